From an optimization exercise on the open Yosys and OpenROAD flow, aimed at small area and a short achievable clock period; shortcuts taken in it are not production practice. RTL that was checked went through simulation tests only; none was proved equivalent to the original. Order is by start time. A run may have started before the one above it ended, and the first run may already hold edits. Some runs may be left out. An edit can pass the tests and still lose a function that they never use. Only the layout flow was run in runs 3 to 8; the RTL was not checked for function there. No activity file was given, so power comes from the tool's default toggle rates.

==> design.v <==
package rob_pkg;
   typedef enum logic [1:0] {
      kind_alu    = 2'd0,
      kind_load   = 2'd1,
      kind_branch = 2'd2,
      kind_none   = 2'd3
   } inst_kind_t;
   typedef logic [$clog2(16):0] rob_ptr_t;
   typedef struct packed {
      inst_kind_t          kind;
      logic [5-1:0]   dest;        
      logic [32-1:0]    value;       
      logic                busy;
      logic                ready;
      logic                pred_taken;
      logic [32-1:0]    pred_pc;
      logic [32-1:0]    taken_pc;    
      logic [32-1:0]    pc4;         
   } rob_entry_t;
   localparam int ENTRY_W = 2 + 5 + 4*32 + 3;
endpackage
`timescale 1ns/1ps
module result_bus (
   input  logic                  clk,
   input  logic                  rst,
   input  logic                  alu_req,
   input  logic [4-1:0] alu_tag,
   input  logic [32-1:0]      alu_value,
   input  logic                  load_req,
   input  logic [4-1:0] load_tag,
   input  logic [32-1:0]      load_value,
   output logic                  alu_grant,
   output logic                  load_grant,
   output logic                  cdb_valid,
   output logic [4-1:0] cdb_tag,
   output logic [32-1:0]      cdb_value
);
   logic last_load;   
   assign alu_grant  = alu_req & (~load_req | last_load);
   assign load_grant = load_req & (~alu_req | ~last_load);
   always_ff @(posedge clk or negedge rst) begin
      if (!rst) begin
         last_load <= 1'b1;   
      end else if (alu_grant) begin
         last_load <= 1'b0;
      end else if (load_grant) begin
         last_load <= 1'b1;
      end
   end
   assign cdb_valid = alu_grant | load_grant;
   assign cdb_tag   = load_grant ? load_tag : alu_tag;
   assign cdb_value = load_grant ? load_value : alu_value;
endmodule
`timescale 1ns/1ps
module branch_check (
   input  logic is_branch,
   input  logic ready,
   input  logic pred_taken,
   input  logic tgt_diff,     
   input  logic taken,        
   output logic mispredict,
   output logic use_pc4       
);
   assign mispredict = is_branch && ready &&
                       ((taken != pred_taken) || (pred_taken && tgt_diff));
   assign use_pc4    = pred_taken && !taken;
endmodule
`timescale 1ns/1ps
module rob_core (
   input  logic                  clk,
   input  logic                  rst,
   input  logic [1:0]            issue_kind,
   input  logic [5-1:0]     issue_dest,
   input  logic [32-1:0]      issue_pc4,
   input  logic [32-1:0]      issue_offset,   
   input  logic                  issue_pred_taken,
   input  logic [32-1:0]      issue_pred_pc,
   input  logic                  cdb_valid,
   input  logic [4-1:0] cdb_tag,
   input  logic [32-1:0]      cdb_value,
   output logic                  stall,
   output logic [4-1:0] alloc_tag,
   output logic                  commit_valid,
   output logic [5-1:0]     commit_dest,
   output logic [32-1:0]      commit_value,
   output logic                  mispredict,
   output logic [32-1:0]      pc_resolved
);
   localparam int N = 16;
   logic [32-1:0] word_a [0:N-1];
   logic [32-1:0] word_b [0:N-1];
   logic [N-1:0]     rdy;
   logic [N-1:0]     br;
   logic [N-1:0]     ptk;
   logic [N-1:0]     tdiff;
   logic [N-1:0]     tkn;
   logic [N-1:0]     misp_vec;
   logic [N-1:0]     pc4_vec;
   rob_pkg::rob_ptr_t     head_ptr;
   rob_pkg::rob_ptr_t     tail_ptr;
   logic [4-1:0] head_idx;
   logic [4-1:0] tail_idx;
   logic full;
   logic head_valid;
   logic retire;
   logic commit_next;
   logic issue_ok;
   logic [32-1:0] taken_pc;
   logic [32-1:0] new_b;
   logic             new_br;
   logic             new_tdiff;
   logic             cdb_taken;
   assign head_idx = head_ptr[4-1:0];
   assign tail_idx = tail_ptr[4-1:0];
   assign full       = (head_ptr[4] != tail_ptr[4]) && (head_idx == tail_idx);
   assign head_valid = head_ptr != tail_ptr;
   assign stall      = full;
   assign alloc_tag  = tail_idx;
   for (genvar i = 0; i < N; i++) begin : g_res
      branch_check i_bc (
         .is_branch  (br[i]),
         .ready      (rdy[i]),
         .pred_taken (ptk[i]),
         .tgt_diff   (tdiff[i]),
         .taken      (tkn[i]),
         .mispredict (misp_vec[i]),
         .use_pc4    (pc4_vec[i])
      );
   end
   assign mispredict  = head_valid && misp_vec[head_idx];
   assign pc_resolved = pc4_vec[head_idx] ? word_a[head_idx] : word_b[head_idx];
   assign retire      = head_valid && rdy[head_idx] && !mispredict;
   assign commit_next = retire && !br[head_idx];
   assign issue_ok    = !full && !mispredict && issue_kind != rob_pkg::kind_none;
   always_ff @(posedge clk or negedge rst) begin
      if (!rst) begin
         head_ptr     <= '0;
         tail_ptr     <= '0;
         commit_valid <= 1'b0;
      end else if (mispredict) begin
         head_ptr     <= tail_ptr;
         commit_valid <= 1'b0;
      end else begin
         if (retire) head_ptr <= head_ptr + 1'b1;
         if (issue_ok) tail_ptr <= tail_ptr + 1'b1;
         commit_valid <= commit_next;
      end
   end
   assign taken_pc  = issue_pc4 + issue_offset;
   assign new_br    = issue_kind == rob_pkg::kind_branch;
   assign new_tdiff = issue_pred_pc != taken_pc;
   assign new_b     = {taken_pc[32-1:5], new_br ? taken_pc[5-1:0] : issue_dest};
   assign cdb_taken = |cdb_value;
   always_ff @(posedge clk) begin
      for (int i = 0; i < N; i++) begin
         if (!full && tail_idx == i) begin
            word_a[i] <= issue_pc4;
            word_b[i] <= new_b;
            br[i]     <= new_br;
            ptk[i]    <= issue_pred_taken;
            tdiff[i]  <= new_tdiff;
            rdy[i]    <= 1'b0;
         end else if (cdb_valid && cdb_tag == i) begin
            if (!br[i]) word_a[i] <= cdb_value;
            rdy[i] <= 1'b1;
         end
         if (cdb_valid && cdb_tag == i) begin
            tkn[i] <= cdb_taken;
         end
      end
   end
   always_ff @(posedge clk) begin
      if (commit_next) begin
         commit_dest  <= word_b[head_idx][5-1:0];
         commit_value <= word_a[head_idx];
      end
   end
endmodule
`timescale 1ns/1ps
module rob_top (
   input  logic                  clk,
   input  logic                  rst,
   input  logic [1:0]            issue_kind,
   input  logic [5-1:0]     issue_dest,
   input  logic [32-1:0]      issue_pc4,
   input  logic [32-1:0]      issue_offset,
   input  logic                  issue_pred_taken,
   input  logic [32-1:0]      issue_pred_pc,
   input  logic                  alu_req,
   input  logic [4-1:0] alu_tag,
   input  logic [32-1:0]      alu_value,
   input  logic                  load_req,
   input  logic [4-1:0] load_tag,
   input  logic [32-1:0]      load_value,
   output logic                  alu_grant,
   output logic                  load_grant,
   output logic                  stall,
   output logic [4-1:0] alloc_tag,
   output logic                  commit_valid,
   output logic [5-1:0]     commit_dest,
   output logic [32-1:0]      commit_value,
   output logic                  mispredict,
   output logic [32-1:0]      pc_resolved
);
   logic                  cdb_valid;
   logic [4-1:0] cdb_tag;
   logic [32-1:0]      cdb_value;
   result_bus i_result_bus (
      .clk        (clk),
      .rst        (rst),
      .alu_req    (alu_req),
      .alu_tag    (alu_tag),
      .alu_value  (alu_value),
      .load_req   (load_req),
      .load_tag   (load_tag),
      .load_value (load_value),
      .alu_grant  (alu_grant),
      .load_grant (load_grant),
      .cdb_valid  (cdb_valid),
      .cdb_tag    (cdb_tag),
      .cdb_value  (cdb_value)
   );
   rob_core i_rob_core (
      .clk              (clk),
      .rst              (rst),
      .issue_kind       (issue_kind),
      .issue_dest       (issue_dest),
      .issue_pc4        (issue_pc4),
      .issue_offset     (issue_offset),
      .issue_pred_taken (issue_pred_taken),
      .issue_pred_pc    (issue_pred_pc),
      .cdb_valid        (cdb_valid),
      .cdb_tag          (cdb_tag),
      .cdb_value        (cdb_value),
      .stall            (stall),
      .alloc_tag        (alloc_tag),
      .commit_valid     (commit_valid),
      .commit_dest      (commit_dest),
      .commit_value     (commit_value),
      .mispredict       (mispredict),
      .pc_resolved      (pc_resolved)
   );
endmodule
==> run.sh <==
#!/bin/bash
# synth_recipe.tcl (not shown) runs the flow's synth.tcl, then flattens the netlist and writes it again
# the make line also repeats each setting of config.mk as NAME=value (left out here)
make -C /OpenROAD-flow-scripts/flow DESIGN_CONFIG=/design/flow/config.mk WORK_HOME=/design/flow/orfs CLKGATE_MAP_FILE= SYNTH_SCRIPT=/design/flow/synth_recipe.tcl finish
==> config.mk <==
export PLATFORM = sky130hd
export DESIGN_NAME = rob_top
export DESIGN_NICKNAME = rob_top
export VERILOG_FILES = /design/flow/design.v
export SDC_FILE = /design/flow/constraint.sdc
export NUM_CORES = 4
export LEC_CHECK = 0
export CAP_MARGIN = 20
export CORE_MARGIN = 2
export CORE_UTILIZATION = 30
export PLACE_DENSITY = 0.45
export SETUP_SLACK_MARGIN = 0.3
export SLEW_MARGIN = 20
==> constraint.sdc <==
create_clock -name core_clock -period 8.0 [get_ports {clk}]
set_input_delay 1.6000 -clock core_clock [delete_from_list [all_inputs] [get_ports {clk}]]
set_output_delay 1.6000 -clock core_clock [all_outputs]
set_load 0.01 [all_outputs]
==> run summary, run 1 <==
crit-path max FO -> 31
GPL Wtd Cong -> 0.834
IO Pins -> 258
setup violators final -> 0
first-pass GRT wire length -> 290000 um
initial antenna violation count -> 3
outcome -> finished clean
synth warn -> 4
Post-Route WL -> 211000 um
Setup Fix Bufs, Post-CTS -> 0
cts repair resizes -> 0
leakage power -> 19.9 nW
clock skew -> 0.0377 ns
CP endpoint kind -> output pin
Seq. cell area -> 34400 um2
Mapped Nets -> 4192
Slew @ Worst Pin -> 1.18 ns
setup slack at placement -> 1.20 ns
clock sink total -> 1153
area grow syn2layout -> 20.0%
vias in the first global route -> 35481
DR vias/cell -> 5.67
Mapped Avg Cell Area -> 12.8 um2
initial core utilization -> 30.2%
critical path's largest stage delay -> 0.91 ns
dpl hpwl -> 121000 um
Hold Crit Class -> reg -> reg
pin count of the biggest net entering global routing -> 67
Final TNS setup -> 0 ns
GRT Total Usage -> 24.1%
Seq/Total Area, Yosys -> 68.1%
post-synthesis cell type count -> 70
Fillers -> 16125
DRC violations left -> 0
kind of critical path -> reg -> out
post-synth top area share -> 66.9%
CTS buffer count -> 135
share of layout cells above drive strength 1 -> 11.6%
root buffer cell -> clkbuf_16
Max IR drop VDD -> 0.000258 V
total die area -> 172000 um2
Slew Viols, Final -> 0
H-Tree Level Count -> 4
Max-cap violations -> 0
ys async rst share -> 1.04%
Port Buffers -> 257
crit start category -> register
required time worst endpoint -> 6.40 ns
#FFs+latches synth -> 1153
die height -> 414 um
Final min period -> 6.96 ns
slowest cell on the critical path -> a41oi_1
CTS max path bufs -> 3
GRT overflow -> 0
Worst-path clk slew -> 0.06 ns
RSZ-0062 raised after global routing -> no
Multi-input gate area -> 15000 um2
antenna-violating nets left -> 0
Die X -> 414 um
Yosys top cell by area -> edfxtp_1
1st-pass router iterations -> 7
ratio of final minimum period to clock period -> 87.0%
crit-path cells -> buf_4, inv_1, ha_1, and2_4, buf_4, a22o_1, a221oi_1, a41oi_1, nand2_1, o21ai_0, clkdlybuf4s50_1
DRT iter0 DRCs -> 5213
Finished Core Util -> 36.2%
Worst-Skew Late Latency -> 0.80 ns
hold buffers post-CTS -> 0
Core ar. -> 167000 um2
site row count -> 150
Crit path arrival time -> 5.36 ns
CTS tree -> done
per-cell routed wire length -> 32.7 um
PD cells -> 402 nW/um2
Cell Area, Synth -> 50500 um2
Post-synth EDFFs -> 1125
total number of vias -> 36681
Fmax -> 144 MHz
Nets -> 4392
Synth Instances -> 3956
final hold violation count -> 0
synth top area cells -> edfxtp_1 67%, a21oi_1 5.6%, nor2_1 4.7%, a22oi_1 2.7%, clkbuf_1 1.9%
Top FF cell, synth -> edfxtp_1
final worst setup slack -> 1.04 ns
Top cell by count, worst path -> buf_4
relative slew slack -> 20.8%
[path summary, 6_finish.rpt]
kind,startpoint,to,slack (ns),depth (start not counted)
max in group asynchronous,rst,i_rob_core.tail_ptr[4]$_DFFE_PN0P_,6.33,1
hold / removal,i_rob_core.rdy[3]$_SDFFE_PP0P_,i_rob_core.rdy[3]$_SDFFE_PP0P_,0.50,2
min in group asynchronous,rst,i_rob_core.commit_valid$_DFF_PN0_,1.24,1
setup reg to reg,i_result_bus.last_load$_DFFE_PN1P_,i_rob_core.tkn[7]$_DFFE_PP_,3.35,6
hold reg to reg,i_rob_core.rdy[3]$_SDFFE_PP0P_,i_rob_core.rdy[3]$_SDFFE_PP0P_,0.50,2
setup / recovery,i_rob_core.head_ptr[0]$_DFFE_PN0P_,pc_resolved[25],1.04,11
[cells in the mapped netlist, types with 6 or more instances]
library cell,count
clkbuf_1,262
nand3_1,41
dfxtp_1,16
and2_1,13
nand2_1,95
o21bai_1,6
a21o_1,6
dfrtp_1,11
inv_1,50
edfxtp_1,1125
and3_1,49
mux2i_1,37
a22oi_1,184
mux4_2,15
mux2_2,14
a211oi_1,12
nand4_1,65
nor2_1,637
a31oi_1,14
a21oi_1,566
xnor2_1,49
ha_1,55
nor3_1,10
xor2_1,24
a22o_1,107
o31ai_1,22
a222oi_1,56
buf_4,7
o21ai_0,80
buf_1,95
nor2b_1,6
nand4b_1,6
a221oi_1,101
nand2b_1,8
a41oi_1,29
buf_2,13
[stage by stage]
step | instances | cell area, um2 | hold WS, ns | total power [mW]
global route | 6466 | 60600 | 0.523 | 25.2
CTS | 6465 | 60500 | 0.499 | 24.4
global placement | 6220 | 56400 | 0.479 | 18.5
floorplan | 3956 | 50500 | 0.456 | 13.3
detailed placement | 6222 | 56400 | 0.486 | 18.6
finish | 6469 | 60600 | 0.497 | 24.3
[where the power goes]
group	switching, mW	internal, mW	leakage (nW)	total, mW
Combinational	6.71	2.84	7.40	9.56
Clock	2.59	3.30	1.99	5.89
Sequential	0.371	8.53	10.5	8.90
[cell families after synthesis]
group,after synthesis,synth area share [%]
compound gates,1227,16.1
xor+xnor,73,1.27
fa+ha+maj,56,1.40
buf+inv,431,3.35
flops,1153,68.1
mux,66,1.71
simple gates,950,8.08
[cells in the final DEF (no fill, tap or decap), types with 49 or more instances in the layout]
cell type | Yosys | routed
buf_4 | 7 | 176
a21oi_1 | 566 | 566
o21ai_0 | 80 | 76
a22o_1 | 107 | 107
nor2_1 | 637 | 635
a221oi_1 | 101 | 101
ha_1 | 55 | 55
edfxtp_1 | 1125 | 1125
a22oi_1 | 184 | 184
clkbuf_1 | 262 | 49
nand4_1 | 65 | 65
clkdlybuf4s50_1 | 0 | 257
a222oi_1 | 56 | 56
nand2_1 | 95 | 95
clkbuf_16 | 0 | 138
[worst max-delay path: cells and delay by family, from the launching register on]
kind                     cells  cell delay (ns)
AO/OA/AOI/OAI                4             1.30
flip-flops                   1             0.40
buffers and inverters        4             1.73
adder cells (fa/ha/maj)      1             0.34
AND/OR/NAND/NOR              2             0.76
[layout make-up]
type	instances	share of cell area, %
Antenna cell	3	0.0124
Clock buffer	190	6.07
Clock inverter	53	0.725
Inverter	50	0.322
Multi-Input combinational cell	2372	24.8
Sequential cell	1153	56.8
Tap cell	2204	4.55
Timing Repair Buffer	444	6.74
[flip-flops by register name (all words and copies together) (netlist names)]
register / cells
i_result_bus.last_load: 1
i_rob_core.commit_valid: 1
i_rob_core.head_ptr: 5
i_rob_core.tdiff: 16
i_rob_core.commit_value: 32
i_rob_core.tkn: 16
i_rob_core.commit_dest: 5
i_rob_core.word_a: 512
i_rob_core.ptk: 16
i_rob_core.rdy: 16
i_rob_core.br: 16
i_rob_core.tail_ptr: 5
i_rob_core.word_b: 512
[per-layer routing]
layer | routed length (um) | GRT usage, % | vias to the layer above
li1 | - | - | 15654
met1 | 86700 | 32.1 | 18934
met2 | 101000 | 39.8 | 1793
met3 | 14900 | 3.06 | 300
met4 | 8750 | 9.52 | 0
met5 | 0 | 0 | -
==> run 2: changes to the inputs <==
--- a/design.v
+++ b/design.v
@@ -56,14 +56,11 @@
    input  logic is_branch,
    input  logic ready,
    input  logic pred_taken,
-   input  logic tgt_diff,     
+   input  logic sure_miss,    
    input  logic taken,        
-   output logic mispredict,
-   output logic use_pc4       
-);
-   assign mispredict = is_branch && ready &&
-                       ((taken != pred_taken) || (pred_taken && tgt_diff));
-   assign use_pc4    = pred_taken && !taken;
+   output logic mispredict
+);
+   assign mispredict = is_branch && ready && ((taken != pred_taken) || sure_miss);
 endmodule
 `timescale 1ns/1ps
 module rob_core (
@@ -87,15 +84,14 @@
    output logic [32-1:0]      pc_resolved
 );
    localparam int N = 16;
-   logic [32-1:0] word_a [0:N-1];
-   logic [32-1:0] word_b [0:N-1];
-   logic [N-1:0]     rdy;
-   logic [N-1:0]     br;
-   logic [N-1:0]     ptk;
-   logic [N-1:0]     tdiff;
-   logic [N-1:0]     tkn;
-   logic [N-1:0]     misp_vec;
-   logic [N-1:0]     pc4_vec;
+   logic [32-1:0]  word_a [0:N-1];
+   logic [5-1:0] info   [0:N-1];
+   logic [N-1:0]      rdy;
+   logic [N-1:0]      br;
+   logic [N-1:0]      tkn;
+   logic [N-1:0]      misp_vec;
+   logic [32-1:0]  alt_pc;       
+   logic              alt_busy;     
    rob_pkg::rob_ptr_t     head_ptr;
    rob_pkg::rob_ptr_t     tail_ptr;
    logic [4-1:0] head_idx;
@@ -105,11 +101,12 @@
    logic retire;
    logic commit_next;
    logic issue_ok;
-   logic [32-1:0] taken_pc;
-   logic [32-1:0] new_b;
-   logic             new_br;
-   logic             new_tdiff;
-   logic             cdb_taken;
+   logic [32-1:0]  taken_pc;
+   logic [32-1:0]  new_a;
+   logic [5-1:0] new_info;
+   logic              new_br;
+   logic              new_sure;
+   logic              cdb_taken;
    assign head_idx = head_ptr[4-1:0];
    assign tail_idx = tail_ptr[4-1:0];
    assign full       = (head_ptr[4] != tail_ptr[4]) && (head_idx == tail_idx);
@@ -120,15 +117,14 @@
       branch_check i_bc (
          .is_branch  (br[i]),
          .ready      (rdy[i]),
-         .pred_taken (ptk[i]),
-         .tgt_diff   (tdiff[i]),
+         .pred_taken (info[i][0]),
+         .sure_miss  (info[i][1]),
          .taken      (tkn[i]),
-         .mispredict (misp_vec[i]),
-         .use_pc4    (pc4_vec[i])
+         .mispredict (misp_vec[i])
       );
    end
    assign mispredict  = head_valid && misp_vec[head_idx];
-   assign pc_resolved = pc4_vec[head_idx] ? word_a[head_idx] : word_b[head_idx];
+   assign pc_resolved = (info[head_idx][1] && tkn[head_idx]) ? alt_pc : word_a[head_idx];
    assign retire      = head_valid && rdy[head_idx] && !mispredict;
    assign commit_next = retire && !br[head_idx];
    assign issue_ok    = !full && !mispredict && issue_kind != rob_pkg::kind_none;
@@ -137,28 +133,35 @@
          head_ptr     <= '0;
          tail_ptr     <= '0;
          commit_valid <= 1'b0;
+         alt_busy     <= 1'b0;
       end else if (mispredict) begin
          head_ptr     <= tail_ptr;
          commit_valid <= 1'b0;
+         alt_busy     <= 1'b0;
       end else begin
          if (retire) head_ptr <= head_ptr + 1'b1;
          if (issue_ok) tail_ptr <= tail_ptr + 1'b1;
          commit_valid <= commit_next;
+         if (issue_ok && new_sure) alt_busy <= 1'b1;
       end
    end
    assign taken_pc  = issue_pc4 + issue_offset;
    assign new_br    = issue_kind == rob_pkg::kind_branch;
-   assign new_tdiff = issue_pred_pc != taken_pc;
-   assign new_b     = {taken_pc[32-1:5], new_br ? taken_pc[5-1:0] : issue_dest};
+   assign new_sure  = new_br && issue_pred_taken && issue_pred_pc != taken_pc;
+   assign new_a     = issue_pred_taken ? issue_pc4 : taken_pc;
+   assign new_info  = new_br ? {3'b000, new_sure, issue_pred_taken} : issue_dest;
    assign cdb_taken = |cdb_value;
+   always_ff @(posedge clk) begin
+      if (!alt_busy && !full && !mispredict && new_sure) begin
+         alt_pc <= taken_pc;
+      end
+   end
    always_ff @(posedge clk) begin
       for (int i = 0; i < N; i++) begin
          if (!full && tail_idx == i) begin
-            word_a[i] <= issue_pc4;
-            word_b[i] <= new_b;
+            word_a[i] <= new_a;
+            info[i]   <= new_info;
             br[i]     <= new_br;
-            ptk[i]    <= issue_pred_taken;
-            tdiff[i]  <= new_tdiff;
             rdy[i]    <= 1'b0;
          end else if (cdb_valid && cdb_tag == i) begin
             if (!br[i]) word_a[i] <= cdb_value;
@@ -171,7 +174,7 @@
    end
    always_ff @(posedge clk) begin
       if (commit_next) begin
-         commit_dest  <= word_b[head_idx][5-1:0];
+         commit_dest  <= info[head_idx];
          commit_value <= word_a[head_idx];
       end
    end
==> run 2 against run 1 <==
  * Still clean
  * Cell count shrank 21%
  * Area after synthesis shrank 29%
  * Sequential share of layout area shrank 7.4 points
  * Clock power shrank 35%
  * Register-to-register slack gained 0.12 ns
  * Synthesized cell count shrank 18%
  * Sequential power shrank 35%
  * Critical path depth shrank 2
  * Fmax grew 1.1%
  * Cell area shrank 28%
  * Critical path type unchanged
  * Largest power group unchanged
==> run summary, run 2 <==
GRT overflow -> 0
required time worst endpoint -> 6.40 ns
first-pass GRT wire length -> 221000 um
DR vias/cell -> 5.66
Core ar. -> 119000 um2
Max-cap violations -> 0
slowest cell on the critical path -> and2_2
Port Buffers -> 257
Reg2Reg Depth -> 10
PD cells -> 394 nW/um2
Fillers -> 11879
GRT Total Usage -> 25.5%
Mapped Nets -> 3458
Seq/Total Area, Yosys -> 59.6%
ys async rst share -> 1.80%
CP endpoint kind -> output pin
post-synth top area share -> 57.8%
initial core utilization -> 30.1%
clock skew -> 0.0394 ns
DRT iter0 DRCs -> 3859
largest reg by FF count -> i_rob_core.word_a
biggest regs -> i_rob_core.word_a x512, i_rob_core.info x80
worst r2r src -> i_rob_core.head_ptr[2]$_DFFE_PN0P_
leakage power -> 14.7 nW
site row count -> 127
most frequent cell after synthesis -> edfxtp_1
total die area -> 123000 um2
share of layout cells above drive strength 1 -> 11.7%
post-synthesis cell type count -> 87
Mapped Avg Cell Area -> 11.1 um2
simple-gate area share of the yosys netlist -> 10.9%
Setup Fix Bufs, Post-CTS -> 0
Cell Area, Synth -> 36000 um2
Final min period -> 6.88 ns
Top FF cell, synth -> edfxtp_1
antenna-violating nets left -> 0
RSZ-0062 raised after global routing -> no
Synth Instances -> 3238
Fmax -> 145 MHz
largest family of logic cells by synthesized area -> compound AO/OA/AOI/OAI gates
dpl hpwl -> 97800 um
Sw Share -> 41.2%
Critical path origin -> i_rob_core.head_ptr[3]$_DFFE_PN0P_
GPL Wtd Cong -> 0.906
IO Pins -> 258
Post-synth EDFFs -> 693
most common cell after layout, fill and taps aside -> edfxtp_1
sw power -> 7.06 mW
CTS max path bufs -> 3
critical path's largest stage delay -> 0.72 ns
synth warn -> 6
crit path to -> pc_resolved[26]
area grow syn2layout -> 20.8%
xor-xnor portion of the synthesized cell area -> 2.43%
crit start category -> register
outcome -> finished clean
Compound-Gate Fraction of Synth Area -> 17.8%
root buffer cell -> clkbuf_16
vias in the first global route -> 27605
Die X -> 351 um
Finished Core Util -> 36.4%
top post-synthesis cells by count -> 693 x edfxtp_1, 654 x nor2_1, 569 x a21oi_1
clock sink total -> 722
commonest non-fill, non-tap cells in the layout -> 693 x edfxtp_1, 652 x nor2_1, 569 x a21oi_1, 256 x clkdlybuf4s50_1, 127 x a22oi_1
reg2reg end -> i_rob_core.word_a[13][12]$_DFFE_PP_
initial antenna violation count -> 5
ratio of final minimum period to clock period -> 86.0%
final instance area -> 43500 um2
Final TNS setup -> 0 ns
synth top area cells -> edfxtp_1 58%, a21oi_1 7.9%, nor2_1 6.8%, clkbuf_1 2.7%, a22oi_1 2.6%
Cells after DPL -> 4936
Top cell by count, worst path -> nor2_1
Worst-path clk slew -> 0.06 ns
Gate power share -> 43.7%
post-synthesis mux area share -> 4.26%
Max IR drop VDD -> 0.000270 V
Yosys top cell by area -> edfxtp_1
setup violators final -> 0
hold buffers post-CTS -> 0
Clock power frac -> 22.3%
1st-pass router iterations -> 12
Crit. path cell count -> 9
total number of vias -> 28837
CTS buffer count -> 84
die height -> 351 um
#FFs+latches synth -> 722
Post-Route WL -> 159000 um
H-Tree Level Count -> 3
Crit path arrival time -> 5.28 ns
Finished Layout Cells -> 5094
buffer and inverter count on the worst path -> 2
total internal power -> 10.1 mW
kind of critical path -> reg -> out
Hold Crit Class -> reg -> reg
Placed Instance Area -> 40800 um2
Nets -> 3630
Slew @ Worst Pin -> 1.12 ns
crit-path cells -> nor2_1, and2_2, buf_4, a22oi_1, nand4_1, nor2_1, a21oi_1, mux2_2, clkdlybuf4s50_1
per-cell routed wire length -> 31.3 um
Worst-Skew Late Latency -> 0.67 ns
relative slew slack -> 25.2%
final hold violation count -> 0
sequential share of power -> 34.0%
adder and majority cell fraction of the synthesized area -> 1.41%
Top delay family on crit path -> simple AND/OR/NAND/NOR gates
pin count of the biggest net entering global routing -> 44
DRC violations left -> 0
Reg2Reg Setup Slack -> 3.47 ns
CTS tree -> done
Largest register FFs -> 512
cts repair resizes -> 0
Slew Viols, Final -> 0
total power -> 17.1 mW
crit-path max FO -> 23
run 2: cell count changes after synthesis, moves of 17 or more:
| cell | delta |
|---|---|
| mux2_2 | +49 |
| and3_1 | -20 |
| a22o_1 | -59 |
| a222oi_1 | -25 |
| o21ai_0 | -47 |
| nand4_1 | -33 |
| xor2_1 | +17 |
| nand2_1 | -26 |
| a221oi_1 | -47 |
| nor2_1 | +17 |
| a22oi_1 | -57 |
| edfxtp_1 | -432 |
| buf_1 | -72 |
run 2: power groups by stage:
stage	Clock, mW	Sequential [mW]	Combinational, mW
2_1_floorplan	0	5.83	3.62
3_3_place_gp	0	5.89	7.42
3_5_place_dp	0	5.89	7.44
4_1_cts	3.86	5.82	7.46
5_1_grt	4.01	5.88	7.81
6_report	3.82	5.82	7.49
run 2: area by class of cell:
cell class                 count  area [um2]  area share [%]
inverter                      40         150           0.345
clock inverter                45         410           0.943
multi-input combinational   2179       13700            31.4
clock buffer                 111        2250            5.18
tap                         1612        2020            4.64
sequential                   722       21500            49.3
timing repair buffer         383        3560            8.19
antenna                        2        5.00          0.0115
run 2: worst min-delay path, stage by stage (launching register included):
cell	delay [ns]
dfxtp_1	0.32
nor2_1	0.10
nor2_1	0.04
run 2: worst min path at each step:
stage,start,endpoint,slack [ns],cells past startpoint
after floorplan,i_rob_core.alt_busy$_DFFE_PN0P_,i_rob_core.alt_busy$_DFFE_PN0P_,0.46,2
after global placement,i_rob_core.rdy[2]$_SDFFE_PP0P_,i_rob_core.rdy[2]$_SDFFE_PP0P_,0.49,2
after detailed placement,i_rob_core.rdy[6]$_SDFFE_PP0P_,i_rob_core.rdy[6]$_SDFFE_PP0P_,0.48,2
after CTS,i_rob_core.rdy[6]$_SDFFE_PP0P_,i_rob_core.rdy[6]$_SDFFE_PP0P_,0.50,2
after global routing,i_rob_core.rdy[4]$_SDFFE_PP0P_,i_rob_core.rdy[4]$_SDFFE_PP0P_,0.53,2
final,i_rob_core.rdy[14]$_SDFFE_PP0P_,i_rob_core.rdy[14]$_SDFFE_PP0P_,0.51,2
run 2: per-layer routing:
metal / part of all wire [%] / wire (um) / track usage (%) / vias up
li1: - / - / - / 12558
met1: 42 / 67500 / 35.4 / 14537
met2: 47 / 74300 / 41.2 / 1493
met3: 7.5 / 12000 / 3.32 / 249
met4: 3.5 / 5560 / 8.26 / 0
met5: 0 / 0 / 0 / -
run 2: cell families (layout without fill, tap and decap cells):
group                    count (synthesis)  count (layout)
AO/OA/AOI/OAI                         1005            1005
AND/OR/NAND/NOR                        919             919
flip-flops                             722             722
buffers and inverters                  337             579
multiplexers                           128             128
XOR/XNOR                                87              87
adder cells (fa/ha/maj)                 40              40
other                                    0               2
run 2: metrics by stage:
| step | worst slack (ns) | hold WS [ns] |
|---|---|---|
| floorplan | 0.626 | 0.456 |
| global placement | 1.43 | 0.490 |
| detailed placement | 1.38 | 0.485 |
| CTS | 1.22 | 0.498 |
| global route | 1.13 | 0.535 |
| finish | 1.12 | 0.505 |
==> run 3: changes to the inputs <==
--- a/design.v
+++ b/design.v
@@ -156,18 +156,35 @@
          alt_pc <= taken_pc;
       end
    end
-   always_ff @(posedge clk) begin
+   logic [N-1:0] iss_sel;    
+   logic [N-1:0] cdb_sel;    
+   logic [N-1:0] val_sel;    
+   logic [N-1:0] keep_a;
+   always_comb begin
       for (int i = 0; i < N; i++) begin
-         if (!full && tail_idx == i) begin
-            word_a[i] <= new_a;
-            info[i]   <= new_info;
-            br[i]     <= new_br;
-            rdy[i]    <= 1'b0;
-         end else if (cdb_valid && cdb_tag == i) begin
-            if (!br[i]) word_a[i] <= cdb_value;
-            rdy[i] <= 1'b1;
+         iss_sel[i] = !full && tail_idx == i;
+         cdb_sel[i] = cdb_valid && cdb_tag == i;
+         val_sel[i] = cdb_sel[i] && !br[i] && !iss_sel[i];
+         keep_a[i]  = !iss_sel[i] && !val_sel[i];
+      end
+   end
+   always_ff @(posedge clk) begin
+      for (int i = 0; i < N; i++) begin
+         word_a[i] <= ({32{iss_sel[i]}} & new_a) |
+                      ({32{val_sel[i]}} & cdb_value) |
+                      ({32{keep_a[i]}}  & word_a[i]);
+      end
+   end
+   always_ff @(posedge clk) begin
+      for (int i = 0; i < N; i++) begin
+         if (iss_sel[i]) begin
+            info[i] <= new_info;
+            br[i]   <= new_br;
+            rdy[i]  <= 1'b0;
+         end else if (cdb_sel[i]) begin
+            rdy[i]  <= 1'b1;
          end
-         if (cdb_valid && cdb_tag == i) begin
+         if (cdb_sel[i]) begin
             tkn[i] <= cdb_taken;
          end
       end
--- a/config.mk
+++ b/config.mk
@@ -5,9 +5,10 @@
 export SDC_FILE = /design/flow/constraint.sdc
 export NUM_CORES = 4
 export LEC_CHECK = 0
+export ABC_CLOCK_PERIOD_IN_PS = 4000
 export CAP_MARGIN = 20
 export CORE_MARGIN = 2
 export CORE_UTILIZATION = 30
 export PLACE_DENSITY = 0.45
-export SETUP_SLACK_MARGIN = 0.3
+export SETUP_SLACK_MARGIN = 4.0
 export SLEW_MARGIN = 20
==> run 3 against run 2 <==
  * Still clean on timing, DRC and antenna
  * Cell count rose by 11%
  * Die area down 3.9%
  * Sequential cell count unchanged
  * Core utilization increased by 4.5 points
  * Power increased by 23%
  * First-iteration DRC count up 1.2%
  * Register-to-register slack better by 0.66 ns
  * Area after synthesis decreased by 3.9%
  * Sequential power grew 14%
  * Largest cell class is now multi-input combinational cells
  * Largest power group unchanged
  * Highest routed layer is now met5
==> run summary, run 3 <==
total number of vias -> 33723
Fmax -> 197 MHz
synth top area cells -> dfxtp_1 31%, edfxtp_1 16%, o211ai_1 11%, o21ai_0 7.9%, nand2_1 6.5%
Largest register FFs -> 512
GRT overflow -> 0
ys async rst share -> 1.80%
clock sink total -> 722
crit-path max FO -> 6
ratio of final minimum period to clock period -> 63.5%
synth warn -> 6
Crit path arrival time -> 3.48 ns
Seq. cell area -> 16300 um2
Top FF cell, synth -> dfxtp_1
Final TNS setup -> 0 ns
first-pass GRT wire length -> 240000 um
total die area -> 118000 um2
IO Pins -> 258
Max-cap violations -> 0
final worst setup slack -> 2.92 ns
crit start category -> register
sw power -> 8.36 mW
most common cell after layout, fill and taps aside -> nand2_1
setup slack at placement -> 1.78 ns
Clock power frac -> 19.4%
DRC violations left -> 0
top post-synthesis cells by count -> 595 x nand2_1, 546 x o21ai_0, 528 x dfxtp_1
vias in the first global route -> 31718
final instance area -> 46800 um2
Die X -> 344 um
final hold violation count -> 0
area grow syn2layout -> 35.2%
Cells after DPL -> 5304
Multi-input gate area -> 19100 um2
Post-Route WL -> 171000 um
relative slew slack -> 23.2%
most frequent cell after synthesis -> nand2_1
Final min period -> 5.08 ns
Nets -> 4310
CTS tree -> done
DRT iter0 DRCs -> 3907
GRT Total Usage -> 28.1%
Synth Instances -> 3801
required time worst endpoint -> 6.40 ns
antenna-violating nets left -> 0
clock skew -> 0.0359 ns
pin count of the biggest net entering global routing -> 66
kind of critical path -> reg -> out
Worst-Skew Late Latency -> 0.67 ns
Slew Viols, Final -> 0
1st-pass router iterations -> 6
Mapped Nets -> 4021
Post-synth EDFFs -> 181
Hold Crit Class -> reg -> reg
H-Tree Level Count -> 3
biggest regs -> i_rob_core.word_a x512, i_rob_core.info x80
largest reg by FF count -> i_rob_core.word_a
total internal power -> 12.7 mW
post-synth top area share -> 30.5%
initial antenna violation count -> 3
Port Buffers -> 257
PD cells -> 449 nW/um2
site row count -> 124
RSZ-0062 raised after global routing -> yes
share of layout cells above drive strength 1 -> 21.3%
total power -> 21.0 mW
per-cell routed wire length -> 30.2 um
commonest non-fill, non-tap cells in the layout -> 573 x nand2_1, 528 x dfxtp_1, 519 x o211ai_1, 476 x o21ai_0, 197 x buf_4
root buffer cell -> clkbuf_16
Fillers -> 11039
Seq/Total Area, Yosys -> 47.2%
Sw Share -> 39.8%
Yosys top cell by area -> dfxtp_1
GPL Wtd Cong -> 0.904
DR vias/cell -> 5.95
Cell Area, Synth -> 34600 um2
Core ar. -> 114000 um2
Placed Instance Area -> 39100 um2
initial core utilization -> 30.3%
post-synthesis cell type count -> 76
Mapped Avg Cell Area -> 9.11 um2
dpl hpwl -> 94600 um
outcome -> finished clean
#FFs+latches synth -> 722
Slew @ Worst Pin -> 1.15 ns
Max IR drop VDD -> 0.000222 V
CTS max path bufs -> 3
Worst-path clk slew -> 0.06 ns
setup violators final -> 0
Gate power share -> 49.1%
Finished Layout Cells -> 5672
CTS buffer count -> 83
leakage power -> 16.4 nW
CP endpoint kind -> output pin
sequential share of power -> 31.5%
die height -> 344 um
run 3: cell count changes after synthesis, sizes merged, moves of 21 or more:
cell,change
clkbuf,+113
mux2i,+22
nand2,+525
buf,-21
o21ai,+508
dfxtp,+512
edfxtp,-512
o211ai,+507
a21oi,-512
nor3,+22
nor2,-518
nand3,-31
mux2,-30
run 3: worst max-delay path, stage by stage (launching register included):
cell and delay (ns):
dfrtp_1 0.41, buf_12 0.15, buf_12 0.14, ha_4 0.19, buf_4 0.17, nor3_4 0.24, nand2_4 0.18, a21oi_4 0.24
and2_4 0.35, buf_6 0.17, buf_6 0.12, mux2_4 0.32, buf_6 0.13
run 3: kinds of logic (layout without fill, tap and decap cells):
group	count (synthesis)	in the layout	synth area share (%)
AO/OA/AOI/OAI	1496	1496	29.0
XOR/XNOR	90	90	2.44
adder cells (fa/ha/maj)	40	40	1.47
buffers and inverters	426	778	4.67
flip-flops	722	722	47.2
multiplexers	121	121	4.16
other	0	5	0
AND/OR/NAND/NOR	906	908	11.1
run 3: final cells by class:
class / instances / share of cell area, %
multi-input cells: 2655 / 40.8
flip-flops and latches: 722 / 34.9
well taps: 1512 / 4.04
clock inverters: 31 / 0.930
repair buffers: 591 / 13.8
inverters: 37 / 0.356
diodes: 5 / 0.0267
clock buffers: 119 / 5.18
run 3: metal layers:
| layer | wire length [um] | track usage (%) |
|---|---|---|
| met2 | 77600 | 44.2 |
| met5 | 20 | 0 |
| met4 | 7850 | 11.6 |
| met1 | 73300 | 38.4 |
| met3 | 12600 | 4.27 |
run 3: power groups by stage:
| stage | clock network (mW) | logic, mW | registers (mW) |
|---|---|---|---|
| 2_1_floorplan | 0 | 4.59 | 6.37 |
| 3_3_place_gp | 0 | 7.93 | 6.64 |
| 3_5_place_dp | 0 | 7.98 | 6.63 |
| 4_1_cts | 4.12 | 9.61 | 6.60 |
| 5_1_grt | 4.26 | 10.9 | 6.81 |
| 6_report | 4.08 | 10.3 | 6.63 |
run 3: worst paths after layout:
path | startpoint | slack (ns) | endpoint | depth (start not counted)
hold / removal | i_result_bus.last_load$_DFFE_PN1P_ | 0.50 | i_result_bus.last_load$_DFFE_PN1P_ | 2
min in group asynchronous | rst | 1.42 | i_rob_core.alt_busy$_DFFE_PN0P_ | 1
setup / recovery | i_rob_core.head_ptr[0]$_DFFE_PN0P_ | 2.92 | pc_resolved[12] | 12
setup reg to reg | i_rob_core.head_ptr[0]$_DFFE_PN0P_ | 4.13 | i_rob_core.br[6]$_DFFE_PP_ | 11
hold reg to reg | i_result_bus.last_load$_DFFE_PN1P_ | 0.50 | i_result_bus.last_load$_DFFE_PN1P_ | 2
max in group asynchronous | rst | 5.97 | i_rob_core.head_ptr[3]$_DFFE_PN0P_ | 1
run 3: stage by stage:
stage / hold slack (ns) / utilization (%)
2_1_floorplan: 0.457 / -
3_3_place_gp: 0.477 / 34.2
3_5_place_dp: 0.475 / 34.2
4_1_cts: 0.499 / 39.7
5_1_grt: 0.528 / 40.9
6_report: 0.498 / 40.9
run 3: repair_timing:
action                                  4_1_cts  5_1_grt
hold endpoints to repair                      0        0
gates cloned                                 19        3
setup buffers                               129       62
resized for setup                           573      260
endpoints found under the setup margin      574      357
hold buffers                                  0        0
pin swaps                                    80       93
==> run 4: changes to the inputs <==
--- a/design.v
+++ b/design.v
@@ -5,7 +5,8 @@
       kind_branch = 2'd2,
       kind_none   = 2'd3
    } inst_kind_t;
-   typedef logic [$clog2(16):0] rob_ptr_t;
+   localparam int ROB_PTR_W = $clog2(16) + 1;
+   typedef logic [ROB_PTR_W-1:0] rob_ptr_t;
    typedef struct packed {
       inst_kind_t          kind;
       logic [5-1:0]   dest;        
@@ -58,9 +59,16 @@
    input  logic pred_taken,
    input  logic sure_miss,    
    input  logic taken,        
-   output logic mispredict
+   input  logic res_write,    
+   input  logic res_taken,    
+   output logic mispredict,   
+   output logic use_alt       
 );
-   assign mispredict = is_branch && ready && ((taken != pred_taken) || sure_miss);
+   logic taken_nx;
+   assign taken_nx   = res_write ? res_taken : taken;
+   assign mispredict = is_branch && (ready || res_write) &&
+                       ((taken_nx != pred_taken) || sure_miss);
+   assign use_alt    = sure_miss && taken_nx;
 endmodule
 `timescale 1ns/1ps
 module rob_core (
@@ -113,21 +121,54 @@
    assign head_valid = head_ptr != tail_ptr;
    assign stall      = full;
    assign alloc_tag  = tail_idx;
+   logic [N-1:0]          cdb_sel;    
+   logic [N-1:0]          alt_vec;
+   logic [4-1:0] next_idx;   
+   logic [rob_pkg::ROB_PTR_W-1:0] count;
+   logic                  misp_q;
+   logic                  alt_q;
+   logic [32-1:0]      pc_q;
    for (genvar i = 0; i < N; i++) begin : g_res
+      assign cdb_sel[i] = cdb_valid && cdb_tag == i;
       branch_check i_bc (
          .is_branch  (br[i]),
          .ready      (rdy[i]),
          .pred_taken (info[i][0]),
          .sure_miss  (info[i][1]),
          .taken      (tkn[i]),
-         .mispredict (misp_vec[i])
+         .res_write  (cdb_sel[i]),
+         .res_taken  (cdb_taken),
+         .mispredict (misp_vec[i]),
+         .use_alt    (alt_vec[i])
       );
    end
-   assign mispredict  = head_valid && misp_vec[head_idx];
-   assign pc_resolved = (info[head_idx][1] && tkn[head_idx]) ? alt_pc : word_a[head_idx];
+   assign next_idx = head_idx + 1'b1;
+   assign count    = tail_ptr - head_ptr;
+   assign mispredict  = misp_q;
+   assign pc_resolved = alt_q ? alt_pc : pc_q;
    assign retire      = head_valid && rdy[head_idx] && !mispredict;
    assign commit_next = retire && !br[head_idx];
    assign issue_ok    = !full && !mispredict && issue_kind != rob_pkg::kind_none;
+   always_ff @(posedge clk or negedge rst) begin
+      if (!rst) begin
+         misp_q <= 1'b0;
+      end else if (mispredict) begin
+         misp_q <= 1'b0;
+      end else if (retire) begin
+         misp_q <= |count[rob_pkg::ROB_PTR_W-1:1] && misp_vec[next_idx];
+      end else begin
+         misp_q <= head_valid && misp_vec[head_idx];
+      end
+   end
+   always_ff @(posedge clk) begin
+      if (retire) begin
+         alt_q <= alt_vec[next_idx];
+         pc_q  <= word_a[next_idx];
+      end else begin
+         alt_q <= alt_vec[head_idx];
+         pc_q  <= word_a[head_idx];
+      end
+   end
    always_ff @(posedge clk or negedge rst) begin
       if (!rst) begin
          head_ptr     <= '0;
@@ -157,13 +198,11 @@
       end
    end
    logic [N-1:0] iss_sel;    
-   logic [N-1:0] cdb_sel;    
    logic [N-1:0] val_sel;    
    logic [N-1:0] keep_a;
    always_comb begin
       for (int i = 0; i < N; i++) begin
          iss_sel[i] = !full && tail_idx == i;
-         cdb_sel[i] = cdb_valid && cdb_tag == i;
          val_sel[i] = cdb_sel[i] && !br[i] && !iss_sel[i];
          keep_a[i]  = !iss_sel[i] && !val_sel[i];
       end
==> run 4 against run 3 <==
  * Still clean on timing, DRC and antenna
  * Core utilization fell by 3.0 points
  * Area after synthesis rose by 17%
  * Cell area rose by 8.4%
  * Count of clock-buffer cells in the layout rose by 16
  * Combinational power barely moved
  * Non-clock buffer count fell by 53
  * Sequential share of layout area fell by 1.7 points
  * Fmax rose by 5.7%
  * Via count rose by 25%
  * Clock skew rose by 0.00066 ns
  * Critical path type is now in -> reg
  * Critical endpoint is now i_rob_core.alt_pc[30]$_DFFE_PP_
  * Highest routed layer unchanged
==> run summary, run 4 <==
outcome -> finished clean
Core ar. -> 134000 um2
Post-Route WL -> 230000 um
Worst-path clk slew -> 0.06 ns
DR vias/cell -> 6.07
Top FF cell, synth -> dfxtp_1
root buffer cell -> clkbuf_16
first-pass GRT wire length -> 315000 um
crit start category -> input port
commonest non-fill, non-tap cells in the layout -> 970 x nand2_1, 919 x o21ai_0, 576 x dfxtp_1, 238 x buf_4, 187 x a22oi_1
WHS Path Cells -> 2
Slew @ Worst Pin -> 1.20 ns
largest reg by FF count -> i_rob_core.word_a
relative slew slack -> 20.0%
Cell Area, Synth -> 40400 um2
site row count -> 134
area grow syn2layout -> 25.6%
initial core utilization -> 30.2%
RSZ-0062 raised after global routing -> yes
kind of critical path -> in -> reg
Final TNS setup -> 0 ns
Fmax -> 208 MHz
crit-path max FO -> 8
Reg2Reg Depth -> 14
biggest regs -> i_rob_core.word_a x512, i_rob_core.info x80
Mapped Nets -> 5128
most common cell after layout, fill and taps aside -> nand2_1
ratio of final minimum period to clock period -> 60.1%
clock skew -> 0.0366 ns
#FFs+latches synth -> 756
Nets -> 5305
Worst-Skew Late Latency -> 0.73 ns
GPL Wtd Cong -> 0.933
Yosys top cell by area -> dfxtp_1
CP endpoint kind -> register
required time worst endpoint -> 8.46 ns
Mapped Avg Cell Area -> 8.24 um2
die height -> 371 um
antenna-violating nets left -> 0
H-Tree Level Count -> 3
CTS buffer count -> 92
dpl hpwl -> 140000 um
Post-synth EDFFs -> 165
Max-cap violations -> 0
Seq/Total Area, Yosys -> 41.7%
Max IR drop VDD -> 0.000323 V
synth top area cells -> dfxtp_1 29%, edfxtp_1 12%, o21ai_0 12%, nand2_1 9.1%, clkbuf_1 3.7%
hold buffers post-CTS -> 0
CTS tree -> done
DRT iter0 DRCs -> 6166
initial antenna violation count -> 5
PD cells -> 426 nW/um2
IO Pins -> 258
final hold violation count -> 0
share of layout cells above drive strength 1 -> 15.6%
leakage power -> 17.4 nW
per-cell routed wire length -> 33.3 um
Crit path arrival time -> 5.26 ns
total die area -> 138000 um2
Die X -> 371 um
Slew Viols, Final -> 0
GRT Total Usage -> 32.3%
pin count of the biggest net entering global routing -> 65
Synth Instances -> 4902
Finished Core Util -> 38.0%
CTS max path bufs -> 3
Hold Crit Class -> reg -> reg
setup violators final -> 0
top post-synthesis cells by count -> 979 x nand2_1, 929 x o21ai_0, 577 x dfxtp_1
total number of vias -> 42068
most frequent cell after synthesis -> nand2_1
DRC violations left -> 0
Final min period -> 4.80 ns
1st-pass router iterations -> 7
Largest register FFs -> 512
post-synthesis cell type count -> 98
Port Buffers -> 257
clock sink total -> 756
ys async rst share -> 1.85%
vias in the first global route -> 39001
GRT overflow -> 0
synth warn -> 6
post-synth top area share -> 28.6%
-- run 4: cell count changes after synthesis, moves of 50 or more --
cell,before,now
nand2_1,595,979
a221oi_1,55,105
a22oi_1,114,188
o211ai_1,519,153
nand3_1,17,75
a22o_1,57,135
o21ai_0,546,929
-- run 4: path summary, 6_finish.rpt --
| path | startpoint | end | slack [ns] |
|---|---|---|---|
| max reg2reg | i_rob_core.head_ptr[1]$_DFFE_PN0P_ | i_rob_core.pc_q[30]$_DFF_P_ | 3.97 |
| max | issue_offset[0] | i_rob_core.alt_pc[30]$_DFFE_PP_ | 3.20 |
| max in group asynchronous | rst | i_rob_core.head_ptr[1]$_DFFE_PN0P_ | 5.92 |
| min in group asynchronous | rst | i_rob_core.misp_q$_DFF_PN0_ | 1.43 |
| min reg2reg | i_rob_core.rdy[3]$_SDFFE_PP0N_ | i_rob_core.rdy[3]$_SDFFE_PP0N_ | 0.50 |
| min | i_rob_core.rdy[3]$_SDFFE_PP0N_ | i_rob_core.rdy[3]$_SDFFE_PP0N_ | 0.50 |
-- run 4: cell type report --
cell class	count	area, um2
diodes	2	5.00
clock buffers	135	2670
clock inverters	37	372
fillers	13446	82900
inverters	66	273
multi-input cells	3625	23300
flip-flops and latches	756	16900
well taps	1768	2210
repair buffers	538	5100
-- run 4: cells by family (layout without fill, tap and decap cells) --
kind of cell	count (synthesis)	after routing	share of synthesized area, %
xor gates and xnor gates	84	84	1.96
AOI/OAI and AO/OA	1853	1854	29.6
DFF	756	756	41.7
and+or+nand+nor	1500	1503	16.1
buffers and inverters	525	776	5.06
other	0	2	0
adders and majority gates	46	46	1.46
muxes	138	138	4.09
-- run 4: per-stage QoR --
step	hold WS, ns	total power [mW]	std cells	worst slack, ns	instance area [um2]
final	0.498	21.6	6927	3.20	50700
after global routing	0.509	22.4	6927	3.11	50700
after CTS	0.492	21.3	6890	3.24	50100
after detailed placement	0.482	16.6	6612	1.30	45000
after global placement	0.470	16.6	6611	1.41	45000
after floorplan	0.441	12.1	4902	2.91	40600
-- run 4: where the power goes --
part / switching (mW) / internal, mW
Clock: 1.84 / 2.45
Sequential: 1.43 / 5.87
Combinational: 6.51 / 3.54
-- run 4: repair_timing --
action,in CTS,in global routing
setup buffers,96,34
gates resized for setup,280,125
cloned,10,1
endpoints found under the setup margin,641,266
pin swaps,71,59
-- run 4: critical path, stage by stage --
cell,delay (ns)
buf_6,0.08
ha_4,0.14
inv_2,0.04
fa_2,0.36
nand2b_4,0.18
a21oi_4,0.23
o311ai_4,0.19
buf_4,0.19
a221o_1,0.37
o21ai_2,0.15
o2111ai_2,0.16
nor4_2,0.29
nand4_1,0.23
nor4_4,0.34
buf_6,0.14
buf_6,0.09
nor4_4,0.03
buf_6,0.16
buf_12,0.14
buf_12,0.14
-- run 4: per-layer routing --
metal  routed length [um]  share of wire, %  track usage (%)
met1                94000                41             42.8
met2               102000                44             50.2
met3                19800               8.6             5.23
met4                14600               6.3             17.3
met5                   31             0.013                0
==> run 5: changes to the inputs <==
--- a/design.v
+++ b/design.v
@@ -122,12 +122,16 @@
    assign stall      = full;
    assign alloc_tag  = tail_idx;
    logic [N-1:0]          cdb_sel;    
+   logic [N-1:0]          iss_sel;    
+   logic [N-1:0]          val_sel;    
+   logic [N-1:0]          keep_a;
    logic [N-1:0]          alt_vec;
    logic [4-1:0] next_idx;   
    logic [rob_pkg::ROB_PTR_W-1:0] count;
    logic                  misp_q;
    logic                  alt_q;
-   logic [32-1:0]      pc_q;
+   logic [32-1:0]      head_a;     
+   logic                  empty_nx;   
    for (genvar i = 0; i < N; i++) begin : g_res
       assign cdb_sel[i] = cdb_valid && cdb_tag == i;
       branch_check i_bc (
@@ -145,7 +149,7 @@
    assign next_idx = head_idx + 1'b1;
    assign count    = tail_ptr - head_ptr;
    assign mispredict  = misp_q;
-   assign pc_resolved = alt_q ? alt_pc : pc_q;
+   assign pc_resolved = alt_q ? alt_pc : head_a;
    assign retire      = head_valid && rdy[head_idx] && !mispredict;
    assign commit_next = retire && !br[head_idx];
    assign issue_ok    = !full && !mispredict && issue_kind != rob_pkg::kind_none;
@@ -161,12 +165,16 @@
       end
    end
    always_ff @(posedge clk) begin
-      if (retire) begin
-         alt_q <= alt_vec[next_idx];
-         pc_q  <= word_a[next_idx];
-      end else begin
-         alt_q <= alt_vec[head_idx];
-         pc_q  <= word_a[head_idx];
+      alt_q <= retire ? alt_vec[next_idx] : alt_vec[head_idx];
+   end
+   assign empty_nx = retire ? (count == 1) : (count == 0);
+   always_ff @(posedge clk) begin
+      if (empty_nx) begin
+         head_a <= new_a;
+      end else if (retire) begin
+         head_a <= val_sel[next_idx] ? cdb_value : word_a[next_idx];
+      end else if (val_sel[head_idx]) begin
+         head_a <= cdb_value;
       end
    end
    always_ff @(posedge clk or negedge rst) begin
@@ -186,9 +194,16 @@
          if (issue_ok && new_sure) alt_busy <= 1'b1;
       end
    end
-   assign taken_pc  = issue_pc4 + issue_offset;
+   logic target_ne;
+   target_add i_target (
+      .a      (issue_pc4),
+      .b      (issue_offset),
+      .c      (issue_pred_pc),
+      .sum    (taken_pc),
+      .sum_ne (target_ne)
+   );
    assign new_br    = issue_kind == rob_pkg::kind_branch;
-   assign new_sure  = new_br && issue_pred_taken && issue_pred_pc != taken_pc;
+   assign new_sure  = new_br && issue_pred_taken && target_ne;
    assign new_a     = issue_pred_taken ? issue_pc4 : taken_pc;
    assign new_info  = new_br ? {3'b000, new_sure, issue_pred_taken} : issue_dest;
    assign cdb_taken = |cdb_value;
@@ -197,9 +212,6 @@
          alt_pc <= taken_pc;
       end
    end
-   logic [N-1:0] iss_sel;    
-   logic [N-1:0] val_sel;    
-   logic [N-1:0] keep_a;
    always_comb begin
       for (int i = 0; i < N; i++) begin
          iss_sel[i] = !full && tail_idx == i;
@@ -231,8 +243,40 @@
    always_ff @(posedge clk) begin
       if (commit_next) begin
          commit_dest  <= info[head_idx];
-         commit_value <= word_a[head_idx];
+         commit_value <= head_a;
+      end
+   end
+endmodule
+module target_add (
+   input  logic [32-1:0] a,
+   input  logic [32-1:0] b,
+   input  logic [32-1:0] c,       
+   output logic [32-1:0] sum,
+   output logic             sum_ne   
+);
+   localparam int LV = $clog2(32);
+   logic [32-1:0] g [0:LV];
+   logic [32-1:0] p [0:LV];
+   logic [32-1:0] need;    
+   logic [32-1:0] gives;   
+   always_comb begin
+      g[0] = a & b;
+      p[0] = a ^ b;
+      for (int k = 0; k < LV; k++) begin
+         for (int i = 0; i < 32; i++) begin
+            if (i[k]) begin
+               g[k+1][i] = g[k][i] | (p[k][i] & g[k][((i >> k) << k) - 1]);
+               p[k+1][i] = p[k][i] & p[k][((i >> k) << k) - 1];
+            end else begin
+               g[k+1][i] = g[k][i];
+               p[k+1][i] = p[k][i];
+            end
+         end
       end
+      sum = p[0] ^ {g[LV][32-2:0], 1'b0};
+      need  = p[0] ^ c;
+      gives = g[0] | (p[0] & need);
+      sum_ne = need[0] || (need[32-1:1] != gives[32-2:0]);
    end
 endmodule
 `timescale 1ns/1ps
--- a/config.mk
+++ b/config.mk
@@ -5,7 +5,6 @@
 export SDC_FILE = /design/flow/constraint.sdc
 export NUM_CORES = 4
 export LEC_CHECK = 0
-export ABC_CLOCK_PERIOD_IN_PS = 4000
 export CAP_MARGIN = 20
 export CORE_MARGIN = 2
 export CORE_UTILIZATION = 30
==> run 5 against run 4 <==
  * Area after synthesis shrank 5.3%
  * Largest cell class unchanged
  * Clock skew shrank 0.0086 ns
  * Critical path depth shrank 3
  * Cell area shrank 2.1%
  * Via count shrank 13%
  * Synthesized cell count shrank 13%
  * Sequential power shrank 2.9%
  * Sequential share of layout area grew 1.4 points
  * Worst hold slack lost 0.025 ns
  * Count of clock-buffer cells in the layout shrank 15
  * Core utilization grew 1.1 points
  * Global-route usage shrank 5.0 points
==> run summary, run 5 <==
outcome -> finished clean
Fillers -> 12578
Crit path arrival time -> 4.62 ns
Max-cap violations -> 0
largest family of logic cells by synthesized area -> compound AO/OA/AOI/OAI gates
clock skew -> 0.0280 ns
DRT iter0 DRCs -> 4093
PD cells -> 424 nW/um2
pin count of the biggest net entering global routing -> 65
Synth Instances -> 4247
Compound-Gate Fraction of Synth Area -> 25.9%
required time worst endpoint -> 8.52 ns
Max IR drop VDD -> 0.000236 V
Seq/Total Area, Yosys -> 44.9%
#FFs+latches synth -> 756
worst r2r src -> i_rob_core.head_ptr[1]$_DFFE_PN0P_
CTS buffer count -> 86
simple-gate area share of the yosys netlist -> 12.8%
first-pass GRT wire length -> 261000 um
RSZ-0062 raised after global routing -> yes
Worst-path clk slew -> 0.06 ns
Mapped Avg Cell Area -> 9.01 um2
Final min period -> 4.09 ns
crit-path max FO -> 8
ratio of final minimum period to clock period -> 51.2%
leakage power -> 17.7 nW
top post-synthesis cells by count -> 726 x nand2_1, 618 x o21ai_0, 545 x dfxtp_1
per-cell routed wire length -> 29.7 um
commonest non-fill, non-tap cells in the layout -> 695 x nand2_1, 544 x dfxtp_1, 480 x o21ai_0, 470 x o211ai_1, 197 x edfxtp_1
Diodes inserted -> 0
1st-pass router iterations -> 6
Slew @ Worst Pin -> 1.08 ns
post-synth top area share -> 28.5%
Yosys top cell by area -> dfxtp_1
post-synthesis mux area share -> 6.20%
Cell Area, Synth -> 38200 um2
Critical path origin -> issue_offset[0]
die height -> 361 um
DR vias/cell -> 5.88
Reg2Reg Depth -> 10
initial core utilization -> 30.1%
Post-Route WL -> 185000 um
share of layout cells above drive strength 1 -> 19.9%
adder and majority cell fraction of the synthesized area -> 3.34%
crit path to -> i_rob_core.word_a[10][14]$_DFF_P_
Post-synth EDFFs -> 197
clock sink total -> 756
GPL Wtd Cong -> 0.894
xor-xnor portion of the synthesized cell area -> 1.79%
dpl hpwl -> 108000 um
total die area -> 130000 um2
root buffer cell -> clkbuf_16
most common cell after layout, fill and taps aside -> nand2_1
IO Pins -> 258
area grow syn2layout -> 29.9%
initial antenna violation count -> 4
Fmax -> 244 MHz
Largest register FFs -> 512
Mapped Nets -> 4507
reg2reg end -> i_rob_core.head_a[15]$_DFFE_PP_
Slew Viols, Final -> 0
CP endpoint kind -> register
CTS max path bufs -> 3
worst hold start -> i_rob_core.head_a[6]$_DFFE_PP_
total number of vias -> 36656
Placed Instance Area -> 43000 um2
Final TNS setup -> 0 ns
final instance area -> 49700 um2
site row count -> 131
setup violators final -> 0
biggest regs -> i_rob_core.word_a x512, i_rob_core.info x80
kind of critical path -> in -> reg
DRC violations left -> 0
GRT Total Usage -> 27.3%
Worst-Skew Late Latency -> 0.68 ns
synth top area cells -> dfxtp_1 29%, edfxtp_1 15%, o211ai_1 9.2%, o21ai_0 8.1%, nand2_1 7.1%
H-Tree Level Count -> 3
Core ar. -> 127000 um2
Die X -> 361 um
largest reg by FF count -> i_rob_core.word_a
post-synthesis cell type count -> 78
most frequent cell after synthesis -> nand2_1
vias in the first global route -> 34760
synth warn -> 9
CTS tree -> done
Nets -> 4759
relative slew slack -> 28.1%
Top FF cell, synth -> dfxtp_1
antenna-violating nets left -> 0
Hold Crit Class -> reg -> reg
Reg2Reg Setup Slack -> 4.01 ns
GRT overflow -> 0
crit start category -> input port
final hold violation count -> 0
Port Buffers -> 257
ys async rst share -> 1.85%
## run 5: cell count changes in the layout (fill, tap and decap cells not counted), sizes merged, moves of 61 or more
cell and change:
a22o -133, o211ai +317, nand2 -252, a221oi -86
a21oi -61, o21ai -337
## run 5: worst max-delay path, stage by stage
cell and delay [ns]:
buf_8 0.10, ha_4 0.15, fa_2 0.35, a21oi_2 0.15
and4b_2 0.27, nor4_4 0.38, buf_4 0.18, buf_6 0.08
o31a_1 0.19, o21bai_4 0.10, a31oi_2 0.20, buf_4 0.17
xnor2_4 0.08, mux2i_4 0.16, buf_4 0.20, clkbuf_16 0.16
o21ai_0 0.08
## run 5: layout make-up
| cell class | instances | area, um2 | share of cell area, % |
|---|---|---|---|
| clock inverters | 36 | 269 | 0.541 |
| repair buffers | 560 | 5930 | 11.9 |
| clock buffers | 120 | 2530 | 5.10 |
| well taps | 1662 | 2080 | 4.19 |
| inverters | 105 | 417 | 0.839 |
| flip-flops and latches | 756 | 17200 | 34.6 |
| multi-input cells | 2990 | 21300 | 42.8 |
## run 5: stage by stage
| step | power (mW) | utilization, % | hold WS, ns | std cells | setup WS (ns) |
|---|---|---|---|---|---|
| after global placement | 15.6 | 33.9 | 0.468 | 5905 | 1.39 |
| after CTS | 20.5 | 37.8 | 0.480 | 6167 | 3.90 |
| final | 21.0 | 39.1 | 0.473 | 6229 | 3.91 |
| after floorplan | 12.1 | - | 0.422 | 4247 | 3.57 |
| after detailed placement | 15.6 | 33.9 | 0.457 | 5905 | 1.33 |
| after global routing | 22.0 | 39.1 | 0.486 | 6229 | 3.84 |
## run 5: timing repair
item | in CTS | in global routing
endpoints found under the hold margin | 0 | 0
gates cloned | 18 | 11
setup buffers | 88 | 51
gates resized for setup | 368 | 363
endpoints found under the setup margin | 697 | 396
pin swaps | 62 | 94
hold buffers | 0 | 0
## run 5: worst min path at each step
stage	slack (ns)	end	cells after the start
detailed placement	0.46	i_rob_core.commit_value[12]$_DFFE_PP_	0
CTS	0.48	i_rob_core.commit_value[16]$_DFFE_PP_	0
floorplan	0.42	i_rob_core.commit_value[0]$_DFFE_PP_	0
finish	0.47	i_rob_core.commit_value[6]$_DFFE_PP_	0
global route	0.49	i_rob_core.commit_value[31]$_DFFE_PP_	0
global placement	0.47	i_rob_core.commit_value[31]$_DFFE_PP_	0
## run 5: where the power goes
group / total [mW] / switching [mW] / internal [mW]
logic: 9.93 / 5.86 / 4.07
registers: 7.09 / 1.08 / 6.01
clock network: 4.03 / 1.75 / 2.28
## run 5: routing by layer
layer / part of all wire [%] / routed length [um] / track usage [%]
met4: 4.1 / 7520 / 10.0
met1: 43 / 79200 / 37.2
met5: 0.027 / 50 / 0
met2: 45 / 83500 / 42.9
met3: 8.0 / 14700 / 5.01
## run 5: kinds of logic (layout without fill, tap and decap cells)
kind of cell / count (synthesis) / count (layout)
fa+ha+maj: 80 / 80
buf+inv: 506 / 821
simple gates: 1133 / 1136
compound gates: 1505 / 1507
mux: 189 / 189
flops: 756 / 756
xor+xnor: 78 / 78
==> run 6: changes to the inputs <==
--- a/design.v
+++ b/design.v
@@ -117,7 +117,9 @@
    logic              cdb_taken;
    assign head_idx = head_ptr[4-1:0];
    assign tail_idx = tail_ptr[4-1:0];
-   assign full       = (head_ptr[4] != tail_ptr[4]) && (head_idx == tail_idx);
+   logic [N-1:0] head_oh;    
+   logic [N-1:0] next_oh;    
+   assign next_oh = {head_oh[N-2:0], head_oh[N-1]};
    assign head_valid = head_ptr != tail_ptr;
    assign stall      = full;
    assign alloc_tag  = tail_idx;
@@ -126,8 +128,7 @@
    logic [N-1:0]          val_sel;    
    logic [N-1:0]          keep_a;
    logic [N-1:0]          alt_vec;
-   logic [4-1:0] next_idx;   
-   logic [rob_pkg::ROB_PTR_W-1:0] count;
+    logic [rob_pkg::ROB_PTR_W-1:0] count;
    logic                  misp_q;
    logic                  alt_q;
    logic [32-1:0]      head_a;     
@@ -146,12 +147,34 @@
          .use_alt    (alt_vec[i])
       );
    end
-   assign next_idx = head_idx + 1'b1;
+   logic             rdy_h, br_h, misp_h, misp_n, alt_h, alt_n;
+   logic [5-1:0] info_h;
+   logic [32-1:0]  word_a_n;
+   always_comb begin
+      rdy_h    = 1'b0;
+      br_h     = 1'b0;
+      misp_h   = 1'b0;
+      misp_n   = 1'b0;
+      alt_h    = 1'b0;
+      alt_n    = 1'b0;
+      info_h   = '0;
+      word_a_n = '0;
+      for (int i = 0; i < N; i++) begin
+         rdy_h    |= head_oh[i] & rdy[i];
+         br_h     |= head_oh[i] & br[i];
+         misp_h   |= head_oh[i] & misp_vec[i];
+         misp_n   |= next_oh[i] & misp_vec[i];
+         alt_h    |= head_oh[i] & alt_vec[i];
+         alt_n    |= next_oh[i] & alt_vec[i];
+         info_h   |= {5{head_oh[i]}} & info[i];
+         word_a_n |= {32{next_oh[i]}} & word_a[i];
+      end
+   end
    assign count    = tail_ptr - head_ptr;
    assign mispredict  = misp_q;
    assign pc_resolved = alt_q ? alt_pc : head_a;
-   assign retire      = head_valid && rdy[head_idx] && !mispredict;
-   assign commit_next = retire && !br[head_idx];
+   assign retire      = head_valid && rdy_h && !mispredict;
+   assign commit_next = retire && !br_h;
    assign issue_ok    = !full && !mispredict && issue_kind != rob_pkg::kind_none;
    always_ff @(posedge clk or negedge rst) begin
       if (!rst) begin
@@ -159,37 +182,43 @@
       end else if (mispredict) begin
          misp_q <= 1'b0;
       end else if (retire) begin
-         misp_q <= |count[rob_pkg::ROB_PTR_W-1:1] && misp_vec[next_idx];
+         misp_q <= |count[rob_pkg::ROB_PTR_W-1:1] && misp_n;
       end else begin
-         misp_q <= head_valid && misp_vec[head_idx];
+         misp_q <= head_valid && misp_h;
       end
    end
    always_ff @(posedge clk) begin
-      alt_q <= retire ? alt_vec[next_idx] : alt_vec[head_idx];
+      alt_q <= retire ? alt_n : alt_h;
    end
    assign empty_nx = retire ? (count == 1) : (count == 0);
    always_ff @(posedge clk) begin
       if (empty_nx) begin
          head_a <= new_a;
       end else if (retire) begin
-         head_a <= val_sel[next_idx] ? cdb_value : word_a[next_idx];
-      end else if (val_sel[head_idx]) begin
+         head_a <= |(val_sel & next_oh) ? cdb_value : word_a_n;
+      end else if (|(val_sel & head_oh)) begin
          head_a <= cdb_value;
       end
    end
    always_ff @(posedge clk or negedge rst) begin
       if (!rst) begin
          head_ptr     <= '0;
+         head_oh      <= N'(1);
          tail_ptr     <= '0;
+         full         <= 1'b0;
          commit_valid <= 1'b0;
          alt_busy     <= 1'b0;
       end else if (mispredict) begin
          head_ptr     <= tail_ptr;
+         head_oh      <= N'(1) << tail_idx;
+         full         <= 1'b0;
          commit_valid <= 1'b0;
          alt_busy     <= 1'b0;
       end else begin
          if (retire) head_ptr <= head_ptr + 1'b1;
+         if (retire) head_oh <= next_oh;
          if (issue_ok) tail_ptr <= tail_ptr + 1'b1;
+         full <= !retire && (full || (issue_ok && count == N - 1));
          commit_valid <= commit_next;
          if (issue_ok && new_sure) alt_busy <= 1'b1;
       end
@@ -242,7 +271,7 @@
    end
    always_ff @(posedge clk) begin
       if (commit_next) begin
-         commit_dest  <= info[head_idx];
+         commit_dest  <= info_h;
          commit_value <= head_a;
       end
    end
--- a/config.mk
+++ b/config.mk
@@ -7,7 +7,9 @@
 export LEC_CHECK = 0
 export CAP_MARGIN = 20
 export CORE_MARGIN = 2
-export CORE_UTILIZATION = 30
-export PLACE_DENSITY = 0.45
+export CORE_UTILIZATION = 45
+export CTS_BUF_LIST = sky130_fd_sc_hd__clkbuf_4 sky130_fd_sc_hd__clkbuf_8
+export CTS_CLUSTER_SIZE = 30
+export PLACE_DENSITY = 0.6
 export SETUP_SLACK_MARGIN = 4.0
 export SLEW_MARGIN = 20
==> run 6 against run 5 <==
  * Sequential cell count up 17
  * Sequential power grew 4.7%
  * Via count is 0.45% higher
  * Count of clock-buffer cells in the layout grew 82
  * Still clean on timing, DRC and antenna
  * Fmax up 2.0%
  * Register-to-register slack better by 0.16 ns
  * Combinational power decreased by 18%
  * Core utilization rose by 16 points
  * Cell count shrank 11%
  * Clock skew rose by 0.029 ns
  * Largest cell class unchanged
  * Largest power group unchanged
  * Sequential share of layout area grew 3.4 points
==> run summary, run 6 <==
outcome -> finished clean
Cell Area, Synth -> 37900 um2
post-synthesis cell type count -> 84
per-cell routed wire length -> 30.3 um
reg2reg end -> i_rob_core.head_a[11]$_DFFE_PP_
synth warn -> 9
DR vias/cell -> 6.64
clock sink total -> 773
setup slack at placement -> 1.61 ns
total die area -> 86600 um2
slowest cell on the critical path -> clkdlybuf4s50_1
initial antenna violation count -> 3
setup violators final -> 0
ys async rst share -> 4.01%
hold buffers post-CTS -> 0
share of layout cells above drive strength 1 -> 15.2%
clock skew -> 0.0572 ns
WHS Path Cells -> 2
pin count of the biggest net entering global routing -> 66
Crit path arrival time -> 4.70 ns
Fmax -> 249 MHz
Max IR drop VDD -> 0.000232 V
1st-pass router iterations -> 8
dpl hpwl -> 90500 um
simple-gate area share of the yosys netlist -> 12.2%
Top delay family on crit path -> simple AND/OR/NAND/NOR gates
Slew Viols, Final -> 0
Final TNS setup -> 0 ns
GRT Total Usage -> 37.4%
Post-synth EDFFs -> 197
kind of critical path -> in -> reg
ratio of final minimum period to clock period -> 50.2%
final worst setup slack -> 3.99 ns
total number of vias -> 36820
synth top area cells -> dfxtp_1 29%, edfxtp_1 16%, o211ai_1 9.3%, o21ai_0 7.4%, nand2_1 6.3%
Post-Route WL -> 168000 um
commonest non-fill, non-tap cells in the layout -> 627 x nand2_1, 552 x o21ai_0, 544 x dfxtp_1, 468 x o211ai_1, 211 x clkdlybuf4s50_1
vias in the first global route -> 34001
adder and majority cell fraction of the synthesized area -> 3.31%
final hold violation count -> 0
Yosys top cell by area -> dfxtp_1
relative slew slack -> 18.2%
largest family of logic cells by synthesized area -> compound AO/OA/AOI/OAI gates
crit-path max FO -> 3
top post-synthesis cells by count -> 638 x nand2_1, 563 x o21ai_0, 545 x dfxtp_1
required time worst endpoint -> 8.68 ns
DRT iter0 DRCs -> 5145
critical path's largest stage delay -> 0.47 ns
site row count -> 106
buffer and inverter count on the worst path -> 2
Synth Instances -> 4151
worst r2r src -> i_rob_core.tail_ptr[2]$_DFFE_PN0P_
Multi-input gate area -> 19700 um2
area grow syn2layout -> 22.3%
Largest register FFs -> 512
post-synthesis mux area share -> 4.29%
CP endpoint kind -> register
Port Buffers -> 257
CTS max path bufs -> 3
CTS tree -> done
biggest regs -> i_rob_core.word_a x512, i_rob_core.info x80
Core ar. -> 83600 um2
Reg2Reg Depth -> 12
most common cell after layout, fill and taps aside -> nand2_1
antenna-violating nets left -> 0
leakage power -> 16.5 nW
#FFs+latches synth -> 773
initial core utilization -> 45.4%
IO Pins -> 258
RSZ-0062 raised after global routing -> yes
first-pass GRT wire length -> 237000 um
Hold Crit Class -> reg -> reg
Seq. cell area -> 17600 um2
most frequent cell after synthesis -> nand2_1
Worst-Skew Late Latency -> 0.84 ns
PD cells -> 418 nW/um2
Mapped Avg Cell Area -> 9.13 um2
GRT overflow -> 0
Mapped Nets -> 4409
DRC violations left -> 0
CTS buffer count -> 133
largest reg by FF count -> i_rob_core.word_a
Die X -> 294 um
crit-path cells -> clkdlybuf4s50_1, nor4_4, nand4_1, nor3_4, buf_6, nor2_4, mux2_4, xor2_2, o2111a_1, or3_1, nor4_2, o32ai_2
Compound-Gate Fraction of Synth Area -> 26.7%
Max-cap violations -> 0
xor-xnor portion of the synthesized cell area -> 2.06%
worst hold start -> i_rob_core.rdy[5]$_SDFFE_PP0P_
GPL Wtd Cong -> 1.00
Final min period -> 4.01 ns
Reg2Reg Setup Slack -> 4.17 ns
H-Tree Level Count -> 4
post-synth top area share -> 28.8%
Top FF cell, synth -> dfxtp_1
root buffer cell -> clkbuf_8
total power -> 19.4 mW
Worst-path clk slew -> 0.06 ns
Hold Path End -> i_rob_core.rdy[5]$_SDFFE_PP0P_
Nets -> 4614
Seq/Total Area, Yosys -> 46.4%
Slew @ Worst Pin -> 1.23 ns
Fillers -> 7457
crit start category -> input port
die height -> 294 um
[run 6: worst max-delay path by stage]
stage / start / endpoint / slack [ns] / depth (start not counted)
floorplan: load_req / i_rob_core.head_a[0]$_DFFE_PP_ / 3.40 / 11
global placement: load_value[14] / i_rob_core.misp_q$_DFF_PN0_ / 1.18 / 11
detailed placement: alu_req / i_rob_core.head_a[6]$_DFFE_PP_ / 1.61 / 12
CTS: issue_offset[0] / i_rob_core.head_a[23]$_DFFE_PP_ / 3.95 / 15
global route: load_value[8] / i_rob_core.misp_q$_DFF_PN0_ / 3.92 / 13
finish: alu_value[30] / i_rob_core.misp_q$_DFF_PN0_ / 3.99 / 12
[run 6: logic make-up (layout without fill, tap and decap cells)]
kind of cell / Yosys count / count (layout)
flops: 773 / 773
other cells: 0 / 3
buf+inv: 483 / 780
compound gates: 1520 / 1524
mux: 153 / 154
xor+xnor: 89 / 89
fa+ha+maj: 78 / 78
simple gates: 1055 / 1062
[run 6: per-layer routing]
layer	track usage, %	vias to the layer above	wire length [um]
li1	-	15914	-
met1	50.1	17726	65900
met3	8.85	603	20500
met5	0	-	0
met4	22.1	0	11400
met2	54.8	2577	70300
[run 6: repair_timing]
action / 4_1_cts / 5_1_grt
pin swaps: 27 / 40
endpoints found under the setup margin: 510 / 390
setup buffers: 41 / 27
gates cloned: 8 / 9
resized for setup: 129 / 114
[run 6: power by group]
part / internal (mW) / total, mW / switching [mW]
sequential: 6.17 / 7.42 / 1.25
combinational: 3.32 / 8.14 / 4.81
clock: 2.05 / 3.82 / 1.77
total: 11.5 / 19.4 / 7.83
[run 6: cell type report]
type	instances	share of cell area, %
antenna	3	0.0162
sequential	773	38.0
clock inverter	37	0.623
timing repair buffer	457	9.91
clock buffer	202	5.31
multi-input combinational	2907	42.5
tap	1080	2.91
inverter	84	0.696
[run 6: worst register-to-register path, stage by stage, from the launching register on]
cell	delay [ns]
dfrtp_4	0.65
buf_4	0.28
ha_1	0.36
nand4_1	0.12
nor2_1	0.07
or3_1	0.46
buf_4	0.24
xnor2_1	0.14
nand2_2	0.29
nand3_1	0.15
nor4_1	0.34
nand4_1	0.19
buf_4	0.29
[run 6: metrics by stage]
stage / instances / utilization (%) / cell area (um2) / hold WS, ns
after floorplan: 4151 / - / 38200 / 0.422
after global placement: 5212 / 49.9 / 41700 / 0.436
after detailed placement: 5216 / 50.0 / 41700 / 0.449
after CTS: 5504 / 54.5 / 45500 / 0.467
after global routing: 5542 / 55.5 / 46400 / 0.484
final: 5543 / 55.5 / 46400 / 0.479
==> run 7: changes to the inputs <==
==> flow/run.sh (new file) <==
#!/bin/bash
# The standard layout, with the port buffers made from plain buf_2 cells
# (buffer_ports otherwise picks a delay buffer); the resizer still sizes
# them afterwards. Each tool's output goes to a log file here.
set -euo pipefail
bash standard.sh "BUFFER_PORTS_ARGS=-buffer_cell sky130_fd_sc_hd__buf_2" finish > standard_flow.log 2>&1
==> standard.sh (new file) <==
#!/bin/bash
# synth_recipe.tcl (not shown) runs the flow's synth.tcl, then flattens the netlist and writes it again
# the make line also repeats each setting of config.mk as NAME=value (left out here)
make -C /OpenROAD-flow-scripts/flow DESIGN_CONFIG=/design/flow/config.mk WORK_HOME=/design/flow/orfs CLKGATE_MAP_FILE= SYNTH_SCRIPT=/design/flow/synth_recipe.tcl "${@:-finish}"
removed: run.sh
==> run 7 against run 6 <==
  * Cell count shrank 0.76%
  * Worst hold slack worse by 0.0019 ns
  * Power shrank 3.4%
  * Clock skew fell by 0.0086 ns
  * Still clean on timing, DRC and antenna
  * Highest routed layer unchanged
  * Largest cell class unchanged
  * First-iteration DRC count is 4.7% higher
  * Largest power group is now registers
  * Non-clock buffer count down 43
  * Clock power increased by 3%
==> run summary, run 7 <==
Yosys top cell by area -> dfxtp_1
GRT Total Usage -> 35.8%
#FFs+latches synth -> 773
DR vias/cell -> 6.53
Port Buffers -> 257
Worst-path clk slew -> 0.07 ns
post-synth top area share -> 28.8%
root buffer cell -> clkbuf_8
GPL Wtd Cong -> 0.991
setup violators final -> 0
Crit path arrival time -> 4.56 ns
synth warn -> 9
post-synthesis cell type count -> 84
Max IR drop VDD -> 0.000256 V
Hold Crit Class -> reg -> reg
H-Tree Level Count -> 4
slowest cell on the critical path -> or3_1
clock skew -> 0.0486 ns
commonest non-fill, non-tap cells in the layout -> 628 x nand2_1, 552 x o21ai_0, 544 x dfxtp_1, 468 x o211ai_1, 257 x buf_2
share of layout cells above drive strength 1 -> 19.4%
leakage power -> 15.9 nW
pin count of the biggest net entering global routing -> 66
DRC violations left -> 0
hold buffers post-CTS -> 0
most frequent cell after synthesis -> nand2_1
site row count -> 106
synth top area cells -> dfxtp_1 29%, edfxtp_1 16%, o211ai_1 9.3%, o21ai_0 7.4%, nand2_1 6.3%
die height -> 294 um
Top cell by count, worst path -> or3_1
CTS buffer count -> 136
Fmax -> 249 MHz
1st-pass router iterations -> 6
first-pass GRT wire length -> 228000 um
IO Pins -> 258
crit path to -> i_rob_core.head_a[17]$_DFFE_PP_
Cell Area, Synth -> 37900 um2
Final TNS setup -> 0 ns
final hold violation count -> 0
critical path's largest stage delay -> 0.39 ns
ys async rst share -> 4.01%
Mapped Nets -> 4409
crit start category -> input port
Slew Viols, Final -> 0
antenna-violating nets left -> 0
DRT iter0 DRCs -> 5388
required time worst endpoint -> 8.54 ns
Worst-Skew Late Latency -> 0.81 ns
Post-synth EDFFs -> 197
Crit. path cell count -> 13
Nets -> 4565
dpl hpwl -> 90500 um
RSZ-0062 raised after global routing -> yes
top post-synthesis cells by count -> 638 x nand2_1, 563 x o21ai_0, 545 x dfxtp_1
Seq/Total Area, Yosys -> 46.4%
Fillers -> 7598
Reg2Reg Setup Slack -> 4.18 ns
initial core utilization -> 45.4%
outcome -> finished clean
Reg2Reg Depth -> 9
kind of critical path -> in -> reg
reg2reg end -> i_rob_core.head_a[17]$_DFFE_PP_
Mapped Avg Cell Area -> 9.13 um2
per-cell routed wire length -> 29.1 um
Final min period -> 4.01 ns
buffer and inverter count on the worst path -> 3
Die X -> 294 um
total number of vias -> 35941
worst hold start -> i_rob_core.rdy[12]$_SDFFE_PP0P_
Top FF cell, synth -> dfxtp_1
initial antenna violation count -> 6
Top delay family on crit path -> simple AND/OR/NAND/NOR gates
GRT overflow -> 0
relative slew slack -> 13.2%
CTS tree -> done
CP endpoint kind -> register
Core ar. -> 83600 um2
area grow syn2layout -> 16.5%
Finished Core Util -> 52.9%
total die area -> 86600 um2
clock sink total -> 773
biggest regs -> i_rob_core.word_a x512, i_rob_core.info x80
vias in the first global route -> 33150
PD cells -> 424 nW/um2
Max-cap violations -> 0
CTS max path bufs -> 3
largest reg by FF count -> i_rob_core.word_a
crit-path cells -> buf_2, a21bo_4, buf_16, mux2i_4, or3_1, nor2_4, nand3_1, nand4_1, nor3_4, nand3_4, buf_4, or3_1, a31o_1
worst r2r src -> i_rob_core.tail_ptr[3]$_DFFE_PN0P_
Critical path origin -> load_req
most common cell after layout, fill and taps aside -> nand2_1
crit-path max FO -> 15
Synth Instances -> 4151
ratio of final minimum period to clock period -> 50.2%
Largest register FFs -> 512
Post-Route WL -> 160000 um
Slew @ Worst Pin -> 1.30 ns
[run 7: cell count changes in the layout (fill, tap and decap cells not counted), moves of 6 or more]
cell,previous run,this run
dlymetal6s2s_1,31,0
buf_12,21,10
dlygate4sd2_1,9,0
clkbuf_8,152,168
buf_4,153,131
clkdlybuf4s50_1,211,0
buf_2,1,257
ha_1,31,37
buf_6,17,7
[run 7: power breakdown]
group          internal (mW)  total, mW  leakage, nW  switching [mW]
registers               6.17       7.40         6.78            1.23
logic                   2.84       7.39         7.59            4.55
clock network           2.19       3.93         1.55            1.74
[run 7: tightest hold or removal path, cell delays in order, from the launching register on]
cell     delay (ns)
dfxtp_1        0.32
inv_1          0.05
a21oi_1        0.05
[run 7: logic make-up (layout without fill, tap and decap cells)]
| kind of cell | count (synthesis) | in the layout | synth area share (%) |
|---|---|---|---|
| AOI/OAI and AO/OA | 1520 | 1520 | 26.7 |
| xor gates and xnor gates | 89 | 89 | 2.06 |
| muxes | 153 | 153 | 4.29 |
| and+or+nand+nor | 1055 | 1058 | 12.2 |
| adders and majority gates | 78 | 78 | 3.31 |
| buffers and inverters | 483 | 748 | 4.96 |
| other | 0 | 2 | 0 |
| DFF | 773 | 773 | 46.4 |
[run 7: area by class of cell]
type	count	area (um2)	share of cell area (%)
multi-input cells	2898	19200	43.5
flip-flops and latches	773	17600	39.9
repair buffers	414	2720	6.16
clock buffers	216	2660	6.02
well taps	1080	1350	3.06
inverters	84	318	0.719
clock inverters	34	274	0.620
diodes	2	5.00	0.0113
[run 7: per-stage QoR]
stage | instances | worst slack [ns] | hold slack [ns] | cell area [um2] | total power [mW]
4_1_cts | 5486 | 4.00 | 0.468 | 43800 | 18.4
5_1_grt | 5500 | 3.96 | 0.490 | 44200 | 19.6
6_report | 5501 | 3.99 | 0.477 | 44200 | 18.7
3_3_place_gp | 5213 | 1.42 | 0.455 | 40400 | 14.2
3_5_place_dp | 5217 | 2.01 | 0.458 | 40500 | 14.3
2_1_floorplan | 4151 | 3.40 | 0.422 | 38200 | 11.6
[run 7: how the worst min path moves through the flow]
stage,to,slack (ns),cells past startpoint
final,i_rob_core.rdy[12]$_SDFFE_PP0P_,0.48,2
after global routing,i_rob_core.rdy[8]$_SDFFE_PP0P_,0.49,2
after CTS,i_rob_core.rdy[12]$_SDFFE_PP0P_,0.47,2
after detailed placement,i_rob_core.rdy[12]$_SDFFE_PP0P_,0.46,2
after global placement,i_rob_core.rdy[12]$_SDFFE_PP0P_,0.46,2
after floorplan,i_rob_core.commit_value[0]$_DFFE_PP_,0.42,0
[run 7: per-layer routing]
metal	track usage [%]	wire length (um)
met1	47.4	62900
met2	55.3	70200
met3	7.83	18400
met4	17.6	8830
met5	0	0
[run 7: repair_timing]
action,4_1_cts,5_1_grt
setup buffers,17,9
resized for setup,49,44
setup endpoints to repair,140,190
gates cloned,2,3
pin swaps,5,6
==> run 8: changes to the inputs <==
--- a/config.mk
+++ b/config.mk
@@ -11,5 +11,5 @@
 export CTS_BUF_LIST = sky130_fd_sc_hd__clkbuf_4 sky130_fd_sc_hd__clkbuf_8
 export CTS_CLUSTER_SIZE = 30
 export PLACE_DENSITY = 0.6
-export SETUP_SLACK_MARGIN = 4.0
+export SETUP_SLACK_MARGIN = 3.7
 export SLEW_MARGIN = 20
==> run 8 against run 7 <==
  * Critical path type unchanged
  * Critical endpoint is now i_rob_core.head_a[12]$_DFFE_PP_
  * First-iteration DRC count decreased by 10%
  * Sequential share of layout area increased by 0.34 points
  * Sequential cell count stayed put
  * Power decreased by 0.62%
  * Sequential power up 1%
  * Combinational power shrank 3.1%
  * Count of clock-buffer cells in the layout fell by 5
  * Routed wire length rose by 2.2%
==> run summary, run 8 <==
GRT Total Usage -> 36.8%
area grow syn2layout -> 15.5%
Fmax -> 232 MHz
Nets -> 4565
Final min period -> 4.32 ns
dpl hpwl -> 93300 um
Slew @ Worst Pin -> 1.20 ns
CTS tree -> done
biggest regs -> i_rob_core.word_a x512, i_rob_core.info x80
Hold Crit Class -> reg -> reg
top post-synthesis cells by count -> 638 x nand2_1, 563 x o21ai_0, 545 x dfxtp_1
root buffer cell -> clkbuf_8
initial core utilization -> 45.4%
Synth Instances -> 4151
post-synth top area share -> 28.8%
total die area -> 86600 um2
share of layout cells above drive strength 1 -> 18.6%
vias in the first global route -> 33222
Cells after DPL -> 5211
total number of vias -> 36259
die height -> 294 um
reg2reg end -> i_rob_core.head_a[12]$_DFFE_PP_
site row count -> 106
wire length on met1 -> 65200 um
IO Pins -> 258
Multi-input gate area -> 19100 um2
Final TNS setup -> 0 ns
CTS buffer count -> 137
PD cells -> 425 nW/um2
most frequent cell after synthesis -> nand2_1
final hold violation count -> 0
worst hold start -> i_rob_core.head_a[30]$_DFFE_PP_
Placed Instance Area -> 40400 um2
Yosys top cell by area -> dfxtp_1
final instance area -> 43800 um2
Cell Area, Synth -> 37900 um2
CP endpoint kind -> register
ratio of final minimum period to clock period -> 54.0%
#FFs+latches synth -> 773
Seq/Total Area, Yosys -> 46.4%
Worst-Skew Late Latency -> 0.82 ns
GRT overflow -> 0
Post-Route WL -> 164000 um
antenna-violating nets left -> 0
Top FF cell, synth -> dfxtp_1
relative slew slack -> 20.0%
outcome -> finished clean
synth warn -> 9
Reg2Reg Depth -> 12
Die X -> 294 um
RSZ-0062 raised after global routing -> no
per-cell routed wire length -> 29.8 um
Finished Core Util -> 52.4%
1st-pass router iterations -> 7
largest reg by FF count -> i_rob_core.word_a
Post-synth EDFFs -> 197
DRC violations left -> 0
setup slack at placement -> 1.39 ns
ys async rst share -> 4.01%
DRT iter0 DRCs -> 4838
initial antenna violation count -> 6
Worst-path clk slew -> 0.06 ns
Largest register FFs -> 512
Seq. cell area -> 17600 um2
Crit path arrival time -> 4.86 ns
kind of critical path -> in -> reg
Slew Viols, Final -> 0
Max IR drop VDD -> 0.000331 V
Hold Path End -> i_rob_core.commit_value[30]$_DFFE_PP_
Fillers -> 7703
Mapped Nets -> 4409
Reg2Reg Setup Slack -> 3.90 ns
top sig layer -> met5
required time worst endpoint -> 8.55 ns
synth top area cells -> dfxtp_1 29%, edfxtp_1 16%, o211ai_1 9.3%, o21ai_0 7.4%, nand2_1 6.3%
Finished Layout Cells -> 5496
clock sink total -> 773
H-Tree Level Count -> 4
Max-cap violations -> 0
Mapped Avg Cell Area -> 9.13 um2
first-pass GRT wire length -> 234000 um
worst r2r src -> i_rob_core.tail_ptr[1]$_DFFE_PN0P_
crit start category -> input port
GPL Wtd Cong -> 0.957
Core ar. -> 83600 um2
DR vias/cell -> 6.60
post-synthesis cell type count -> 84
setup violators final -> 0
most common cell after layout, fill and taps aside -> nand2_1
Met2 Wirelength -> 69400 um
clock skew -> 0.0324 ns
final worst setup slack -> 3.68 ns
commonest non-fill, non-tap cells in the layout -> 629 x nand2_1, 563 x o21ai_0, 544 x dfxtp_1, 468 x o211ai_1, 256 x buf_2
Port Buffers -> 257
WHS Path Cells -> 0
wire length on met3 -> 19800 um
CTS max path bufs -> 3
crit-path max FO -> 12
pin count of the biggest net entering global routing -> 66
leakage power -> 15.9 nW
[run 8: critical path, stage by stage]
cell      delay [ns]
clkbuf_4        0.24
a21bo_4         0.29
inv_4           0.15
a32oi_2         0.41
buf_4           0.21
or3_4           0.17
nor2_4          0.05
nand3_1         0.11
nand3_1         0.14
nor3_4          0.30
nand3_4         0.27
buf_4           0.30
or3_1           0.37
a31o_1          0.22
[run 8: how the worst max path moves through the flow]
stage,startpoint,endpoint
2_1_floorplan,load_req,i_rob_core.head_a[0]$_DFFE_PP_
3_3_place_gp,load_value[13],i_rob_core.misp_q$_DFF_PN0_
3_5_place_dp,load_req,i_rob_core.head_a[23]$_DFFE_PP_
4_1_cts,alu_req,i_rob_core.head_a[17]$_DFFE_PP_
5_1_grt,alu_req,i_rob_core.head_a[20]$_DFFE_PP_
6_report,alu_req,i_rob_core.head_a[12]$_DFFE_PP_
[run 8: logic make-up (layout without fill, tap and decap cells)]
group	count (synthesis)	count (layout)	synth area share, %
compound gates	1520	1524	26.7
xor+xnor	89	89	2.06
fa+ha+maj	78	78	3.31
buf+inv	483	736	4.96
flops	773	773	46.4
mux	153	153	4.29
other cells	0	3	0
simple gates	1055	1060	12.2
[run 8: repair_timing]
action / CTS / global route
endpoints found under the setup margin: 180 / 115
pin swaps: 6 / 5
gates resized for setup: 15 / 25
hold buffers: 0 / 0
gates cloned: 8 / 3
setup buffers: 10 / 15
[run 8: per-layer routing]
layer	track usage (%)	up-vias
met4	18.0	2
met3	8.01	548
met1	50.6	17344
met5	0	-
met2	54.9	2550
li1	-	15815
[run 8: metrics by stage]
step           total power, mW  hold WS (ns)
2_1_floorplan             11.6         0.422
3_3_place_gp              14.2         0.444
3_5_place_dp              14.3         0.446
4_1_cts                   18.4         0.458
5_1_grt                   19.5         0.469
6_report                  18.6         0.450
[run 8: layout make-up]
type / instances / area share (%)
flip-flops and latches: 773 / 40.2
well taps: 1080 / 3.08
diodes: 3 / 0.0171
repair buffers: 407 / 5.68
multi-input cells: 2904 / 43.6
inverters: 84 / 0.725
clock buffers: 211 / 6.01
clock inverters: 34 / 0.617
[run 8: power by group]
group          internal [mW]  switching (mW)
sequential              6.17            1.33
clock                   2.18            1.78
combinational           2.74            4.42
==> run 9: changes to the inputs <==
--- a/design.v
+++ b/design.v
@@ -34,9 +34,11 @@
    output logic                  load_grant,
    output logic                  cdb_valid,
    output logic [4-1:0] cdb_tag,
-   output logic [32-1:0]      cdb_value
+   output logic [32-1:0]      cdb_value,
+   output logic                  cdb_taken    
 );
    logic last_load;   
+   logic take_alu;    
    assign alu_grant  = alu_req & (~load_req | last_load);
    assign load_grant = load_req & (~alu_req | ~last_load);
    always_ff @(posedge clk or negedge rst) begin
@@ -48,9 +50,11 @@
          last_load <= 1'b1;
       end
    end
-   assign cdb_valid = alu_grant | load_grant;
-   assign cdb_tag   = load_grant ? load_tag : alu_tag;
-   assign cdb_value = load_grant ? load_value : alu_value;
+   assign take_alu  = ~load_req | (alu_req & last_load);
+   assign cdb_valid = alu_req | load_req;
+   assign cdb_tag   = take_alu ? alu_tag : load_tag;
+   assign cdb_value = take_alu ? alu_value : load_value;
+   assign cdb_taken = take_alu ? |alu_value : |load_value;
 endmodule
 `timescale 1ns/1ps
 module branch_check (
@@ -61,8 +65,8 @@
    input  logic taken,        
    input  logic res_write,    
    input  logic res_taken,    
-   output logic mispredict,   
-   output logic use_alt       
+   output logic mispredict,
+   output logic use_alt
 );
    logic taken_nx;
    assign taken_nx   = res_write ? res_taken : taken;
@@ -83,6 +87,7 @@
    input  logic                  cdb_valid,
    input  logic [4-1:0] cdb_tag,
    input  logic [32-1:0]      cdb_value,
+   input  logic                  cdb_taken,
    output logic                  stall,
    output logic [4-1:0] alloc_tag,
    output logic                  commit_valid,
@@ -97,85 +102,95 @@
    logic [N-1:0]      rdy;
    logic [N-1:0]      br;
    logic [N-1:0]      tkn;
-   logic [N-1:0]      misp_vec;
    logic [32-1:0]  alt_pc;       
    logic              alt_busy;     
-   rob_pkg::rob_ptr_t     head_ptr;
-   rob_pkg::rob_ptr_t     tail_ptr;
-   logic [4-1:0] head_idx;
-   logic [4-1:0] tail_idx;
+   rob_pkg::rob_ptr_t             head_ptr;
+   rob_pkg::rob_ptr_t             tail_ptr;
+   logic [4-1:0]         head_idx;
+   logic [4-1:0]         next_idx;   
+   logic [4-1:0]         tail_idx;
+   logic [N-1:0]                  head_oh;    
+   logic [N-1:0]                  next_oh;    
+   logic [rob_pkg::ROB_PTR_W-1:0] count;
    logic full;
    logic head_valid;
    logic retire;
    logic commit_next;
    logic issue_ok;
    logic [32-1:0]  taken_pc;
+   logic              target_ne;
    logic [32-1:0]  new_a;
    logic [5-1:0] new_info;
    logic              new_br;
    logic              new_sure;
-   logic              cdb_taken;
    assign head_idx = head_ptr[4-1:0];
    assign tail_idx = tail_ptr[4-1:0];
-   logic [N-1:0] head_oh;    
-   logic [N-1:0] next_oh;    
-   assign next_oh = {head_oh[N-2:0], head_oh[N-1]};
+   assign next_idx = head_idx + 1'b1;
+   assign next_oh  = {head_oh[N-2:0], head_oh[N-1]};
+   assign count    = tail_ptr - head_ptr;
    assign head_valid = head_ptr != tail_ptr;
    assign stall      = full;
    assign alloc_tag  = tail_idx;
-   logic [N-1:0]          cdb_sel;    
-   logic [N-1:0]          iss_sel;    
-   logic [N-1:0]          val_sel;    
-   logic [N-1:0]          keep_a;
-   logic [N-1:0]          alt_vec;
-    logic [rob_pkg::ROB_PTR_W-1:0] count;
-   logic                  misp_q;
-   logic                  alt_q;
-   logic [32-1:0]      head_a;     
-   logic                  empty_nx;   
-   for (genvar i = 0; i < N; i++) begin : g_res
-      assign cdb_sel[i] = cdb_valid && cdb_tag == i;
-      branch_check i_bc (
-         .is_branch  (br[i]),
-         .ready      (rdy[i]),
-         .pred_taken (info[i][0]),
-         .sure_miss  (info[i][1]),
-         .taken      (tkn[i]),
-         .res_write  (cdb_sel[i]),
-         .res_taken  (cdb_taken),
-         .mispredict (misp_vec[i]),
-         .use_alt    (alt_vec[i])
-      );
-   end
-   logic             rdy_h, br_h, misp_h, misp_n, alt_h, alt_n;
+   logic              rdy_h, br_h, ptk_h, sure_h, tkn_h;
+   logic              rdy_n, br_n, ptk_n, sure_n, tkn_n;
    logic [5-1:0] info_h;
    logic [32-1:0]  word_a_n;
    always_comb begin
-      rdy_h    = 1'b0;
-      br_h     = 1'b0;
-      misp_h   = 1'b0;
-      misp_n   = 1'b0;
-      alt_h    = 1'b0;
-      alt_n    = 1'b0;
+      rdy_h = 1'b0; br_h = 1'b0; ptk_h = 1'b0; sure_h = 1'b0; tkn_h = 1'b0;
+      rdy_n = 1'b0; br_n = 1'b0; ptk_n = 1'b0; sure_n = 1'b0; tkn_n = 1'b0;
       info_h   = '0;
       word_a_n = '0;
       for (int i = 0; i < N; i++) begin
          rdy_h    |= head_oh[i] & rdy[i];
          br_h     |= head_oh[i] & br[i];
-         misp_h   |= head_oh[i] & misp_vec[i];
-         misp_n   |= next_oh[i] & misp_vec[i];
-         alt_h    |= head_oh[i] & alt_vec[i];
-         alt_n    |= next_oh[i] & alt_vec[i];
+         ptk_h    |= head_oh[i] & info[i][0];
+         sure_h   |= head_oh[i] & info[i][1];
+         tkn_h    |= head_oh[i] & tkn[i];
+         rdy_n    |= next_oh[i] & rdy[i];
+         br_n     |= next_oh[i] & br[i];
+         ptk_n    |= next_oh[i] & info[i][0];
+         sure_n   |= next_oh[i] & info[i][1];
+         tkn_n    |= next_oh[i] & tkn[i];
          info_h   |= {5{head_oh[i]}} & info[i];
          word_a_n |= {32{next_oh[i]}} & word_a[i];
       end
    end
-   assign count    = tail_ptr - head_ptr;
-   assign mispredict  = misp_q;
-   assign pc_resolved = alt_q ? alt_pc : head_a;
    assign retire      = head_valid && rdy_h && !mispredict;
    assign commit_next = retire && !br_h;
    assign issue_ok    = !full && !mispredict && issue_kind != rob_pkg::kind_none;
+   logic hit_h, hit_n;         
+   logic misp_h, misp_n, alt_h, alt_n;
+   logic misp_q;
+   logic alt_q;
+   logic [32-1:0] head_a;   
+   logic empty_nx;             
+   logic hit_nx;               
+   assign hit_h = cdb_valid && cdb_tag == head_idx;
+   assign hit_n = cdb_valid && cdb_tag == next_idx;
+   branch_check i_bc_head (
+      .is_branch  (br_h),
+      .ready      (rdy_h),
+      .pred_taken (ptk_h),
+      .sure_miss  (sure_h),
+      .taken      (tkn_h),
+      .res_write  (hit_h),
+      .res_taken  (cdb_taken),
+      .mispredict (misp_h),
+      .use_alt    (alt_h)
+   );
+   branch_check i_bc_next (
+      .is_branch  (br_n),
+      .ready      (rdy_n),
+      .pred_taken (ptk_n),
+      .sure_miss  (sure_n),
+      .taken      (tkn_n),
+      .res_write  (hit_n),
+      .res_taken  (cdb_taken),
+      .mispredict (misp_n),
+      .use_alt    (alt_n)
+   );
+   assign mispredict  = misp_q;
+   assign pc_resolved = alt_q ? alt_pc : head_a;
    always_ff @(posedge clk or negedge rst) begin
       if (!rst) begin
          misp_q <= 1'b0;
@@ -191,13 +206,14 @@
       alt_q <= retire ? alt_n : alt_h;
    end
    assign empty_nx = retire ? (count == 1) : (count == 0);
+   assign hit_nx   = !empty_nx && (retire ? hit_n && !br_n : hit_h && !br_h);
    always_ff @(posedge clk) begin
-      if (empty_nx) begin
+      if (hit_nx) begin
+         head_a <= cdb_value;
+      end else if (empty_nx) begin
          head_a <= new_a;
       end else if (retire) begin
-         head_a <= |(val_sel & next_oh) ? cdb_value : word_a_n;
-      end else if (|(val_sel & head_oh)) begin
-         head_a <= cdb_value;
+         head_a <= word_a_n;
       end
    end
    always_ff @(posedge clk or negedge rst) begin
@@ -223,7 +239,6 @@
          if (issue_ok && new_sure) alt_busy <= 1'b1;
       end
    end
-   logic target_ne;
    target_add i_target (
       .a      (issue_pc4),
       .b      (issue_offset),
@@ -231,19 +246,23 @@
       .sum    (taken_pc),
       .sum_ne (target_ne)
    );
-   assign new_br    = issue_kind == rob_pkg::kind_branch;
-   assign new_sure  = new_br && issue_pred_taken && target_ne;
-   assign new_a     = issue_pred_taken ? issue_pc4 : taken_pc;
-   assign new_info  = new_br ? {3'b000, new_sure, issue_pred_taken} : issue_dest;
-   assign cdb_taken = |cdb_value;
+   assign new_br   = issue_kind == rob_pkg::kind_branch;
+   assign new_sure = new_br && issue_pred_taken && target_ne;
+   assign new_a    = issue_pred_taken ? issue_pc4 : taken_pc;
+   assign new_info = new_br ? {3'b000, new_sure, issue_pred_taken} : issue_dest;
    always_ff @(posedge clk) begin
       if (!alt_busy && !full && !mispredict && new_sure) begin
          alt_pc <= taken_pc;
       end
    end
+   logic [N-1:0] iss_sel;    
+   logic [N-1:0] cdb_sel;    
+   logic [N-1:0] val_sel;    
+   logic [N-1:0] keep_a;
    always_comb begin
       for (int i = 0; i < N; i++) begin
          iss_sel[i] = !full && tail_idx == i;
+         cdb_sel[i] = cdb_valid && cdb_tag == i;
          val_sel[i] = cdb_sel[i] && !br[i] && !iss_sel[i];
          keep_a[i]  = !iss_sel[i] && !val_sel[i];
       end
@@ -337,6 +356,7 @@
    logic                  cdb_valid;
    logic [4-1:0] cdb_tag;
    logic [32-1:0]      cdb_value;
+   logic                  cdb_taken;
    result_bus i_result_bus (
       .clk        (clk),
       .rst        (rst),
@@ -350,7 +370,8 @@
       .load_grant (load_grant),
       .cdb_valid  (cdb_valid),
       .cdb_tag    (cdb_tag),
-      .cdb_value  (cdb_value)
+      .cdb_value  (cdb_value),
+      .cdb_taken  (cdb_taken)
    );
    rob_core i_rob_core (
       .clk              (clk),
@@ -364,6 +385,7 @@
       .cdb_valid        (cdb_valid),
       .cdb_tag          (cdb_tag),
       .cdb_value        (cdb_value),
+      .cdb_taken        (cdb_taken),
       .stall            (stall),
       .alloc_tag        (alloc_tag),
       .commit_valid     (commit_valid),
--- a/config.mk
+++ b/config.mk
@@ -8,8 +8,9 @@
 export CAP_MARGIN = 20
 export CORE_MARGIN = 2
 export CORE_UTILIZATION = 45
-export CTS_BUF_LIST = sky130_fd_sc_hd__clkbuf_4 sky130_fd_sc_hd__clkbuf_8
-export CTS_CLUSTER_SIZE = 30
+export CTS_BUF_LIST = sky130_fd_sc_hd__clkbuf_8 sky130_fd_sc_hd__clkbuf_16
+export CTS_CLUSTER_DIAMETER = 100
+export CTS_CLUSTER_SIZE = 24
 export PLACE_DENSITY = 0.6
-export SETUP_SLACK_MARGIN = 3.7
+export SETUP_SLACK_MARGIN = 4.0
 export SLEW_MARGIN = 20
==> run 9 against run 8 <==
  * Worst hold slack better by 0.0049 ns
  * Sequential power shrank 13%
  * Routed wire length down 3.3%
  * Largest cell class unchanged
  * Critical endpoint is now load_grant
  * Synthesized cell count down 0.89%
  * Count of clock-buffer cells in the layout fell by 170
  * Sequential cell count did not move
  * Highest routed layer unchanged
  * Sequential share of layout area up 1.2 points
  * First-iteration DRC count is 6.9% lower
==> run summary, run 9 <==
outcome -> finished clean
CTS max path bufs -> 3
Finished Core Util -> 50.5%
Yosys top cell by area -> dfxtp_1
final hold violation count -> 0
most common cell after layout, fill and taps aside -> nand2_1
Worst-path clk slew -> 0.10 ns
Cell Area, Synth -> 38500 um2
clock sink total -> 773
share of layout cells above drive strength 1 -> 15.3%
first-pass GRT wire length -> 225000 um
Die X -> 296 um
Met2 Wirelength -> 69400 um
root buffer cell -> clkbuf_16
Slew Viols, Final -> 0
IO Pins -> 258
initial antenna violation count -> 9
dpl hpwl -> 88700 um
CTS buffer count -> 39
Reg2Reg Setup Slack -> 4.21 ns
RSZ-0062 raised after global routing -> yes
Fmax -> 241 MHz
area grow syn2layout -> 11.5%
Port Buffers -> 257
total die area -> 87800 um2
site row count -> 107
hold buffers post-CTS -> 0
Crit path arrival time -> 2.54 ns
per-cell routed wire length -> 29.6 um
Seq/Total Area, Yosys -> 46.2%
Gate power share -> 30.2%
total power -> 12.7 mW
relative slew slack -> 19.9%
Hold WS -> 0.455 ns
Post-Route WL -> 158000 um
Worst-Skew Late Latency -> 0.63 ns
post-synth top area share -> 27.5%
Largest register FFs -> 512
CP endpoint kind -> output pin
Slew @ Worst Pin -> 1.20 ns
GRT overflow -> 0
reg2reg end -> i_rob_core.head_a[6]$_DFFE_PP_
Nets -> 4437
Final min period -> 4.14 ns
1st-pass router iterations -> 6
sw power -> 4.46 mW
worst hold start -> i_rob_core.head_a[6]$_DFFE_PP_
initial core utilization -> 45.3%
CTS tree -> done
Final TNS setup -> 0 ns
clock skew -> 0.0380 ns
Top FF cell, synth -> dfxtp_1
Reg2Reg Depth -> 10
antenna-violating nets left -> 0
Max-cap violations -> 0
most frequent cell after synthesis -> nand2_1
Hold Crit Class -> reg -> reg
total number of vias -> 35499
Post-synth EDFFs -> 213
synth warn -> 7
crit-path max FO -> 13
WHS Path Cells -> 0
commonest non-fill, non-tap cells in the layout -> 563 x nand2_1, 528 x dfxtp_1, 523 x o21ai_0, 433 x o211ai_1, 255 x buf_2
pin count of the biggest net entering global routing -> 65
Sw Share -> 35.2%
crit start category -> input port
wire length on met1 -> 62500 um
H-Tree Level Count -> 2
kind of critical path -> in -> out
worst r2r src -> i_rob_core.tail_ptr[0]$_DFFE_PN0P_
required time worst endpoint -> 6.40 ns
DRC violations left -> 0
DRT iter0 DRCs -> 4506
Mapped Avg Cell Area -> 9.35 um2
Hold Path End -> i_rob_core.commit_value[6]$_DFFE_PP_
wire length on met3 -> 17400 um
#FFs+latches synth -> 773
sequential share of power -> 51.5%
leakage power -> 15.2 nW
synth top area cells -> dfxtp_1 28%, edfxtp_1 17%, o211ai_1 8.5%, o21ai_0 6.8%, nand2_1 5.7%
PD cells -> 296 nW/um2
post-synthesis cell type count -> 90
top post-synthesis cells by count -> 580 x nand2_1, 529 x dfxtp_1, 526 x o21ai_0
GRT Total Usage -> 34.9%
die height -> 296 um
Clock power frac -> 18.3%
Max IR drop VDD -> 0.000165 V
largest reg by FF count -> i_rob_core.word_a
vias in the first global route -> 32725
biggest regs -> i_rob_core.word_a x512, i_rob_core.info x80
total internal power -> 8.23 mW
DR vias/cell -> 6.64
Mapped Nets -> 4372
ys async rst share -> 4.01%
ratio of final minimum period to clock period -> 51.8%
top sig layer -> met5
GPL Wtd Cong -> 0.869
Synth Instances -> 4114
setup violators final -> 0
Core ar. -> 84900 um2
run 9: power groups by stage:
stage                     clock, mW  combinational [mW]  sequential [mW]
after global routing           2.46                4.21             6.69
after floorplan                   0                2.64             6.28
after CTS                      2.33                3.68             6.51
final                          2.32                3.83             6.54
after detailed placement          0                3.59             6.58
after global placement            0                3.48             6.57
run 9: cell type report:
| type | count | area, um2 |
|---|---|---|
| fillers | 7902 | 42000 |
| multi-input cells | 2855 | 19200 |
| diodes | 6 | 15.0 |
| flip-flops and latches | 773 | 17800 |
| repair buffers | 430 | 3030 |
| inverters | 80 | 313 |
| well taps | 1144 | 1430 |
| clock buffers | 41 | 1030 |
| clock inverters | 21 | 113 |
run 9: through the flow:
stage,std cells,setup WS (ns),area (um2)
after floorplan,4114,3.78,38600
after global placement,5228,2.62,40700
after detailed placement,5229,2.54,40700
after CTS,5317,3.65,42400
after global routing,5345,3.86,42900
final,5350,3.86,42900
run 9: critical path, stage by stage:
cell      delay, ns
buf_2          0.12
a21bo_4        0.26
clkinv_8       0.17
buf_16         0.21
buf_2          0.16
run 9: what timing repair did:
action	CTS	global route
gates resized for setup	26	21
setup buffers	25	21
endpoints found under the setup margin	556	179
cloned	1	4
pin swaps	10	8
hold endpoints to repair	0	0
run 9: kinds of logic after synthesis:
group	synth area share (%)
compound gates	29.0
mux	3.73
flops	46.2
xor+xnor	1.81
simple gates	10.8
fa+ha+maj	3.26
buf+inv	5.16
run 9: layer usage:
| layer | track usage, % | vias to the layer above |
|---|---|---|
| met5 | 0 | - |
| met4 | 15.7 | 8 |
| met3 | 5.62 | 491 |
| met2 | 54.6 | 2351 |
| met1 | 47.6 | 17051 |
| li1 | - | 15598 |
run 9: worst max path at each step:
stage                            start                          endpoint  slack (ns)  cells past startpoint
final                         load_req                        load_grant        3.86                      5
after global routing          load_req                        load_grant        3.86                      5
after CTS                     load_req                        load_grant        3.65                      5
after detailed placement      load_req  i_rob_core.word_a[7][30]$_DFF_P_        2.54                     11
after global placement        load_req  i_rob_core.word_a[7][29]$_DFF_P_        2.62                     10
after floorplan           issue_pc4[0]   i_rob_core.head_a[21]$_DFFE_PP_        3.78                     12
==> run 10: changes to the inputs <==
--- a/design.v
+++ b/design.v
@@ -50,7 +50,7 @@
          last_load <= 1'b1;
       end
    end
-   assign take_alu  = ~load_req | (alu_req & last_load);
+   assign take_alu  = last_load ? (alu_req | ~load_req) : (alu_req & ~load_req);
    assign cdb_valid = alu_req | load_req;
    assign cdb_tag   = take_alu ? alu_tag : load_tag;
    assign cdb_value = take_alu ? alu_value : load_value;
==> run 10 against run 9 <==
  * Still clean on timing, DRC and antenna
  * Core utilization increased by 0.56 points
  * First-iteration DRC count decreased by 6.9%
  * Global-route usage decreased by 1.4 points
  * Sequential cell count stayed put
  * Combinational power is 95% higher
  * Cell area down 2.0%
  * Die area shrank 2.7%
  * Count of clock-buffer cells in the layout is 1 higher
  * Cell count decreased by 2.0%
==> run summary, run 10 <==
total number of vias -> 33988
Top delay family on crit path -> compound AO/OA/AOI/OAI gates
clock sink total -> 773
crit start category -> input port
critical path's largest stage delay -> 0.37 ns
Placed Instance Area -> 39800 um2
relative slew slack -> 24.2%
Max IR drop VDD -> 0.000302 V
area grow syn2layout -> 12.3%
synth top area cells -> dfxtp_1 28%, edfxtp_1 17%, o211ai_1 8.1%, o21ai_0 7.2%, nand2_1 6.8%
PD cells -> 405 nW/um2
synth warn -> 7
Reg2Reg Setup Slack -> 4.11 ns
Mapped Nets -> 4332
Core ar. -> 82200 um2
IO Pins -> 258
most frequent cell after synthesis -> nand2_1
slowest cell on the critical path -> a211oi_4
Top FF cell, synth -> dfxtp_1
Fillers -> 7539
buffer and inverter count on the worst path -> 6
Post-Route WL -> 147000 um
DRT iter0 DRCs -> 4197
final instance area -> 42000 um2
vias in the first global route -> 31437
Slew @ Worst Pin -> 1.14 ns
most common cell after layout, fill and taps aside -> nand2_1
Largest register FFs -> 512
H-Tree Level Count -> 2
Crit path arrival time -> 4.61 ns
Hold Crit Class -> reg -> reg
sequential share of power -> 42.7%
total die area -> 85500 um2
site row count -> 105
Nets -> 4413
Mapped Avg Cell Area -> 9.18 um2
Top cell by count, worst path -> buf_12
Seq/Total Area, Yosys -> 47.5%
setup violators final -> 0
CTS buffer count -> 38
dpl hpwl -> 86200 um
1st-pass router iterations -> 6
GRT overflow -> 0
GPL Wtd Cong -> 0.914
Cell Area, Synth -> 37400 um2
kind of critical path -> in -> reg
leakage power -> 15.0 nW
crit-path cells -> buf_8, ha_4, inv_2, fa_2, nand2b_4, a21o_1, a211oi_4, o41ai_4, buf_4, buf_6, o211ai_1, a21oi_2, xnor2_2, mux2i_4, buf_12, buf_12, o21ai_1
initial antenna violation count -> 2
Die X -> 292 um
die height -> 292 um
root buffer cell -> clkbuf_16
Clock power frac -> 13.5%
Max-cap violations -> 0
RSZ-0062 raised after global routing -> yes
first-pass GRT wire length -> 214000 um
required time worst endpoint -> 8.53 ns
Synth Instances -> 4074
post-synth top area share -> 28.3%
pin count of the biggest net entering global routing -> 65
Diodes inserted -> 0
Final TNS setup -> 0 ns
Final min period -> 4.07 ns
sw power -> 7.11 mW
Yosys top cell by area -> dfxtp_1
CP endpoint kind -> register
final hold violation count -> 0
post-synthesis cell type count -> 75
largest reg by FF count -> i_rob_core.word_a
Worst-Skew Late Latency -> 0.61 ns
biggest regs -> i_rob_core.word_a x512, i_rob_core.info x80
commonest non-fill, non-tap cells in the layout -> 662 x nand2_1, 529 x dfxtp_1, 497 x o21ai_0, 404 x o211ai_1, 255 x buf_2
per-cell routed wire length -> 28.1 um
CTS max path bufs -> 3
total internal power -> 9.92 mW
Post-synth EDFFs -> 213
ratio of final minimum period to clock period -> 50.9%
GRT Total Usage -> 33.5%
top post-synthesis cells by count -> 680 x nand2_1, 539 x o21ai_0, 529 x dfxtp_1
Port Buffers -> 257
Gate power share -> 43.8%
Worst-path clk slew -> 0.10 ns
share of layout cells above drive strength 1 -> 16.1%
CTS tree -> done
DR vias/cell -> 6.48
Fmax -> 246 MHz
initial core utilization -> 45.5%
#FFs+latches synth -> 773
DRC violations left -> 0
antenna-violating nets left -> 0
Sw Share -> 41.8%
outcome -> finished clean
Slew Viols, Final -> 0
ys async rst share -> 4.01%
clock skew -> 0.0190 ns
crit-path max FO -> 8
## run 10: changes by cell type after synthesis, moves of 29 or more
cell | previous run | this run
a22oi_1 | 30 | 182
nand2_1 | 580 | 680
a22o_1 | 168 | 90
a221oi_1 | 166 | 89
o21ai_1 | 54 | 117
a211oi_1 | 50 | 3
buf_2 | 76 | 42
o31ai_1 | 34 | 4
o211ai_1 | 433 | 404
## run 10: routing by layer
| metal | vias to the layer above | wire length, um | track usage (%) |
|---|---|---|---|
| li1 | 15187 | - | - |
| met1 | 16473 | 60900 | 46.5 |
| met4 | 0 | 7650 | 13.9 |
| met2 | 1936 | 64700 | 52.6 |
| met3 | 392 | 14200 | 4.86 |
| met5 | - | 0 | 0 |
## run 10: final timing paths
kind / depth (start not counted) / to / from
worst max-delay path: 17 / i_rob_core.word_a[13][26]$_DFF_P_ / issue_offset[0]
max in group asynchronous: 1 / i_rob_core.head_oh[5]$_DFFE_PN0P_ / rst
worst min register to register: 0 / i_rob_core.commit_value[19]$_DFFE_PP_ / i_rob_core.head_a[19]$_DFFE_PP_
worst min-delay path: 0 / i_rob_core.commit_value[19]$_DFFE_PP_ / i_rob_core.head_a[19]$_DFFE_PP_
worst max register to register: 9 / i_rob_core.head_a[29]$_DFFE_PP_ / i_rob_core.head_oh[4]$_DFFE_PN0P_
min in group asynchronous: 1 / i_rob_core.tail_ptr[2]$_DFFE_PN0P_ / rst
## run 10: cells by family after synthesis
kind of cell | after synthesis | share of synthesized area, %
compound gates | 1533 | 26.8
simple gates | 1027 | 11.9
flops | 773 | 47.5
buf+inv | 449 | 4.73
mux | 141 | 3.97
fa+ha+maj | 78 | 3.35
xor+xnor | 73 | 1.77
## run 10: per-stage QoR
stage / utilization, % / power (mW) / hold WS (ns) / cells / setup WS, ns
2_1_floorplan: - / 11.5 / 0.422 / 4074 / 3.83
3_3_place_gp: 48.4 / 14.1 / 0.439 / 5147 / 2.79
3_5_place_dp: 48.4 / 14.2 / 0.448 / 5147 / 2.71
4_1_cts: 50.4 / 16.7 / 0.472 / 5227 / 3.94
5_1_grt: 51.1 / 17.9 / 0.489 / 5245 / 3.87
6_report: 51.1 / 17.0 / 0.468 / 5245 / 3.93
## run 10: repair_timing
item                                    4_1_cts  5_1_grt
setup buffers                                19       14
endpoints found under the setup margin      517      512
gates cloned                                  1        2
pin swaps                                     9       45
hold buffers                                  0        0
gates resized for setup                      41      102
## run 10: power by group through the flow
stage | clock network, mW | logic [mW] | registers [mW]
after detailed placement | 0 | 6.94 | 7.31
after CTS | 2.30 | 7.13 | 7.24
after floorplan | 0 | 4.63 | 6.91
after global placement | 0 | 6.82 | 7.32
final | 2.30 | 7.46 | 7.28
after global routing | 2.44 | 8.00 | 7.45
## run 10: final cells by class
type,count,area (um2),share of cell area (%)
Inverter,74,280,0.667
Clock inverter,18,80.1,0.191
Timing Repair Buffer,415,2870,6.83
Clock buffer,42,1040,2.47
Multi-Input combinational cell,2853,18600,44.3
Sequential cell,773,17800,42.3
Tap cell,1070,1340,3.19
## run 10: worst register-to-register path, stage by stage, from the launching register on
cell and delay, ns:
dfrtp_2 1.05, buf_4 0.60, a22o_1 0.24, a221oi_1 0.05, nand4_1 0.36, nor4_2 0.10
mux2i_4 0.18, buf_12 0.38, mux2i_1 0.57, mux2_2 0.25
==> run 11: changes to the inputs <==
==> flow/run.sh (replaced) <==
#!/bin/bash
# The standard layout, with the port buffers made from plain buf_1 cells
# (buffer_ports otherwise picks a delay buffer); the resizer still sizes
# them afterwards. Each tool's output goes to a log file here.
set -euo pipefail
bash standard.sh "BUFFER_PORTS_ARGS=-buffer_cell sky130_fd_sc_hd__buf_1" finish > standard_flow.log 2>&1
--- a/config.mk
+++ b/config.mk
@@ -7,10 +7,10 @@
 export LEC_CHECK = 0
 export CAP_MARGIN = 20
 export CORE_MARGIN = 2
-export CORE_UTILIZATION = 45
+export CORE_UTILIZATION = 55
 export CTS_BUF_LIST = sky130_fd_sc_hd__clkbuf_8 sky130_fd_sc_hd__clkbuf_16
 export CTS_CLUSTER_DIAMETER = 100
 export CTS_CLUSTER_SIZE = 24
-export PLACE_DENSITY = 0.6
+export PLACE_DENSITY = 0.7
 export SETUP_SLACK_MARGIN = 4.0
 export SLEW_MARGIN = 20
==> run 11 against run 10 <==
  * Cell count shrank 3.6%
  * Global-route usage rose by 5.6 points
  * Highest routed layer unchanged
  * Cell area down 1.1%
  * Area after synthesis unchanged
  * First-iteration DRC count grew 14%
  * Critical path type unchanged
  * Clock skew increased by 0.012 ns
  * Non-clock buffer count is the same
  * Synthesized cell count stayed put
  * Clock power barely moved
  * Sequential cell count unchanged
  * Still clean on timing, DRC and antenna
  * Combinational power shrank 3.6%
  * Via count is 0.90% higher
  * Largest power group is now registers
==> run summary, run 11 <==
Hold Crit Class -> reg -> reg
Post-Route WL -> 141000 um
Final TNS setup -> 0 ns
slowest cell on the critical path -> o41ai_4
total internal power -> 9.80 mW
relative slew slack -> 23.5%
ratio of final minimum period to clock period -> 50.7%
dpl hpwl -> 79600 um
area grow syn2layout -> 11.1%
synth top area cells -> dfxtp_1 28%, edfxtp_1 17%, o211ai_1 8.1%, o21ai_0 7.2%, nand2_1 6.8%
Core ar. -> 67300 um2
sw power -> 7.04 mW
GRT Total Usage -> 39.2%
GRT overflow -> 0
vias in the first global route -> 31700
Slew @ Worst Pin -> 1.15 ns
Slew Viols, Final -> 0
Seq/Total Area, Yosys -> 47.5%
crit-path cells -> buf_8, ha_4, inv_4, fa_2, nand2b_4, a21o_1, a211oi_4, o41ai_4, o21ai_2, buf_4, buf_6, a21oi_4, o41ai_4, xor2_4, buf_6, buf_12, o21ai_2
crit start category -> input port
Gate power share -> 42.7%
Cells after DPL -> 4935
site row count -> 95
die height -> 265 um
GPL Wtd Cong -> 0.902
most frequent cell after synthesis -> nand2_1
required time worst endpoint -> 8.49 ns
per-cell routed wire length -> 27.9 um
CTS buffer count -> 38
Clock power frac -> 13.6%
clock skew -> 0.0307 ns
crit-path max FO -> 7
outcome -> finished clean
initial core utilization -> 55.6%
total number of vias -> 34294
Largest register FFs -> 512
commonest non-fill, non-tap cells in the layout -> 662 x nand2_1, 528 x dfxtp_1, 509 x o21ai_0, 404 x o211ai_1, 237 x buf_1
Placed Instance Area -> 39100 um2
sequential share of power -> 43.7%
#FFs+latches synth -> 773
DRT iter0 DRCs -> 4798
biggest regs -> i_rob_core.word_a x512, i_rob_core.info x80
clock sink total -> 773
Yosys top cell by area -> dfxtp_1
synth warn -> 7
share of layout cells above drive strength 1 -> 9.97%
Top FF cell, synth -> dfxtp_1
Worst-path clk slew -> 0.10 ns
DRC violations left -> 0
final hold violation count -> 0
Finished Core Util -> 61.8%
Finished Layout Cells -> 5056
DR vias/cell -> 6.78
Mapped Avg Cell Area -> 9.18 um2
most common cell after layout, fill and taps aside -> nand2_1
pin count of the biggest net entering global routing -> 65
first-pass GRT wire length -> 207000 um
PD cells -> 405 nW/um2
root buffer cell -> clkbuf_16
Synth Instances -> 4074
Max IR drop VDD -> 0.000265 V
RSZ-0062 raised after global routing -> yes
H-Tree Level Count -> 2
1st-pass router iterations -> 8
setup violators final -> 0
Worst-Skew Late Latency -> 0.61 ns
CP endpoint kind -> register
Nets -> 4413
hold buffers post-CTS -> 0
Mapped Nets -> 4332
total die area -> 70100 um2
CTS max path bufs -> 3
Crit path arrival time -> 4.55 ns
CTS tree -> done
final instance area -> 41600 um2
Max-cap violations -> 0
Cell Area, Synth -> 37400 um2
Die X -> 265 um
Final min period -> 4.06 ns
IO Pins -> 258
leakage power -> 14.5 nW
Port Buffers -> 257
top post-synthesis cells by count -> 680 x nand2_1, 539 x o21ai_0, 529 x dfxtp_1
post-synthesis cell type count -> 75
kind of critical path -> in -> reg
post-synth top area share -> 28.3%
critical path's largest stage delay -> 0.44 ns
largest reg by FF count -> i_rob_core.word_a
initial antenna violation count -> 0
ys async rst share -> 4.01%
Post-synth EDFFs -> 213
antenna-violating nets left -> 0
Sw Share -> 41.8%
Fmax -> 246 MHz
run 11: cell counts after synthesis:
Identical to the previous run, type by type.
run 11: metal layers:
layer / GRT usage, % / part of all wire [%] / vias up
met1: 54.6 / 39 / 16148
met5: 0 / 0 / -
met4: 15.9 / 4.8 / 0
met3: 10.0 / 14 / 469
li1: - / - / 15166
met2: 58.3 / 42 / 2511
run 11: cell type report:
| class | instances | area, um2 |
|---|---|---|
| flip-flops and latches | 773 | 17800 |
| fillers | 5678 | 25700 |
| repair buffers | 415 | 2650 |
| clock inverters | 26 | 136 |
| multi-input cells | 2853 | 18600 |
| diodes | 1 | 2.50 |
| clock buffers | 41 | 1010 |
| well taps | 873 | 1090 |
| inverters | 74 | 283 |
run 11: kinds of logic (layout without fill, tap and decap cells):
kind of cell / after synthesis / count (layout) / synth area share, %
other: 0 / 1 / 0
muxes: 141 / 141 / 3.97
adders and majority gates: 78 / 78 / 3.35
xor gates and xnor gates: 73 / 73 / 1.77
buffers and inverters: 449 / 556 / 4.73
DFF: 773 / 773 / 47.5
AOI/OAI and AO/OA: 1533 / 1533 / 26.8
and+or+nand+nor: 1027 / 1028 / 11.9
run 11: critical path, delay by kind of cell:
| family | cells | cell delay [ns] |
|---|---|---|
| compound gates | 7 | 1.44 |
| xor+xnor | 1 | 0.23 |
| fa+ha+maj | 2 | 0.48 |
| buf+inv | 6 | 0.64 |
| simple gates | 1 | 0.15 |
run 11: worst paths after layout:
| kind | from | to | slack, ns | cells past startpoint |
|---|---|---|---|---|
| worst max-delay path | issue_offset[0] | i_rob_core.word_a[15][31]$_DFF_P_ | 3.94 | 17 |
| min in group asynchronous | rst | i_rob_core.alt_busy$_DFFE_PN0P_ | 1.07 | 1 |
| max in group asynchronous | rst | i_rob_core.head_oh[15]$_DFFE_PN0P_ | 6.36 | 1 |
| worst max register to register | i_rob_core.head_oh[7]$_DFFE_PN0P_ | i_rob_core.head_a[24]$_DFFE_PP_ | 4.14 | 9 |
| worst min-delay path | i_rob_core.head_a[6]$_DFFE_PP_ | i_rob_core.commit_value[6]$_DFFE_PP_ | 0.47 | 0 |
| worst min register to register | i_rob_core.head_a[6]$_DFFE_PP_ | i_rob_core.commit_value[6]$_DFFE_PP_ | 0.47 | 0 |
run 11: power groups by stage:
stage / Sequential (mW) / Clock, mW / Combinational (mW)
after floorplan: 6.91 / 0 / 4.63
after global placement: 7.34 / 0 / 6.52
after detailed placement: 7.35 / 0 / 6.65
after CTS: 7.29 / 2.27 / 6.83
after global routing: 7.52 / 2.41 / 7.75
final: 7.36 / 2.28 / 7.19
run 11: through the flow:
| step | hold WS [ns] | setup slack (ns) | total power [mW] |
|---|---|---|---|
| after detailed placement | 0.440 | 2.74 | 14.0 |
| after floorplan | 0.422 | 3.83 | 11.5 |
| after global routing | 0.495 | 3.89 | 17.7 |
| final | 0.473 | 3.94 | 16.8 |
| after global placement | 0.458 | 2.81 | 13.9 |
| after CTS | 0.482 | 3.96 | 16.4 |
run 11: repair_timing:
item	4_1_cts	5_1_grt
setup buffers	29	18
resized for setup	63	92
pin swaps	14	20
gates cloned	2	3
setup endpoints to repair	593	521
==> run 12: changes to the inputs <==
--- a/design.v
+++ b/design.v
@@ -50,7 +50,7 @@
          last_load <= 1'b1;
       end
    end
-   assign take_alu  = last_load ? (alu_req | ~load_req) : (alu_req & ~load_req);
+   assign take_alu  = ~load_req | (alu_req & last_load);
    assign cdb_valid = alu_req | load_req;
    assign cdb_tag   = take_alu ? alu_tag : load_tag;
    assign cdb_value = take_alu ? alu_value : load_value;
==> run 12 against run 11 <==
  * Combinational power shrank 47%
  * Register-to-register slack improved by 0.05 ns
  * Power is 25% lower
  * Critical endpoint is now load_grant
  * Largest cell class unchanged
  * Sequential power is 11% lower
==> run summary, run 12 <==
DRT iter0 DRCs -> 5337
Cell Area, Synth -> 38500 um2
antenna-violating nets left -> 0
Yosys top cell by area -> dfxtp_1
CTS tree -> done
first-pass GRT wire length -> 219000 um
relative slew slack -> 20.6%
clock sink total -> 773
ratio of final minimum period to clock period -> 49.5%
Hold Crit Class -> reg -> reg
Port Buffers -> 257
DR vias/cell -> 7.04
critical path's largest stage delay -> 0.23 ns
top post-synthesis cells by count -> 580 x nand2_1, 529 x dfxtp_1, 526 x o21ai_0
H-Tree Level Count -> 2
synth warn -> 7
Max-cap violations -> 0
#FFs+latches synth -> 773
Cells after DPL -> 5012
Mapped Avg Cell Area -> 9.35 um2
Worst-Skew Late Latency -> 0.62 ns
site row count -> 96
sw power -> 4.44 mW
Final min period -> 3.96 ns
required time worst endpoint -> 6.40 ns
Top delay family on crit path -> buffers and inverters
Post-synth EDFFs -> 213
Top cell by count, worst path -> buf_2
total die area -> 72100 um2
area grow syn2layout -> 9.97%
total internal power -> 8.21 mW
Largest register FFs -> 512
Fmax -> 253 MHz
Top FF cell, synth -> dfxtp_1
Max IR drop VDD -> 0.000175 V
total number of vias -> 36140
Finished Layout Cells -> 5135
most frequent cell after synthesis -> nand2_1
Crit path arrival time -> 2.36 ns
biggest regs -> i_rob_core.word_a x512, i_rob_core.info x80
CTS buffer count -> 39
post-synthesis cell type count -> 90
Post-Route WL -> 151000 um
vias in the first global route -> 33310
buffer and inverter count on the worst path -> 4
root buffer cell -> clkbuf_16
final hold violation count -> 0
die height -> 268 um
Seq/Total Area, Yosys -> 46.2%
GRT Total Usage -> 41.1%
post-synth top area share -> 27.5%
crit-path max FO -> 5
Synth Instances -> 4114
1st-pass router iterations -> 6
GRT overflow -> 0
crit-path cells -> buf_2, a21bo_4, clkinv_8, buf_16, buf_2
RSZ-0062 raised after global routing -> no
Final TNS setup -> 0 ns
commonest non-fill, non-tap cells in the layout -> 563 x nand2_1, 528 x dfxtp_1, 524 x o21ai_0, 433 x o211ai_1, 243 x buf_1
outcome -> finished clean
Die X -> 268 um
initial antenna violation count -> 3
Mapped Nets -> 4372
CP endpoint kind -> output pin
Hold WS -> 0.460 ns
largest reg by FF count -> i_rob_core.word_a
share of layout cells above drive strength 1 -> 9.55%
Worst-path clk slew -> 0.10 ns
Nets -> 4434
Slew @ Worst Pin -> 1.19 ns
IO Pins -> 258
GPL Wtd Cong -> 0.950
Placed Instance Area -> 40100 um2
DRC violations left -> 0
leakage power -> 14.5 nW
Slew Viols, Final -> 0
final instance area -> 42300 um2
sequential share of power -> 51.8%
dpl hpwl -> 87600 um
most common cell after layout, fill and taps aside -> nand2_1
per-cell routed wire length -> 29.5 um
slowest cell on the critical path -> a21bo_4
ys async rst share -> 4.01%
setup violators final -> 0
Sw Share -> 35.1%
synth top area cells -> dfxtp_1 28%, edfxtp_1 17%, o211ai_1 8.5%, o21ai_0 6.8%, nand2_1 5.7%
initial core utilization -> 55.8%
Clock power frac -> 18.2%
Core ar. -> 68900 um2
CTS max path bufs -> 3
crit start category -> input port
clock skew -> 0.0359 ns
pin count of the biggest net entering global routing -> 65
PD cells -> 299 nW/um2
Fillers -> 5839
kind of critical path -> in -> out
Gate power share -> 30.0%
==> run 12: worst reg2reg max path, cell delays in order (launching register included) <==
cell and delay [ns]:
dfrtp_1 0.48, inv_1 0.18, ha_1 0.19, inv_1 0.06
fa_1 0.41, a21o_1 0.17, a21oi_1 0.17, xor2_1 0.10
a2111oi_1 0.69, and3_2 0.62, or3_4 0.25, buf_12 0.18
==> run 12: cell families (layout without fill, tap and decap cells) <==
family,after synthesis,count (layout),share of synthesized area [%]
compound gates,1628,1628,29.0
simple gates,941,943,10.8
flops,773,773,46.2
buf+inv,487,571,5.16
mux,134,134,3.73
fa+ha+maj,78,78,3.26
xor+xnor,73,73,1.81
other cells,0,4,0
==> run 12: power by group through the flow <==
stage / combinational [mW] / clock, mW / sequential, mW
floorplan: 2.64 / 0 / 6.28
global placement: 3.40 / 0 / 6.55
detailed placement: 3.51 / 0 / 6.57
CTS: 3.67 / 2.30 / 6.51
global route: 4.15 / 2.43 / 6.69
finish: 3.80 / 2.31 / 6.55
==> run 12: final timing paths <==
check	cells after the start	from	endpoint	slack [ns]
max	5	load_req	load_grant	4.04
min	0	i_rob_core.head_a[17]$_DFFE_PP_	i_rob_core.commit_value[17]$_DFFE_PP_	0.46
max reg2reg	11	i_rob_core.tail_ptr[0]$_DFFE_PN0P_	i_rob_core.head_a[15]$_DFFE_PP_	4.19
min reg2reg	0	i_rob_core.head_a[17]$_DFFE_PP_	i_rob_core.commit_value[17]$_DFFE_PP_	0.46
max in group asynchronous	1	rst	i_rob_core.head_oh[8]$_DFFE_PN0P_	6.34
min in group asynchronous	1	rst	i_rob_core.tail_ptr[3]$_DFFE_PN0P_	1.07
==> run 12: what timing repair did <==
item	in CTS	in global routing
gates resized for setup	34	27
cloned	4	1
pin swaps	17	13
setup buffers	36	11
hold buffers	0	0
setup endpoints to repair	533	200
==> run 12: through the flow <==
| step | power (mW) | setup WS (ns) | utilization, % |
|---|---|---|---|
| floorplan | 8.92 | 3.78 | - |
| global placement | 9.95 | 2.10 | 58.1 |
| detailed placement | 10.1 | 2.03 | 58.1 |
| CTS | 12.5 | 4.01 | 60.9 |
| global route | 13.3 | 3.97 | 61.3 |
| finish | 12.7 | 4.04 | 61.3 |
==> run 12: layout make-up <==
cell class	count	area (um2)	share of cell area, %
flip-flops and latches	773	17800	42.1
repair buffers	426	2660	6.28
clock inverters	23	121	0.287
well taps	931	1160	2.75
clock buffers	42	1040	2.46
diodes	4	10.0	0.0237
inverters	80	313	0.740
multi-input cells	2856	19200	45.4
==> run 12: metal layers <==
layer	vias to the layer above	part of all wire [%]	GRT usage, %	wire length [um]
li1	15579	-	-	-
met1	17233	37	52.9	55900
met2	2647	43	62.0	64600
met3	679	13	10.4	19800
met4	2	7.3	25.8	11000
met5	-	0.0086	0	13
==> run 13: changes to the inputs <==
--- a/design.v
+++ b/design.v
@@ -50,7 +50,7 @@
          last_load <= 1'b1;
       end
    end
-   assign take_alu  = ~load_req | (alu_req & last_load);
+   assign take_alu  = last_load ? (alu_req | ~load_req) : (alu_req & ~load_req);
    assign cdb_valid = alu_req | load_req;
    assign cdb_tag   = take_alu ? alu_tag : load_tag;
    assign cdb_value = take_alu ? alu_value : load_value;
--- a/config.mk
+++ b/config.mk
@@ -7,10 +7,10 @@
 export LEC_CHECK = 0
 export CAP_MARGIN = 20
 export CORE_MARGIN = 2
-export CORE_UTILIZATION = 55
+export CORE_UTILIZATION = 65
 export CTS_BUF_LIST = sky130_fd_sc_hd__clkbuf_8 sky130_fd_sc_hd__clkbuf_16
 export CTS_CLUSTER_DIAMETER = 100
 export CTS_CLUSTER_SIZE = 24
-export PLACE_DENSITY = 0.7
+export PLACE_DENSITY = 0.8
 export SETUP_SLACK_MARGIN = 4.0
 export SLEW_MARGIN = 20
==> run 13 against run 12 <==
  * Die area down 17%
  * Count of clock-buffer cells in the layout fell by 3
  * Combinational power up 94%
  * Critical endpoint is now i_rob_core.word_a[15][31]$_DFF_P_
  * Still clean
  * Global-route usage up 4.5 points
  * Clock skew rose by 0.0019 ns
==> run summary, run 13 <==
site row count -> 87
pin count of the biggest net entering global routing -> 65
most frequent cell after synthesis -> nand2_1
post-synth top area share -> 28.3%
DRC violations left -> 0
most common cell after layout, fill and taps aside -> nand2_1
Post-Route WL -> 139000 um
per-cell routed wire length -> 28.1 um
relative slew slack -> 23.1%
DR vias/cell -> 7.14
final hold violation count -> 0
Port Buffers -> 257
GPL Wtd Cong -> 0.975
CTS buffer count -> 38
synth warn -> 7
Mapped Nets -> 4332
outcome -> finished clean
Top FF cell, synth -> dfxtp_1
Worst-Skew Late Latency -> 0.62 ns
clock skew -> 0.0378 ns
Mapped Avg Cell Area -> 9.18 um2
final worst setup slack -> 3.86 ns
first-pass GRT wire length -> 205000 um
crit start category -> input port
CTS max path bufs -> 3
Synth Instances -> 4074
area grow syn2layout -> 10.7%
total die area -> 59500 um2
vias in the first global route -> 32840
crit-path max FO -> 8
ys async rst share -> 4.01%
Slew Viols, Final -> 0
antenna-violating nets left -> 0
Final min period -> 4.14 ns
synth top area cells -> dfxtp_1 28%, edfxtp_1 17%, o211ai_1 8.1%, o21ai_0 7.2%, nand2_1 6.8%
Core ar. -> 56600 um2
setup slack at placement -> 2.56 ns
Worst-path clk slew -> 0.10 ns
root buffer cell -> clkbuf_16
Max-cap violations -> 0
GRT overflow -> 0
Finished Core Util -> 73.2%
kind of critical path -> in -> reg
setup violators final -> 0
IO Pins -> 258
Largest register FFs -> 512
die height -> 244 um
clock sink total -> 773
CTS tree -> done
Nets -> 4417
Die X -> 244 um
Max IR drop VDD -> 0.000269 V
initial antenna violation count -> 4
share of layout cells above drive strength 1 -> 10.4%
top post-synthesis cells by count -> 680 x nand2_1, 539 x o21ai_0, 529 x dfxtp_1
1st-pass router iterations -> 7
ratio of final minimum period to clock period -> 51.7%
total power -> 16.9 mW
Crit path arrival time -> 4.61 ns
Fmax -> 242 MHz
H-Tree Level Count -> 2
leakage power -> 14.4 nW
Final TNS setup -> 0 ns
Slew @ Worst Pin -> 1.15 ns
required time worst endpoint -> 8.48 ns
GRT Total Usage -> 45.6%
Post-synth EDFFs -> 213
Cell Area, Synth -> 37400 um2
DRT iter0 DRCs -> 5888
RSZ-0062 raised after global routing -> yes
largest reg by FF count -> i_rob_core.word_a
biggest regs -> i_rob_core.word_a x512, i_rob_core.info x80
CP endpoint kind -> register
dpl hpwl -> 81600 um
PD cells -> 407 nW/um2
Yosys top cell by area -> dfxtp_1
#FFs+latches synth -> 773
post-synthesis cell type count -> 75
total number of vias -> 35290
Hold Crit Class -> reg -> reg
commonest non-fill, non-tap cells in the layout -> 663 x nand2_1, 528 x dfxtp_1, 510 x o21ai_0, 404 x o211ai_1, 236 x buf_1
Seq/Total Area, Yosys -> 47.5%
initial core utilization -> 66.1%
-- run 13: changes by cell type after synthesis, moves of 15 or more --
cell	before	now
a22oi_1	30	182
nand2_1	580	680
a22o_1	168	90
a221oi_1	166	89
o21ai_1	54	117
a211oi_1	50	3
buf_2	76	42
o31ai_1	34	4
o211ai_1	433	404
nand3_1	40	63
a21oi_1	70	53
nand4_1	56	39
o22ai_1	29	14
-- run 13: critical path, cell delays in order --
cell and delay (ns):
buf_8 0.08, ha_4 0.12, inv_2 0.03, fa_2 0.38, nand2b_4 0.16, a21o_1 0.22
a211oi_4 0.29, o41ai_4 0.12, buf_4 0.18, o21ai_4 0.21, a21oi_2 0.10, o41ai_4 0.45
xor2_4 0.31, buf_6 0.16, buf_12 0.13, o21ai_1 0.06
-- run 13: where the power goes --
part,switching (mW),leakage [nW],total [mW],internal (mW)
clock network,1.31,0.606,2.21,0.899
registers,1.15,6.81,7.29,6.14
logic,4.67,7.00,7.37,2.70
-- run 13: area by class of cell --
class | instances | area, um2
Antenna cell | 3 | 7.51
Clock buffer | 39 | 976
Clock inverter | 24 | 109
Fill cell | 4208 | 15200
Inverter | 74 | 280
Multi-Input combinational cell | 2854 | 18600
Sequential cell | 773 | 17800
Tap cell | 756 | 946
Timing Repair Buffer | 418 | 2670
-- run 13: repair_timing --
item	CTS	global route
gates cloned	4	1
resized for setup	70	102
pin swaps	13	29
setup buffers	25	20
hold buffers	0	0
setup endpoints to repair	617	563
-- run 13: logic make-up (layout without fill, tap and decap cells) --
group,count (synthesis),in the layout,synth area share [%]
fa+ha+maj,78,78,3.35
simple gates,1027,1029,11.9
other cells,0,3,0
mux,141,141,3.97
compound gates,1533,1533,26.8
xor+xnor,73,73,1.77
flops,773,773,47.5
buf+inv,449,555,4.73
-- run 13: per-stage QoR --
stage / std cells / hold slack [ns] / instance area [um2]
global route: 4940 / 0.485 / 41400
CTS: 4917 / 0.471 / 40800
floorplan: 4074 / 0.422 / 37700
finish: 4941 / 0.469 / 41400
global placement: 4825 / 0.431 / 39000
detailed placement: 4825 / 0.443 / 39000
-- run 13: path summary, 6_finish.rpt --
path                       slack [ns]  cells past startpoint                                    end                                from
min reg2reg                      0.47                      0  i_rob_core.commit_value[30]$_DFFE_PP_     i_rob_core.head_a[30]$_DFFE_PP_
max reg2reg                      3.99                      8        i_rob_core.head_a[22]$_DFFE_PP_  i_rob_core.head_oh[12]$_DFFE_PN0P_
min                              0.47                      0  i_rob_core.commit_value[30]$_DFFE_PP_     i_rob_core.head_a[30]$_DFFE_PP_
max in group asynchronous        6.38                      1     i_rob_core.head_oh[10]$_DFFE_PN0P_                                 rst
min in group asynchronous        1.06                      1      i_rob_core.commit_valid$_DFF_PN0_                                 rst
max                              3.86                     16      i_rob_core.word_a[15][31]$_DFF_P_                     issue_offset[0]
-- run 13: routing by layer --
layer	up-vias	global-route usage, %	part of all wire (%)
met5	-	0	0.0072
met4	2	23.7	6.3
met3	673	14.5	17
met2	3058	66.1	42
met1	16380	61.2	36
li1	15177	-	-
==> run 14: changes to the inputs <==
--- a/config.mk
+++ b/config.mk
@@ -7,10 +7,10 @@
 export LEC_CHECK = 0
 export CAP_MARGIN = 20
 export CORE_MARGIN = 2
-export CORE_UTILIZATION = 65
+export CORE_UTILIZATION = 55
 export CTS_BUF_LIST = sky130_fd_sc_hd__clkbuf_8 sky130_fd_sc_hd__clkbuf_16
 export CTS_CLUSTER_DIAMETER = 100
 export CTS_CLUSTER_SIZE = 24
-export PLACE_DENSITY = 0.8
-export SETUP_SLACK_MARGIN = 4.0
+export PLACE_DENSITY = 0.7
+export SETUP_SLACK_MARGIN = 4.2
 export SLEW_MARGIN = 20
==> run 14 against run 13 <==
  * Still clean on timing, DRC and antenna
  * Sequential power about the same
  * Critical path depth shrank 7
  * Worst hold slack got worse by 0.0036 ns
  * Synthesized cell count did not move
  * Clock skew fell by 0.0057 ns
  * Fmax rose by 6.3%
  * Global-route usage down 6.4 points
  * Register-to-register slack improved by 0.33 ns
  * Sequential share of layout area shrank 0.80 points
  * Critical path type unchanged
==> run summary, run 14 <==
Compound-Gate Fraction of Synth Area -> 26.8%
IO Pins -> 258
top post-synthesis cells by count -> 680 x nand2_1, 539 x o21ai_0, 529 x dfxtp_1
worst hold start -> i_rob_core.head_a[21]$_DFFE_PP_
H-Tree Level Count -> 2
commonest non-fill, non-tap cells in the layout -> 647 x nand2_1, 529 x dfxtp_1, 407 x o21ai_0, 404 x o211ai_1, 224 x buf_1
Mapped Avg Cell Area -> 9.18 um2
biggest regs -> i_rob_core.word_a x512, i_rob_core.info x80
outcome -> finished clean
CTS max path bufs -> 3
site row count -> 95
area grow syn2layout -> 12.8%
post-synth top area share -> 28.3%
synth warn -> 7
CP endpoint kind -> register
DR vias/cell -> 6.85
pin count of the biggest net entering global routing -> 65
adder and majority cell fraction of the synthesized area -> 3.35%
kind of critical path -> in -> reg
Fmax -> 257 MHz
CTS buffer count -> 38
antenna-violating nets left -> 0
relative slew slack -> 19.2%
clock skew -> 0.0320 ns
1st-pass router iterations -> 8
Nets -> 4422
Slew @ Worst Pin -> 1.21 ns
total number of vias -> 34660
simple-gate area share of the yosys netlist -> 11.9%
Post-Route WL -> 142000 um
Max-cap violations -> 0
Top FF cell, synth -> dfxtp_1
GRT overflow -> 0
root buffer cell -> clkbuf_16
hold buffers post-CTS -> 0
reg2reg end -> i_rob_core.head_a[9]$_DFFE_PP_
Reg2Reg Depth -> 8
Max IR drop VDD -> 0.000267 V
Fillers -> 5538
Core ar. -> 67300 um2
Hold Path End -> i_rob_core.commit_value[21]$_DFFE_PP_
DRC violations left -> 0
per-cell routed wire length -> 28.1 um
CTS tree -> done
Worst-path clk slew -> 0.10 ns
worst r2r src -> i_rob_core.head_oh[0]$_DFFE_PN1P_
ys async rst share -> 4.01%
initial antenna violation count -> 1
required time worst endpoint -> 8.36 ns
ratio of final minimum period to clock period -> 48.6%
Finished Core Util -> 62.7%
Largest register FFs -> 512
Seq/Total Area, Yosys -> 47.5%
total die area -> 70100 um2
Final TNS setup -> 0 ns
Critical path origin -> issue_pc4[4]
RSZ-0062 raised after global routing -> yes
Cell Area, Synth -> 37400 um2
Die X -> 265 um
xor-xnor portion of the synthesized cell area -> 1.77%
Port Buffers -> 257
dpl hpwl -> 81400 um
crit-path max FO -> 8
most common cell after layout, fill and taps aside -> nand2_1
setup violators final -> 0
initial core utilization -> 55.6%
GRT Total Usage -> 39.2%
leakage power -> 14.7 nW
post-synthesis mux area share -> 3.97%
Mapped Nets -> 4332
Crit path arrival time -> 4.25 ns
synth top area cells -> dfxtp_1 28%, edfxtp_1 17%, o211ai_1 8.1%, o21ai_0 7.2%, nand2_1 6.8%
share of layout cells above drive strength 1 -> 12.1%
Placed Instance Area -> 39200 um2
final hold violation count -> 0
Yosys top cell by area -> dfxtp_1
largest reg by FF count -> i_rob_core.word_a
Worst-Skew Late Latency -> 0.62 ns
post-synthesis cell type count -> 75
GPL Wtd Cong -> 0.960
vias in the first global route -> 32100
Slew Viols, Final -> 0
WHS Path Cells -> 0
crit start category -> input port
#FFs+latches synth -> 773
first-pass GRT wire length -> 207000 um
Reg2Reg Setup Slack -> 4.32 ns
final worst setup slack -> 4.11 ns
die height -> 265 um
Hold Crit Class -> reg -> reg
Synth Instances -> 4074
most frequent cell after synthesis -> nand2_1
DRT iter0 DRCs -> 4923
clock sink total -> 773
setup slack at placement -> 2.78 ns
final instance area -> 42200 um2
Post-synth EDFFs -> 213
largest family of logic cells by synthesized area -> compound AO/OA/AOI/OAI gates
PD cells -> 400 nW/um2
Final min period -> 3.89 ns
Hold WS -> 0.466 ns
[run 14: how the worst max path moves through the flow]
stage / cells past startpoint / slack (ns) / endpoint
after detailed placement: 11 / 2.78 / i_rob_core.head_a[31]$_DFFE_PP_
after CTS: 16 / 4.10 / i_rob_core.word_a[6][31]$_DFF_P_
after global routing: 12 / 4.06 / i_rob_core.alt_pc[5]$_DFFE_PP_
after floorplan: 12 / 3.83 / i_rob_core.head_a[17]$_DFFE_PP_
after global placement: 11 / 2.88 / i_rob_core.head_a[31]$_DFFE_PP_
final: 9 / 4.11 / i_rob_core.alt_pc[2]$_DFFE_PP_
[run 14: layer usage]
metal | vias to the layer above | global-route usage (%) | routed length (um)
li1 | 15217 | - | -
met1 | 16450 | 51.8 | 52900
met2 | 2396 | 60.9 | 62700
met3 | 597 | 6.99 | 17300
met4 | 0 | 22.0 | 9300
met5 | - | 0 | 0
[run 14: metrics by stage]
step,power [mW],cells
detailed placement,14.0,4933
finish,16.9,5058
global route,17.7,5057
floorplan,11.6,4074
CTS,16.4,5037
global placement,13.8,4933
[run 14: cells by family after synthesis]
| family | Yosys count |
|---|---|
| DFF | 773 |
| muxes | 141 |
| adders and majority gates | 78 |
| xor gates and xnor gates | 73 |
| buffers and inverters | 449 |
| AOI/OAI and AO/OA | 1533 |
| and+or+nand+nor | 1027 |
[run 14: final cells by class]
class | count | area [um2] | share of cell area (%)
inverters | 74 | 283 | 0.670
diodes | 1 | 2.50 | 0.00593
well taps | 873 | 1090 | 2.59
multi-input cells | 2854 | 18900 | 44.9
clock buffers | 41 | 1030 | 2.43
repair buffers | 423 | 2970 | 7.04
flip-flops and latches | 773 | 17800 | 42.1
clock inverters | 19 | 96.3 | 0.228
[run 14: critical path, cell delays in order]
cell	delay, ns
buf_1	0.25
fa_1	0.47
xnor2_1	0.15
nor4_2	0.51
nand4_1	0.52
nand3_4	0.30
nor4_4	0.08
buf_12	0.18
clkbuf_16	0.18
[run 14: power breakdown]
part / total, mW / switching, mW / internal (mW)
registers: 7.26 / 1.12 / 6.14
logic: 7.36 / 4.58 / 2.78
clock network: 2.28 / 1.33 / 0.952
[run 14: timing repair]
action / 4_1_cts / 5_1_grt
setup buffers: 38 / 14
gates cloned: 6 / 6
endpoints found under the setup margin: 628 / 527
pin swaps: 28 / 37
resized for setup: 108 / 150
==> run 15: changes to the inputs <==
--- a/config.mk
+++ b/config.mk
@@ -7,10 +7,10 @@
 export LEC_CHECK = 0
 export CAP_MARGIN = 20
 export CORE_MARGIN = 2
-export CORE_UTILIZATION = 55
+export CORE_UTILIZATION = 50
 export CTS_BUF_LIST = sky130_fd_sc_hd__clkbuf_8 sky130_fd_sc_hd__clkbuf_16
 export CTS_CLUSTER_DIAMETER = 100
 export CTS_CLUSTER_SIZE = 24
-export PLACE_DENSITY = 0.7
+export PLACE_DENSITY = 0.65
 export SETUP_SLACK_MARGIN = 4.2
 export SLEW_MARGIN = 20
==> run 15 against run 14 <==
  * Die area rose by 9.8%
  * Synthesized cell count stayed put
  * Register-to-register slack got worse by 0.11 ns
  * Sequential power grew 0.7%
  * Via count rose by 0.21%
  * Count of clock-buffer cells in the layout decreased by 1
==> run summary, run 15 <==
share of layout cells above drive strength 1 -> 14.4%
Max IR drop VDD -> 0.000245 V
die height -> 278 um
#FFs+latches synth -> 773
most common cell after layout, fill and taps aside -> nand2_1
total die area -> 77000 um2
most frequent cell after synthesis -> nand2_1
vias in the first global route -> 31749
relative slew slack -> 16.5%
initial antenna violation count -> 3
Nets -> 4453
Placed Instance Area -> 39300 um2
Hold Crit Class -> reg -> reg
Cell Area, Synth -> 37400 um2
Slew @ Worst Pin -> 1.25 ns
Port Buffers -> 257
first-pass GRT wire length -> 213000 um
CTS tree -> done
crit-path cells -> buf_4, inv_1, fa_2, nand2b_4, a21o_1, a211oi_4, o41ai_4, buf_6, buf_6, o211ai_1, buf_4, buf_4, a21oi_2, mux2i_4, buf_12, a21oi_1
Clock power frac -> 13.0%
Top cell by count, worst path -> buf_4
total power -> 17.3 mW
sw power -> 7.23 mW
final instance area -> 43200 um2
clock sink total -> 773
total number of vias -> 34734
Fmax -> 251 MHz
DRC violations left -> 0
synth top area cells -> dfxtp_1 28%, edfxtp_1 17%, o211ai_1 8.1%, o21ai_0 7.2%, nand2_1 6.8%
Sw Share -> 41.9%
dpl hpwl -> 82000 um
setup violators final -> 0
Finished Core Util -> 58.1%
Seq/Total Area, Yosys -> 47.5%
Yosys top cell by area -> dfxtp_1
Finished Layout Cells -> 5191
Worst-Skew Late Latency -> 0.63 ns
Final min period -> 3.98 ns
Reg2Reg Depth -> 10
synth warn -> 7
Gate power share -> 44.7%
ratio of final minimum period to clock period -> 49.8%
WHS Path Cells -> 0
site row count -> 100
Top FF cell, synth -> dfxtp_1
Max-cap violations -> 0
worst r2r src -> i_rob_core.head_oh[9]$_DFFE_PN0P_
IO Pins -> 258
commonest non-fill, non-tap cells in the layout -> 653 x nand2_1, 528 x dfxtp_1, 404 x o211ai_1, 376 x o21ai_0, 226 x buf_1
crit-path max FO -> 8
per-cell routed wire length -> 28.7 um
Mapped Avg Cell Area -> 9.18 um2
Hold Path End -> i_rob_core.commit_value[3]$_DFFE_PP_
Slew Viols, Final -> 0
RSZ-0062 raised after global routing -> yes
kind of critical path -> in -> reg
Synth Instances -> 4074
leakage power -> 15.0 nW
ys async rst share -> 4.01%
critical path's largest stage delay -> 0.40 ns
Post-synth EDFFs -> 213
Reg2Reg Setup Slack -> 4.21 ns
hold buffers post-CTS -> 0
outcome -> finished clean
DRT iter0 DRCs -> 4686
largest reg by FF count -> i_rob_core.word_a
post-synthesis cell type count -> 75
worst hold start -> i_rob_core.head_a[3]$_DFFE_PP_
setup slack at placement -> 2.32 ns
area grow syn2layout -> 15.4%
Hold WS -> 0.463 ns
Post-Route WL -> 149000 um
GRT overflow -> 0
DR vias/cell -> 6.69
CP endpoint kind -> register
Crit path arrival time -> 4.35 ns
biggest regs -> i_rob_core.word_a x512, i_rob_core.info x80
GPL Wtd Cong -> 0.942
1st-pass router iterations -> 7
reg2reg end -> i_rob_core.head_a[4]$_DFFE_PP_
Worst-path clk slew -> 0.10 ns
GRT Total Usage -> 36.9%
H-Tree Level Count -> 2
Cells after DPL -> 5025
post-synth top area share -> 28.3%
top post-synthesis cells by count -> 680 x nand2_1, 539 x o21ai_0, 529 x dfxtp_1
sequential share of power -> 42.3%
final worst setup slack -> 4.02 ns
Largest register FFs -> 512
Final TNS setup -> 0 ns
CTS max path bufs -> 3
initial core utilization -> 50.3%
antenna-violating nets left -> 0
CTS buffer count -> 38
PD cells -> 400 nW/um2
required time worst endpoint -> 8.37 ns
Die X -> 278 um
slowest cell on the critical path -> fa_2
root buffer cell -> clkbuf_16
final hold violation count -> 0
Mapped Nets -> 4332
pin count of the biggest net entering global routing -> 65
Core ar. -> 74300 um2
clock skew -> 0.0364 ns
total internal power -> 10.0 mW
crit start category -> input port
==> run 15: timing repair <==
action / CTS / global route
resized for setup: 174 / 227
setup buffers: 50 / 33
pin swaps: 53 / 52
gates cloned: 6 / 9
endpoints found under the setup margin: 644 / 562
==> run 15: per-layer routing <==
metal	share of wire (%)	vias up	track usage, %
met5	0	-	0
met3	12	528	6.06
met1	38	16574	50.1
met4	5.9	0	17.3
met2	44	2342	57.9
li1	-	15290	-
==> run 15: worst max-delay path: cells and delay by family <==
kind	cells	cell delay, ns
adders and majority gates	1	0.40
and+or+nand+nor	1	0.15
buffers and inverters	7	0.91
AOI/OAI and AO/OA	6	1.00
muxes	1	0.27
==> run 15: how the worst max path moves through the flow <==
stage	startpoint	end	slack, ns	cells after the start
2_1_floorplan	issue_pc4[0]	i_rob_core.head_a[17]$_DFFE_PP_	3.83	12
3_3_place_gp	alu_req	i_rob_core.head_a[9]$_DFFE_PP_	2.47	9
3_5_place_dp	alu_req	i_rob_core.head_a[17]$_DFFE_PP_	2.32	9
4_1_cts	issue_offset[0]	i_rob_core.word_a[7][31]$_DFF_P_	4.07	15
5_1_grt	issue_pc4[0]	i_rob_core.head_a[25]$_DFFE_PP_	3.95	17
6_report	issue_pc4[1]	i_rob_core.head_a[25]$_DFFE_PP_	4.02	16
==> run 15: logic make-up after synthesis <==
family	count (synthesis)	synth area share (%)
multiplexers	141	3.97
adder cells (fa/ha/maj)	78	3.35
buffers and inverters	449	4.73
XOR/XNOR	73	1.77
flip-flops	773	47.5
AND/OR/NAND/NOR	1027	11.9
AO/OA/AOI/OAI	1533	26.8
==> run 15: area by class of cell <==
type                    count  area, um2
fillers                  6471      31100
multi-input cells        2853      19400
flip-flops and latches    773      17800
repair buffers            455       3420
well taps                 969       1210
clock buffers              40        990
inverters                  74        284
clock inverters            25        106
diodes                      2       5.00
==> run 15: power groups by stage <==
stage	combinational, mW	clock, mW	sequential [mW]
6_report	7.71	2.24	7.31
5_1_grt	8.26	2.37	7.47
3_3_place_gp	6.66	0	7.31
2_1_floorplan	4.70	0	6.91
4_1_cts	7.17	2.25	7.25
3_5_place_dp	6.78	0	7.32
==> run 16: changes to the inputs <==
--- a/config.mk
+++ b/config.mk
@@ -7,10 +7,10 @@
 export LEC_CHECK = 0
 export CAP_MARGIN = 20
 export CORE_MARGIN = 2
-export CORE_UTILIZATION = 50
+export CORE_UTILIZATION = 55
 export CTS_BUF_LIST = sky130_fd_sc_hd__clkbuf_8 sky130_fd_sc_hd__clkbuf_16
-export CTS_CLUSTER_DIAMETER = 100
-export CTS_CLUSTER_SIZE = 24
-export PLACE_DENSITY = 0.65
+export CTS_CLUSTER_DIAMETER = 90
+export CTS_CLUSTER_SIZE = 30
+export PLACE_DENSITY = 0.7
 export SETUP_SLACK_MARGIN = 4.2
 export SLEW_MARGIN = 20
==> run 16 against run 15 <==
  * Count of clock-buffer cells in the layout fell by 1
  * Cell count fell by 2.8%
  * Combinational power fell by 4.9%
  * Routed wire length fell by 4.3%
  * Core utilization rose by 4.3 points
  * Fmax rose by 1.3%
  * Sequential share of layout area rose by 1.2 points
  * Sequential cell count did not move
  * Power fell by 2.4%
  * Largest power group unchanged
==> run summary, run 16 <==
H-Tree Level Count -> 2
kind of critical path -> in -> reg
Worst-path clk slew -> 0.12 ns
relative slew slack -> 21.3%
Slew @ Worst Pin -> 1.18 ns
1st-pass router iterations -> 8
clock sink total -> 773
synth warn -> 7
total internal power -> 9.80 mW
dpl hpwl -> 81400 um
Synth Instances -> 4074
Mapped Nets -> 4332
CTS buffer count -> 34
share of layout cells above drive strength 1 -> 11.2%
total number of vias -> 34599
Finished Layout Cells -> 5045
Final TNS setup -> 0 ns
CTS max path bufs -> 3
Core ar. -> 67300 um2
per-cell routed wire length -> 28.2 um
DRT iter0 DRCs -> 5234
Seq/Total Area, Yosys -> 47.5%
root buffer cell -> clkbuf_16
most common cell after layout, fill and taps aside -> nand2_1
site row count -> 95
CP endpoint kind -> register
sw power -> 7.04 mW
ys async rst share -> 4.01%
top post-synthesis cells by count -> 680 x nand2_1, 539 x o21ai_0, 529 x dfxtp_1
Clock power frac -> 13.4%
#FFs+latches synth -> 773
first-pass GRT wire length -> 207000 um
Yosys top cell by area -> dfxtp_1
required time worst endpoint -> 8.47 ns
largest reg by FF count -> i_rob_core.word_a
Gate power share -> 43.5%
Port Buffers -> 257
Post-Route WL -> 142000 um
Sw Share -> 41.8%
Largest register FFs -> 512
biggest regs -> i_rob_core.word_a x512, i_rob_core.info x80
hold buffers post-CTS -> 0
crit start category -> input port
outcome -> finished clean
Top FF cell, synth -> dfxtp_1
Seq. cell area -> 17800 um2
leakage power -> 14.6 nW
clock skew -> 0.0388 ns
DR vias/cell -> 6.86
Fillers -> 5530
GRT overflow -> 0
area grow syn2layout -> 12.3%
ratio of final minimum period to clock period -> 49.2%
Fmax -> 254 MHz
Multi-input gate area -> 18900 um2
sequential share of power -> 43.1%
Hold Crit Class -> reg -> reg
DRC violations left -> 0
post-synthesis cell type count -> 75
CTS tree -> done
Mapped Avg Cell Area -> 9.18 um2
Die X -> 265 um
pin count of the biggest net entering global routing -> 65
final hold violation count -> 0
die height -> 265 um
most frequent cell after synthesis -> nand2_1
Slew Viols, Final -> 0
Worst-Skew Late Latency -> 0.62 ns
vias in the first global route -> 32024
GPL Wtd Cong -> 0.960
Cells after DPL -> 4933
initial core utilization -> 55.6%
RSZ-0062 raised after global routing -> yes
antenna-violating nets left -> 0
GRT Total Usage -> 39.3%
IO Pins -> 258
Crit path arrival time -> 4.41 ns
commonest non-fill, non-tap cells in the layout -> 662 x nand2_1, 529 x dfxtp_1, 426 x o21ai_0, 404 x o211ai_1, 225 x buf_1
Post-synth EDFFs -> 213
Nets -> 4409
post-synth top area share -> 28.3%
Cell Area, Synth -> 37400 um2
crit-path max FO -> 8
Max IR drop VDD -> 0.000267 V
total die area -> 70100 um2
PD cells -> 401 nW/um2
setup violators final -> 0
initial antenna violation count -> 1
Final min period -> 3.93 ns
synth top area cells -> dfxtp_1 28%, edfxtp_1 17%, o211ai_1 8.1%, o21ai_0 7.2%, nand2_1 6.8%
Max-cap violations -> 0
run 16: timing repair:
item / 4_1_cts / 5_1_grt
pin swaps: 26 / 24
setup buffers: 37 / 8
gates resized for setup: 115 / 88
gates cloned: 6 / 4
setup endpoints to repair: 628 / 525
run 16: critical path, cell delays in order:
cell and delay, ns:
buf_8 0.08, ha_4 0.12, inv_2 0.03, fa_2 0.33, nand2b_4 0.16, a21o_1 0.19
a211oi_4 0.27, o41ai_4 0.09, buf_6 0.16, buf_4 0.14, o211ai_1 0.31, a21oi_2 0.13
xnor2_2 0.18, mux2i_4 0.31, clkbuf_16 0.24, o21ai_1 0.07
run 16: path summary, 6_finish.rpt:
check | startpoint | to | slack (ns) | depth (start not counted)
min reg2reg | i_rob_core.head_a[3]$_DFFE_PP_ | i_rob_core.commit_value[3]$_DFFE_PP_ | 0.46 | 0
max | issue_offset[0] | i_rob_core.word_a[7][26]$_DFF_P_ | 4.07 | 16
min in group asynchronous | rst | i_rob_core.tail_ptr[4]$_DFFE_PN0P_ | 1.09 | 1
max in group asynchronous | rst | i_rob_core.head_oh[1]$_DFFE_PN0P_ | 6.31 | 1
min | i_rob_core.head_a[3]$_DFFE_PP_ | i_rob_core.commit_value[3]$_DFFE_PP_ | 0.46 | 0
max reg2reg | i_rob_core.tail_ptr[0]$_DFFE_PN0P_ | i_rob_core.head_a[2]$_DFFE_PP_ | 4.34 | 11
run 16: per-layer routing:
layer	wire length, um	global-route usage [%]	part of all wire, %
met1	53200	51.6	37
met2	63300	61.3	44
met3	17100	7.24	12
met4	8870	22.1	6.2
met5	0	0	0
run 16: cell type report:
cell class	count	area share [%]
antenna	1	0.00596
clock buffer	39	2.24
clock inverter	17	0.402
inverter	74	0.673
multi-input combinational	2855	44.9
sequential	773	42.3
tap	873	2.60
timing repair buffer	413	6.86
run 16: cells by family after synthesis:
logic type / Yosys count / synth area share [%]
AO/OA/AOI/OAI: 1533 / 26.8
AND/OR/NAND/NOR: 1027 / 11.9
flip-flops: 773 / 47.5
buffers and inverters: 449 / 4.73
multiplexers: 141 / 3.97
adder cells (fa/ha/maj): 78 / 3.35
XOR/XNOR: 73 / 1.77
run 16: through the flow:
stage | setup slack (ns) | util, % | power, mW | hold WS [ns] | cell area [um2]
final | 4.07 | 62.4 | 16.8 | 0.460 | 42000
after global routing | 3.99 | 62.4 | 17.6 | 0.459 | 42000
after CTS | 4.10 | 61.7 | 16.5 | 0.459 | 41500
after detailed placement | 2.78 | 58.3 | 14.0 | 0.440 | 39200
after global placement | 2.88 | 58.3 | 13.8 | 0.433 | 39200
after floorplan | 3.83 | - | 11.6 | 0.422 | 37800
run 16: power groups by stage:
stage / combinational, mW / sequential [mW] / clock [mW]
after floorplan: 4.70 / 6.91 / 0
after global placement: 6.61 / 7.24 / 0
after detailed placement: 6.76 / 7.26 / 0
after CTS: 7.02 / 7.19 / 2.25
after global routing: 7.84 / 7.41 / 2.38
final: 7.33 / 7.25 / 2.26

-- what the ideal ports hide --
Ports are ideal in the flow. The routed layouts listed here were re-timed in OpenROAD.
Step 1 (the two cells are an assumption about what drives the block):
set clk [get_ports {clk}]
set_driving_cell -lib_cell sky130_fd_sc_hd__clkbuf_16 $clk
set_driving_cell -lib_cell sky130_fd_sc_hd__buf_2 [delete_from_list [all_inputs] $clk]
Step 2, shift: input delay + t, output delay - t, t = (earliest + latest rising clock arrival at the registers) / 2. This alone moves slack from input paths to output paths.
Slacks: ideal / step 1 / step 2; pairs: ideal / step 1.
run	t (ns)	setup slack, ns	hold slack, ns	cell pins on the clock port's net
run 1	0.868	1.042 / 0.954 / 1.215	0.497 / 0.497 / 0.497	1
run 2	0.719	1.119 / 1.047 / 1.458	0.505 / 0.505 / 0.505	1
run 3	0.721	2.920 / 2.849 / 2.279	0.498 / 0.498 / 0.498	1
run 4	0.783	3.196 / 3.229 / 2.446	0.498 / 0.498 / 0.498	1
run 5	0.745	3.905 / 3.938 / 3.193	0.473 / 0.473 / 0.473	1
run 6	0.876	3.987 / 3.991 / 3.148	0.479 / 0.479 / 0.479	1
run 7	0.853	3.986 / 3.998 / 3.176	0.477 / 0.477 / 0.477	1
run 8	0.871	3.683 / 3.722 / 2.851	0.450 / 0.450 / 0.450	1
run 9	0.681	3.856 / 3.835 / 3.374	0.455 / 0.455 / 0.455	1
run 10	0.671	3.928 / 3.945 / 3.274	0.468 / 0.468 / 0.468	1
run 11	0.663	3.943 / 3.948 / 3.285	0.473 / 0.473 / 0.473	1
run 12	0.673	4.040 / 4.017 / 3.414	0.460 / 0.460 / 0.460	1
run 13	0.666	3.864 / 3.860 / 3.194	0.469 / 0.469 / 0.469	1
run 14	0.674	4.111 / 4.128 / 3.454	0.466 / 0.466 / 0.466	1
run 15	0.686	4.018 / 4.024 / 3.338	0.463 / 0.463 / 0.463	1
run 16	0.668	4.068 / 4.087 / 3.419	0.460 / 0.460 / 0.460	1
After both steps setup and hold are still met in every run listed. The setup slack of run 6, which loses most, moves by +0.004 ns with the drivers and by -0.839 ns with both steps.
